Context: an optimization exercise on an open-source flow, tuned for small area. The choices shown serve that exercise and are no tape-out recipe. At most, simulation tests tie the RTL to the original design; equivalence was not proved. Order is by start time. A run may have started before the one above it ended, and the first run may already hold edits. Not every run is shown, and edits may drop behaviour that the tests do not exercise. Only the layout flow was run in runs 8, 9, 14 and 15; the RTL was not checked for function there. Power is estimated from default activity; no workload was simulated.

--- flow/design.v ---
package uart_pkg;
    typedef logic [7:0] byte_t;
    localparam int DATA_BITS = 8;
    localparam logic LINE_IDLE = 1'b1;
    localparam logic START_LEVEL = 1'b0;
    localparam int CLOCKS_PER_BIT_DEFAULT = 32;
    localparam int FIFO_DEPTH_DEFAULT = 256;
endpackage
`timescale 1ns/1ps
module uart_rx #(
    parameter int CLOCKS_PER_BIT = uart_pkg::CLOCKS_PER_BIT_DEFAULT
) (
    input  logic            clk,
    input  logic            i_reset,
    input  logic            i_uart_rx,
    output logic            o_valid,
    output uart_pkg::byte_t o_data
);
    localparam int CNT_W = $clog2(CLOCKS_PER_BIT);
    localparam int BIT_W = $clog2(uart_pkg::DATA_BITS);
    localparam logic [CNT_W-1:0] FULL_BIT = CNT_W'(CLOCKS_PER_BIT - 1);
    localparam logic [CNT_W-1:0] HALF_BIT = CNT_W'(CLOCKS_PER_BIT / 2 - 1);
    localparam logic [BIT_W-1:0] LAST_BIT = BIT_W'(uart_pkg::DATA_BITS - 1);
    typedef enum logic [1:0] {
        ST_IDLE,
        ST_START,
        ST_DATA,
        ST_STOP
    } state_t;
    state_t          state;
    logic [CNT_W-1:0] bit_time;
    logic [BIT_W-1:0] bit_cnt;
    uart_pkg::byte_t  shift_reg;
    logic rx_meta;
    logic rx_sync;
    logic rx_prev;
    always_ff @(posedge clk) begin
        if (i_reset) begin
            rx_meta <= uart_pkg::LINE_IDLE;
            rx_sync <= uart_pkg::LINE_IDLE;
            rx_prev <= uart_pkg::LINE_IDLE;
        end else begin
            rx_meta <= i_uart_rx;
            rx_sync <= rx_meta;
            rx_prev <= rx_sync;
        end
    end
    always_ff @(posedge clk) begin
        if (i_reset) begin
            state    <= ST_IDLE;
            bit_time <= '0;
            bit_cnt  <= '0;
            o_valid  <= 1'b0;
        end else begin
            o_valid <= 1'b0;
            case (state)
                ST_IDLE: begin
                    if (rx_prev == uart_pkg::LINE_IDLE &&
                        rx_sync == uart_pkg::START_LEVEL) begin
                        state    <= ST_START;
                        bit_time <= HALF_BIT;
                    end
                end
                ST_START: begin
                    if (bit_time != '0) begin
                        bit_time <= bit_time - 1'b1;
                    end else if (rx_sync == uart_pkg::START_LEVEL) begin
                        state    <= ST_DATA;
                        bit_time <= FULL_BIT;
                        bit_cnt  <= '0;
                    end else begin
                        state <= ST_IDLE;
                    end
                end
                ST_DATA: begin
                    if (bit_time != '0) begin
                        bit_time <= bit_time - 1'b1;
                    end else begin
                        bit_time <= FULL_BIT;
                        if (bit_cnt == LAST_BIT) begin
                            state <= ST_STOP;
                        end else begin
                            bit_cnt <= bit_cnt + 1'b1;
                        end
                    end
                end
                ST_STOP: begin
                    if (bit_time != '0) begin
                        bit_time <= bit_time - 1'b1;
                    end else begin
                        o_valid <= (rx_sync == uart_pkg::LINE_IDLE);
                        state   <= ST_IDLE;
                    end
                end
                default: state <= ST_IDLE;
            endcase
        end
    end
    always_ff @(posedge clk) begin
        if (state == ST_DATA && bit_time == '0) begin
            shift_reg <= {rx_sync, shift_reg[7:1]};
        end
    end
    assign o_data = shift_reg;
endmodule
`timescale 1ns/1ps
module byte_fifo #(
    parameter int FIFO_DEPTH = uart_pkg::FIFO_DEPTH_DEFAULT
) (
    input  logic            clk,
    input  logic            i_reset,
    input  logic            i_valid,
    input  uart_pkg::byte_t i_data,
    output logic            o_valid,
    output uart_pkg::byte_t o_data,
    input  logic            i_ready
);
    localparam int AW = $clog2(FIFO_DEPTH);
    logic [AW:0] wr_ptr;
    logic [AW:0] rd_ptr;
    logic mem_empty;
    logic mem_full;
    logic out_load;
    logic bypass;
    logic mem_wr;
    logic mem_rd;
    assign mem_empty = (wr_ptr == rd_ptr);
    assign mem_full  = (wr_ptr[AW] != rd_ptr[AW]) &&
                       (wr_ptr[AW-1:0] == rd_ptr[AW-1:0]);
    assign out_load = !o_valid || i_ready;
    assign bypass = out_load && mem_empty && i_valid;
    assign mem_wr = i_valid && !mem_full && !bypass;
    assign mem_rd = out_load && !mem_empty;
    always_ff @(posedge clk) begin
        if (i_reset) begin
            wr_ptr  <= '0;
            rd_ptr  <= '0;
            o_valid <= 1'b0;
        end else begin
            if (mem_wr) begin
                wr_ptr <= wr_ptr + 1'b1;
            end
            if (mem_rd) begin
                rd_ptr <= rd_ptr + 1'b1;
            end
            if (out_load) begin
                o_valid <= mem_rd || bypass;
            end
        end
    end
    logic [8*FIFO_DEPTH-1:0] ring;
    uart_pkg::byte_t         ring_out;
    uart_pkg::byte_t         ring_in;
    logic [AW-1:0] rot;
    uart_pkg::byte_t wr_buf;
    logic            wr_pend;
    logic            rd_pend;
    logic            wr_hit;
    logic            rd_hit;
    logic            rd_from_buf;
    assign ring_out = ring[8*FIFO_DEPTH-1 -: 8];
    assign wr_hit   = wr_pend && (rot == wr_ptr[AW-1:0]);
    assign rd_hit   = rd_pend && (rot == rd_ptr[AW-1:0]);
    assign ring_in  = wr_hit ? wr_buf : ring_out;
    assign rd_from_buf = wr_pend && (wr_ptr[AW-1:0] == rd_ptr[AW-1:0] + 1'b1);
    always_ff @(posedge clk) begin
        ring <= {ring[8*FIFO_DEPTH-9:0], ring_in};
    end
    always_ff @(posedge clk) begin
        if (i_reset) begin
            rot     <= '0;
            wr_pend <= 1'b0;
            rd_pend <= 1'b0;
        end else begin
            rot <= rot + 1'b1;
            if (mem_wr) begin
                wr_pend <= 1'b1;
            end else if (wr_hit || (mem_rd && rd_from_buf)) begin
                wr_pend <= 1'b0;
            end
            if (mem_rd) begin
                rd_pend <= !rd_from_buf;
            end else if (rd_hit) begin
                rd_pend <= 1'b0;
            end
        end
    end
    always_ff @(posedge clk) begin
        if (mem_wr) begin
            wr_buf <= i_data;
        end
    end
    always_ff @(posedge clk) begin
        if (mem_rd && rd_from_buf) begin
            o_data <= wr_buf;
        end else if (rd_hit) begin
            o_data <= ring_out;
        end else if (bypass) begin
            o_data <= i_data;
        end
    end
endmodule
`timescale 1ns/1ps
module uart_tx #(
    parameter int CLOCKS_PER_BIT = uart_pkg::CLOCKS_PER_BIT_DEFAULT
) (
    input  logic            clk,
    input  logic            i_reset,
    input  logic            i_valid,
    input  uart_pkg::byte_t i_data,
    output logic            o_ready,
    output logic            o_uart_tx
);
    localparam int CNT_W = $clog2(CLOCKS_PER_BIT);
    localparam int BIT_W = $clog2(uart_pkg::DATA_BITS);
    localparam logic [CNT_W-1:0] FULL_BIT = CNT_W'(CLOCKS_PER_BIT - 1);
    localparam logic [BIT_W-1:0] LAST_BIT = BIT_W'(uart_pkg::DATA_BITS - 1);
    typedef enum logic [1:0] {
        ST_IDLE,
        ST_START,
        ST_DATA,
        ST_STOP
    } state_t;
    state_t           state;
    logic [CNT_W-1:0] bit_time;
    logic [BIT_W-1:0] bit_cnt;
    uart_pkg::byte_t  shift_reg;
    logic             bit_end;
    logic             shift_out;
    assign o_ready = (state == ST_IDLE);
    assign bit_end = (bit_time == '0);
    assign shift_out = bit_end &&
                       ((state == ST_START) ||
                        (state == ST_DATA && bit_cnt != LAST_BIT));
    always_ff @(posedge clk) begin
        if (i_reset) begin
            state     <= ST_IDLE;
            bit_time  <= '0;
            bit_cnt   <= '0;
            o_uart_tx <= uart_pkg::LINE_IDLE;
        end else begin
            case (state)
                ST_IDLE: begin
                    if (i_valid) begin
                        state     <= ST_START;
                        bit_time  <= FULL_BIT;
                        o_uart_tx <= uart_pkg::START_LEVEL;
                    end
                end
                ST_START: begin
                    if (bit_end) begin
                        state     <= ST_DATA;
                        bit_time  <= FULL_BIT;
                        bit_cnt   <= '0;
                        o_uart_tx <= shift_reg[0];
                    end else begin
                        bit_time <= bit_time - 1'b1;
                    end
                end
                ST_DATA: begin
                    if (!bit_end) begin
                        bit_time <= bit_time - 1'b1;
                    end else if (bit_cnt == LAST_BIT) begin
                        state     <= ST_STOP;
                        bit_time  <= FULL_BIT;
                        o_uart_tx <= uart_pkg::LINE_IDLE;
                    end else begin
                        bit_time  <= FULL_BIT;
                        bit_cnt   <= bit_cnt + 1'b1;
                        o_uart_tx <= shift_reg[0];
                    end
                end
                ST_STOP: begin
                    if (bit_end) begin
                        state <= ST_IDLE;
                    end else begin
                        bit_time <= bit_time - 1'b1;
                    end
                end
                default: state <= ST_IDLE;
            endcase
        end
    end
    always_ff @(posedge clk) begin
        if (o_ready && i_valid) begin
            shift_reg <= i_data;
        end else if (shift_out) begin
            shift_reg <= shift_reg >> 1;
        end
    end
endmodule
`timescale 1ns/1ps
module uart_echo_top #(
    parameter int CLOCKS_PER_BIT = uart_pkg::CLOCKS_PER_BIT_DEFAULT,
    parameter int FIFO_DEPTH     = uart_pkg::FIFO_DEPTH_DEFAULT
) (
    input  logic clk,
    input  logic i_reset,
    input  logic i_uart_rx,
    output logic o_uart_tx
);
    logic            rx_valid;
    uart_pkg::byte_t rx_data;
    logic            fifo_valid;
    uart_pkg::byte_t fifo_data;
    logic            tx_ready;
    uart_rx #(
        .CLOCKS_PER_BIT (CLOCKS_PER_BIT)
    ) uart_rx0 (
        .clk       (clk),
        .i_reset   (i_reset),
        .i_uart_rx (i_uart_rx),
        .o_valid   (rx_valid),
        .o_data    (rx_data)
    );
    byte_fifo #(
        .FIFO_DEPTH (FIFO_DEPTH)
    ) byte_fifo0 (
        .clk     (clk),
        .i_reset (i_reset),
        .i_valid (rx_valid),
        .i_data  (rx_data),
        .o_valid (fifo_valid),
        .o_data  (fifo_data),
        .i_ready (tx_ready)
    );
    uart_tx #(
        .CLOCKS_PER_BIT (CLOCKS_PER_BIT)
    ) uart_tx0 (
        .clk       (clk),
        .i_reset   (i_reset),
        .i_valid   (fifo_valid),
        .i_data    (fifo_data),
        .o_ready   (tx_ready),
        .o_uart_tx (o_uart_tx)
    );
endmodule
--- flow/run.sh ---
#!/bin/bash
# synth_recipe.tcl (not shown) runs the flow's synth.tcl, then flattens the netlist and writes it again
# the make line also repeats each setting of config.mk as NAME=value (left out here)
make -C /OpenROAD-flow-scripts/flow DESIGN_CONFIG=/design/flow/config.mk WORK_HOME=/design/flow/orfs CLKGATE_MAP_FILE= SYNTH_SCRIPT=/design/flow/synth_recipe.tcl finish
--- flow/config.mk ---
export PLATFORM = sky130hd
export DESIGN_NAME = uart_echo_top
export DESIGN_NICKNAME = uart_echo_top
export VERILOG_FILES = /design/flow/design.v
export SDC_FILE = /design/flow/constraint.sdc
export NUM_CORES = 4
export LEC_CHECK = 0
export CAP_MARGIN = 20
export CORE_MARGIN = 2
export CORE_UTILIZATION = 40
export SLEW_MARGIN = 20
--- flow/constraint.sdc ---
create_clock -name core_clock -period 8.0 [get_ports {clk}]
set_input_delay 1.6000 -clock core_clock [delete_from_list [all_inputs] [get_ports {clk}]]
set_output_delay 1.6000 -clock core_clock [all_outputs]
set_load 0.01 [all_outputs]
==> flow_summary.ini, run 1 <==
[die]
dieHeight_um = 341
start_util = 0.404
dieArea_mm2 = 0.116
chipWidth_um = 341
num_rows = 123
pin_count = 4
core-area_mm2 = 0.112

[logic_synthesis]
syn_avg_cell_area_um2 = 18.2
syn_nets = 2509
ys_seq_area_frac = 0.948
ys_warn_count = 3
ys_types = 49
synth_seq_cells = 2134
synth_enable_flop_cells = 32
synth_ff_type = dfxtp_1
syn_area_mm2 = 0.0454
synthCells = 2489
async_flop_share = 0

[pwr]
vdd_drop_max_v = 0.000213
p_leak_uw = 0.0213
powerDensity_mw_per_mm2 = 370

[detailed_routing]
drt_iter0_markers = 776
wl_per_cell_um = 11.5
vias = 16400
drt-total-wl_um = 49600
ant_nets = 0
vias_per_cell = 3.82
drcViolationCount = 0
firstDrtPassIters = 11

[clock_tree]
clock_sinks = 2134
cts_tree = done
cts.clk_slew.worst_paths_ns = 0.06
cts_root_buf = clkbuf_16
cts_max_path_buffers = 3
worst_skew_pair.late_latency_ns = 0.75
cts_resized = 0
cts_max_level = 4
ctsHoldBuffers = 0
cts_made_buffers = 180
cts_setup_buffers = 0

[sta]
slew_headroom = 0.264
worstMarginPinSlew_ns = 1.10
fin_crit_sh = 0.427
hold_viol_final = 0
finalMaxSlewViolations = 0
skew_ns = 0.0323
finalCriticalPeriod_ns = 3.41
fin_tns_setup_ns = 0
setup_violations = 0
rsz0062_at_grt = false
clock.fmax_mhz = 293

[hold_path]
min_from = byte_fifo0.ring[38]
hold_class = reg -> reg

[worst_setup_path]
startpoint = byte_fifo0.wr_ptr[7]
reg2reg_to = byte_fifo0.o_data[6]
worst_setup_path_end_kind = flip-flop
cp_data_arrival_time_ns = 3.79
critPathCapture = byte_fifo0.o_data[6]
critPathMaxFanout = 11
worstSetupPathType = reg -> reg
reg2regPathDepth = 5
timing.rr.start = byte_fifo0.wr_ptr[7]
worst_setup_path_start_kind = flip-flop
r2r_slack_ns = 4.59
cp.required_ns = 8.38

[layout]
utilization = 0.476
largest-register = byte_fifo0.ring
fin_nets = 2670
drive_gt1_frac = 0.124
syn2layout_area_growth_pct = 18.0
insertedDiodeCount = 0
largest_register_ffs = 2048
reg_top3 = byte_fifo0.ring x2048, byte_fifo0.rd_ptr x9, byte_fifo0.wr_ptr x9

[global_routing]
grt_pass1_wl_um = 86100
grt_antenna_before_repair = 0
track_usage = 0.0889
grt_pass1_vias = 17100
grt_max_degree = 50
overflow = 0

[placed_design]
dpl.hpwl_um = 23300
io_buffers = 3
routabilityCongestion = 0.771

[run_status]
status = finished clean

[job]
maxCapViolCount = 0
where the power goes:
group,internal (uW),total (uW),leakage (uW),switching [uW]
Clock,5190,8910,0.00312,3720
Combinational,81.9,206,0.000964,124
Sequential,10700,10700,0.0172,25.9
Total,16000,19800,0.0213,3870
worst max-delay path: stages, from the launching register on:
cell     delay [ns]
dfxtp_1        0.47
xor2_1         0.41
nor4_2         0.16
a31oi_1        0.91
nand3_1        0.60
nand3_1        0.52
cells in the final DEF, fill, tap and decap left out, types with 4 or more instances in the layout:
cell type,n
a211oi_1,7
a21oi_1,13
a22oi_1,4
and3_1,7
bufinv_16,16
clkbuf_1,36
clkbuf_16,180
clkbuf_8,49
clkinv_16,5
clkinv_2,30
clkinv_8,4
clkinvlp_4,5
dfxtp_1,2102
edfxtp_1,32
ha_1,17
inv_1,14
inv_16,4
inv_6,4
mux2_2,31
mux2i_1,4
nand2_1,32
nand3_1,10
nand4_1,11
nor2_1,63
nor3_1,4
o21ai_0,16
or2_2,5
xnor2_1,18
xor2_1,36
area by class of cell:
cell class,instances,area [um2]
multi-input cells,316,2210
fillers,9202,58900
well taps,1500,1880
flip-flops and latches,2134,43000
repair buffers,4,37.5
clock inverters,73,1040
clock buffers,265,5310
inverters,14,52.6
worst min-delay path by stage:
stage                                        to  slack (ns)  depth (start not counted)
after floorplan           byte_fifo0.ring[1000]        0.31                          0
after CTS                 byte_fifo0.ring[1856]        0.31                          0
after global routing        byte_fifo0.ring[46]        0.31                          0
after detailed placement  byte_fifo0.ring[1091]        0.31                          0
after global placement    byte_fifo0.ring[1705]        0.31                          0
final                       byte_fifo0.ring[46]        0.31                          0
cell families (layout without fill, tap and decap cells):
kind of cell             after synthesis  in the layout  share of synthesized area
XOR/XNOR                              54             54                     0.0104
multiplexers                          35             35                    0.00857
flip-flops                          2134           2134                      0.948
AO/OA/AOI/OAI                         58             58                    0.00838
adder cells (fa/ha/maj)               17             17                    0.00468
buffers and inverters                 39            356                    0.00350
AND/OR/NAND/NOR                      152            152                     0.0166
through the flow:
step | hold WS (ns) | area, um2 | power, uW | worst slack (ns) | instances
2_1_floorplan | 0.310 | 45400 | 11100 | 5.69 | 2489
3_5_place_dp | 0.312 | 47200 | 11200 | 4.73 | 3968
5_1_grt | 0.311 | 53600 | 20600 | 4.29 | 4306
3_3_place_gp | 0.313 | 47200 | 11100 | 4.93 | 3968
4_1_cts | 0.309 | 53600 | 20100 | 4.69 | 4306
6_report | 0.306 | 53600 | 19800 | 4.59 | 4306
synth_stat cells, drive strengths merged (2+ instances only):
cell | count | area (um2)
dfxtp | 2102 | 42100
nor2 | 63 | 236
xor2 | 36 | 315
edfxtp | 32 | 961
nand2 | 32 | 120
mux2 | 31 | 349
clkbuf | 20 | 78.8
xnor2 | 18 | 158
ha | 17 | 213
o21ai | 16 | 80.1
inv | 14 | 52.6
a21oi | 13 | 65.1
nand4 | 11 | 68.8
nand3 | 10 | 50.1
a211oi | 7 | 52.6
and3 | 7 | 43.8
buf | 5 | 27.5
or2 | 5 | 31.3
a22oi | 4 | 30.0
a311oi | 4 | 41.3
mux2i | 4 | 40.0
nor3 | 4 | 20.0
nor4 | 4 | 52.6
a21boi | 3 | 22.5
a31oi | 3 | 25.0
nand2b | 3 | 18.8
nor2b | 3 | 18.8
o21bai | 2 | 15.0
or3b | 2 | 17.5
metal layers:
layer	track usage	share of wire
met5	0	0
met4	0.0496	0.042
met3	0.0295	0.056
met2	0.117	0.38
met1	0.127	0.52
==> inputs of run 2 (changes only) <==
--- a/flow/config.mk
+++ b/flow/config.mk
@@ -7,5 +7,6 @@
 export LEC_CHECK = 0
 export CAP_MARGIN = 20
 export CORE_MARGIN = 2
-export CORE_UTILIZATION = 40
+export CORE_UTILIZATION = 65
+export CTS_BUF_LIST = sky130_fd_sc_hd__clkbuf_4
 export SLEW_MARGIN = 20
==> flow_summary.ini, run 2 <==
[run_status]
status = finished clean

[clock_tree]
cts_root_buf = clkbuf_4
cts_resized = 0
clock_sinks = 2134
ctsHoldBuffers = 0
cts_made_buffers = 468
cts_max_level = 5
cts_max_path_buffers = 4
cts_setup_buffers = 0
worst_skew_pair.late_latency_ns = 1.15
cts.clk_slew.worst_paths_ns = 0.07
cts_tree = done

[logic_synthesis]
synth_ff_type = dfxtp_1
synth_enable_flop_cells = 32
ys_types = 49
synth.area.top_cells = dfxtp_1, edfxtp_1, mux2_2
syn_nets = 2509
synth_area_leader_cell = dfxtp_1
ys_top_cells_by_count = dfxtp_1, nor2_1, xor2_1
synth_seq_cells = 2134
syn_area_mm2 = 0.0454
ys_warn_count = 3
syn_avg_cell_area_um2 = 18.2
synth_most_common_cell = dfxtp_1
yosysTopAreaCellShare = 0.927
async_flop_share = 0
synthCells = 2489
ys_seq_area_frac = 0.948

[pwr]
powerDensity_mw_per_mm2 = 355
power.total_uw = 18500
p_leak_uw = 0.0216
vdd_drop_max_v = 0.000233

[job]
maxCapViolCount = 0

[sta]
skew_ns = 0.140
finalCriticalPeriod_ns = 3.56
setup_violations = 0
clock.fmax_mhz = 281
rsz0062_at_grt = false
hold_viol_final = 0
worstMarginPinSlew_ns = 0.979
finalMaxSlewViolations = 0
fin_crit_sh = 0.445
slew_headroom = 0.345
finalWorstSetupSlack_ns = 4.44
fin_tns_setup_ns = 0

[worst_setup_path]
cp_data_arrival_time_ns = 1.96
worst_setup_path_end_kind = primary output
cp_slowest_cell = clkdlybuf4s50_1
crit_family = buffers and inverters
reg2reg_to = byte_fifo0.o_data[2]
startpoint = uart_tx0.o_uart_tx
timing.rr.start = byte_fifo0.rd_ptr[7]
reg2regPathDepth = 5
cp.required_ns = 6.40
cp_num_buf_inv = 1
worstSetupPathType = reg -> out
max_stage_delay_ns = 0.54
r2r_slack_ns = 4.89
worst_setup_path_start_kind = flip-flop
critPathMaxFanout = 2
crit_path_cell_trace = clkdlybuf4s50_1

[detailed_routing]
firstDrtPassIters = 4
ant_nets = 0
drt_iter0_markers = 520
drcViolationCount = 0
drt-total-wl_um = 51500
vias = 17600
vias_per_cell = 4.21
wl_per_cell_um = 12.3

[layout]
multi_input_area_mm2 = 0.00221
largest-register = byte_fifo0.ring
syn2layout_area_growth_pct = 14.9
regArea_mm2 = 0.0430
fin_nets = 2958
drive_gt1_frac = 0.235
reg_top3 = byte_fifo0.ring x2048, byte_fifo0.rd_ptr x9, byte_fifo0.wr_ptr x9
final_area_mm2 = 0.0522
final_common_cell = dfxtp_1
final_cell_mix = dfxtp_1, clkbuf_4, clkinv_1, nor2_1, xor2_1
nFillCells = 3912
stdcell_count = 4188
largest_register_ffs = 2048

[die]
start_util = 0.660
pin_count = 4
dieArea_mm2 = 0.0720
dieHeight_um = 268
core-area_mm2 = 0.0688
chipWidth_um = 268
num_rows = 96

[placed_design]
dp_cells = 3399
pre_cts_slack_ns = 4.39
dpl.hpwl_um = 23200
routabilityCongestion = 0.732
dpl_cell_area_mm2 = 0.0465
io_buffers = 3

[hold_path]
holdPathStages = 0
min_from = byte_fifo0.ring[754]
hold_class = reg -> reg
holdPathEnd = byte_fifo0.ring[762]

[global_routing]
track_usage = 0.155
grt_max_degree = 34
grt_pass1_wl_um = 90000
overflow = 0
grt_pass1_vias = 19100
grt_antenna_before_repair = 1
-- run 2: cell counts after synthesis --
No cell type changed its count.
-- run 2: stage by stage --
step,util,hold WS (ns)
2_1_floorplan,-,0.310
3_3_place_gp,0.676,0.311
3_5_place_dp,0.676,0.312
4_1_cts,0.758,0.205
5_1_grt,0.758,0.214
6_report,0.758,0.206
-- run 2: worst max-delay path by stage --
stage	slack (ns)	cells after the start	endpoint
2_1_floorplan	5.69	3	byte_fifo0.rd_ptr[0]
3_3_place_gp	4.47	5	uart_tx0.bit_time[2]
3_5_place_dp	4.39	5	uart_tx0.bit_time[2]
4_1_cts	4.26	1	o_uart_tx
5_1_grt	4.28	1	o_uart_tx
6_report	4.44	1	o_uart_tx
-- run 2: cell families after synthesis --
| group | share of synthesized area |
|---|---|
| buffers and inverters | 0.00350 |
| and+or+nand+nor | 0.0166 |
| muxes | 0.00857 |
| AOI/OAI and AO/OA | 0.00838 |
| adders and majority gates | 0.00468 |
| xor gates and xnor gates | 0.0104 |
| DFF | 0.948 |
-- run 2: metal layers --
metal	global-route usage	vias to the layer above	share of wire
met3	0.0527	103	0.032
met1	0.218	8236	0.53
met5	0	-	0
met2	0.208	254	0.42
met4	0.0950	0	0.023
li1	-	9045	-
-- run 2: power breakdown --
| part | switching, uW | internal (uW) |
|---|---|---|
| Combinational | 120 | 82.4 |
| Clock | 3630 | 3980 |
| Sequential | 25.7 | 10700 |
| Total | 3780 | 14800 |
-- run 2: layout make-up --
class,count,area share
Sequential cell,2134,0.825
Clock buffer,695,0.100
Multi-Input combinational cell,316,0.0424
Tap cell,931,0.0223
Clock inverter,92,0.00820
Inverter,14,0.00101
Timing Repair Buffer,4,0.000720
Antenna cell,2,0.0000960
==> inputs of run 3 (changes only) <==
--- a/flow/config.mk
+++ b/flow/config.mk
@@ -8,5 +8,6 @@
 export CAP_MARGIN = 20
 export CORE_MARGIN = 2
 export CORE_UTILIZATION = 65
-export CTS_BUF_LIST = sky130_fd_sc_hd__clkbuf_4
+export CTS_BUF_LIST = sky130_fd_sc_hd__clkbuf_8
+export CTS_CLUSTER_SIZE = 40
 export SLEW_MARGIN = 20
==> flow_summary.ini, run 3 <==
[detailed_routing]
ant_nets = 0
drt-total-wl_um = 53000
wl_per_cell_um = 13.6
vias_per_cell = 4.32
firstDrtPassIters = 4
drcViolationCount = 0
drt_iter0_markers = 548
vias = 16900

[logic_synthesis]
ys_seq_area_frac = 0.948
ys_types = 49
yosysTopAreaCellShare = 0.927
synth_area_leader_cell = dfxtp_1
synthSimpleGateAreaFrac = 0.0166
synth_comb_area_leader = simple AND/OR/NAND/NOR gates
synth_ff_type = dfxtp_1
synth_most_common_cell = dfxtp_1
synth_mux_area_frac = 0.00857
synthCells = 2489
synth_enable_flop_cells = 32
yosys.area_share.adder = 0.00468
synth.area.top_cells = dfxtp_1, edfxtp_1, mux2_2
synth_xor_area_frac = 0.0104
syn_area_mm2 = 0.0454
syn_avg_cell_area_um2 = 18.2
ys_top_cells_by_count = dfxtp_1, nor2_1, xor2_1
ys_warn_count = 3
synth_compound_area_frac = 0.00838
synth_seq_cells = 2134
async_flop_share = 0
syn_nets = 2509

[worst_setup_path]
worst_setup_path_end_kind = primary output
cp_data_arrival_time_ns = 1.73
reg2regPathDepth = 5
worst_setup_path_start_kind = flip-flop
timing.rr.start = byte_fifo0.rd_ptr[7]
worstSetupPathType = reg -> out
cp_slowest_cell = clkdlybuf4s50_1
reg2reg_to = byte_fifo0.o_data[2]
critPathMaxFanout = 2
cp_num_buf_inv = 1
max_stage_delay_ns = 0.54
crit_path_cell_trace = clkdlybuf4s50_1
r2r_slack_ns = 4.96
crit_family = buffers and inverters
cp.required_ns = 6.40

[pwr]
vdd_drop_max_v = 0.000259
p_leak_uw = 0.0215
power.total_uw = 19000
powerDensity_mw_per_mm2 = 362

[clock_tree]
ctsHoldBuffers = 0
cts_max_level = 5
cts_resized = 0
clock_sinks = 2134
cts_made_buffers = 303
cts.clk_slew.worst_paths_ns = 0.06
cts_root_buf = clkbuf_8
cts_tree = done
cts_max_path_buffers = 4
worst_skew_pair.late_latency_ns = 0.90
cts_setup_buffers = 0

[global_routing]
grt_pass1_wl_um = 91100
track_usage = 0.159
grt_pass1_vias = 18200
grt_max_degree = 34
overflow = 0
grt_antenna_before_repair = 1

[sta]
setup_violations = 0
finalMaxSlewViolations = 0
slew_headroom = 0.343
finalWorstSetupSlack_ns = 4.67
worstMarginPinSlew_ns = 0.982
hold_viol_final = 0
finalCriticalPeriod_ns = 3.33
fin_tns_setup_ns = 0
clock.fmax_mhz = 300
rsz0062_at_grt = false
fin_crit_sh = 0.417
skew_ns = 0.0502

[run_status]
status = finished clean

[hold_path]
hold_class = reg -> reg
holdPathStages = 0
min_from = byte_fifo0.ring[738]
holdPathEnd = byte_fifo0.ring[746]

[layout]
nFillCells = 3640
utilization = 0.761
largest-register = byte_fifo0.ring
reg_top3 = byte_fifo0.ring x2048, byte_fifo0.rd_ptr x9, byte_fifo0.wr_ptr x9
fin_nets = 2793
final_common_cell = dfxtp_1
stdcell_count = 3910
drive_gt1_frac = 0.155
syn2layout_area_growth_pct = 15.4
largest_register_ffs = 2048
final_cell_mix = dfxtp_1, clkbuf_8, inv_1, nor2_1, xor2_1

[die]
num_rows = 96
dieHeight_um = 268
core-area_mm2 = 0.0688
pin_count = 4
chipWidth_um = 268
dieArea_mm2 = 0.0720
start_util = 0.660

[placed_design]
dp_cells = 3399
routabilityCongestion = 0.732
dpl.hpwl_um = 23200
io_buffers = 3
pre_cts_slack_ns = 4.39

[job]
maxCapViolCount = 0
==> run 3: cell counts after synthesis <==
No cell type changed its count.
==> run 3: routing by layer <==
metal / vias to the layer above / routed length, um / global-route usage
li1: 8467 / - / -
met4: 0 / 1540 / 0.0889
met2: 271 / 22400 / 0.221
met5: - / 0 / 0
met1: 8012 / 27100 / 0.227
met3: 135 / 1960 / 0.0441
==> run 3: worst max-delay path by stage <==
stage | from | to | slack [ns] | cells after the start
detailed placement | i_reset | uart_tx0.bit_time[2] | 4.39 | 5
CTS | uart_tx0.o_uart_tx | o_uart_tx | 4.54 | 1
floorplan | i_reset | byte_fifo0.rd_ptr[0] | 5.69 | 3
global placement | i_reset | uart_tx0.bit_time[2] | 4.47 | 5
finish | uart_tx0.o_uart_tx | o_uart_tx | 4.67 | 1
global route | uart_tx0.o_uart_tx | o_uart_tx | 4.56 | 1
==> run 3: cell type report <==
class / count / area (um2) / share of cell area
diodes: 4 / 10.0 / 0.000191
clock buffers: 368 / 5060 / 0.0967
clock inverters: 139 / 797 / 0.0152
inverters: 14 / 52.6 / 0.00100
multi-input cells: 316 / 2210 / 0.0423
flip-flops and latches: 2134 / 43000 / 0.822
well taps: 931 / 1160 / 0.0222
repair buffers: 4 / 37.5 / 0.000717
==> run 3: report_power, final <==
group	switching, uW	internal, uW
clock	3660	4370
sequential	25.3	10700
combinational	119	82.3
==> run 3: through the flow <==
step	cell area [um2]	hold slack, ns
after floorplan	45400	0.310
after global placement	46500	0.311
final	52400	0.286
after CTS	52400	0.278
after detailed placement	46500	0.312
after global routing	52400	0.278
==> run 3: cells by family after synthesis <==
| family | after synthesis |
|---|---|
| AND/OR/NAND/NOR | 152 |
| AO/OA/AOI/OAI | 58 |
| flip-flops | 2134 |
| buffers and inverters | 39 |
| multiplexers | 35 |
| XOR/XNOR | 54 |
| adder cells (fa/ha/maj) | 17 |
==> inputs of run 4 (changes only) <==
--- a/flow/config.mk
+++ b/flow/config.mk
@@ -8,6 +8,7 @@
 export CAP_MARGIN = 20
 export CORE_MARGIN = 2
 export CORE_UTILIZATION = 65
-export CTS_BUF_LIST = sky130_fd_sc_hd__clkbuf_8
-export CTS_CLUSTER_SIZE = 40
+export CTS_BUF_LIST = sky130_fd_sc_hd__clkbuf_16
+export CTS_CLUSTER_DIAMETER = 80
+export CTS_CLUSTER_SIZE = 20
 export SLEW_MARGIN = 20
==> flow_summary.ini, run 4 <==
[detailed_routing]
wl_per_cell_um = 15.3
drt-total-wl_um = 54200
drcViolationCount = 0
ant_nets = 0
drt_iter0_markers = 664
vias_per_cell = 4.43
firstDrtPassIters = 4
vias = 15700

[sta]
finalMaxSlewViolations = 0
slew_headroom = 0.347
setup_violations = 0
finalCriticalPeriod_ns = 3.18
hold_viol_final = 0
clock.fmax_mhz = 314
finalWorstSetupSlack_ns = 4.82
worstMarginPinSlew_ns = 0.976
rsz0062_at_grt = false
fin_tns_setup_ns = 0
fin_crit_sh = 0.398
skew_ns = 0.0472

[worst_setup_path]
crit_family = buffers and inverters
worst_setup_path_start_kind = flip-flop
cp_data_arrival_time_ns = 1.58
worst_setup_path_end_kind = primary output
critPathMaxFanout = 2
max_stage_delay_ns = 0.54
worstSetupPathType = reg -> out
cp.required_ns = 6.40
cp_slowest_cell = clkdlybuf4s50_1
crit_path_cell_trace = clkdlybuf4s50_1
cp_num_buf_inv = 1

[die]
core-area_mm2 = 0.0688
chipWidth_um = 268
pin_count = 4
start_util = 0.660
dieArea_mm2 = 0.0720
num_rows = 96
dieHeight_um = 268

[layout]
fin_nets = 2607
nFillCells = 3972
largest_register_ffs = 2048
utilization = 0.721
insertedDiodeCount = 0
final_cell_mix = dfxtp_1, clkbuf_16, nor2_1, xor2_1
final_area_mm2 = 0.0496
drive_gt1_frac = 0.0662
syn2layout_area_growth_pct = 9.27
reg_top3 = byte_fifo0.ring x2048, byte_fifo0.rd_ptr x9, byte_fifo0.wr_ptr x9
largest-register = byte_fifo0.ring
regArea_mm2 = 0.0430
final_common_cell = dfxtp_1
multi_input_area_mm2 = 0.00221

[hold_path]
hold_class = reg -> reg

[logic_synthesis]
synth.area.top_cells = dfxtp_1, edfxtp_1, mux2_2
ys_warn_count = 3
ys_top_cells_by_count = dfxtp_1, nor2_1, xor2_1
syn_avg_cell_area_um2 = 18.2
ys_seq_area_frac = 0.948
async_flop_share = 0
synthCells = 2489
synth_most_common_cell = dfxtp_1
syn_nets = 2509
synth_area_leader_cell = dfxtp_1
synth_ff_type = dfxtp_1
ys_types = 49
synth_enable_flop_cells = 32
yosysTopAreaCellShare = 0.927
synth_seq_cells = 2134
syn_area_mm2 = 0.0454

[clock_tree]
clock_sinks = 2134
cts_setup_buffers = 0
cts_max_level = 3
worst_skew_pair.late_latency_ns = 0.68
cts_root_buf = clkbuf_16
cts_max_path_buffers = 3
cts_resized = 0
cts_tree = done
cts.clk_slew.worst_paths_ns = 0.08
ctsHoldBuffers = 0
cts_made_buffers = 117

[placed_design]
dpl.hpwl_um = 23200
dpl_cell_area_mm2 = 0.0465
io_buffers = 3
routabilityCongestion = 0.732
pre_cts_slack_ns = 4.39

[pwr]
p_leak_uw = 0.0197
vdd_drop_max_v = 0.000235
power.total_uw = 16700
powerDensity_mw_per_mm2 = 336

[global_routing]
grt_antenna_before_repair = 0
track_usage = 0.160
overflow = 0
grt_pass1_vias = 16600
grt_pass1_wl_um = 90600
grt_max_degree = 34

[job]
maxCapViolCount = 0

[run_status]
status = finished clean
[run 4: per-layer routing]
metal | global-route usage | routed length, um | vias to the layer above
met5 | 0 | 0 | -
met4 | 0.0530 | 1300 | 0
li1 | - | - | 7915
met2 | 0.245 | 24000 | 149
met3 | 0.0293 | 1480 | 96
met1 | 0.233 | 27400 | 7493
[run 4: cells by family after synthesis]
family          Yosys count  share of synthesized area
buf+inv                  39                    0.00350
mux                      35                    0.00857
flops                  2134                      0.948
compound gates           58                    0.00838
fa+ha+maj                17                    0.00468
xor+xnor                 54                     0.0104
simple gates            152                     0.0166
[run 4: path summary, 6_finish.rpt]
path	from	to	slack (ns)	cells past startpoint
max	uart_tx0.o_uart_tx	o_uart_tx	4.82	1
min	byte_fifo0.ring[140]	byte_fifo0.ring[148]	0.30	0
max reg2reg	byte_fifo0.rd_ptr[7]	byte_fifo0.o_data[0]	4.99	5
min reg2reg	byte_fifo0.ring[140]	byte_fifo0.ring[148]	0.30	0
[run 4: stage by stage]
step	hold WS, ns	cells
2_1_floorplan	0.310	2489
3_3_place_gp	0.311	3399
3_5_place_dp	0.312	3399
4_1_cts	0.278	3531
5_1_grt	0.298	3531
6_report	0.300	3531
[run 4: layout make-up]
class	instances	area share
inverters	14	0.00106
multi-input cells	316	0.0446
well taps	931	0.0235
clock inverters	14	0.00308
clock buffers	118	0.0595
flip-flops and latches	2134	0.868
repair buffers	4	0.000757
[run 4: report_power, final]
group,total [uW],internal (uW),switching [uW]
Clock,5750,2640,3110
Sequential,10700,10700,25.4
Combinational,201,82.3,118
Total,16700,13400,3250
==> inputs of run 5 (changes only) <==
--- a/flow/config.mk
+++ b/flow/config.mk
@@ -8,7 +8,7 @@
 export CAP_MARGIN = 20
 export CORE_MARGIN = 2
 export CORE_UTILIZATION = 65
-export CTS_BUF_LIST = sky130_fd_sc_hd__clkbuf_16
+export CTS_BUF_LIST = sky130_fd_sc_hd__clkbuf_8
 export CTS_CLUSTER_DIAMETER = 80
-export CTS_CLUSTER_SIZE = 20
+export CTS_CLUSTER_SIZE = 16
 export SLEW_MARGIN = 20
==> flow_summary.ini, run 5 <==
[pwr]
p_sw_frac = 0.197
p_int_uw = 12500
powerDensity_mw_per_mm2 = 320
p_leak_uw = 0.0194
seq_power_share = 0.686
combPwrFrac = 0.013
clkPwrFrac = 0.301
vdd_drop_max_v = 0.000254
p_sw_uw = 3080

[worst_setup_path]
worst_setup_path_start_kind = flip-flop
cp.required_ns = 6.40
reg2reg_to = byte_fifo0.o_data[2]
worst_setup_path_end_kind = primary output
cp_slowest_cell = clkdlybuf4s50_1
cp_num_buf_inv = 1
critPathMaxFanout = 2
crit_path_cell_trace = clkdlybuf4s50_1
timing.rr.start = byte_fifo0.rd_ptr[7]
r2r_slack_ns = 4.94
reg2regPathDepth = 5
max_stage_delay_ns = 0.54
crit_family = buffers and inverters
worstSetupPathType = reg -> out
cp_data_arrival_time_ns = 1.72

[logic_synthesis]
syn_area_mm2 = 0.0454
ys_seq_area_frac = 0.948
ys_top_cells_by_count = dfxtp_1, nor2_1, xor2_1
synth_ff_type = dfxtp_1
synth_area_leader_cell = dfxtp_1
ys_types = 49
synth_most_common_cell = dfxtp_1
syn_nets = 2509
syn_avg_cell_area_um2 = 18.2
synth.area.top_cells = dfxtp_1, edfxtp_1, mux2_2
synthCells = 2489
synth_enable_flop_cells = 32
synth_seq_cells = 2134
yosysTopAreaCellShare = 0.927
async_flop_share = 0
ys_warn_count = 3

[die]
num_rows = 96
dieHeight_um = 268
chipWidth_um = 268
dieArea_mm2 = 0.0720
core-area_mm2 = 0.0688
pin_count = 4
start_util = 0.660

[sta]
rsz0062_at_grt = false
finalCriticalPeriod_ns = 3.32
skew_ns = 0.0336
fin_crit_sh = 0.414
finalWorstSetupSlack_ns = 4.68
setup_violations = 0
hold_viol_final = 0
slew_headroom = 0.351
fin_tns_setup_ns = 0
finalMaxSlewViolations = 0
clock.fmax_mhz = 302
worstMarginPinSlew_ns = 0.970

[detailed_routing]
firstDrtPassIters = 4
vias = 15600
drcViolationCount = 0
drt_iter0_markers = 595
ant_nets = 0
wl_per_cell_um = 13.1
drt-total-wl_um = 46900
vias_per_cell = 4.35

[clock_tree]
ctsHoldBuffers = 0
cts_resized = 0
cts.clk_slew.worst_paths_ns = 0.11
cts_made_buffers = 151
cts_setup_buffers = 0
cts_max_path_buffers = 3
clock_sinks = 2134
cts_tree = done
cts_max_level = 4
worst_skew_pair.late_latency_ns = 0.80
cts_root_buf = clkbuf_8

[layout]
drive_gt1_frac = 0.0806
fin_nets = 2641
largest_register_ffs = 2048
syn2layout_area_growth_pct = 7.53
final_common_cell = dfxtp_1
stdcell_count = 3577
largest-register = byte_fifo0.ring
final_cell_mix = dfxtp_1, clkbuf_8, nor2_1, xor2_1
reg_top3 = byte_fifo0.ring x2048, byte_fifo0.rd_ptr x9, byte_fifo0.wr_ptr x9
final_area_mm2 = 0.0488

[placed_design]
routabilityCongestion = 0.732
pre_cts_slack_ns = 4.39
dpl_cell_area_mm2 = 0.0465
io_buffers = 3
dpl.hpwl_um = 23200
dp_cells = 3399

[global_routing]
overflow = 0
grt_max_degree = 34
track_usage = 0.139
grt_antenna_before_repair = 1
grt_pass1_wl_um = 80100
grt_pass1_vias = 15900

[hold_path]
holdPathStages = 0
min_from = byte_fifo0.ring[140]
hold_class = reg -> reg
holdPathEnd = byte_fifo0.ring[148]

[run_status]
status = finished clean

[job]
maxCapViolCount = 0
run 5: metrics by stage:
step | power [uW] | hold slack, ns | util
CTS | 15800 | 0.301 | 0.709
floorplan | 11100 | 0.310 | -
detailed placement | 11200 | 0.312 | 0.676
finish | 15600 | 0.303 | 0.709
global route | 16200 | 0.312 | 0.709
global placement | 11100 | 0.311 | 0.676
run 5: worst max path at each step:
stage | cells after the start | slack (ns) | to | startpoint
2_1_floorplan | 3 | 5.69 | byte_fifo0.rd_ptr[0] | i_reset
3_3_place_gp | 5 | 4.47 | uart_tx0.bit_time[2] | i_reset
3_5_place_dp | 5 | 4.39 | uart_tx0.bit_time[2] | i_reset
4_1_cts | 1 | 4.56 | o_uart_tx | uart_tx0.o_uart_tx
5_1_grt | 1 | 4.56 | o_uart_tx | uart_tx0.o_uart_tx
6_report | 1 | 4.68 | o_uart_tx | uart_tx0.o_uart_tx
run 5: cells by family (layout without fill, tap and decap cells):
| family | after synthesis | after routing | synth area share |
|---|---|---|---|
| AOI/OAI and AO/OA | 58 | 58 | 0.00838 |
| adders and majority gates | 17 | 17 | 0.00468 |
| muxes | 35 | 35 | 0.00857 |
| xor gates and xnor gates | 54 | 54 | 0.0104 |
| buffers and inverters | 39 | 192 | 0.00350 |
| and+or+nand+nor | 152 | 152 | 0.0166 |
| other | 0 | 4 | 0 |
| DFF | 2134 | 2134 | 0.948 |
run 5: cell type report:
type / instances / area [um2]
repair buffers: 4 / 37.5
flip-flops and latches: 2134 / 43000
well taps: 931 / 1160
diodes: 4 / 10.0
clock buffers: 153 / 2110
clock inverters: 21 / 200
multi-input cells: 316 / 2210
fillers: 4200 / 20000
inverters: 14 / 52.6
run 5: per-layer routing:
layer,wire (um),GRT usage,up-vias
li1,-,-,7975
met1,25500,0.213,7267
met2,18000,0.185,208
met3,1830,0.0362,127
met4,1520,0.0678,0
met5,0,0,-
run 5: power groups by stage:
| stage | clock (uW) | combinational (uW) | sequential [uW] |
|---|---|---|---|
| global route | 5280 | 226 | 10700 |
| finish | 4710 | 201 | 10700 |
| global placement | 0 | 190 | 11000 |
| floorplan | 0 | 165 | 10900 |
| detailed placement | 0 | 199 | 11000 |
| CTS | 4920 | 201 | 10700 |
==> inputs of run 6 (changes only) <==
--- a/flow/config.mk
+++ b/flow/config.mk
@@ -7,7 +7,7 @@
 export LEC_CHECK = 0
 export CAP_MARGIN = 20
 export CORE_MARGIN = 2
-export CORE_UTILIZATION = 65
+export CORE_UTILIZATION = 88
 export CTS_BUF_LIST = sky130_fd_sc_hd__clkbuf_8
 export CTS_CLUSTER_DIAMETER = 80
 export CTS_CLUSTER_SIZE = 16
==> flow_summary.ini, run 6 <==
[logic_synthesis]
synth_area_leader_cell = dfxtp_1
syn_avg_cell_area_um2 = 18.2
synth.area.top_cells = dfxtp_1, edfxtp_1, mux2_2
synth_ff_type = dfxtp_1
synthCells = 2489
syn_nets = 2509
ys_seq_area_frac = 0.948
synth_most_common_cell = dfxtp_1
async_flop_share = 0
ys_types = 49
syn_area_mm2 = 0.0454
yosysTopAreaCellShare = 0.927
synth_enable_flop_cells = 32
synth_seq_cells = 2134
ys_top_cells_by_count = dfxtp_1, nor2_1, xor2_1
ys_warn_count = 3

[run_status]
stop_stage = detailed placement
stop_error = Error: detail_place.tcl, 38 bad optional access
status = stopped before the end

[die]
pin_count = 4
start_util = 0.887
num_rows = 83
dieHeight_um = 231
chipWidth_um = 231

[placed_design]
io_buffers = 3
routabilityCongestion = 0.757
run 6: kinds of logic after synthesis:
group           share of synthesized area
compound gates                    0.00838
buf+inv                           0.00350
simple gates                       0.0166
xor+xnor                           0.0104
mux                               0.00857
flops                               0.948
fa+ha+maj                         0.00468
run 6: worst max-delay path by stage:
stage                             startpoint                   end  depth (start not counted)
after floorplan                      i_reset  byte_fifo0.rd_ptr[0]                          3
after global placement  byte_fifo0.wr_ptr[7]  byte_fifo0.o_data[6]                          5
run 6: power groups by stage:
stage / registers (uW) / clock network, uW / logic (uW)
floorplan: 10900 / 0 / 165
global placement: 11000 / 0 / 194
run 6: through the flow:
stage / power (uW) / hold slack [ns]
after floorplan: 11100 / 0.310
after global placement: 11200 / 0.310
==> inputs of run 7 (changes only) <==
--- a/flow/config.mk
+++ b/flow/config.mk
@@ -7,7 +7,7 @@
 export LEC_CHECK = 0
 export CAP_MARGIN = 20
 export CORE_MARGIN = 2
-export CORE_UTILIZATION = 88
+export CORE_UTILIZATION = 80
 export CTS_BUF_LIST = sky130_fd_sc_hd__clkbuf_8
 export CTS_CLUSTER_DIAMETER = 80
 export CTS_CLUSTER_SIZE = 16
==> flow_summary.ini, run 7 <==
[placed_design]
io_buffers = 3
routabilityCongestion = 0.770
dpl.hpwl_um = 47500

[logic_synthesis]
ys_top_cells_by_count = dfxtp_1, nor2_1, xor2_1
async_flop_share = 0
synthCells = 2489
synth_enable_flop_cells = 32
synth_area_leader_cell = dfxtp_1
ys_types = 49
ys_warn_count = 3
ys_seq_area_frac = 0.948
syn_nets = 2509
yosysTopAreaCellShare = 0.927
synth_ff_type = dfxtp_1
synth_most_common_cell = dfxtp_1
syn_avg_cell_area_um2 = 18.2
synth.area.top_cells = dfxtp_1, edfxtp_1, mux2_2
synth_seq_cells = 2134
syn_area_mm2 = 0.0454

[die]
chipWidth_um = 242
pin_count = 4
num_rows = 87
start_util = 0.807
dieHeight_um = 242

[run_status]
status = stopped before the end
stop_stage = detailed placement
stop_error = [ERROR DPL-0033] detailed placement checks failed during check placement.
[run 7: cell counts after synthesis]
Identical to the previous run, type by type.
[run 7: how the worst max path moves through the flow]
stage	end	slack, ns
global placement	byte_fifo0.o_data[0]	4.72
floorplan	byte_fifo0.rd_ptr[0]	5.69
[run 7: through the flow]
| step | power (uW) | area (um2) | setup WS, ns | instances | hold WS (ns) |
|---|---|---|---|---|---|
| floorplan | 11100 | 45400 | 5.69 | 2489 | 0.310 |
| global placement | 11100 | 46300 | 4.72 | 3224 | 0.310 |
[run 7: kinds of logic after synthesis]
kind of cell	count (synthesis)	share of synthesized area
compound gates	58	0.00838
fa+ha+maj	17	0.00468
simple gates	152	0.0166
mux	35	0.00857
flops	2134	0.948
buf+inv	39	0.00350
xor+xnor	54	0.0104
[run 7: power by group through the flow]
stage / combinational, uW / sequential [uW] / clock, uW
global placement: 187 / 11000 / 0
floorplan: 165 / 10900 / 0
==> inputs of run 8 (changes only) <==
--- a/flow/design.v
+++ b/flow/design.v
@@ -116,73 +116,64 @@
     input  logic            i_ready
 );
     localparam int AW = $clog2(FIFO_DEPTH);
-    logic [AW:0] wr_ptr;
-    logic [AW:0] rd_ptr;
+    logic [AW-1:0] wr_pos;
+    logic [AW-1:0] rd_pos;
+    logic          last_wr;
+    logic          rd_pend;
+    logic ptr_eq;
     logic mem_empty;
     logic mem_full;
     logic out_load;
     logic bypass;
     logic mem_wr;
     logic mem_rd;
-    assign mem_empty = (wr_ptr == rd_ptr);
-    assign mem_full  = (wr_ptr[AW] != rd_ptr[AW]) &&
-                       (wr_ptr[AW-1:0] == rd_ptr[AW-1:0]);
+    assign ptr_eq    = (wr_pos == rd_pos);
+    assign mem_empty = ptr_eq && !last_wr;
+    assign mem_full  = ptr_eq && last_wr;
     assign out_load = !o_valid || i_ready;
     assign bypass = out_load && mem_empty && i_valid;
     assign mem_wr = i_valid && !mem_full && !bypass;
     assign mem_rd = out_load && !mem_empty;
-    always_ff @(posedge clk) begin
-        if (i_reset) begin
-            wr_ptr  <= '0;
-            rd_ptr  <= '0;
-            o_valid <= 1'b0;
-        end else begin
-            if (mem_wr) begin
-                wr_ptr <= wr_ptr + 1'b1;
-            end
-            if (mem_rd) begin
-                rd_ptr <= rd_ptr + 1'b1;
-            end
-            if (out_load) begin
-                o_valid <= mem_rd || bypass;
-            end
-        end
-    end
     logic [8*FIFO_DEPTH-1:0] ring;
     uart_pkg::byte_t         ring_out;
     uart_pkg::byte_t         ring_in;
-    logic [AW-1:0] rot;
-    uart_pkg::byte_t wr_buf;
-    logic            wr_pend;
-    logic            rd_pend;
-    logic            wr_hit;
-    logic            rd_hit;
-    logic            rd_from_buf;
+    uart_pkg::byte_t         wr_buf;
+    logic                    wr_hit;
+    logic                    rd_hit;
     assign ring_out = ring[8*FIFO_DEPTH-1 -: 8];
-    assign wr_hit   = wr_pend && (rot == wr_ptr[AW-1:0]);
-    assign rd_hit   = rd_pend && (rot == rd_ptr[AW-1:0]);
+    assign wr_hit   = (wr_pos == '0);
+    assign rd_hit   = rd_pend && (rd_pos == '0);
     assign ring_in  = wr_hit ? wr_buf : ring_out;
-    assign rd_from_buf = wr_pend && (wr_ptr[AW-1:0] == rd_ptr[AW-1:0] + 1'b1);
     always_ff @(posedge clk) begin
         ring <= {ring[8*FIFO_DEPTH-9:0], ring_in};
     end
     always_ff @(posedge clk) begin
         if (i_reset) begin
-            rot     <= '0;
-            wr_pend <= 1'b0;
+            wr_pos  <= '0;
+            rd_pos  <= '0;
+            last_wr <= 1'b0;
             rd_pend <= 1'b0;
+            o_valid <= 1'b0;
         end else begin
-            rot <= rot + 1'b1;
+            if (!mem_wr) begin
+                wr_pos <= wr_pos - 1'b1;
+            end
+            if (!mem_rd) begin
+                rd_pos <= rd_pos - 1'b1;
+            end
             if (mem_wr) begin
-                wr_pend <= 1'b1;
-            end else if (wr_hit || (mem_rd && rd_from_buf)) begin
-                wr_pend <= 1'b0;
+                last_wr <= 1'b1;
+            end else if (mem_rd) begin
+                last_wr <= 1'b0;
             end
             if (mem_rd) begin
-                rd_pend <= !rd_from_buf;
+                rd_pend <= 1'b1;
             end else if (rd_hit) begin
                 rd_pend <= 1'b0;
             end
+            if (out_load) begin
+                o_valid <= mem_rd || bypass;
+            end
         end
     end
     always_ff @(posedge clk) begin
@@ -191,10 +182,8 @@
         end
     end
     always_ff @(posedge clk) begin
-        if (mem_rd && rd_from_buf) begin
-            o_data <= wr_buf;
-        end else if (rd_hit) begin
-            o_data <= ring_out;
+        if (rd_hit) begin
+            o_data <= mem_full ? ring_out : ring_in;
         end else if (bypass) begin
             o_data <= i_data;
         end
--- a/flow/config.mk
+++ b/flow/config.mk
@@ -7,7 +7,7 @@
 export LEC_CHECK = 0
 export CAP_MARGIN = 20
 export CORE_MARGIN = 2
-export CORE_UTILIZATION = 80
+export CORE_UTILIZATION = 72
 export CTS_BUF_LIST = sky130_fd_sc_hd__clkbuf_8
 export CTS_CLUSTER_DIAMETER = 80
 export CTS_CLUSTER_SIZE = 16
==> flow_summary.ini, run 8 <==
[run_status]
status = finished clean

[placed_design]
dpl.hpwl_um = 24800
io_buffers = 3
routabilityCongestion = 0.706
dp_cells = 3277

[clock_tree]
cts.clk_slew.worst_paths_ns = 0.09
ctsHoldBuffers = 0
cts_setup_buffers = 0
cts_root_buf = clkbuf_8
cts_made_buffers = 150
cts_max_level = 4
clock_sinks = 2124
worst_skew_pair.late_latency_ns = 0.78
cts_max_path_buffers = 3
cts_tree = done
cts_resized = 0

[hold_path]
holdPathStages = 0
holdPathEnd = byte_fifo0.ring[1337]
hold_class = reg -> reg
min_from = byte_fifo0.ring[1329]

[job]
maxCapViolCount = 0

[sta]
rsz0062_at_grt = false
clock.fmax_mhz = 299
hold_viol_final = 0
finalCriticalPeriod_ns = 3.35
finalMaxSlewViolations = 0
fin_crit_sh = 0.419
fin_tns_setup_ns = 0
setup_violations = 0
skew_ns = 0.0282
worstMarginPinSlew_ns = 0.932
slew_headroom = 0.370

[pwr]
p_leak_uw = 0.0192
powerDensity_mw_per_mm2 = 340
power.total_uw = 16300
vdd_drop_max_v = 0.000246

[layout]
syn2layout_area_growth_pct = 7.34
multi_input_area_mm2 = 0.00181
regArea_mm2 = 0.0428
stdcell_count = 3449
largest-register = byte_fifo0.ring
largest_register_ffs = 2048
nFillCells = 3003
drive_gt1_frac = 0.0751
fin_nets = 2612
final_cell_mix = dfxtp_1, clkbuf_8, nand2_1, a21oi_1, nor2_1
final_common_cell = dfxtp_1

[logic_synthesis]
ys_seq_area_frac = 0.956
synth_enable_flop_cells = 32
synth.area.top_cells = dfxtp_1, edfxtp_1, ha_1
yosysTopAreaCellShare = 0.935
ys_top_cells_by_count = dfxtp_1, nand2_1, a21oi_1
synth_seq_cells = 2124
ys_types = 50
ys_warn_count = 3
async_flop_share = 0
syn_area_mm2 = 0.0448
synth_most_common_cell = dfxtp_1
synthCells = 2449
synth_ff_type = dfxtp_1
syn_avg_cell_area_um2 = 18.3
synth_area_leader_cell = dfxtp_1
syn_nets = 2469

[worst_setup_path]
critPathMaxFanout = 2
max_stage_delay_ns = 0.62
timing.rr.start = uart_rx0.bit_time[0]
worst_setup_path_start_kind = flip-flop
startpoint = uart_tx0.o_uart_tx
cp_slowest_cell = clkdlybuf4s50_1
crit_family = buffers and inverters
reg2regPathDepth = 7
worst_setup_path_end_kind = primary output
r2r_slack_ns = 5.62
worstSetupPathType = reg -> out
cp_num_buf_inv = 1
cp_data_arrival_time_ns = 1.75
cp.required_ns = 6.40
crit_path_cell_trace = clkdlybuf4s50_1

[global_routing]
overflow = 0
grt_max_degree = 45
grt_antenna_before_repair = 2
grt_pass1_wl_um = 85500
grt_pass1_vias = 16500
track_usage = 0.169

[detailed_routing]
drt_iter0_markers = 666
drt-total-wl_um = 51100
wl_per_cell_um = 14.8
ant_nets = 0
vias_per_cell = 4.53
firstDrtPassIters = 5
drcViolationCount = 0
vias = 15600

[die]
dieArea_mm2 = 0.0642
chipWidth_um = 253
dieHeight_um = 253
num_rows = 91
start_util = 0.727
core-area_mm2 = 0.0616
pin_count = 4
==> run 8: changes by cell type after synthesis, moves of 10 or more <==
cell,delta
mux2_2,-21
nor3_1,+12
o21ai_0,+11
nand2_1,+12
nand4_1,-11
nor2_1,-26
or3_1,+13
xor2_1,-28
xnor2_1,-14
a21oi_1,+26
dfxtp_1,-10
==> run 8: cells by family (layout without fill, tap and decap cells) <==
family | Yosys count | count (layout) | synth area share
compound gates | 103 | 103 | 0.0137
xor+xnor | 12 | 12 | 0.00235
fa+ha+maj | 17 | 17 | 0.00475
buf+inv | 37 | 199 | 0.00335
flops | 2124 | 2124 | 0.956
mux | 11 | 11 | 0.00274
other cells | 0 | 1 | 0
simple gates | 145 | 145 | 0.0167
==> run 8: worst max path at each step <==
| stage | cells after the start | endpoint |
|---|---|---|
| global placement | 4 | byte_fifo0.rd_pos[1] |
| global route | 1 | o_uart_tx |
| detailed placement | 4 | uart_rx0.bit_cnt[2] |
| finish | 1 | o_uart_tx |
| floorplan | 4 | byte_fifo0.o_valid |
| CTS | 1 | o_uart_tx |
==> run 8: worst register-to-register path: stages, from the launching register on <==
cell and delay [ns]:
dfxtp_1 0.34, inv_1 0.11, ha_1 0.22, nor4b_1 0.77, o21bai_1 0.16, a21oi_1 0.31, a211oi_1 0.13, a41o_1 0.23
==> run 8: through the flow <==
step                hold WS (ns)  area [um2]  setup WS, ns  utilization
floorplan                  0.310       44800          5.43            -
global placement           0.312       45800          4.84        0.744
detailed placement         0.312       45800          4.80        0.744
CTS                        0.313       48100          4.55        0.780
global route               0.321       48100          4.56        0.781
finish                     0.308       48100          4.65        0.781
==> run 8: layout make-up <==
| class | count | share of cell area |
|---|---|---|
| inverters | 22 | 0.00172 |
| diodes | 1 | 0.0000520 |
| repair buffers | 6 | 0.00109 |
| clock buffers | 156 | 0.0447 |
| multi-input cells | 288 | 0.0376 |
| flip-flops and latches | 2124 | 0.891 |
| well taps | 837 | 0.0218 |
| clock inverters | 15 | 0.00203 |
==> run 8: metal layers <==
layer  up-vias  track usage  part of all wire
met5         -            0                 0
met4         0       0.0702             0.024
met3       117       0.0397             0.034
met2       230        0.250              0.43
met1      7357        0.245              0.51
li1       7916            -                 -
==> run 8: power by group <==
| part | switching, uW | leakage (uW) | internal [uW] | total (uW) |
|---|---|---|---|---|
| clock network | 2940 | 0.00117 | 1770 | 4710 |
| registers | 139 | 0.0172 | 10900 | 11100 |
| logic | 322 | 0.000807 | 241 | 563 |
==> inputs of run 9 (changes only) <==
--- a/flow/config.mk
+++ b/flow/config.mk
@@ -7,7 +7,7 @@
 export LEC_CHECK = 0
 export CAP_MARGIN = 20
 export CORE_MARGIN = 2
-export CORE_UTILIZATION = 72
+export CORE_UTILIZATION = 65
 export CTS_BUF_LIST = sky130_fd_sc_hd__clkbuf_8
 export CTS_CLUSTER_DIAMETER = 80
 export CTS_CLUSTER_SIZE = 16
==> flow_summary.ini, run 9 <==
[sta]
fin_crit_sh = 0.421
hold_ws_ns = 0.312
setup_violations = 0
hold_viol_final = 0
slew_headroom = 0.289
skew_ns = 0.0291
finalWorstSetupSlack_ns = 4.64
finalMaxSlewViolations = 0
rsz0062_at_grt = false
finalCriticalPeriod_ns = 3.36
fin_tns_setup_ns = 0
worstMarginPinSlew_ns = 1.06
clock.fmax_mhz = 297

[layout]
largest_register_ffs = 2048
nFillCells = 4366
largest-register = byte_fifo0.ring
stdcell_count = 3493
syn2layout_area_growth_pct = 7.48
fin_nets = 2612
final_common_cell = dfxtp_1
final_cell_mix = dfxtp_1, clkbuf_8, nand2_1, a21oi_1, nor2_1
drive_gt1_frac = 0.0743

[worst_setup_path]
reg2reg_to = byte_fifo0.wr_pos[1]
cp_slowest_cell = clkdlybuf4s50_1
reg2regPathDepth = 8
cp_data_arrival_time_ns = 1.76
max_stage_delay_ns = 0.63
crit_path_cell_trace = clkdlybuf4s50_1
worst_setup_path_start_kind = flip-flop
timing.rr.start = uart_tx0.state[0]
worst_setup_path_end_kind = primary output
worstSetupPathType = reg -> out
cp_num_buf_inv = 1
critPathMaxFanout = 2
crit_family = buffers and inverters
r2r_slack_ns = 5.36
cp.required_ns = 6.40

[global_routing]
grt_pass1_vias = 15700
overflow = 0
grt_max_degree = 45
track_usage = 0.131
grt_antenna_before_repair = 2
grt_pass1_wl_um = 75700

[logic_synthesis]
ys_top_cells_by_count = dfxtp_1, nand2_1, a21oi_1
synth_ff_type = dfxtp_1
syn_avg_cell_area_um2 = 18.3
syn_nets = 2469
yosysTopAreaCellShare = 0.935
synth_comb_area_leader = simple AND/OR/NAND/NOR gates
yosys.area_share.adder = 0.00475
synth_mux_area_frac = 0.00274
synthSimpleGateAreaFrac = 0.0167
synth_xor_area_frac = 0.00235
synth_seq_cells = 2124
synthCells = 2449
synth_area_leader_cell = dfxtp_1
ys_seq_area_frac = 0.956
async_flop_share = 0
ys_types = 50
synth_most_common_cell = dfxtp_1
synth.area.top_cells = dfxtp_1, edfxtp_1, ha_1
synth_compound_area_frac = 0.0137
syn_area_mm2 = 0.0448
ys_warn_count = 3
synth_enable_flop_cells = 32

[clock_tree]
cts_setup_buffers = 0
cts_root_buf = clkbuf_8
cts_tree = done
cts_max_path_buffers = 3
cts_max_level = 4
cts_made_buffers = 150
cts_resized = 0
worst_skew_pair.late_latency_ns = 0.78
ctsHoldBuffers = 0
clock_sinks = 2124
cts.clk_slew.worst_paths_ns = 0.10

[die]
core-area_mm2 = 0.0685
chipWidth_um = 267
num_rows = 96
pin_count = 4
start_util = 0.654
dieHeight_um = 267
dieArea_mm2 = 0.0710

[pwr]
clkPwrFrac = 0.285
combPwrFrac = 0.035
vdd_drop_max_v = 0.000210
p_sw_frac = 0.205
p_int_uw = 12900
p_sw_uw = 3330
powerDensity_mw_per_mm2 = 338
seq_power_share = 0.680
p_leak_uw = 0.0192

[hold_path]
hold_class = reg -> reg
holdPathStages = 0
holdPathEnd = byte_fifo0.ring[1837]
min_from = byte_fifo0.ring[1829]

[detailed_routing]
drt_iter0_markers = 648
vias_per_cell = 4.46
firstDrtPassIters = 5
wl_per_cell_um = 12.6
drcViolationCount = 0
vias = 15600
drt-total-wl_um = 43800
ant_nets = 0

[placed_design]
pre_cts_slack_ns = 4.80
dpl.hpwl_um = 21500
io_buffers = 3
routabilityCongestion = 0.703
dp_cells = 3322

[job]
maxCapViolCount = 0

[run_status]
status = finished clean
-- run 9: layer usage --
metal | up-vias | global-route usage | share of wire
li1 | 7902 | - | -
met1 | 7345 | 0.203 | 0.55
met2 | 218 | 0.167 | 0.38
met3 | 115 | 0.0346 | 0.041
met4 | 0 | 0.0679 | 0.032
met5 | - | 0 | 0
-- run 9: how the worst max path moves through the flow --
stage,startpoint,cells after the start,endpoint
2_1_floorplan,i_reset,4,byte_fifo0.o_valid
3_3_place_gp,i_reset,4,byte_fifo0.rd_pos[1]
3_5_place_dp,i_reset,4,uart_rx0.bit_cnt[2]
4_1_cts,uart_tx0.o_uart_tx,1,o_uart_tx
5_1_grt,uart_tx0.o_uart_tx,1,o_uart_tx
6_report,uart_tx0.o_uart_tx,1,o_uart_tx
-- run 9: metrics by stage --
step | power, uW | utilization | area [um2]
6_report | 16300 | 0.703 | 48100
2_1_floorplan | 11700 | - | 44800
5_1_grt | 17000 | 0.703 | 48100
3_5_place_dp | 11900 | 0.670 | 45900
4_1_cts | 16500 | 0.703 | 48100
3_3_place_gp | 11800 | 0.670 | 45900
-- run 9: cell families (layout without fill, tap and decap cells) --
group           after synthesis  after routing
buf+inv                      37            198
flops                      2124           2124
fa+ha+maj                    17             17
compound gates              103            103
other cells                   0              1
xor+xnor                     12             12
simple gates                145            145
mux                          11             11
-- run 9: layout make-up --
cell class / count / area (um2) / area share
Sequential cell: 2124 / 42800 / 0.890
Clock buffer: 151 / 2080 / 0.0432
Multi-Input combinational cell: 288 / 1800 / 0.0374
Tap cell: 882 / 1100 / 0.0229
Clock inverter: 19 / 183 / 0.00379
Inverter: 22 / 82.6 / 0.00172
Timing Repair Buffer: 6 / 52.6 / 0.00109
Antenna cell: 1 / 2.50 / 0.0000520
-- run 9: power by group through the flow --
stage	clock [uW]	sequential [uW]	combinational, uW
3_3_place_gp	0	11300	520
5_1_grt	5240	11100	637
4_1_cts	4840	11100	567
2_1_floorplan	0	11300	462
6_report	4640	11100	573
3_5_place_dp	0	11300	562
==> inputs of run 10 (changes only) <==
==> flow/design.v (replaced) <==
package uart_pkg;
    typedef logic [7:0] byte_t;
    localparam int DATA_BITS = 8;
    localparam logic LINE_IDLE = 1'b1;
    localparam logic START_LEVEL = 1'b0;
    localparam int CLOCKS_PER_BIT_DEFAULT = 32;
    localparam int FIFO_DEPTH_DEFAULT = 256;
endpackage
`timescale 1ns/1ps
module uart_rx #(
    parameter int CLOCKS_PER_BIT = uart_pkg::CLOCKS_PER_BIT_DEFAULT
) (
    input  logic            clk,
    input  logic            i_reset,
    input  logic            i_uart_rx,
    output logic            o_valid,
    output uart_pkg::byte_t o_data
);
    localparam int CNT_W = $clog2(CLOCKS_PER_BIT);
    localparam logic [CNT_W-1:0] SAMPLE_AT = CNT_W'(CLOCKS_PER_BIT / 2 - 1);
    localparam logic [3:0] PH_IDLE  = 4'd0;
    localparam logic [3:0] PH_START = 4'd1;
    localparam logic [3:0] PH_STOP  = 4'd2;
    localparam logic [3:0] PH_DATA0 = 4'd8;
    localparam logic [3:0] PH_DATA7 = 4'd15;
    logic [3:0]       phase;
    logic [CNT_W-1:0] bit_time;
    uart_pkg::byte_t  shift_reg;
    logic             sample;
    logic             in_data;
    logic rx_meta;
    logic rx_sync;
    logic rx_prev;
    always_ff @(posedge clk) begin
        if (i_reset) begin
            rx_meta <= uart_pkg::LINE_IDLE;
            rx_sync <= uart_pkg::LINE_IDLE;
            rx_prev <= uart_pkg::LINE_IDLE;
        end else begin
            rx_meta <= i_uart_rx;
            rx_sync <= rx_meta;
            rx_prev <= rx_sync;
        end
    end
    assign sample  = (bit_time == SAMPLE_AT);
    assign in_data = phase[3];
    always_ff @(posedge clk) begin
        if (phase == PH_IDLE) begin
            bit_time <= '0;
        end else begin
            bit_time <= bit_time + 1'b1;
        end
    end
    always_ff @(posedge clk) begin
        if (i_reset) begin
            phase   <= PH_IDLE;
            o_valid <= 1'b0;
        end else begin
            o_valid <= 1'b0;
            if (phase == PH_IDLE) begin
                if (rx_prev == uart_pkg::LINE_IDLE &&
                    rx_sync == uart_pkg::START_LEVEL) begin
                    phase <= PH_START;
                end
            end else if (sample) begin
                if (phase == PH_START) begin
                    phase <= (rx_sync == uart_pkg::START_LEVEL) ? PH_DATA0 : PH_IDLE;
                end else if (phase == PH_STOP) begin
                    o_valid <= (rx_sync == uart_pkg::LINE_IDLE);
                    phase   <= PH_IDLE;
                end else if (phase == PH_DATA7) begin
                    phase <= PH_STOP;
                end else begin
                    phase <= phase + 1'b1;
                end
            end
        end
    end
    always_ff @(posedge clk) begin
        if (in_data && sample) begin
            shift_reg <= {rx_sync, shift_reg[7:1]};
        end
    end
    assign o_data = shift_reg;
endmodule
`timescale 1ns/1ps
module byte_fifo #(
    parameter int FIFO_DEPTH = uart_pkg::FIFO_DEPTH_DEFAULT
) (
    input  logic            clk,
    input  logic            i_reset,
    input  logic            i_valid,
    input  uart_pkg::byte_t i_data,
    output logic            o_valid,
    output uart_pkg::byte_t o_data,
    input  logic            i_ready
);
    localparam int AW = $clog2(FIFO_DEPTH);
    logic [AW-1:0] wr_pos;
    logic [AW-1:0] rd_pos;
    logic          last_wr;
    logic          rd_pend;
    logic ptr_eq;
    logic mem_empty;
    logic mem_full;
    logic out_load;
    logic bypass;
    logic mem_wr;
    logic mem_rd;
    assign ptr_eq    = (wr_pos == rd_pos);
    assign mem_empty = ptr_eq && !last_wr;
    assign mem_full  = ptr_eq && last_wr;
    assign out_load = !o_valid || i_ready;
    assign bypass = out_load && mem_empty && i_valid;
    assign mem_wr = i_valid && !mem_full && !bypass;
    assign mem_rd = out_load && !mem_empty;
    logic [8*FIFO_DEPTH-1:0] ring;
    uart_pkg::byte_t         ring_out;
    uart_pkg::byte_t         ring_in;
    uart_pkg::byte_t         wr_buf;
    logic                    wr_hit;
    logic                    rd_hit;
    assign ring_out = ring[8*FIFO_DEPTH-1 -: 8];
    assign wr_hit   = (wr_pos == '0);
    assign rd_hit   = rd_pend && (rd_pos == '0);
    assign ring_in  = wr_hit ? wr_buf : ring_out;
    always_ff @(posedge clk) begin
        ring <= {ring[8*FIFO_DEPTH-9:0], ring_in};
    end
    always_ff @(posedge clk) begin
        if (i_reset) begin
            wr_pos  <= '0;
            rd_pos  <= '0;
            last_wr <= 1'b0;
            rd_pend <= 1'b0;
            o_valid <= 1'b0;
        end else begin
            if (!mem_wr) begin
                wr_pos <= wr_pos - 1'b1;
            end
            if (!mem_rd) begin
                rd_pos <= rd_pos - 1'b1;
            end
            if (mem_wr) begin
                last_wr <= 1'b1;
            end else if (mem_rd) begin
                last_wr <= 1'b0;
            end
            if (mem_rd) begin
                rd_pend <= 1'b1;
            end else if (rd_hit) begin
                rd_pend <= 1'b0;
            end
            if (out_load) begin
                o_valid <= mem_rd || bypass;
            end
        end
    end
    always_ff @(posedge clk) begin
        if (mem_wr) begin
            wr_buf <= i_data;
        end
    end
    always_ff @(posedge clk) begin
        if (rd_hit) begin
            o_data <= mem_full ? ring_out : ring_in;
        end else if (bypass) begin
            o_data <= i_data;
        end
    end
endmodule
`timescale 1ns/1ps
module uart_tx #(
    parameter int CLOCKS_PER_BIT = uart_pkg::CLOCKS_PER_BIT_DEFAULT
) (
    input  logic            clk,
    input  logic            i_reset,
    input  logic            i_valid,
    input  uart_pkg::byte_t i_data,
    output logic            o_ready,
    output logic            o_uart_tx
);
    localparam int CNT_W = $clog2(CLOCKS_PER_BIT);
    logic [9:0]       frame;
    logic [CNT_W-1:0] bit_time;
    logic             take;
    logic             bit_end;
    assign o_ready   = (frame == '0);
    assign o_uart_tx = frame[0] || o_ready;
    assign take      = o_ready && i_valid;
    assign bit_end   = (bit_time == CNT_W'(CLOCKS_PER_BIT - 1));
    always_ff @(posedge clk) begin
        if (o_ready) begin
            bit_time <= '0;
        end else begin
            bit_time <= bit_time + 1'b1;
        end
    end
    always_ff @(posedge clk) begin
        if (i_reset) begin
            frame <= '0;
        end else if (take) begin
            frame <= {1'b1, i_data, uart_pkg::START_LEVEL};
        end else if (bit_end) begin
            frame <= frame >> 1;
        end
    end
endmodule
`timescale 1ns/1ps
module uart_echo_top #(
    parameter int CLOCKS_PER_BIT = uart_pkg::CLOCKS_PER_BIT_DEFAULT,
    parameter int FIFO_DEPTH     = uart_pkg::FIFO_DEPTH_DEFAULT
) (
    input  logic clk,
    input  logic i_reset,
    input  logic i_uart_rx,
    output logic o_uart_tx
);
    logic            rx_valid;
    uart_pkg::byte_t rx_data;
    logic            fifo_valid;
    uart_pkg::byte_t fifo_data;
    logic            tx_ready;
    uart_rx #(
        .CLOCKS_PER_BIT (CLOCKS_PER_BIT)
    ) uart_rx0 (
        .clk       (clk),
        .i_reset   (i_reset),
        .i_uart_rx (i_uart_rx),
        .o_valid   (rx_valid),
        .o_data    (rx_data)
    );
    byte_fifo #(
        .FIFO_DEPTH (FIFO_DEPTH)
    ) byte_fifo0 (
        .clk     (clk),
        .i_reset (i_reset),
        .i_valid (rx_valid),
        .i_data  (rx_data),
        .o_valid (fifo_valid),
        .o_data  (fifo_data),
        .i_ready (tx_ready)
    );
    uart_tx #(
        .CLOCKS_PER_BIT (CLOCKS_PER_BIT)
    ) uart_tx0 (
        .clk       (clk),
        .i_reset   (i_reset),
        .i_valid   (fifo_valid),
        .i_data    (fifo_data),
        .o_ready   (tx_ready),
        .o_uart_tx (o_uart_tx)
    );
endmodule
--- a/flow/config.mk
+++ b/flow/config.mk
@@ -7,7 +7,7 @@
 export LEC_CHECK = 0
 export CAP_MARGIN = 20
 export CORE_MARGIN = 2
-export CORE_UTILIZATION = 65
+export CORE_UTILIZATION = 70
 export CTS_BUF_LIST = sky130_fd_sc_hd__clkbuf_8
 export CTS_CLUSTER_DIAMETER = 80
 export CTS_CLUSTER_SIZE = 16
==> flow_summary.ini, run 10 <==
[die]
start_util = 0.707
dieHeight_um = 256
core-area_mm2 = 0.0629
dieArea_mm2 = 0.0655
num_rows = 92
chipWidth_um = 256
pin_count = 4

[clock_tree]
cts_root_buf = clkbuf_8
cts_max_level = 4
cts_resized = 0
cts_setup_buffers = 0
cts_tree = done
cts_made_buffers = 150
cts_max_path_buffers = 3
worst_skew_pair.late_latency_ns = 0.79
clock_sinks = 2119
cts.clk_slew.worst_paths_ns = 0.09
ctsHoldBuffers = 0

[logic_synthesis]
synth_ff_type = dfxtp_1
synth_area_leader_cell = dfxtp_1
synth_most_common_cell = dfxtp_1
async_flop_share = 0
synthCells = 2382
syn_area_mm2 = 0.0444
ys_seq_area_frac = 0.961
ys_top_cells_by_count = dfxtp_1, nor2_1, a21oi_1
synth_enable_flop_cells = 24
synth_seq_cells = 2119
syn_nets = 2397
yosysTopAreaCellShare = 0.944
synth.area.top_cells = dfxtp_1, edfxtp_1, mux2i_1
ys_types = 44
syn_avg_cell_area_um2 = 18.6
ys_warn_count = 3

[layout]
largest_register_ffs = 2048
syn2layout_area_growth_pct = 7.38
nFillCells = 3621
drive_gt1_frac = 0.0737
final_cell_mix = dfxtp_1, clkbuf_8, nor2_1, a21oi_1, edfxtp_1
final_common_cell = dfxtp_1
fin_nets = 2537
largest-register = byte_fifo0.ring
reg_top3 = byte_fifo0.ring x2048, uart_tx0.frame x10

[detailed_routing]
drt-total-wl_um = 43500
vias = 15100
wl_per_cell_um = 12.9
vias_per_cell = 4.46
drcViolationCount = 0
ant_nets = 0
drt_iter0_markers = 700
firstDrtPassIters = 5

[worst_setup_path]
worst_setup_path_start_kind = flip-flop
worstSetupPathType = reg -> out
startpoint = uart_tx0.frame[5]
cp_slowest_cell = clkdlybuf4s50_1
cp.required_ns = 6.40
worst_setup_path_end_kind = primary output
r2r_slack_ns = 5.62
timing.rr.start = byte_fifo0.rd_pos[2]
reg2regPathDepth = 4
cp_data_arrival_time_ns = 2.69
max_stage_delay_ns = 0.53
critPathMaxFanout = 9
crit_path_cell_trace = nor4_1, and3_1, or2_2, clkdlybuf4s50_1
reg2reg_to = byte_fifo0.o_data[2]
critPathCapture = o_uart_tx

[placed_design]
routabilityCongestion = 0.729
io_buffers = 3
dpl.hpwl_um = 21300

[global_routing]
grt_pass1_vias = 15500
track_usage = 0.142
overflow = 0
grt_antenna_before_repair = 3
grt_max_degree = 43
grt_pass1_wl_um = 75400

[sta]
hold_ws_ns = 0.315
finalCriticalPeriod_ns = 4.29
rsz0062_at_grt = false
finalMaxSlewViolations = 0
clock.fmax_mhz = 233
skew_ns = 0.0243
hold_viol_final = 0
slew_headroom = 0.479
fin_crit_sh = 0.536
worstMarginPinSlew_ns = 0.780
setup_violations = 0
fin_tns_setup_ns = 0

[job]
maxCapViolCount = 0

[hold_path]
hold_class = reg -> reg

[pwr]
powerDensity_mw_per_mm2 = 339
vdd_drop_max_v = 0.000265
p_leak_uw = 0.0189

[run_status]
status = finished clean
[run 10: metrics by stage]
step	util	std cells	total power, uW	setup slack (ns)	instance area (um2)
floorplan	-	2382	11600	5.22	44400
global placement	0.723	3216	11700	4.58	45400
detailed placement	0.723	3216	11800	4.54	45400
CTS	0.759	3384	16400	3.65	47700
global route	0.759	3385	16800	3.56	47700
finish	0.759	3385	16200	3.71	47700
[run 10: worst min path at each step]
| stage | cells after the start | startpoint | slack (ns) | to |
|---|---|---|---|---|
| 2_1_floorplan | 0 | byte_fifo0.ring[992] | 0.31 | byte_fifo0.ring[1000] |
| 3_3_place_gp | 0 | byte_fifo0.ring[562] | 0.31 | byte_fifo0.ring[570] |
| 3_5_place_dp | 0 | byte_fifo0.ring[1312] | 0.31 | byte_fifo0.ring[1320] |
| 4_1_cts | 0 | byte_fifo0.ring[784] | 0.32 | byte_fifo0.ring[792] |
| 5_1_grt | 0 | byte_fifo0.ring[144] | 0.33 | byte_fifo0.ring[152] |
| 6_report | 0 | byte_fifo0.ring[1796] | 0.32 | byte_fifo0.ring[1804] |
[run 10: cell families after synthesis]
family,count (synthesis),share of synthesized area
DFF,2119,0.961
and+or+nand+nor,115,0.0143
AOI/OAI and AO/OA,64,0.00918
buffers and inverters,29,0.00285
muxes,29,0.00682
xor gates and xnor gates,14,0.00276
adders and majority gates,12,0.00338
[run 10: worst max-delay path: cells and delay by family, from the launching register on]
kind | cells | cell delay [ns]
buffers and inverters | 1 | 0.53
flip-flops | 1 | 0.34
AND/OR/NAND/NOR | 3 | 1.04
[run 10: power breakdown]
| part | internal, uW | total, uW | leakage [uW] | switching (uW) |
|---|---|---|---|---|
| combinational | 187 | 454 | 0.000634 | 267 |
| clock | 1790 | 4640 | 0.00118 | 2860 |
| sequential | 10900 | 11100 | 0.0171 | 137 |
| total | 12900 | 16200 | 0.0189 | 3260 |
[run 10: routing by layer]
metal,track usage,wire length (um),up-vias
li1,-,-,7655
met1,0.219,23600,7077
met2,0.183,16600,251
met3,0.0412,2130,112
met4,0.0690,1210,0
met5,0,0,-
[run 10: cell type report]
| type | count | area [um2] | area share |
|---|---|---|---|
| antenna | 1 | 2.50 | 0.0000525 |
| timing repair buffer | 4 | 37.5 | 0.000787 |
| tap | 846 | 1060 | 0.0222 |
| multi-input combinational | 234 | 1620 | 0.0340 |
| clock buffer | 158 | 2170 | 0.0456 |
| clock inverter | 10 | 81.3 | 0.00171 |
| inverter | 13 | 48.8 | 0.00102 |
| sequential | 2119 | 42700 | 0.895 |
==> inputs of run 11 (changes only) <==
--- a/flow/config.mk
+++ b/flow/config.mk
@@ -9,6 +9,6 @@
 export CORE_MARGIN = 2
 export CORE_UTILIZATION = 70
 export CTS_BUF_LIST = sky130_fd_sc_hd__clkbuf_8
-export CTS_CLUSTER_DIAMETER = 80
-export CTS_CLUSTER_SIZE = 16
+export CTS_CLUSTER_DIAMETER = 60
+export CTS_CLUSTER_SIZE = 20
 export SLEW_MARGIN = 20
==> flow_summary.ini, run 11 <==
[worst_setup_path]
worst_setup_path_end_kind = primary output
cp_data_arrival_time_ns = 2.67
critPathMaxFanout = 9
cp_slowest_cell = clkdlybuf4s50_1
worst_setup_path_start_kind = flip-flop
cp.required_ns = 6.40
max_stage_delay_ns = 0.54
worstSetupPathType = reg -> out
crit_path_cell_trace = nor4_1, and3_1, or2_2, clkdlybuf4s50_1

[global_routing]
grt_max_degree = 43
grt_pass1_wl_um = 73800
grt_pass1_vias = 15000
track_usage = 0.137
overflow = 0
grt_antenna_before_repair = 2

[placed_design]
routabilityCongestion = 0.729
io_buffers = 3
dpl.hpwl_um = 21300

[logic_synthesis]
ys_top_cells_by_count = dfxtp_1, nor2_1, a21oi_1
ys_warn_count = 3
synth_most_common_cell = dfxtp_1
synth.area.top_cells = dfxtp_1, edfxtp_1, mux2i_1
synthCells = 2382
async_flop_share = 0
syn_nets = 2397
ys_types = 44
ys_seq_area_frac = 0.961
synth_seq_cells = 2119
syn_avg_cell_area_um2 = 18.6
syn_area_mm2 = 0.0444
yosysTopAreaCellShare = 0.944
synth_area_leader_cell = dfxtp_1
synth_ff_type = dfxtp_1
synth_enable_flop_cells = 24

[clock_tree]
cts_setup_buffers = 0
ctsHoldBuffers = 0
cts.clk_slew.worst_paths_ns = 0.11
cts_max_level = 3
clock_sinks = 2119
worst_skew_pair.late_latency_ns = 0.73
cts_resized = 0
cts_max_path_buffers = 3
cts_made_buffers = 116
cts_tree = done
cts_root_buf = clkbuf_8

[sta]
clock.fmax_mhz = 234
hold_viol_final = 0
finalMaxSlewViolations = 0
skew_ns = 0.0239
hold_ws_ns = 0.324
finalCriticalPeriod_ns = 4.27
fin_tns_setup_ns = 0
slew_headroom = 0.489
worstMarginPinSlew_ns = 0.765
rsz0062_at_grt = false
setup_violations = 0
fin_crit_sh = 0.534

[layout]
reg_top3 = byte_fifo0.ring x2048, uart_tx0.frame x10
fin_nets = 2503
regArea_mm2 = 0.0427
largest-register = byte_fifo0.ring
final_cell_mix = dfxtp_1, clkbuf_8, nor2_1, a21oi_1, edfxtp_1
drive_gt1_frac = 0.0589
multi_input_area_mm2 = 0.00162
syn2layout_area_growth_pct = 6.09
largest_register_ffs = 2048
nFillCells = 3684
final_common_cell = dfxtp_1

[pwr]
vdd_drop_max_v = 0.000283
powerDensity_mw_per_mm2 = 331
p_leak_uw = 0.0186

[detailed_routing]
drt-total-wl_um = 42600
firstDrtPassIters = 5
vias = 14800
vias_per_cell = 4.44
drcViolationCount = 0
drt_iter0_markers = 636
ant_nets = 0
wl_per_cell_um = 12.8

[die]
dieArea_mm2 = 0.0655
num_rows = 92
core-area_mm2 = 0.0629
start_util = 0.707
dieHeight_um = 256
chipWidth_um = 256
pin_count = 4

[job]
maxCapViolCount = 0

[run_status]
status = finished clean

[hold_path]
hold_class = reg -> reg
## run 11: cell counts after synthesis
Identical to the previous run, type by type.
## run 11: path summary, 6_finish.rpt
kind	endpoint	depth (start not counted)	slack [ns]	startpoint
worst max-delay path	o_uart_tx	4	3.73	uart_tx0.frame[5]
worst max register to register	byte_fifo0.o_data[0]	4	5.60	byte_fifo0.rd_pos[2]
worst min-delay path	byte_fifo0.ring[985]	0	0.32	byte_fifo0.ring[977]
worst min register to register	byte_fifo0.ring[985]	0	0.32	byte_fifo0.ring[977]
## run 11: routing by layer
layer	GRT usage	vias to the layer above	share of wire
met1	0.220	6955	0.55
met3	0.0307	98	0.042
met2	0.178	208	0.38
met5	0	-	0
met4	0.0565	0	0.028
li1	-	7574	-
## run 11: cell families after synthesis
logic type	count (synthesis)	share of synthesized area
AO/OA/AOI/OAI	64	0.00918
flip-flops	2119	0.961
adder cells (fa/ha/maj)	12	0.00338
AND/OR/NAND/NOR	115	0.0143
multiplexers	29	0.00682
XOR/XNOR	14	0.00276
buffers and inverters	29	0.00285
## run 11: worst max-delay path, delay by kind of cell (launching register included)
family	cells	cell delay (ns)
buf+inv	1	0.54
flops	1	0.35
simple gates	3	1.07
## run 11: power breakdown
group          switching (uW)  internal, uW
clock network            2720          1330
logic                     270           187
registers                 137         10900
## run 11: stage by stage
| stage | std cells | power (uW) | instance area [um2] | utilization | setup slack (ns) |
|---|---|---|---|---|---|
| after floorplan | 2382 | 11600 | 44400 | - | 5.22 |
| after global placement | 3216 | 11700 | 45400 | 0.723 | 4.58 |
| after detailed placement | 3216 | 11800 | 45400 | 0.723 | 4.54 |
| after CTS | 3342 | 15800 | 47100 | 0.750 | 3.69 |
| after global routing | 3343 | 16200 | 47100 | 0.750 | 3.61 |
| final | 3343 | 15600 | 47100 | 0.750 | 3.73 |
## run 11: cell type report
type | count | area share
clock buffers | 117 | 0.0342
repair buffers | 4 | 0.000797
inverters | 13 | 0.00104
clock inverters | 9 | 0.00151
flip-flops and latches | 2119 | 0.906
well taps | 846 | 0.0225
diodes | 1 | 0.0000531
multi-input cells | 234 | 0.0344
==> inputs of run 12 (changes only) <==
--- a/flow/config.mk
+++ b/flow/config.mk
@@ -5,6 +5,7 @@
 export SDC_FILE = /design/flow/constraint.sdc
 export NUM_CORES = 4
 export LEC_CHECK = 0
+export ABC_AREA = 1
 export CAP_MARGIN = 20
 export CORE_MARGIN = 2
 export CORE_UTILIZATION = 70
==> flow_summary.ini, run 12 <==
[global_routing]
grt_pass1_vias = 15500
track_usage = 0.146
overflow = 0
grt_antenna_before_repair = 1
grt_pass1_wl_um = 78300
grt_max_degree = 32

[detailed_routing]
routed-wl-met2_um = 18100
drt-total-wl_um = 46000
vias_per_cell = 4.41
firstDrtPassIters = 6
drcViolationCount = 0
ant_nets = 0
met1_length_um = 24900
routed-wl-met3_um = 1780
vias = 15200
drt_iter0_markers = 840
wl_per_cell_um = 13.3
top_layer = met4

[logic_synthesis]
ys_seq_area_frac = 0.959
ys_warn_count = 3
synth_seq_cells = 2119
syn_nets = 2504
synth.area.top_cells = dfxtp_1, edfxtp_1, nand2_1
yosysTopAreaCellShare = 0.942
synth_ff_type = dfxtp_1
syn_area_mm2 = 0.0445
synth_enable_flop_cells = 24
synth_area_leader_cell = dfxtp_1
synthCells = 2489
async_flop_share = 0
ys_top_cells_by_count = dfxtp_1, nand2_1, nor2_1
synth_most_common_cell = dfxtp_1
syn_avg_cell_area_um2 = 17.9
ys_types = 31

[clock_tree]
cts_max_level = 3
cts_setup_buffers = 0
cts_resized = 0
cts_max_path_buffers = 3
cts.clk_slew.worst_paths_ns = 0.11
cts_tree = done
cts_made_buffers = 117
ctsHoldBuffers = 0
cts_root_buf = clkbuf_8
worst_skew_pair.late_latency_ns = 0.74
clock_sinks = 2119

[placed_design]
dpl.hpwl_um = 23700
io_buffers = 3
routabilityCongestion = 0.804

[die]
start_util = 0.707
num_rows = 92
pin_count = 4
dieHeight_um = 256
chipWidth_um = 256
dieArea_mm2 = 0.0656
core-area_mm2 = 0.0630

[job]
maxCapViolCount = 0

[sta]
setup_violations = 0
hold_viol_final = 0
slew_headroom = 0.313
fin_crit_sh = 0.541
skew_ns = 0.0336
worstMarginPinSlew_ns = 1.02
rsz0062_at_grt = false
finalCriticalPeriod_ns = 4.33
finalMaxSlewViolations = 0
clock.fmax_mhz = 231
fin_tns_setup_ns = 0

[pwr]
powerDensity_mw_per_mm2 = 333
p_leak_uw = 0.0189
vdd_drop_max_v = 0.000256

[layout]
largest-register = byte_fifo0.ring
syn2layout_area_growth_pct = 6.28
reg_top3 = byte_fifo0.ring x2048, uart_tx0.frame x10
drive_gt1_frac = 0.0601
largest_register_ffs = 2048
final_cell_mix = dfxtp_1, clkbuf_8, nand2_1, nor2_1, inv_1
final_common_cell = dfxtp_1
utilization = 0.751
fin_nets = 2618

[worst_setup_path]
cp.required_ns = 6.40
worst_setup_path_start_kind = flip-flop
critPathMaxFanout = 15
cp_data_arrival_time_ns = 2.73
worstSetupPathType = reg -> out
worst_setup_path_end_kind = primary output

[run_status]
status = finished clean

[hold_path]
hold_class = reg -> reg
-- run 12: cell count changes in the layout (fill, tap and decap cells not counted), sizes merged, moves of 11 or more --
cell / delta
nand3: +26
inv: +37
nor2b: -11
nand2: +98
mux2i: -19
o21ai: +11
nor2: +16
a21oi: +13
-- run 12: power breakdown --
part	total, uW	switching [uW]	internal (uW)
combinational	510	338	171
sequential	11100	131	10900
clock	4160	2770	1390
total	15700	3240	12500
-- run 12: critical path, cell delays in order (launching register included) --
cell             delay [ns]
dfxtp_1                0.35
nor2_1                 0.10
nand3_1                0.11
nor2_1                 0.69
or2_2                  0.23
clkdlybuf4s50_1        0.53
-- run 12: logic make-up (layout without fill, tap and decap cells) --
kind of cell,after synthesis,count (layout),share of synthesized area
buf+inv,59,182,0.00559
compound gates,70,70,0.00855
fa+ha+maj,12,12,0.00337
flops,2119,2119,0.959
simple gates,215,215,0.0212
xor+xnor,14,14,0.00276
other cells,0,1,0
-- run 12: area by class of cell --
| class | count | area [um2] |
|---|---|---|
| clock inverter | 9 | 118 |
| inverter | 50 | 191 |
| timing repair buffer | 4 | 37.5 |
| antenna | 1 | 2.50 |
| clock buffer | 119 | 1640 |
| multi-input combinational | 311 | 1600 |
| sequential | 2119 | 42700 |
| fill | 3531 | 15700 |
| tap | 846 | 1060 |
-- run 12: final timing paths --
path	depth (start not counted)	slack (ns)	from	end
setup / recovery	5	3.67	uart_tx0.frame[1]	o_uart_tx
hold / removal	0	0.32	byte_fifo0.ring[1930]	byte_fifo0.ring[1938]
setup reg to reg	8	5.41	byte_fifo0.wr_pos[4]	byte_fifo0.o_data[7]
hold reg to reg	0	0.32	byte_fifo0.ring[1930]	byte_fifo0.ring[1938]
-- run 12: stage by stage --
| step | std cells | hold slack, ns | total power (uW) | setup WS, ns | instance area, um2 |
|---|---|---|---|---|---|
| after floorplan | 2489 | 0.310 | 11700 | 5.52 | 44500 |
| after global placement | 3330 | 0.312 | 11800 | 4.51 | 45500 |
| after detailed placement | 3330 | 0.312 | 11800 | 4.49 | 45500 |
| after CTS | 3458 | 0.316 | 15900 | 3.61 | 47300 |
| after global routing | 3459 | 0.327 | 16300 | 3.42 | 47300 |
| final | 3459 | 0.319 | 15700 | 3.67 | 47300 |
-- run 12: metal layers --
layer  track usage  up-vias
li1              -     7835
met1         0.230     7073
met2         0.201      221
met3        0.0335      116
met4        0.0515        0
met5             0        -
==> inputs of run 13 (changes only) <==
==> flow/flow/run.sh (new file) <==
#!/bin/bash
# Standard layout, with the clock tree built without dummy loads.
set -euo pipefail
export CTS_ARGS="-sink_clustering_enable -repair_clock_nets -dont_use_dummy_load -buf_list sky130_fd_sc_hd__clkbuf_8 -sink_clustering_size 20 -sink_clustering_max_diameter 60"
bash standard.sh > flow_make.log 2>&1
==> flow/standard.sh (new file) <==
#!/bin/bash
# synth_recipe.tcl (not shown) runs the flow's synth.tcl, then flattens the netlist and writes it again
# the make line also repeats each setting of config.mk as NAME=value (left out here)
make -C /OpenROAD-flow-scripts/flow DESIGN_CONFIG=/design/flow/config.mk WORK_HOME=/design/flow/orfs CLKGATE_MAP_FILE= SYNTH_SCRIPT=/design/flow/synth_recipe.tcl "${@:-finish}"
--- a/flow/config.mk
+++ b/flow/config.mk
@@ -5,7 +5,6 @@
 export SDC_FILE = /design/flow/constraint.sdc
 export NUM_CORES = 4
 export LEC_CHECK = 0
-export ABC_AREA = 1
 export CAP_MARGIN = 20
 export CORE_MARGIN = 2
 export CORE_UTILIZATION = 70
removed: flow/run.sh
==> flow_summary.ini, run 13 <==
[detailed_routing]
firstDrtPassIters = 5
drt-total-wl_um = 42600
drcViolationCount = 0
vias_per_cell = 4.45
ant_nets = 0
drt_iter0_markers = 652
wl_per_cell_um = 12.8
vias = 14800

[placed_design]
routabilityCongestion = 0.729
io_buffers = 3
dpl.hpwl_um = 21300
pre_cts_slack_ns = 4.54
dpl_cell_area_mm2 = 0.0454

[layout]
final_common_cell = dfxtp_1
final_cell_mix = dfxtp_1, clkbuf_8, nor2_1, a21oi_1, edfxtp_1
final_area_mm2 = 0.0470
drive_gt1_frac = 0.0555
syn2layout_area_growth_pct = 5.90
largest-register = byte_fifo0.ring
fin_nets = 2503
reg_top3 = byte_fifo0.ring x2048, uart_tx0.frame x10
largest_register_ffs = 2048
nFillCells = 3689

[logic_synthesis]
syn_avg_cell_area_um2 = 18.6
synth_ff_type = dfxtp_1
synth_seq_cells = 2119
ys_seq_area_frac = 0.961
synthCells = 2382
async_flop_share = 0
yosysTopAreaCellShare = 0.944
synth_xor_area_frac = 0.00276
synth_mux_area_frac = 0.00682
synth_enable_flop_cells = 24
synth_comb_area_leader = simple AND/OR/NAND/NOR gates
syn_area_mm2 = 0.0444
synthSimpleGateAreaFrac = 0.0143
synth_compound_area_frac = 0.00919
synth_most_common_cell = dfxtp_1
ys_top_cells_by_count = dfxtp_1, nor2_1, a21oi_1
yosys.area_share.adder = 0.00338
ys_types = 44
synth.area.top_cells = dfxtp_1, edfxtp_1, mux2i_1
syn_nets = 2397
ys_warn_count = 3
synth_area_leader_cell = dfxtp_1

[worst_setup_path]
startpoint = uart_tx0.frame[5]
cp_slowest_cell = clkdlybuf4s50_1
critPathMaxFanout = 9
cp_data_arrival_time_ns = 2.60
timing.rr.start = byte_fifo0.rd_pos[2]
worst_setup_path_end_kind = primary output
reg2regPathDepth = 4
max_stage_delay_ns = 0.54
r2r_slack_ns = 5.55
worst_setup_path_start_kind = flip-flop
crit_path_cell_trace = nor4_1, and3_1, or2_2, clkdlybuf4s50_1
reg2reg_to = byte_fifo0.o_data[0]
worstSetupPathType = reg -> out
cp.required_ns = 6.40

[global_routing]
grt_pass1_vias = 15000
grt_pass1_wl_um = 73800
gr-usage-met3 = 0.0290
use_met1 = 0.220
track_usage = 0.136
grt_max_degree = 43
overflow = 0
grt_antenna_before_repair = 2
met2_usage = 0.178
busiest_layer = met1

[sta]
setup_violations = 0
finalWorstSetupSlack_ns = 3.80
finalMaxSlewViolations = 0
worstMarginPinSlew_ns = 0.812
fin_crit_sh = 0.525
clock.fmax_mhz = 238
skew_ns = 0.0650
slew_headroom = 0.458
hold_viol_final = 0
finalCriticalPeriod_ns = 4.20
rsz0062_at_grt = false
fin_tns_setup_ns = 0

[clock_tree]
cts_root_buf = clkbuf_8
cts_tree = done
clock_sinks = 2119
cts_made_buffers = 116
cts_max_level = 3
cts.clk_slew.worst_paths_ns = 0.11
ctsHoldBuffers = 0
cts_setup_buffers = 0
worst_skew_pair.late_latency_ns = 0.73
cts_max_path_buffers = 3
cts_resized = 0

[pwr]
p_leak_uw = 0.0186
power.total_uw = 15500
powerDensity_mw_per_mm2 = 330
vdd_drop_max_v = 0.000283

[die]
start_util = 0.707
dieArea_mm2 = 0.0655
chipWidth_um = 256
pin_count = 4
num_rows = 92
dieHeight_um = 256
core-area_mm2 = 0.0629

[hold_path]
min_from = byte_fifo0.ring[1793]
holdPathEnd = byte_fifo0.ring[1801]
hold_class = reg -> reg
holdPathStages = 0

[job]
maxCapViolCount = 0

[run_status]
status = finished clean
## run 13: cell count changes after synthesis, sizes merged, moves of 5 or more
| cell | change |
|---|---|
| mux2i | +19 |
| inv | -36 |
| nor2b | +11 |
| mux2 | +10 |
| o221ai | +5 |
| nor2 | -16 |
| nand3 | -26 |
| or3 | +5 |
| o21ai | -11 |
| nand2 | -98 |
| nor3 | +10 |
| a21oi | -13 |
## run 13: routing by layer
metal / routed length [um] / share of wire / vias to the layer above
li1: - / - / 7564
met4: 1250 / 0.029 / 0
met5: 0 / 0 / -
met1: 23600 / 0.55 / 6945
met2: 16000 / 0.38 / 220
met3: 1790 / 0.042 / 102
## run 13: worst max path at each step
stage | cells after the start | end
CTS | 4 | o_uart_tx
global placement | 4 | o_uart_tx
detailed placement | 4 | o_uart_tx
finish | 4 | o_uart_tx
global route | 4 | o_uart_tx
floorplan | 4 | o_uart_tx
## run 13: layout make-up
class                           instances  area (um2)  share of cell area
Timing Repair Buffer                    4        37.5            0.000798
Inverter                               13        48.8             0.00104
Tap cell                              846        1060              0.0225
Multi-Input combinational cell        234        1620              0.0345
Antenna cell                            2        5.00            0.000106
Clock buffer                          116        1600              0.0339
Sequential cell                      2119       42700               0.907
## run 13: power breakdown
part	internal (uW)	switching (uW)	leakage [uW]
Sequential	10900	137	0.0171
Clock	1310	2680	0.000834
Combinational	187	267	0.000634
Total	12400	3090	0.0186
## run 13: cell families after synthesis
group | Yosys count
xor gates and xnor gates | 14
AOI/OAI and AO/OA | 64
muxes | 29
adders and majority gates | 12
buffers and inverters | 29
and+or+nand+nor | 115
DFF | 2119
## run 13: worst max-delay path: cells and delay by family, from the launching register on
family / cells / cell delay [ns]
buffers and inverters: 1 / 0.54
and+or+nand+nor: 3 / 1.03
DFF: 1 / 0.35
## run 13: through the flow
step            util  std cells  hold slack (ns)
2_1_floorplan      -       2382            0.310
3_3_place_gp   0.723       3216            0.310
3_5_place_dp   0.723       3216            0.312
4_1_cts        0.748       3332            0.305
5_1_grt        0.748       3333            0.317
6_report       0.748       3334            0.309
==> inputs of run 14 (changes only) <==
--- a/flow/design.v
+++ b/flow/design.v
@@ -16,11 +16,12 @@
     output logic            o_valid,
     output uart_pkg::byte_t o_data
 );
-    localparam int CNT_W = $clog2(CLOCKS_PER_BIT);
-    localparam logic [CNT_W-1:0] SAMPLE_AT = CNT_W'(CLOCKS_PER_BIT / 2 - 1);
+    localparam int CNT_W = 5;
+    localparam logic [CNT_W-1:0] SAMPLE_AT = 5'b11110;
     localparam logic [3:0] PH_IDLE  = 4'd0;
     localparam logic [3:0] PH_START = 4'd1;
     localparam logic [3:0] PH_STOP  = 4'd2;
+    localparam logic [3:0] PH_VALID = 4'd4;
     localparam logic [3:0] PH_DATA0 = 4'd8;
     localparam logic [3:0] PH_DATA7 = 4'd15;
     logic [3:0]       phase;
@@ -28,6 +29,7 @@
     uart_pkg::byte_t  shift_reg;
     logic             sample;
     logic             in_data;
+    logic             in_idle;
     logic rx_meta;
     logic rx_sync;
     logic rx_prev;
@@ -44,30 +46,32 @@
     end
     assign sample  = (bit_time == SAMPLE_AT);
     assign in_data = phase[3];
-    always_ff @(posedge clk) begin
-        if (phase == PH_IDLE) begin
+    assign in_idle = (phase == PH_IDLE) || (phase == PH_VALID);
+    assign o_valid = (phase == PH_VALID);
+    always_ff @(posedge clk) begin
+        if (in_idle) begin
             bit_time <= '0;
         end else begin
-            bit_time <= bit_time + 1'b1;
-        end
-    end
-    always_ff @(posedge clk) begin
-        if (i_reset) begin
-            phase   <= PH_IDLE;
-            o_valid <= 1'b0;
-        end else begin
-            o_valid <= 1'b0;
-            if (phase == PH_IDLE) begin
+            bit_time <= {bit_time[3:0],
+                         bit_time[4] ^ bit_time[2] ^ (bit_time[3:0] == '0)};
+        end
+    end
+    always_ff @(posedge clk) begin
+        if (i_reset) begin
+            phase <= PH_IDLE;
+        end else begin
+            if (in_idle) begin
                 if (rx_prev == uart_pkg::LINE_IDLE &&
                     rx_sync == uart_pkg::START_LEVEL) begin
                     phase <= PH_START;
+                end else begin
+                    phase <= PH_IDLE;
                 end
             end else if (sample) begin
                 if (phase == PH_START) begin
                     phase <= (rx_sync == uart_pkg::START_LEVEL) ? PH_DATA0 : PH_IDLE;
                 end else if (phase == PH_STOP) begin
-                    o_valid <= (rx_sync == uart_pkg::LINE_IDLE);
-                    phase   <= PH_IDLE;
+                    phase <= (rx_sync == uart_pkg::LINE_IDLE) ? PH_VALID : PH_IDLE;
                 end else if (phase == PH_DATA7) begin
                     phase <= PH_STOP;
                 end else begin
@@ -180,7 +184,7 @@
     output logic            o_ready,
     output logic            o_uart_tx
 );
-    localparam int CNT_W = $clog2(CLOCKS_PER_BIT);
+    localparam int CNT_W = 5;
     logic [9:0]       frame;
     logic [CNT_W-1:0] bit_time;
     logic             take;
@@ -188,12 +192,13 @@
     assign o_ready   = (frame == '0);
     assign o_uart_tx = frame[0] || o_ready;
     assign take      = o_ready && i_valid;
-    assign bit_end   = (bit_time == CNT_W'(CLOCKS_PER_BIT - 1));
+    assign bit_end   = (bit_time == 5'b10000);
     always_ff @(posedge clk) begin
         if (o_ready) begin
             bit_time <= '0;
         end else begin
-            bit_time <= bit_time + 1'b1;
+            bit_time <= {bit_time[3:0],
+                         bit_time[4] ^ bit_time[2] ^ (bit_time[3:0] == '0)};
         end
     end
     always_ff @(posedge clk) begin
==> flow/flow/run.sh (replaced) <==
#!/bin/bash
# Standard layout, with the clock tree built without dummy loads.
set -euo pipefail
export CTS_ARGS="-sink_clustering_enable -repair_clock_nets -dont_use_dummy_load -buf_list sky130_fd_sc_hd__clkbuf_8 -sink_clustering_size 22 -sink_clustering_max_diameter 60"
bash standard.sh > flow_make.log 2>&1
==> flow_summary.ini, run 14 <==
[detailed_routing]
drt_iter0_markers = 614
drcViolationCount = 0
drt-total-wl_um = 42500
routed-wl-met3_um = 1350
met1_length_um = 24000
top_layer = met4
vias = 14600
routed-wl-met2_um = 16000
ant_nets = 0
vias_per_cell = 4.39
firstDrtPassIters = 6
wl_per_cell_um = 12.8

[layout]
reg_top3 = byte_fifo0.ring x2048, uart_tx0.frame x10
largest-register = byte_fifo0.ring
regArea_mm2 = 0.0426
nFillCells = 3685
final_common_cell = dfxtp_1
largest_register_ffs = 2048
final_area_mm2 = 0.0468
fin_nets = 2491
drive_gt1_frac = 0.0529
stdcell_count = 3325
syn2layout_area_growth_pct = 5.59
multi_input_area_mm2 = 0.00156
final_cell_mix = dfxtp_1, clkbuf_8, nor2_1, a21oi_1, nand2_1
utilization = 0.745

[global_routing]
track_usage = 0.136
grt_pass1_vias = 15000
grt_max_degree = 44
overflow = 0
grt_pass1_wl_um = 73700
grt_antenna_before_repair = 1

[sta]
fin_tns_setup_ns = 0
setup_violations = 0
slew_headroom = 0.515
hold_ws_ns = 0.312
skew_ns = 0.0322
finalCriticalPeriod_ns = 4.35
hold_viol_final = 0
clock.fmax_mhz = 230
worstMarginPinSlew_ns = 0.726
finalMaxSlewViolations = 0
rsz0062_at_grt = false
fin_crit_sh = 0.544

[worst_setup_path]
r2r_slack_ns = 5.48
reg2reg_to = byte_fifo0.wr_buf[7]
timing.rr.start = uart_rx0.phase[0]
critPathMaxFanout = 9
worst_setup_path_end_kind = primary output
worst_setup_path_start_kind = flip-flop
cp.required_ns = 6.40
cp_data_arrival_time_ns = 2.75
worstSetupPathType = reg -> out
reg2regPathDepth = 6

[clock_tree]
cts_max_path_buffers = 3
ctsHoldBuffers = 0
cts_made_buffers = 106
clock_sinks = 2118
cts_root_buf = clkbuf_8
worst_skew_pair.late_latency_ns = 0.70
cts_setup_buffers = 0
cts_tree = done
cts.clk_slew.worst_paths_ns = 0.12
cts_max_level = 3
cts_resized = 0

[pwr]
powerDensity_mw_per_mm2 = 328
p_leak_uw = 0.0185
vdd_drop_max_v = 0.000225

[die]
num_rows = 92
core-area_mm2 = 0.0629
start_util = 0.705
pin_count = 4
chipWidth_um = 256
dieArea_mm2 = 0.0654
dieHeight_um = 256

[hold_path]
min_from = byte_fifo0.ring[55]
hold_class = reg -> reg
holdPathEnd = byte_fifo0.ring[63]
holdPathStages = 0

[logic_synthesis]
ys_seq_area_frac = 0.962
synth_seq_cells = 2118
yosysTopAreaCellShare = 0.946
ys_warn_count = 3
synth_ff_type = dfxtp_1
ys_top_cells_by_count = dfxtp_1, nor2_1, a21oi_1
synth_enable_flop_cells = 24
synth.area.top_cells = dfxtp_1, edfxtp_1, a21oi_1
syn_avg_cell_area_um2 = 18.6
ys_types = 51
synthCells = 2384
synth_most_common_cell = dfxtp_1
syn_nets = 2395
synth_area_leader_cell = dfxtp_1
syn_area_mm2 = 0.0443
async_flop_share = 0

[placed_design]
dp_cells = 3218
dpl_cell_area_mm2 = 0.0453
routabilityCongestion = 0.727
dpl.hpwl_um = 21000
io_buffers = 3

[job]
maxCapViolCount = 0

[run_status]
status = finished clean
-- run 14: changes by cell type after synthesis, sizes merged, moves of 4 or more --
cell and delta:
mux2i -10, nand2 +7, a31oi +6, nand2b +6
a31o +5, nor3 +5, ha -4, o21ai -4
o221ai -4
-- run 14: kinds of logic after synthesis --
logic type      after synthesis  synth area share
compound gates               70            0.0109
buf+inv                      28           0.00279
xor+xnor                     12           0.00237
mux                          19           0.00457
flops                      2118             0.962
fa+ha+maj                     8           0.00226
simple gates                129            0.0152
-- run 14: critical path, stage by stage, from the launching register on --
cell and delay [ns]:
dfxtp_1 0.35, nor4_1 0.57, nand3_1 0.37, nand2b_1 0.21, clkdlybuf4s50_1 0.55
-- run 14: area by class of cell --
cell class | count | share of cell area
inverters | 12 | 0.000962
flip-flops and latches | 2118 | 0.911
diodes | 1 | 0.0000535
clock buffers | 106 | 0.0312
repair buffers | 4 | 0.000802
multi-input cells | 238 | 0.0334
well taps | 846 | 0.0226
-- run 14: routing by layer --
metal | vias to the layer above | global-route usage
li1 | 7547 | -
met1 | 6811 | 0.220
met2 | 148 | 0.178
met3 | 95 | 0.0282
met4 | 0 | 0.0554
met5 | - | 0
-- run 14: worst max-delay path by stage --
stage           endpoint         startpoint  depth (start not counted)  slack, ns
2_1_floorplan  o_uart_tx  uart_tx0.frame[5]                          3       5.19
3_3_place_gp   o_uart_tx  uart_tx0.frame[5]                          4       4.47
3_5_place_dp   o_uart_tx  uart_tx0.frame[5]                          4       4.41
4_1_cts        o_uart_tx  uart_tx0.frame[5]                          4       3.59
5_1_grt        o_uart_tx  uart_tx0.frame[5]                          4       3.40
6_report       o_uart_tx  uart_tx0.frame[5]                          4       3.65
-- run 14: through the flow --
stage	worst slack [ns]	power [uW]
final	3.65	15400
after global routing	3.40	16000
after CTS	3.59	15500
after detailed placement	4.41	11700
after global placement	4.47	11700
after floorplan	5.19	11600
-- run 14: report_power, final --
part,internal [uW],switching (uW),total [uW]
clock,1200,2660,3860
sequential,10900,131,11100
combinational,187,273,460
==> inputs of run 15 (changes only) <==
==> flow/flow/run.sh (replaced) <==
#!/bin/bash
# Standard layout, with the clock tree built without dummy loads.
set -euo pipefail
export CTS_ARGS="-sink_clustering_enable -repair_clock_nets -dont_use_dummy_load -buf_list sky130_fd_sc_hd__clkbuf_8 -sink_clustering_size 20 -sink_clustering_max_diameter 60"
bash standard.sh > flow_make.log 2>&1
==> flow_summary.ini, run 15 <==
[run_status]
status = finished clean

[placed_design]
dpl.hpwl_um = 21000
routabilityCongestion = 0.727
io_buffers = 3

[worst_setup_path]
worst_setup_path_end_kind = primary output
cp.required_ns = 6.40
worst_setup_path_start_kind = flip-flop
critPathMaxFanout = 9
max_stage_delay_ns = 0.58
worstSetupPathType = reg -> out
cp_num_buf_inv = 1
crit_path_cell_trace = nor4_1, nand3_1, nand2b_1, clkdlybuf4s50_1
cp_slowest_cell = nor4_1
crit_family = simple AND/OR/NAND/NOR gates
cp_data_arrival_time_ns = 2.75

[logic_synthesis]
syn_avg_cell_area_um2 = 18.6
yosysTopAreaCellShare = 0.946
ys_seq_area_frac = 0.962
syn_area_mm2 = 0.0443
ys_types = 51
synth_seq_cells = 2118
synthCells = 2384
ys_warn_count = 3
synth_most_common_cell = dfxtp_1
synth_area_leader_cell = dfxtp_1
syn_nets = 2395
synth_enable_flop_cells = 24
ys_top_cells_by_count = dfxtp_1, nor2_1, a21oi_1
synth.area.top_cells = dfxtp_1, edfxtp_1, a21oi_1
synth_ff_type = dfxtp_1
async_flop_share = 0

[layout]
reg_top3 = byte_fifo0.ring x2048, uart_tx0.frame x10
fin_nets = 2501
syn2layout_area_growth_pct = 5.90
largest_register_ffs = 2048
largest-register = byte_fifo0.ring
drive_gt1_frac = 0.0567
final_cell_mix = dfxtp_1, clkbuf_8, nor2_1, a21oi_1, nand2_1
final_common_cell = dfxtp_1

[global_routing]
grt_pass1_vias = 15100
track_usage = 0.137
grt_antenna_before_repair = 1
grt_max_degree = 44
overflow = 0
grt_pass1_wl_um = 74400

[die]
num_rows = 92
dieArea_mm2 = 0.0654
chipWidth_um = 256
core-area_mm2 = 0.0629
pin_count = 4
dieHeight_um = 256
start_util = 0.705

[sta]
hold_viol_final = 0
fin_crit_sh = 0.544
worstMarginPinSlew_ns = 0.731
setup_violations = 0
fin_tns_setup_ns = 0
finalCriticalPeriod_ns = 4.35
clock.fmax_mhz = 230
finalMaxSlewViolations = 0
hold_ws_ns = 0.264
rsz0062_at_grt = false
slew_headroom = 0.512
skew_ns = 0.0621

[clock_tree]
worst_skew_pair.late_latency_ns = 0.73
cts_setup_buffers = 0
cts_made_buffers = 116
cts.clk_slew.worst_paths_ns = 0.11
cts_root_buf = clkbuf_8
cts_resized = 0
cts_max_level = 3
cts_max_path_buffers = 3
ctsHoldBuffers = 0
clock_sinks = 2118
cts_tree = done

[detailed_routing]
ant_nets = 0
vias = 14700
drcViolationCount = 0
drt_iter0_markers = 571
firstDrtPassIters = 4
wl_per_cell_um = 12.8
drt-total-wl_um = 42800
vias_per_cell = 4.40

[job]
maxCapViolCount = 0

[pwr]
powerDensity_mw_per_mm2 = 330
p_leak_uw = 0.0186
vdd_drop_max_v = 0.000246

[hold_path]
hold_class = reg -> reg
[run 15: cell counts after synthesis]
Identical to the previous run, type by type.
[run 15: cells by family (layout without fill, tap and decap cells)]
logic type | after synthesis | in the layout | share of synthesized area
fa+ha+maj | 8 | 8 | 0.00226
compound gates | 70 | 70 | 0.0109
mux | 19 | 19 | 0.00457
xor+xnor | 12 | 12 | 0.00237
other cells | 0 | 1 | 0
simple gates | 129 | 129 | 0.0152
flops | 2118 | 2118 | 0.962
buf+inv | 28 | 132 | 0.00279
[run 15: layout make-up]
class | instances | area [um2]
sequential | 2118 | 42600
fill | 3681 | 15900
clock buffer | 116 | 1600
multi-input combinational | 238 | 1560
tap | 846 | 1060
inverter | 12 | 45.0
timing repair buffer | 4 | 37.5
antenna | 1 | 2.50
[run 15: layer usage]
layer / up-vias / track usage / share of wire
met5: - / 0 / 0
met4: 0 / 0.0541 / 0.031
met3: 107 / 0.0318 / 0.032
met2: 153 / 0.179 / 0.37
met1: 6831 / 0.222 / 0.56
li1: 7576 / - / -
[run 15: final timing paths]
kind                                           start              endpoint  slack (ns)  cells past startpoint
worst min-delay path            byte_fifo0.ring[711]  byte_fifo0.ring[719]        0.26                      0
worst max register to register     uart_rx0.phase[0]  byte_fifo0.wr_buf[1]        5.47                      6
worst min register to register  byte_fifo0.ring[711]  byte_fifo0.ring[719]        0.26                      0
worst max-delay path               uart_tx0.frame[5]             o_uart_tx        3.65                      4
[run 15: power breakdown]
| group | internal (uW) | total, uW | switching (uW) | leakage [uW] |
|---|---|---|---|---|
| Combinational | 187 | 462 | 274 | 0.000603 |
| Clock | 1310 | 3990 | 2690 | 0.000834 |
| Sequential | 10900 | 11000 | 131 | 0.0171 |
| Total | 12400 | 15500 | 3090 | 0.0186 |
[run 15: metrics by stage]
step                      power, uW   util  cells  instance area, um2  setup slack (ns)
after detailed placement      11700  0.721   3218               45300              4.41
after floorplan               11600      -   2384               44300              5.19
after global placement        11700  0.721   3218               45300              4.47
final                         15500  0.747   3335               46900              3.65
after global routing          16100  0.747   3335               46900              3.39
after CTS                     15700  0.747   3334               46900              3.60
==> inputs of run 16 (changes only) <==
--- a/flow/design.v
+++ b/flow/design.v
@@ -23,7 +23,7 @@
     localparam logic [3:0] PH_STOP  = 4'd2;
     localparam logic [3:0] PH_VALID = 4'd4;
     localparam logic [3:0] PH_DATA0 = 4'd8;
-    localparam logic [3:0] PH_DATA7 = 4'd15;
+    localparam logic [3:0] PH_DATA7 = 4'd12;
     logic [3:0]       phase;
     logic [CNT_W-1:0] bit_time;
     uart_pkg::byte_t  shift_reg;
@@ -75,7 +75,8 @@
                 end else if (phase == PH_DATA7) begin
                     phase <= PH_STOP;
                 end else begin
-                    phase <= phase + 1'b1;
+                    phase <= {1'b1, phase[1:0],
+                              phase[2] ^ phase[1] ^ (phase[1:0] == '0)};
                 end
             end
         end
@@ -104,6 +105,8 @@
     logic [AW-1:0] rd_pos;
     logic          last_wr;
     logic          rd_pend;
+    logic [AW-1:0] wr_next;
+    logic [AW-1:0] rd_next;
     logic ptr_eq;
     logic mem_empty;
     logic mem_full;
@@ -111,6 +114,10 @@
     logic bypass;
     logic mem_wr;
     logic mem_rd;
+    assign wr_next = {wr_pos[6:0],
+                      wr_pos[7] ^ wr_pos[5] ^ wr_pos[4] ^ wr_pos[3] ^ (wr_pos[6:0] == '0)};
+    assign rd_next = {rd_pos[6:0],
+                      rd_pos[7] ^ rd_pos[5] ^ rd_pos[4] ^ rd_pos[3] ^ (rd_pos[6:0] == '0)};
     assign ptr_eq    = (wr_pos == rd_pos);
     assign mem_empty = ptr_eq && !last_wr;
     assign mem_full  = ptr_eq && last_wr;
@@ -140,10 +147,10 @@
             o_valid <= 1'b0;
         end else begin
             if (!mem_wr) begin
-                wr_pos <= wr_pos - 1'b1;
+                wr_pos <= wr_next;
             end
             if (!mem_rd) begin
-                rd_pos <= rd_pos - 1'b1;
+                rd_pos <= rd_next;
             end
             if (mem_wr) begin
                 last_wr <= 1'b1;
==> flow_summary.ini, run 16 <==
[logic_synthesis]
syn_nets = 2339
synth_ff_type = dfxtp_1
ys_seq_area_frac = 0.969
synth.area.top_cells = dfxtp_1, edfxtp_1, mux2i_1
synth_area_leader_cell = dfxtp_1
ys_warn_count = 3
syn_area_mm2 = 0.0440
synth_most_common_cell = dfxtp_1
async_flop_share = 0
synth_seq_cells = 2118
synthCells = 2336
syn_avg_cell_area_um2 = 18.8
ys_types = 42
yosysTopAreaCellShare = 0.953
ys_top_cells_by_count = dfxtp_1, nor2_1, nand2_1
synth_enable_flop_cells = 24

[detailed_routing]
ant_nets = 0
firstDrtPassIters = 4
wl_per_cell_um = 12.8
vias = 14400
vias_per_cell = 4.39
drt_iter0_markers = 665
drcViolationCount = 0
drt-total-wl_um = 42100

[layout]
regArea_mm2 = 0.0426
nFillCells = 3533
reg_top3 = byte_fifo0.ring x2048, uart_tx0.frame x10
final_cell_mix = dfxtp_1, clkbuf_8, nor2_1, nand2_1, edfxtp_1
drive_gt1_frac = 0.0557
multi_input_area_mm2 = 0.00128
final_common_cell = dfxtp_1
utilization = 0.753
fin_nets = 2447
syn2layout_area_growth_pct = 5.95
largest_register_ffs = 2048
largest-register = byte_fifo0.ring

[sta]
skew_ns = 0.0440
finalMaxSlewViolations = 0
fin_crit_sh = 0.505
worstMarginPinSlew_ns = 0.681
finalCriticalPeriod_ns = 4.04
clock.fmax_mhz = 248
hold_ws_ns = 0.298
hold_viol_final = 0
setup_violations = 0
slew_headroom = 0.546
rsz0062_at_grt = false
fin_tns_setup_ns = 0

[worst_setup_path]
cp_slowest_cell = clkdlybuf4s50_1
cp.required_ns = 6.40
worst_setup_path_end_kind = primary output
crit_family = simple AND/OR/NAND/NOR gates
critPathMaxFanout = 6
cp_num_buf_inv = 1
max_stage_delay_ns = 0.58
crit_path_cell_trace = nor4_1, nand3_1, nand2b_1, clkdlybuf4s50_1
worst_setup_path_start_kind = flip-flop
cp_data_arrival_time_ns = 2.44
worstSetupPathType = reg -> out
r2r_slack_ns = 5.56

[pwr]
p_sw_uw = 3010
vdd_drop_max_v = 0.000252
p_sw_frac = 0.196
p_leak_uw = 0.0186
p_int_uw = 12300
seq_power_share = 0.715
combPwrFrac = 0.025
clkPwrFrac = 0.260
powerDensity_mw_per_mm2 = 329

[clock_tree]
ctsHoldBuffers = 0
cts_max_path_buffers = 3
cts_max_level = 3
cts_resized = 0
cts.clk_slew.worst_paths_ns = 0.12
worst_skew_pair.late_latency_ns = 0.72
cts_setup_buffers = 0
cts_root_buf = clkbuf_8
cts_tree = done
cts_made_buffers = 115
clock_sinks = 2118

[global_routing]
grt_antenna_before_repair = 2
grt_pass1_vias = 14300
grt_max_degree = 37
grt_pass1_wl_um = 70900
overflow = 0
track_usage = 0.135

[job]
maxCapViolCount = 0

[hold_path]
hold_class = reg -> reg

[placed_design]
io_buffers = 3
routabilityCongestion = 0.745
dpl.hpwl_um = 20700

[die]
chipWidth_um = 255
num_rows = 91
dieHeight_um = 255
start_util = 0.710
dieArea_mm2 = 0.0649
core-area_mm2 = 0.0619
pin_count = 4

[run_status]
status = finished clean
run 16: cell count changes in the layout (fill, tap and decap cells not counted), moves of 6 or more:
cell / change
mux2i_1: +14
nor3_1: -12
a21oi_1: -10
xnor2_1: +9
ha_1: -8
xor2_1: -7
inv_1: -6
run 16: logic make-up (layout without fill, tap and decap cells):
kind of cell	after synthesis	count (layout)	synth area share
AOI/OAI and AO/OA	49	49	0.00745
xor gates and xnor gates	14	14	0.00279
buffers and inverters	20	126	0.00176
DFF	2118	2118	0.969
muxes	31	31	0.00728
other	0	1	0
and+or+nand+nor	104	104	0.0115
run 16: layout make-up:
cell class	count	area share
antenna	1	0.0000537
clock buffer	115	0.0340
inverter	6	0.000483
multi-input combinational	198	0.0274
sequential	2118	0.915
tap	837	0.0225
timing repair buffer	5	0.000859
run 16: final timing paths:
kind / depth (start not counted) / from / endpoint
setup / recovery: 4 / uart_tx0.frame[5] / o_uart_tx
hold / removal: 0 / byte_fifo0.ring[1773] / byte_fifo0.ring[1781]
hold reg to reg: 0 / byte_fifo0.ring[1773] / byte_fifo0.ring[1781]
setup reg to reg: 4 / uart_tx0.frame[9] / byte_fifo0.wr_buf[4]
run 16: power groups by stage:
stage,combinational (uW),clock [uW],sequential (uW)
6_report,388,3990,11000
5_1_grt,431,4490,11000
4_1_cts,391,4140,11000
3_5_place_dp,389,0,11200
3_3_place_gp,373,0,11200
2_1_floorplan,299,0,11200
run 16: through the flow:
stage / area (um2) / total power (uW) / setup slack (ns) / std cells
finish: 46600 / 15400 / 3.96 / 3280
global route: 46600 / 15900 / 3.78 / 3280
CTS: 46600 / 15500 / 3.88 / 3279
detailed placement: 45000 / 11600 / 4.72 / 3164
global placement: 45000 / 11600 / 4.59 / 3164
floorplan: 44000 / 11500 / 5.47 / 2336
run 16: routing by layer:
| layer | vias to the layer above | GRT usage | wire length (um) |
|---|---|---|---|
| met3 | 106 | 0.0333 | 1440 |
| met5 | - | 0 | 0 |
| li1 | 7396 | - | - |
| met4 | 0 | 0.0523 | 1270 |
| met2 | 157 | 0.175 | 15500 |
| met1 | 6727 | 0.218 | 23800 |
==> inputs of run 17 (changes only) <==
==> flow/run.sh (new file) <==
#!/bin/bash
# synth_recipe.tcl (not shown) runs the flow's synth.tcl, then flattens the netlist and writes it again
# the make line also repeats each setting of config.mk as NAME=value (left out here)
make -C /OpenROAD-flow-scripts/flow DESIGN_CONFIG=/design/flow/config.mk WORK_HOME=/design/flow/orfs CLKGATE_MAP_FILE= SYNTH_SCRIPT=/design/flow/synth_recipe.tcl finish
removed: flow/flow/run.sh
removed: flow/standard.sh
==> flow_summary.ini, run 17 <==
[sta]
rsz0062_at_grt = false
skew_ns = 0.0244
worstMarginPinSlew_ns = 0.688
fin_tns_setup_ns = 0
fin_crit_sh = 0.507
finalMaxSlewViolations = 0
slew_headroom = 0.541
setup_violations = 0
hold_ws_ns = 0.316
clock.fmax_mhz = 247
finalCriticalPeriod_ns = 4.05
hold_viol_final = 0

[logic_synthesis]
syn_avg_cell_area_um2 = 18.8
synthCells = 2336
syn_area_mm2 = 0.0440
ys_top_cells_by_count = dfxtp_1, nor2_1, nand2_1
yosysTopAreaCellShare = 0.953
synth_seq_cells = 2118
synth_enable_flop_cells = 24
ys_warn_count = 3
ys_types = 42
synth_area_leader_cell = dfxtp_1
synth_ff_type = dfxtp_1
ys_seq_area_frac = 0.969
synth.area.top_cells = dfxtp_1, edfxtp_1, mux2i_1
syn_nets = 2339
synth_most_common_cell = dfxtp_1
async_flop_share = 0

[layout]
final_cell_mix = dfxtp_1, clkbuf_8, nor2_1, nand2_1, edfxtp_1
fin_nets = 2447
final_common_cell = dfxtp_1
regArea_mm2 = 0.0426
reg_top3 = byte_fifo0.ring x2048, uart_tx0.frame x10
nFillCells = 3532
drive_gt1_frac = 0.0583
syn2layout_area_growth_pct = 6.15
largest_register_ffs = 2048
multi_input_area_mm2 = 0.00128
largest-register = byte_fifo0.ring
utilization = 0.754

[clock_tree]
cts_max_level = 3
cts_setup_buffers = 0
ctsHoldBuffers = 0
cts.clk_slew.worst_paths_ns = 0.12
cts_tree = done
cts_made_buffers = 115
worst_skew_pair.late_latency_ns = 0.74
cts_max_path_buffers = 3
clock_sinks = 2118
cts_resized = 0
cts_root_buf = clkbuf_8

[worst_setup_path]
worst_setup_path_end_kind = primary output
cp.required_ns = 6.40
critPathMaxFanout = 6
cp_data_arrival_time_ns = 2.45
worst_setup_path_start_kind = flip-flop
worstSetupPathType = reg -> out

[global_routing]
grt_max_degree = 37
busiest_layer = met1
use_met1 = 0.218
gr-usage-met3 = 0.0333
met2_usage = 0.177
grt_pass1_vias = 14400
overflow = 0
track_usage = 0.136
grt_antenna_before_repair = 2
grt_pass1_wl_um = 71200

[placed_design]
routabilityCongestion = 0.745
io_buffers = 3
dpl.hpwl_um = 20700

[die]
dieArea_mm2 = 0.0649
dieHeight_um = 255
pin_count = 4
core-area_mm2 = 0.0619
chipWidth_um = 255
start_util = 0.710
num_rows = 91

[detailed_routing]
vias_per_cell = 4.37
vias = 14400
drt_iter0_markers = 648
firstDrtPassIters = 4
wl_per_cell_um = 12.9
drcViolationCount = 0
ant_nets = 0
drt-total-wl_um = 42300

[pwr]
vdd_drop_max_v = 0.000252
powerDensity_mw_per_mm2 = 330
p_leak_uw = 0.0186

[hold_path]
hold_class = reg -> reg

[job]
maxCapViolCount = 0

[run_status]
status = finished clean
[run 17: cell types whose count changed in the layout (fill, tap and decap cells not counted), sizes merged]
cell and delta:
clkbuf +2, clkinvlp +4, inv +6
[run 17: where the power goes]
part / leakage [uW] / switching, uW / internal (uW)
Clock: 0.000874 / 2730 / 1330
Combinational: 0.000538 / 213 / 174
Sequential: 0.0172 / 109 / 10900
Total: 0.0186 / 3050 / 12400
[run 17: final cells by class]
class	count	area share
Clock buffer	117	0.0345
Timing Repair Buffer	5	0.000857
Inverter	6	0.000482
Multi-Input combinational cell	198	0.0274
Sequential cell	2118	0.913
Clock inverter	10	0.00129
Tap cell	837	0.0224
Antenna cell	1	0.0000536
[run 17: worst paths after layout]
path                         startpoint                     to  slack [ns]  depth (start not counted)
setup / recovery      uart_tx0.frame[5]              o_uart_tx        3.95                          4
hold / removal    byte_fifo0.ring[1773]  byte_fifo0.ring[1781]        0.32                          0
setup reg to reg      uart_tx0.frame[9]   byte_fifo0.wr_buf[5]        5.58                          4
hold reg to reg   byte_fifo0.ring[1773]  byte_fifo0.ring[1781]        0.32                          0
[run 17: kinds of logic after synthesis]
family / after synthesis / synth area share
AOI/OAI and AO/OA: 49 / 0.00745
xor gates and xnor gates: 14 / 0.00279
buffers and inverters: 20 / 0.00176
DFF: 2118 / 0.969
muxes: 31 / 0.00728
and+or+nand+nor: 104 / 0.0115
[run 17: worst max-delay path, stage by stage (launching register included)]
cell             delay (ns)
dfxtp_1                0.36
nor4_1                 0.41
nand3_1                0.26
nand2b_1               0.13
clkdlybuf4s50_1        0.58
[run 17: stage by stage]
stage	instances	power [uW]	cell area (um2)	setup slack, ns
2_1_floorplan	2336	11500	44000	5.47
3_3_place_gp	3164	11600	45000	4.59
3_5_place_dp	3164	11600	45000	4.72
4_1_cts	3291	15600	46700	3.86
5_1_grt	3292	16000	46700	3.76
6_report	3292	15400	46700	3.95
[run 17: per-layer routing]
layer,up-vias,routed length [um]
li1,7408,-
met1,6709,23800
met2,161,15700
met3,97,1580
met4,0,1200
met5,-,0
==> inputs of run 18 (changes only) <==
==> flow/flow/run.sh (new file) <==
#!/bin/bash
# Standard layout, with the clock tree built without dummy loads.
set -euo pipefail
export CTS_ARGS="-sink_clustering_enable -repair_clock_nets -dont_use_dummy_load -buf_list sky130_fd_sc_hd__clkbuf_8 -sink_clustering_size 18 -sink_clustering_max_diameter 60"
bash standard.sh > flow_make.log 2>&1
==> flow/standard.sh (new file) <==
#!/bin/bash
# synth_recipe.tcl (not shown) runs the flow's synth.tcl, then flattens the netlist and writes it again
# the make line also repeats each setting of config.mk as NAME=value (left out here)
make -C /OpenROAD-flow-scripts/flow DESIGN_CONFIG=/design/flow/config.mk WORK_HOME=/design/flow/orfs CLKGATE_MAP_FILE= SYNTH_SCRIPT=/design/flow/synth_recipe.tcl "${@:-finish}"
removed: flow/run.sh
==> flow_summary.ini, run 18 <==
[worst_setup_path]
cp_data_arrival_time_ns = 2.46
worst_setup_path_end_kind = primary output
reg2reg_to = byte_fifo0.wr_buf[0]
r2r_slack_ns = 5.59
cp.required_ns = 6.40
cp_slowest_cell = clkdlybuf4s50_1
crit_path_cell_trace = nor4_1, nand3_1, nand2b_1, clkdlybuf4s50_1
max_stage_delay_ns = 0.58
critPathMaxFanout = 6
worst_setup_path_start_kind = flip-flop
timing.rr.start = uart_tx0.frame[9]
worstSetupPathType = reg -> out
reg2regPathDepth = 4

[clock_tree]
cts.clk_slew.worst_paths_ns = 0.10
cts_root_buf = clkbuf_8
cts_made_buffers = 135
cts_max_path_buffers = 3
worst_skew_pair.late_latency_ns = 0.77
cts_resized = 0
ctsHoldBuffers = 0
cts_setup_buffers = 0
cts_tree = done
cts_max_level = 4
clock_sinks = 2118

[logic_synthesis]
syn_nets = 2339
ys_types = 42
synth_seq_cells = 2118
ys_warn_count = 3
synth_area_leader_cell = dfxtp_1
synth_ff_type = dfxtp_1
synthCells = 2336
syn_area_mm2 = 0.0440
synth_enable_flop_cells = 24
synth_most_common_cell = dfxtp_1
synth.area.top_cells = dfxtp_1, edfxtp_1, mux2i_1
async_flop_share = 0
yosysTopAreaCellShare = 0.953
ys_top_cells_by_count = dfxtp_1, nor2_1, nand2_1
ys_seq_area_frac = 0.969
syn_avg_cell_area_um2 = 18.8

[sta]
finalMaxSlewViolations = 0
hold_viol_final = 0
clock.fmax_mhz = 246
slew_headroom = 0.534
fin_tns_setup_ns = 0
setup_violations = 0
finalCriticalPeriod_ns = 4.06
rsz0062_at_grt = false
worstMarginPinSlew_ns = 0.699
skew_ns = 0.0407
fin_crit_sh = 0.508

[pwr]
p_leak_uw = 0.0187
vdd_drop_max_v = 0.000204
powerDensity_mw_per_mm2 = 334
power.total_uw = 15600

[global_routing]
grt_pass1_vias = 14600
track_usage = 0.140
grt_max_degree = 37
grt_pass1_wl_um = 72100
overflow = 0
grt_antenna_before_repair = 2

[die]
pin_count = 4
dieArea_mm2 = 0.0649
chipWidth_um = 255
num_rows = 91
dieHeight_um = 255
start_util = 0.710
core-area_mm2 = 0.0619

[layout]
drive_gt1_frac = 0.0634
final_common_cell = dfxtp_1
final_area_mm2 = 0.0469
reg_top3 = byte_fifo0.ring x2048, uart_tx0.frame x10
fin_nets = 2467
syn2layout_area_growth_pct = 6.57
largest_register_ffs = 2048
largest-register = byte_fifo0.ring
final_cell_mix = dfxtp_1, clkbuf_8, nor2_1, nand2_1, edfxtp_1

[detailed_routing]
drt_iter0_markers = 595
drcViolationCount = 0
vias_per_cell = 4.39
drt-total-wl_um = 42800
wl_per_cell_um = 13.0
ant_nets = 0
vias = 14500
firstDrtPassIters = 5

[placed_design]
io_buffers = 3
dpl_cell_area_mm2 = 0.0450
routabilityCongestion = 0.745
dpl.hpwl_um = 20700

[hold_path]
min_from = byte_fifo0.ring[1193]
holdPathEnd = byte_fifo0.ring[1201]
holdPathStages = 0
hold_class = reg -> reg

[run_status]
status = finished clean

[job]
maxCapViolCount = 0
==> run 18: cell counts after synthesis <==
Identical to the previous run, type by type.
==> run 18: worst max-delay path: cells and delay by family, from the launching register on <==
kind | cells | cell delay (ns)
buffers and inverters | 1 | 0.58
AND/OR/NAND/NOR | 3 | 0.80
flip-flops | 1 | 0.35
==> run 18: power by group <==
part	total, uW	internal (uW)	switching, uW
Sequential	11000	10900	110
Clock	4280	1530	2760
Combinational	387	174	214
==> run 18: stage by stage <==
stage               cells  setup WS (ns)  utilization  hold slack, ns
finish               3300           3.94        0.757           0.304
global placement     3164           4.59        0.727           0.309
detailed placement   3164           4.72        0.727           0.312
CTS                  3299           3.83        0.757           0.302
global route         3300           3.75        0.757           0.301
floorplan            2336           5.47            -           0.310
==> run 18: worst max-delay path by stage <==
stage / slack [ns] / cells past startpoint / start / endpoint
2_1_floorplan: 5.47 / 3 / uart_tx0.frame[5] / o_uart_tx
3_5_place_dp: 4.72 / 4 / uart_tx0.frame[5] / o_uart_tx
5_1_grt: 3.75 / 4 / uart_tx0.frame[5] / o_uart_tx
6_report: 3.94 / 4 / uart_tx0.frame[5] / o_uart_tx
4_1_cts: 3.83 / 4 / uart_tx0.frame[5] / o_uart_tx
3_3_place_gp: 4.59 / 2 / i_reset / uart_rx0.rx_prev
==> run 18: area by class of cell <==
type | instances | area [um2]
repair buffers | 5 | 40.0
well taps | 837 | 1050
clock buffers | 135 | 1860
inverters | 6 | 22.5
multi-input cells | 198 | 1280
flip-flops and latches | 2118 | 42600
diodes | 1 | 2.50
fillers | 3501 | 15000
==> run 18: metal layers <==
| metal | global-route usage | share of wire | vias to the layer above |
|---|---|---|---|
| met1 | 0.219 | 0.56 | 6769 |
| met4 | 0.0650 | 0.029 | 0 |
| met5 | 0 | 0 | - |
| met3 | 0.0410 | 0.040 | 107 |
| li1 | - | - | 7435 |
| met2 | 0.177 | 0.37 | 182 |
==> run 18: cell families (layout without fill, tap and decap cells) <==
logic type,after synthesis,in the layout,share of synthesized area
other,0,1,0
XOR/XNOR,14,14,0.00279
multiplexers,31,31,0.00728
AO/OA/AOI/OAI,49,49,0.00745
flip-flops,2118,2118,0.969
AND/OR/NAND/NOR,104,104,0.0115
buffers and inverters,20,146,0.00176
==> inputs of run 19 (changes only) <==
==> flow/flow/run.sh (replaced) <==
#!/bin/bash
# Standard layout, with the clock tree built without dummy loads.
set -euo pipefail
export CTS_ARGS="-sink_clustering_enable -repair_clock_nets -dont_use_dummy_load -buf_list sky130_fd_sc_hd__clkbuf_8 -sink_clustering_size 20 -sink_clustering_max_diameter 55"
bash standard.sh > flow_make.log 2>&1
==> flow_summary.ini, run 19 <==
[layout]
final_cell_mix = dfxtp_1, clkbuf_8, nor2_1, nand2_1, edfxtp_1
final_common_cell = dfxtp_1
syn2layout_area_growth_pct = 6.02
reg_top3 = byte_fifo0.ring x2048, uart_tx0.frame x10
stdcell_count = 3284
fin_nets = 2449
utilization = 0.753
drive_gt1_frac = 0.0565
largest-register = byte_fifo0.ring
largest_register_ffs = 2048

[sta]
clock.fmax_mhz = 251
rsz0062_at_grt = false
finalMaxSlewViolations = 0
fin_crit_sh = 0.498
hold_viol_final = 0
setup_violations = 0
fin_tns_setup_ns = 0
worstMarginPinSlew_ns = 0.674
skew_ns = 0.0533
slew_headroom = 0.550
finalCriticalPeriod_ns = 3.98

[worst_setup_path]
cp_data_arrival_time_ns = 2.38
max_stage_delay_ns = 0.58
cp_num_buf_inv = 1
worst_setup_path_start_kind = flip-flop
crit_path_cell_trace = nor4_1, nand3_1, nand2b_1, clkdlybuf4s50_1
cp.required_ns = 6.40
worst_setup_path_end_kind = primary output
cp_slowest_cell = clkdlybuf4s50_1
crit_family = simple AND/OR/NAND/NOR gates
critPathMaxFanout = 6
worstSetupPathType = reg -> out

[global_routing]
track_usage = 0.135
use_met1 = 0.217
overflow = 0
grt_pass1_wl_um = 70900
busiest_layer = met1
gr-usage-met3 = 0.0331
grt_antenna_before_repair = 2
met2_usage = 0.175
grt_pass1_vias = 14300
grt_max_degree = 37

[logic_synthesis]
async_flop_share = 0
synth_area_leader_cell = dfxtp_1
ys_warn_count = 3
yosysTopAreaCellShare = 0.953
synth_seq_cells = 2118
synth_enable_flop_cells = 24
synth_mux_area_frac = 0.00728
synth_compound_area_frac = 0.00745
ys_types = 42
synth_comb_area_leader = simple AND/OR/NAND/NOR gates
syn_area_mm2 = 0.0440
synth.area.top_cells = dfxtp_1, edfxtp_1, mux2i_1
synth_ff_type = dfxtp_1
ys_top_cells_by_count = dfxtp_1, nor2_1, nand2_1
synthCells = 2336
synth_most_common_cell = dfxtp_1
ys_seq_area_frac = 0.969
synth_xor_area_frac = 0.00279
syn_nets = 2339
syn_avg_cell_area_um2 = 18.8
yosys.area_share.adder = 0
synthSimpleGateAreaFrac = 0.0115

[clock_tree]
cts.clk_slew.worst_paths_ns = 0.11
cts_resized = 0
cts_made_buffers = 117
ctsHoldBuffers = 0
clock_sinks = 2118
cts_max_level = 3
cts_tree = done
cts_root_buf = clkbuf_8
cts_setup_buffers = 0
cts_max_path_buffers = 3
worst_skew_pair.late_latency_ns = 0.74

[die]
core-area_mm2 = 0.0619
start_util = 0.710
dieArea_mm2 = 0.0649
dieHeight_um = 255
pin_count = 4
chipWidth_um = 255
num_rows = 91

[detailed_routing]
wl_per_cell_um = 12.9
firstDrtPassIters = 4
drt_iter0_markers = 595
vias = 14400
ant_nets = 0
drcViolationCount = 0
drt-total-wl_um = 42300
vias_per_cell = 4.37

[placed_design]
io_buffers = 3
routabilityCongestion = 0.745
dp_cells = 3164
dpl.hpwl_um = 20700

[run_status]
status = finished clean

[pwr]
p_leak_uw = 0.0186
power.total_uw = 15400
vdd_drop_max_v = 0.000268
powerDensity_mw_per_mm2 = 330

[job]
maxCapViolCount = 0

[hold_path]
hold_class = reg -> reg
## run 19: cell counts after synthesis
Identical to the previous run, type by type.
## run 19: final cells by class
type	count	area [um2]
Inverter	6	22.5
Multi-Input combinational cell	198	1280
Antenna cell	3	7.51
Sequential cell	2118	42600
Timing Repair Buffer	5	40.0
Tap cell	837	1050
Clock buffer	117	1610
Fill cell	3528	15300
## run 19: kinds of logic (layout without fill, tap and decap cells)
family / count (synthesis) / after routing
compound gates: 49 / 49
simple gates: 104 / 104
mux: 31 / 31
flops: 2118 / 2118
buf+inv: 20 / 128
xor+xnor: 14 / 14
other cells: 0 / 3
## run 19: path summary, 6_finish.rpt
| kind | cells after the start | endpoint | startpoint | slack, ns |
|---|---|---|---|---|
| max reg2reg | 4 | byte_fifo0.wr_buf[0] | uart_tx0.frame[9] | 5.56 |
| max | 4 | o_uart_tx | uart_tx0.frame[5] | 4.02 |
| min reg2reg | 0 | byte_fifo0.ring[1906] | byte_fifo0.ring[1898] | 0.28 |
| min | 0 | byte_fifo0.ring[1906] | byte_fifo0.ring[1898] | 0.28 |
## run 19: metal layers
layer | share of wire | routed length [um]
met5 | 0 | 0
met4 | 0.030 | 1280
met3 | 0.039 | 1630
met2 | 0.37 | 15500
met1 | 0.56 | 23800
## run 19: through the flow
| step | hold WS (ns) | setup WS [ns] | instance area (um2) |
|---|---|---|---|
| detailed placement | 0.312 | 4.72 | 45000 |
| global route | 0.291 | 3.82 | 46600 |
| finish | 0.284 | 4.02 | 46600 |
| CTS | 0.281 | 3.94 | 46600 |
| global placement | 0.309 | 4.59 | 45000 |
| floorplan | 0.310 | 5.47 | 44000 |
## run 19: worst register-to-register path, cell delays in order, from the launching register on
cell and delay (ns):
dfxtp_1 0.36, or4_1 0.61, o311a_4 0.36, o31ai_4 0.48, inv_1 0.32
## run 19: power breakdown
group / total [uW] / internal, uW / switching (uW)
sequential: 11000 / 10900 / 109
combinational: 390 / 174 / 216
clock: 4020 / 1320 / 2700
==> inputs of run 20 (changes only) <==
--- a/flow/config.mk
+++ b/flow/config.mk
@@ -7,7 +7,7 @@
 export LEC_CHECK = 0
 export CAP_MARGIN = 20
 export CORE_MARGIN = 2
-export CORE_UTILIZATION = 70
+export CORE_UTILIZATION = 60
 export CTS_BUF_LIST = sky130_fd_sc_hd__clkbuf_8
 export CTS_CLUSTER_DIAMETER = 60
 export CTS_CLUSTER_SIZE = 20
==> flow_summary.ini, run 20 <==
[run_status]
status = finished clean

[logic_synthesis]
synth_enable_flop_cells = 24
ys_warn_count = 3
synth_seq_cells = 2118
ys_types = 42
synth.area.top_cells = dfxtp_1, edfxtp_1, mux2i_1
synth_area_leader_cell = dfxtp_1
synthCells = 2336
synth_ff_type = dfxtp_1
ys_seq_area_frac = 0.969
synth_most_common_cell = dfxtp_1
yosysTopAreaCellShare = 0.953
ys_top_cells_by_count = dfxtp_1, nor2_1, nand2_1
syn_area_mm2 = 0.0440
syn_avg_cell_area_um2 = 18.8
syn_nets = 2339
async_flop_share = 0

[detailed_routing]
top_layer = met4
met1_length_um = 23400
vias_per_cell = 4.26
drcViolationCount = 0
vias = 14500
wl_per_cell_um = 12.2
routed-wl-met3_um = 1890
routed-wl-met2_um = 15000
drt_iter0_markers = 669
drt-total-wl_um = 41600
firstDrtPassIters = 4
ant_nets = 0

[sta]
skew_ns = 0.0492
finalMaxSlewViolations = 0
fin_crit_sh = 0.516
slew_headroom = 0.452
worstMarginPinSlew_ns = 0.818
clock.fmax_mhz = 242
setup_violations = 0
rsz0062_at_grt = false
finalCriticalPeriod_ns = 4.13
hold_viol_final = 0
fin_tns_setup_ns = 0

[job]
maxCapViolCount = 0

[layout]
nFillCells = 5057
largest-register = byte_fifo0.ring
fin_nets = 2451
final_cell_mix = dfxtp_1, clkbuf_8, nor2_1, nand2_1, edfxtp_1
largest_register_ffs = 2048
syn2layout_area_growth_pct = 6.46
reg_top3 = byte_fifo0.ring x2048, uart_tx0.frame x10
final_common_cell = dfxtp_1
drive_gt1_frac = 0.0572

[hold_path]
hold_class = reg -> reg

[clock_tree]
clock_sinks = 2118
cts_made_buffers = 120
ctsHoldBuffers = 0
cts_max_path_buffers = 3
cts_setup_buffers = 0
cts_resized = 0
cts_root_buf = clkbuf_8
worst_skew_pair.late_latency_ns = 0.72
cts.clk_slew.worst_paths_ns = 0.12
cts_max_level = 3
cts_tree = done

[worst_setup_path]
worst_setup_path_end_kind = primary output
cp.required_ns = 6.40
cp_data_arrival_time_ns = 2.53
worstSetupPathType = reg -> out
r2r_slack_ns = 5.56
worst_setup_path_start_kind = flip-flop
critPathMaxFanout = 6

[pwr]
powerDensity_mw_per_mm2 = 329
power.total_uw = 15400
vdd_drop_max_v = 0.000217
p_leak_uw = 0.0186

[global_routing]
grt_antenna_before_repair = 2
overflow = 0
grt_pass1_wl_um = 71000
grt_pass1_vias = 14500
track_usage = 0.115
grt_max_degree = 37

[die]
dieHeight_um = 275
core-area_mm2 = 0.0728
chipWidth_um = 275
num_rows = 99
dieArea_mm2 = 0.0755
start_util = 0.604
pin_count = 4

[placed_design]
io_buffers = 3
routabilityCongestion = 0.730
dpl.hpwl_um = 20100
[run 20: cell counts after synthesis]
Identical to the previous run, type by type.
[run 20: where the power goes]
part | switching (uW) | internal [uW]
clock network | 2710 | 1350
logic | 220 | 173
registers | 112 | 10900
total | 3040 | 12400
[run 20: cell families (layout without fill, tap and decap cells)]
logic type | Yosys count | after routing | share of synthesized area
flip-flops | 2118 | 2118 | 0.969
AND/OR/NAND/NOR | 104 | 104 | 0.0115
AO/OA/AOI/OAI | 49 | 49 | 0.00745
multiplexers | 31 | 31 | 0.00728
buffers and inverters | 20 | 130 | 0.00176
XOR/XNOR | 14 | 14 | 0.00279
other | 0 | 1 | 0
[run 20: routing by layer]
layer,GRT usage,vias to the layer above
met5,0,-
met4,0.0535,0
met3,0.0274,114
met2,0.147,188
met1,0.181,6814
li1,-,7394
[run 20: per-stage QoR]
stage,hold WS (ns),instances,worst slack (ns),utilization,cell area (um2)
floorplan,0.310,2336,5.47,-,44000
global placement,0.310,3285,4.61,0.620,45200
detailed placement,0.312,3285,4.60,0.620,45200
CTS,0.281,3405,3.75,0.643,46800
global route,0.294,3406,3.71,0.643,46800
finish,0.284,3406,3.87,0.643,46800
[run 20: worst paths after layout]
path / cells after the start / to / from
worst max-delay path: 4 / o_uart_tx / uart_tx0.frame[5]
worst min-delay path: 0 / byte_fifo0.ring[1813] / byte_fifo0.ring[1805]
worst max register to register: 4 / byte_fifo0.wr_buf[2] / uart_tx0.frame[5]
worst min register to register: 0 / byte_fifo0.ring[1813] / byte_fifo0.ring[1805]
[run 20: critical path, cell delays in order, from the launching register on]
cell             delay (ns)
dfxtp_1                0.37
nor4_1                 0.41
nand3_1                0.25
nand2b_1               0.22
clkdlybuf4s50_1        0.57
[run 20: cell type report]
type | instances | area, um2 | share of cell area
Sequential cell | 2118 | 42600 | 0.910
Clock buffer | 120 | 1650 | 0.0353
Multi-Input combinational cell | 198 | 1290 | 0.0275
Tap cell | 959 | 1200 | 0.0256
Timing Repair Buffer | 4 | 32.5 | 0.000695
Inverter | 6 | 22.5 | 0.000481
Antenna cell | 1 | 2.50 | 0.0000534
==> inputs of run 21 (changes only) <==
==> flow/flow/run.sh (replaced) <==
#!/bin/bash
# The standard layout (standard.sh, whole), except that the clock
# tree is built without dummy loads and with leaf clusters of at most 20
# sinks within 55 um. make's full output goes to flow_make.log here; each
# tool's own log is under orfs/logs/
set -euo pipefail
export CTS_ARGS="-sink_clustering_enable -repair_clock_nets -dont_use_dummy_load -buf_list sky130_fd_sc_hd__clkbuf_8 -sink_clustering_size 20 -sink_clustering_max_diameter 55"
bash standard.sh > flow_make.log 2>&1
--- a/flow/config.mk
+++ b/flow/config.mk
@@ -7,7 +7,7 @@
 export LEC_CHECK = 0
 export CAP_MARGIN = 20
 export CORE_MARGIN = 2
-export CORE_UTILIZATION = 60
+export CORE_UTILIZATION = 70
 export CTS_BUF_LIST = sky130_fd_sc_hd__clkbuf_8
 export CTS_CLUSTER_DIAMETER = 60
 export CTS_CLUSTER_SIZE = 20
==> flow_summary.ini, run 21 <==
[pwr]
combPwrFrac = 0.025
p_leak_uw = 0.0186
powerDensity_mw_per_mm2 = 330
p_sw_frac = 0.197
power.total_uw = 15400
vdd_drop_max_v = 0.000268
p_int_uw = 12400
p_sw_uw = 3030
seq_power_share = 0.713
clkPwrFrac = 0.261

[worst_setup_path]
crit_cells = 4
cp_data_arrival_time_ns = 2.38
critPathMaxFanout = 6
worst_setup_path_start_kind = flip-flop
worst_setup_path_end_kind = primary output
max_stage_delay_ns = 0.58
timing.rr.start = uart_tx0.frame[9]
worstSetupPathType = reg -> out
reg2regPathDepth = 4
crit_family = simple AND/OR/NAND/NOR gates
cp_num_buf_inv = 1
crit_path_cell_trace = nor4_1, nand3_1, nand2b_1, clkdlybuf4s50_1
r2r_slack_ns = 5.56
cp_slowest_cell = clkdlybuf4s50_1
cp.required_ns = 6.40
reg2reg_to = byte_fifo0.wr_buf[0]

[sta]
finalMaxSlewViolations = 0
fin_tns_setup_ns = 0
slew_headroom = 0.550
clock.fmax_mhz = 251
setup_violations = 0
hold_viol_final = 0
finalCriticalPeriod_ns = 3.98
rsz0062_at_grt = false
fin_crit_sh = 0.498
worstMarginPinSlew_ns = 0.674
skew_ns = 0.0533

[job]
maxCapViolCount = 0

[logic_synthesis]
syn_nets = 2339
yosysTopAreaCellShare = 0.953
synth_ff_type = dfxtp_1
syn_avg_cell_area_um2 = 18.8
synth_most_common_cell = dfxtp_1
synth.area.top_cells = dfxtp_1, edfxtp_1, mux2i_1
synthCells = 2336
ys_warn_count = 3
ys_types = 42
synth_enable_flop_cells = 24
async_flop_share = 0
synth_seq_cells = 2118
ys_seq_area_frac = 0.969
syn_area_mm2 = 0.0440
synth_area_leader_cell = dfxtp_1
ys_top_cells_by_count = dfxtp_1, nor2_1, nand2_1

[die]
pin_count = 4
num_rows = 91
dieArea_mm2 = 0.0649
chipWidth_um = 255
core-area_mm2 = 0.0619
dieHeight_um = 255
start_util = 0.710

[detailed_routing]
firstDrtPassIters = 4
ant_nets = 0
vias_per_cell = 4.37
drt_iter0_markers = 595
vias = 14400
drt-total-wl_um = 42300
drcViolationCount = 0
wl_per_cell_um = 12.9

[placed_design]
dpl_cell_area_mm2 = 0.0450
routabilityCongestion = 0.745
dpl.hpwl_um = 20700
io_buffers = 3

[clock_tree]
cts_max_path_buffers = 3
cts_root_buf = clkbuf_8
cts_resized = 0
cts_setup_buffers = 0
cts_tree = done
worst_skew_pair.late_latency_ns = 0.74
cts_made_buffers = 117
ctsHoldBuffers = 0
cts.clk_slew.worst_paths_ns = 0.11
cts_max_level = 3
clock_sinks = 2118

[global_routing]
grt_pass1_wl_um = 70900
grt_max_degree = 37
grt_antenna_before_repair = 2
track_usage = 0.135
grt_pass1_vias = 14300
overflow = 0

[layout]
regArea_mm2 = 0.0426
largest-register = byte_fifo0.ring
final_area_mm2 = 0.0466
nFillCells = 3528
multi_input_area_mm2 = 0.00128
fin_nets = 2449
final_common_cell = dfxtp_1
largest_register_ffs = 2048
reg_top3 = byte_fifo0.ring x2048, uart_tx0.frame x10
final_cell_mix = dfxtp_1, clkbuf_8, nor2_1, nand2_1, edfxtp_1
utilization = 0.753
drive_gt1_frac = 0.0565
syn2layout_area_growth_pct = 6.02

[hold_path]
holdPathEnd = byte_fifo0.ring[1906]
holdPathStages = 0
min_from = byte_fifo0.ring[1898]
hold_class = reg -> reg

[run_status]
status = finished clean
-- run 21: cell counts after synthesis --
Identical to the previous run, type by type.
-- run 21: cell type report --
class	count	area share
Inverter	6	0.000483
Timing Repair Buffer	5	0.000858
Antenna cell	3	0.000161
Multi-Input combinational cell	198	0.0274
Clock buffer	117	0.0345
Sequential cell	2118	0.914
Tap cell	837	0.0225
-- run 21: per-layer routing --
layer / part of all wire / track usage / routed length, um
met3: 0.039 / 0.0331 / 1630
met2: 0.37 / 0.175 / 15500
met1: 0.56 / 0.217 / 23800
met5: 0 / 0 / 0
met4: 0.030 / 0.0541 / 1280
-- run 21: worst max path at each step --
| stage | startpoint | end | slack, ns |
|---|---|---|---|
| after global placement | i_reset | uart_rx0.rx_prev | 4.59 |
| after detailed placement | uart_tx0.frame[5] | o_uart_tx | 4.72 |
| after floorplan | uart_tx0.frame[5] | o_uart_tx | 5.47 |
| after CTS | uart_tx0.frame[9] | o_uart_tx | 3.94 |
| after global routing | uart_tx0.frame[9] | o_uart_tx | 3.82 |
| final | uart_tx0.frame[5] | o_uart_tx | 4.02 |
-- run 21: power groups by stage --
stage	logic (uW)	registers [uW]	clock network, uW
after floorplan	299	11200	0
after global placement	373	11200	0
after detailed placement	389	11200	0
after CTS	392	11000	4180
after global routing	432	11000	4510
final	390	11000	4020
-- run 21: logic make-up after synthesis --
family	count (synthesis)	share of synthesized area
AO/OA/AOI/OAI	49	0.00745
flip-flops	2118	0.969
multiplexers	31	0.00728
XOR/XNOR	14	0.00279
buffers and inverters	20	0.00176
AND/OR/NAND/NOR	104	0.0115
-- run 21: metrics by stage --
| stage | setup WS (ns) | instances | hold slack [ns] |
|---|---|---|---|
| final | 4.02 | 3284 | 0.284 |
| after global routing | 3.82 | 3284 | 0.291 |
| after CTS | 3.94 | 3281 | 0.281 |
| after detailed placement | 4.72 | 3164 | 0.312 |
| after global placement | 4.59 | 3164 | 0.309 |
| after floorplan | 5.47 | 2336 | 0.310 |
==> inputs of run 22 (changes only) <==
--- a/flow/config.mk
+++ b/flow/config.mk
@@ -7,7 +7,7 @@
 export LEC_CHECK = 0
 export CAP_MARGIN = 20
 export CORE_MARGIN = 2
-export CORE_UTILIZATION = 70
+export CORE_UTILIZATION = 75
 export CTS_BUF_LIST = sky130_fd_sc_hd__clkbuf_8
 export CTS_CLUSTER_DIAMETER = 60
 export CTS_CLUSTER_SIZE = 20
==> flow_summary.ini, run 22 <==
[die]
core-area_mm2 = 0.0578
dieArea_mm2 = 0.0606
pin_count = 4
chipWidth_um = 246
dieHeight_um = 246
start_util = 0.761
num_rows = 88

[logic_synthesis]
synth.area.top_cells = dfxtp_1, edfxtp_1, mux2i_1
synth_seq_cells = 2118
synth_enable_flop_cells = 24
async_flop_share = 0
yosysTopAreaCellShare = 0.953
ys_top_cells_by_count = dfxtp_1, nor2_1, nand2_1
syn_area_mm2 = 0.0440
ys_seq_area_frac = 0.969
syn_avg_cell_area_um2 = 18.8
synth_most_common_cell = dfxtp_1
synth_area_leader_cell = dfxtp_1
synthCells = 2336
ys_types = 42
synth_ff_type = dfxtp_1
syn_nets = 2339
ys_warn_count = 3

[layout]
final_cell_mix = dfxtp_1, clkbuf_8, nor2_1, nand2_1, edfxtp_1
final_common_cell = dfxtp_1
multi_input_area_mm2 = 0.00129
syn2layout_area_growth_pct = 5.81
largest_register_ffs = 2048
drive_gt1_frac = 0.0557
regArea_mm2 = 0.0426
fin_nets = 2448
utilization = 0.805
nFillCells = 2461
largest-register = byte_fifo0.ring
reg_top3 = byte_fifo0.ring x2048, uart_tx0.frame x10

[clock_tree]
cts.clk_slew.worst_paths_ns = 0.11
cts_resized = 0
ctsHoldBuffers = 0
cts_made_buffers = 116
cts_max_level = 3
cts_max_path_buffers = 3
cts_tree = done
cts_root_buf = clkbuf_8
cts_setup_buffers = 0
clock_sinks = 2118
worst_skew_pair.late_latency_ns = 0.73

[hold_path]
holdPathStages = 0
min_from = byte_fifo0.ring[65]
hold_class = reg -> reg
holdPathEnd = byte_fifo0.ring[73]

[sta]
clock.fmax_mhz = 248
fin_tns_setup_ns = 0
finalCriticalPeriod_ns = 4.03
finalWorstSetupSlack_ns = 3.97
finalMaxSlewViolations = 0
hold_viol_final = 0
fin_crit_sh = 0.504
worstMarginPinSlew_ns = 0.804
slew_headroom = 0.462
rsz0062_at_grt = false
setup_violations = 0
skew_ns = 0.0712

[worst_setup_path]
r2r_slack_ns = 5.54
cp_data_arrival_time_ns = 2.43
reg2regPathDepth = 4
worst_setup_path_start_kind = flip-flop
cp_slowest_cell = clkdlybuf4s50_1
max_stage_delay_ns = 0.56
cp.required_ns = 6.40
timing.rr.start = uart_tx0.frame[9]
crit_path_cell_trace = nor4_1, nand3_1, nand2b_1, clkdlybuf4s50_1
critPathMaxFanout = 6
worst_setup_path_end_kind = primary output
reg2reg_to = byte_fifo0.wr_buf[6]
worstSetupPathType = reg -> out

[global_routing]
grt_antenna_before_repair = 2
grt_pass1_vias = 15900
grt_max_degree = 37
grt_pass1_wl_um = 85900
track_usage = 0.185
overflow = 0

[detailed_routing]
vias_per_cell = 4.54
ant_nets = 0
drcViolationCount = 0
vias = 14600
wl_per_cell_um = 16.6
drt_iter0_markers = 607
firstDrtPassIters = 5
drt-total-wl_um = 53100

[pwr]
powerDensity_mw_per_mm2 = 332
power.total_uw = 15400
p_leak_uw = 0.0186
vdd_drop_max_v = 0.000290

[placed_design]
routabilityCongestion = 0.723
io_buffers = 3
dpl.hpwl_um = 30900
pre_cts_slack_ns = 4.76

[job]
maxCapViolCount = 0

[run_status]
status = finished clean
-- run 22: cell count changes in the layout (fill, tap and decap cells not counted) --
cell,before,now
clkbuf_8,117,116
clkdlybuf4s50_1,2,3
diode_2,3,1
nor4b_4,0,1
buf_2,1,0
nor4b_2,1,0
-- run 22: where the power goes --
| part | internal (uW) | leakage (uW) | switching (uW) |
|---|---|---|---|
| Sequential | 10900 | 0.0172 | 128 |
| Clock | 1310 | 0.000834 | 2720 |
| Combinational | 174 | 0.000541 | 235 |
-- run 22: worst max path at each step --
| stage | startpoint | endpoint | slack [ns] |
|---|---|---|---|
| 2_1_floorplan | uart_tx0.frame[5] | o_uart_tx | 5.47 |
| 4_1_cts | uart_tx0.frame[6] | o_uart_tx | 3.90 |
| 6_report | uart_tx0.frame[6] | o_uart_tx | 3.97 |
| 3_5_place_dp | uart_tx0.frame[5] | o_uart_tx | 4.76 |
| 3_3_place_gp | uart_tx0.frame[5] | o_uart_tx | 4.76 |
| 5_1_grt | uart_tx0.frame[6] | o_uart_tx | 3.68 |
-- run 22: cell families after synthesis --
kind of cell,Yosys count,synth area share
AOI/OAI and AO/OA,49,0.00745
xor gates and xnor gates,14,0.00279
buffers and inverters,20,0.00176
DFF,2118,0.969
muxes,31,0.00728
and+or+nand+nor,104,0.0115
-- run 22: area by class of cell --
class | count | area share
well taps | 765 | 0.0206
flip-flops and latches | 2118 | 0.916
inverters | 6 | 0.000484
diodes | 1 | 0.0000538
repair buffers | 5 | 0.000968
multi-input cells | 198 | 0.0277
clock buffers | 116 | 0.0343
-- run 22: per-layer routing --
layer,global-route usage,vias up,share of wire
met4,0.0627,0,0.027
met3,0.0362,120,0.031
met1,0.259,6887,0.47
met2,0.295,187,0.47
met5,0,-,0
li1,-,7387,-
-- run 22: through the flow --
stage / instances / hold slack [ns] / instance area, um2
floorplan: 2336 / 0.310 / 44000
global placement: 3092 / 0.309 / 44900
detailed placement: 3092 / 0.312 / 45000
CTS: 3208 / 0.293 / 46500
global route: 3209 / 0.294 / 46600
finish: 3209 / 0.288 / 46600
-- run 22: critical path, delay by kind of cell (launching register included) --
family	cells	cell delay, ns
buf+inv	1	0.56
flops	1	0.35
simple gates	3	0.83
==> inputs of run 23 (changes only) <==
==> flow/run.sh (new file) <==
#!/bin/bash
# synth_recipe.tcl (not shown) runs the flow's synth.tcl, then flattens the netlist and writes it again
# the make line also repeats each setting of config.mk as NAME=value (left out here)
make -C /OpenROAD-flow-scripts/flow DESIGN_CONFIG=/design/flow/config.mk WORK_HOME=/design/flow/orfs CLKGATE_MAP_FILE= SYNTH_SCRIPT=/design/flow/synth_recipe.tcl finish
--- a/flow/config.mk
+++ b/flow/config.mk
@@ -7,8 +7,8 @@
 export LEC_CHECK = 0
 export CAP_MARGIN = 20
 export CORE_MARGIN = 2
-export CORE_UTILIZATION = 75
+export CORE_UTILIZATION = 70
 export CTS_BUF_LIST = sky130_fd_sc_hd__clkbuf_8
-export CTS_CLUSTER_DIAMETER = 60
+export CTS_CLUSTER_DIAMETER = 55
 export CTS_CLUSTER_SIZE = 20
 export SLEW_MARGIN = 20
removed: flow/flow/run.sh
removed: flow/standard.sh
==> flow_summary.ini, run 23 <==
[pwr]
combPwrFrac = 0.025
clkPwrFrac = 0.269
powerDensity_mw_per_mm2 = 332
vdd_drop_max_v = 0.000210
seq_power_share = 0.706
p_int_uw = 12500
power.total_uw = 15500
p_sw_frac = 0.199
p_leak_uw = 0.0187
p_sw_uw = 3090

[detailed_routing]
ant_nets = 0
vias = 14500
drcViolationCount = 0
wl_per_cell_um = 12.9
drt_iter0_markers = 626
vias_per_cell = 4.38
drt-total-wl_um = 42600
firstDrtPassIters = 5

[sta]
fin_crit_sh = 0.503
slew_headroom = 0.539
worstMarginPinSlew_ns = 0.691
rsz0062_at_grt = false
skew_ns = 0.0227
clock.fmax_mhz = 248
finalWorstSetupSlack_ns = 3.97
finalCriticalPeriod_ns = 4.03
setup_violations = 0
fin_tns_setup_ns = 0
hold_viol_final = 0
finalMaxSlewViolations = 0

[worst_setup_path]
cp.required_ns = 6.40
reg2reg_to = byte_fifo0.wr_buf[5]
timing.rr.start = uart_tx0.frame[9]
r2r_slack_ns = 5.61
worst_setup_path_start_kind = flip-flop
worstSetupPathType = reg -> out
cp_data_arrival_time_ns = 2.43
reg2regPathDepth = 4
worst_setup_path_end_kind = primary output
critPathMaxFanout = 6

[logic_synthesis]
syn_area_mm2 = 0.0440
ys_top_cells_by_count = dfxtp_1, nor2_1, nand2_1
async_flop_share = 0
ys_types = 42
synth.area.top_cells = dfxtp_1, edfxtp_1, mux2i_1
synth_area_leader_cell = dfxtp_1
ys_seq_area_frac = 0.969
syn_nets = 2339
synth_most_common_cell = dfxtp_1
syn_avg_cell_area_um2 = 18.8
synthCells = 2336
synth_seq_cells = 2118
synth_enable_flop_cells = 24
synth_ff_type = dfxtp_1
yosysTopAreaCellShare = 0.953
ys_warn_count = 3

[global_routing]
overflow = 0
grt_max_degree = 37
grt_pass1_wl_um = 71500
grt_antenna_before_repair = 2
track_usage = 0.137
grt_pass1_vias = 14400

[clock_tree]
cts_root_buf = clkbuf_8
cts_tree = done
ctsHoldBuffers = 0
cts_resized = 0
cts_max_path_buffers = 3
clock_sinks = 2118
cts_max_level = 3
cts_setup_buffers = 0
cts_made_buffers = 117
worst_skew_pair.late_latency_ns = 0.74
cts.clk_slew.worst_paths_ns = 0.11

[die]
start_util = 0.710
num_rows = 91
pin_count = 4
dieArea_mm2 = 0.0649
chipWidth_um = 255
dieHeight_um = 255
core-area_mm2 = 0.0619

[layout]
drive_gt1_frac = 0.0622
regArea_mm2 = 0.0426
final_common_cell = dfxtp_1
fin_nets = 2449
reg_top3 = byte_fifo0.ring x2048, uart_tx0.frame x10
multi_input_area_mm2 = 0.00128
nFillCells = 3487
largest_register_ffs = 2048
largest-register = byte_fifo0.ring
final_cell_mix = dfxtp_1, clkbuf_8, nor2_1, nand2_1, edfxtp_1
syn2layout_area_growth_pct = 6.42

[placed_design]
pre_cts_slack_ns = 4.72
routabilityCongestion = 0.745
dpl.hpwl_um = 20700
io_buffers = 3

[hold_path]
holdPathStages = 0
hold_class = reg -> reg
min_from = byte_fifo0.ring[1898]
holdPathEnd = byte_fifo0.ring[1906]

[run_status]
status = finished clean

[job]
maxCapViolCount = 0
run 23: worst max-delay path by stage:
| stage | start | end | slack [ns] | depth (start not counted) |
|---|---|---|---|---|
| 6_report | uart_tx0.frame[5] | o_uart_tx | 3.97 | 4 |
| 5_1_grt | uart_tx0.frame[9] | o_uart_tx | 3.78 | 4 |
| 4_1_cts | uart_tx0.frame[5] | o_uart_tx | 3.89 | 4 |
| 3_5_place_dp | uart_tx0.frame[5] | o_uart_tx | 4.72 | 4 |
| 3_3_place_gp | i_reset | uart_rx0.rx_prev | 4.59 | 2 |
| 2_1_floorplan | uart_tx0.frame[5] | o_uart_tx | 5.47 | 3 |
run 23: final cells by class:
| class | instances | share of cell area |
|---|---|---|
| Sequential cell | 2118 | 0.911 |
| Clock buffer | 121 | 0.0356 |
| Multi-Input combinational cell | 198 | 0.0273 |
| Tap cell | 837 | 0.0224 |
| Clock inverter | 13 | 0.00251 |
| Timing Repair Buffer | 5 | 0.000855 |
| Inverter | 6 | 0.000481 |
| Antenna cell | 4 | 0.000214 |
run 23: through the flow:
step / instances / util / instance area, um2 / hold WS (ns)
3_5_place_dp: 3164 / 0.727 / 45000 / 0.312
4_1_cts: 3298 / 0.756 / 46800 / 0.306
5_1_grt: 3301 / 0.756 / 46800 / 0.322
6_report: 3302 / 0.756 / 46800 / 0.315
3_3_place_gp: 3164 / 0.727 / 45000 / 0.309
2_1_floorplan: 2336 / - / 44000 / 0.310
run 23: power groups by stage:
stage | clock network (uW) | logic (uW) | registers [uW]
2_1_floorplan | 0 | 299 | 11200
3_3_place_gp | 0 | 373 | 11200
3_5_place_dp | 0 | 389 | 11200
4_1_cts | 4330 | 394 | 11000
5_1_grt | 4670 | 432 | 11000
6_report | 4170 | 390 | 11000
run 23: worst max-delay path, cell delays in order (launching register included):
cell,delay (ns)
dfxtp_1,0.35
nor4_1,0.41
nand3_1,0.25
nand2b_1,0.12
clkdlybuf4s50_1,0.58
run 23: routing by layer:
layer | GRT usage | vias to the layer above | share of wire
li1 | - | 7421 | -
met1 | 0.218 | 6767 | 0.57
met2 | 0.179 | 161 | 0.37
met3 | 0.0331 | 107 | 0.035
met4 | 0.0548 | 0 | 0.031
met5 | 0 | - | 0
run 23: logic make-up (layout without fill, tap and decap cells):
group | Yosys count | in the layout | synth area share
flops | 2118 | 2118 | 0.969
simple gates | 104 | 104 | 0.0115
compound gates | 49 | 49 | 0.00745
mux | 31 | 31 | 0.00728
buf+inv | 20 | 145 | 0.00176
xor+xnor | 14 | 14 | 0.00279
other cells | 0 | 4 | 0
==> inputs of run 24 (changes only) <==
==> flow/flow/run.sh (new file) <==
#!/bin/bash
# The standard layout (standard.sh, whole), except that the clock
# tree is built without dummy loads and with leaf clusters of at most 20
# sinks within 55 um. make's full output goes to flow_make.log here; each
# tool's own log is under orfs/logs/
set -euo pipefail
export CTS_ARGS="-sink_clustering_enable -repair_clock_nets -dont_use_dummy_load -buf_list sky130_fd_sc_hd__clkbuf_8 -sink_clustering_size 20 -sink_clustering_max_diameter 55"
export RECOVER_POWER=100
bash standard.sh > flow_make.log 2>&1
==> flow/standard.sh (new file) <==
#!/bin/bash
# synth_recipe.tcl (not shown) runs the flow's synth.tcl, then flattens the netlist and writes it again
# the make line also repeats each setting of config.mk as NAME=value (left out here)
make -C /OpenROAD-flow-scripts/flow DESIGN_CONFIG=/design/flow/config.mk WORK_HOME=/design/flow/orfs CLKGATE_MAP_FILE= SYNTH_SCRIPT=/design/flow/synth_recipe.tcl "${@:-finish}"
--- a/flow/config.mk
+++ b/flow/config.mk
@@ -9,6 +9,6 @@
 export CORE_MARGIN = 2
 export CORE_UTILIZATION = 70
 export CTS_BUF_LIST = sky130_fd_sc_hd__clkbuf_8
-export CTS_CLUSTER_DIAMETER = 55
+export CTS_CLUSTER_DIAMETER = 60
 export CTS_CLUSTER_SIZE = 20
 export SLEW_MARGIN = 20
removed: flow/run.sh
==> flow_summary.ini, run 24 <==
[die]
dieArea_mm2 = 0.0649
core-area_mm2 = 0.0619
pin_count = 4
dieHeight_um = 255
chipWidth_um = 255
start_util = 0.710
num_rows = 91

[pwr]
p_leak_uw = 0.0186
powerDensity_mw_per_mm2 = 330
vdd_drop_max_v = 0.000268
power.total_uw = 15400

[job]
maxCapViolCount = 2

[worst_setup_path]
max_stage_delay_ns = 0.64
worst_setup_path_start_kind = flip-flop
cp.required_ns = 6.40
cp_slowest_cell = dlygate4sd3_1
crit_family = simple AND/OR/NAND/NOR gates
cp_data_arrival_time_ns = 2.44
cp_num_buf_inv = 1
critPathMaxFanout = 6
worstSetupPathType = reg -> out
crit_path_cell_trace = nor4_1, nand3_1, nand2b_1, dlygate4sd3_1
worst_setup_path_end_kind = primary output

[sta]
fin_crit_sh = 0.505
slew_headroom = -0.0766
setup_violations = 0
fin_tns_setup_ns = 0
worstMarginPinSlew_ns = 1.61
hold_viol_final = 0
finalMaxSlewViolations = 37
finalCriticalPeriod_ns = 4.04
clock.fmax_mhz = 247
skew_ns = 0.0501
rsz0062_at_grt = false
finalWorstSetupSlack_ns = 3.96

[global_routing]
grt_pass1_vias = 14300
grt_antenna_before_repair = 2
overflow = 0
track_usage = 0.135
grt_max_degree = 37
grt_pass1_wl_um = 70900

[clock_tree]
cts_resized = 0
cts_tree = done
worst_skew_pair.late_latency_ns = 0.74
cts_max_path_buffers = 3
clock_sinks = 2118
cts_root_buf = clkbuf_8
cts.clk_slew.worst_paths_ns = 0.11
cts_made_buffers = 117
cts_max_level = 3
cts_setup_buffers = 0
ctsHoldBuffers = 0

[logic_synthesis]
yosys.area_share.adder = 0
synth_ff_type = dfxtp_1
synth_enable_flop_cells = 24
synth_most_common_cell = dfxtp_1
synth_compound_area_frac = 0.00745
ys_seq_area_frac = 0.969
ys_top_cells_by_count = dfxtp_1, nor2_1, nand2_1
synth.area.top_cells = dfxtp_1, edfxtp_1, mux2i_1
synthCells = 2336
yosysTopAreaCellShare = 0.953
syn_avg_cell_area_um2 = 18.8
synth_area_leader_cell = dfxtp_1
synth_comb_area_leader = simple AND/OR/NAND/NOR gates
synthSimpleGateAreaFrac = 0.0115
syn_nets = 2339
ys_types = 42
synth_xor_area_frac = 0.00279
async_flop_share = 0
ys_warn_count = 3
synth_mux_area_frac = 0.00728
syn_area_mm2 = 0.0440
synth_seq_cells = 2118

[layout]
nFillCells = 3533
syn2layout_area_growth_pct = 5.97
final_cell_mix = dfxtp_1, clkbuf_8, nor2_1, nand2_1, edfxtp_1
final_common_cell = dfxtp_1
largest-register = byte_fifo0.ring
largest_register_ffs = 2048
fin_nets = 2449
reg_top3 = byte_fifo0.ring x2048, uart_tx0.frame x10
drive_gt1_frac = 0.0552

[placed_design]
dpl.hpwl_um = 20700
io_buffers = 3
routabilityCongestion = 0.745
pre_cts_slack_ns = 4.72

[detailed_routing]
routed-wl-met3_um = 1440
vias = 14400
routed-wl-met2_um = 15600
top_layer = met4
ant_nets = 0
drt-total-wl_um = 42300
wl_per_cell_um = 12.9
met1_length_um = 24000
drt_iter0_markers = 624
vias_per_cell = 4.38
drcViolationCount = 0
firstDrtPassIters = 4

[hold_path]
hold_class = reg -> reg

[run_status]
status = finished with violations
violations = capacitance limit, slew limit
==> run 24: cell counts after synthesis <==
No cell type changed its count.
==> run 24: report_power, final <==
group          switching, uW  leakage (uW)  internal, uW
combinational            207      0.000530           164
sequential               109        0.0172         10900
clock                   2700      0.000841          1320
total                   3020        0.0186         12400
==> run 24: final cells by class <==
type	instances	area (um2)	share of cell area
Antenna cell	3	7.51	0.000161
Clock buffer	117	1610	0.0345
Inverter	6	22.5	0.000483
Multi-Input combinational cell	198	1250	0.0269
Sequential cell	2118	42600	0.915
Tap cell	837	1050	0.0225
Timing Repair Buffer	5	38.8	0.000832
==> run 24: worst paths after layout <==
path | from | to | slack, ns | depth (start not counted)
max | uart_tx0.frame[5] | o_uart_tx | 3.96 | 4
min | byte_fifo0.ring[1898] | byte_fifo0.ring[1906] | 0.29 | 0
max reg2reg | uart_tx0.frame[9] | byte_fifo0.wr_buf[0] | 4.65 | 4
min reg2reg | byte_fifo0.ring[1898] | byte_fifo0.ring[1906] | 0.29 | 0
==> run 24: cells by family (layout without fill, tap and decap cells) <==
kind of cell,count (synthesis),count (layout)
multiplexers,31,31
AND/OR/NAND/NOR,104,104
other,0,3
AO/OA/AOI/OAI,49,49
flip-flops,2118,2118
buffers and inverters,20,128
XOR/XNOR,14,14
==> run 24: per-stage QoR <==
step                      cells  instance area [um2]  utilization  hold WS (ns)
after global routing       3284                46600        0.753         0.291
after CTS                  3281                46600        0.753         0.281
final                      3284                46600        0.753         0.287
after floorplan            2336                44000            -         0.310
after global placement     3164                45000        0.727         0.309
after detailed placement   3164                45000        0.727         0.312
==> run 24: per-layer routing <==
metal,up-vias,GRT usage
li1,7395,-
met1,6745,0.217
met2,153,0.175
met3,97,0.0331
met4,0,0.0541
met5,-,0
==> inputs of run 25 (changes only) <==
==> flow/flow/run.sh (replaced) <==
#!/bin/bash
# The standard layout (standard.sh, whole), except that the clock
# tree is built without dummy loads and with leaf clusters of at most 21
# sinks within 55 um. make's full output goes to flow_make.log here; each
# tool's own log is under orfs/logs/
set -euo pipefail
export CTS_ARGS="-sink_clustering_enable -repair_clock_nets -dont_use_dummy_load -buf_list sky130_fd_sc_hd__clkbuf_8 -sink_clustering_size 21 -sink_clustering_max_diameter 55"
bash standard.sh > flow_make.log 2>&1
==> flow_summary.ini, run 25 <==
[logic_synthesis]
syn_nets = 2339
synth_area_leader_cell = dfxtp_1
synth_ff_type = dfxtp_1
yosysTopAreaCellShare = 0.953
syn_avg_cell_area_um2 = 18.8
ys_warn_count = 3
synth.area.top_cells = dfxtp_1, edfxtp_1, mux2i_1
async_flop_share = 0
syn_area_mm2 = 0.0440
ys_types = 42
ys_seq_area_frac = 0.969
synth_enable_flop_cells = 24
synthCells = 2336
ys_top_cells_by_count = dfxtp_1, nor2_1, nand2_1
synth_seq_cells = 2118
synth_most_common_cell = dfxtp_1

[die]
pin_count = 4
dieArea_mm2 = 0.0649
chipWidth_um = 255
core-area_mm2 = 0.0619
dieHeight_um = 255
num_rows = 91
start_util = 0.710

[placed_design]
routabilityCongestion = 0.745
io_buffers = 3
dpl.hpwl_um = 20700

[layout]
final_cell_mix = dfxtp_1, clkbuf_8, nor2_1, nand2_1, edfxtp_1
largest-register = byte_fifo0.ring
drive_gt1_frac = 0.0549
largest_register_ffs = 2048
reg_top3 = byte_fifo0.ring x2048, uart_tx0.frame x10
final_common_cell = dfxtp_1
syn2layout_area_growth_pct = 5.89
fin_nets = 2445
nFillCells = 3530

[detailed_routing]
drcViolationCount = 0
vias_per_cell = 4.41
firstDrtPassIters = 4
drt_iter0_markers = 625
drt-total-wl_um = 42300
ant_nets = 0
vias = 14400
wl_per_cell_um = 12.9

[clock_tree]
clock_sinks = 2118
cts.clk_slew.worst_paths_ns = 0.11
cts_resized = 0
cts_max_level = 3
worst_skew_pair.late_latency_ns = 0.71
cts_root_buf = clkbuf_8
cts_tree = done
cts_made_buffers = 113
cts_setup_buffers = 0
cts_max_path_buffers = 3
ctsHoldBuffers = 0

[job]
maxCapViolCount = 0

[pwr]
p_leak_uw = 0.0185
powerDensity_mw_per_mm2 = 329
power.total_uw = 15300
vdd_drop_max_v = 0.000243

[sta]
slew_headroom = 0.543
clock.fmax_mhz = 252
rsz0062_at_grt = false
finalCriticalPeriod_ns = 3.97
setup_violations = 0
skew_ns = 0.0486
hold_viol_final = 0
finalMaxSlewViolations = 0
fin_crit_sh = 0.496
worstMarginPinSlew_ns = 0.686
fin_tns_setup_ns = 0

[global_routing]
grt_pass1_wl_um = 71100
grt_pass1_vias = 14300
track_usage = 0.135
overflow = 0
grt_max_degree = 37
grt_antenna_before_repair = 2

[worst_setup_path]
worst_setup_path_start_kind = flip-flop
critPathMaxFanout = 6
cp_data_arrival_time_ns = 2.37
worstSetupPathType = reg -> out
cp.required_ns = 6.40
worst_setup_path_end_kind = primary output

[run_status]
status = finished clean

[hold_path]
hold_class = reg -> reg
-- run 25: cell types whose count changed in the layout (fill, tap and decap cells not counted), moves of 2 or more --
cell and delta:
and2_0 -4, and2_1 +4, clkbuf_8 -4, diode_2 -2
-- run 25: per-layer routing --
layer	vias to the layer above	routed length [um]	global-route usage
met5	-	0	0
met2	163	15800	0.177
met1	6791	23700	0.218
met3	100	1620	0.0328
li1	7392	-	-
met4	0	1230	0.0510
-- run 25: cell families (layout without fill, tap and decap cells) --
logic type / after synthesis / in the layout / synth area share
AND/OR/NAND/NOR: 104 / 104 / 0.0115
XOR/XNOR: 14 / 14 / 0.00279
flip-flops: 2118 / 2118 / 0.969
multiplexers: 31 / 31 / 0.00728
other: 0 / 1 / 0
AO/OA/AOI/OAI: 49 / 49 / 0.00745
buffers and inverters: 20 / 124 / 0.00176
-- run 25: cell type report --
type / count / area [um2] / share of cell area
Antenna cell: 1 / 2.50 / 0.0000537
Clock buffer: 113 / 1560 / 0.0334
Multi-Input combinational cell: 198 / 1280 / 0.0274
Timing Repair Buffer: 5 / 40.0 / 0.000859
Inverter: 6 / 22.5 / 0.000483
Tap cell: 837 / 1050 / 0.0225
Sequential cell: 2118 / 42600 / 0.915
-- run 25: power by group --
group / total [uW] / leakage [uW] / internal, uW / switching [uW]
sequential: 11000 / 0.0172 / 10900 / 109
combinational: 389 / 0.000538 / 174 / 215
clock: 3960 / 0.000812 / 1280 / 2690
total: 15300 / 0.0185 / 12300 / 3010
-- run 25: worst max-delay path: stages (launching register included) --
cell,delay [ns]
dfxtp_1,0.34
nor4_1,0.41
nand3_1,0.25
nand2b_1,0.12
clkdlybuf4s50_1,0.58
-- run 25: stage by stage --
step	hold slack, ns	util	cells	worst slack (ns)	instance area, um2
after floorplan	0.310	-	2336	5.47	44000
after global placement	0.309	0.727	3164	4.59	45000
after detailed placement	0.312	0.727	3164	4.72	45000
after CTS	0.283	0.752	3277	3.94	46600
after global routing	0.277	0.752	3278	3.83	46600
final	0.279	0.752	3278	4.03	46600
-- run 25: final timing paths --
check	start	end	slack, ns	cells after the start
worst min-delay path	byte_fifo0.ring[887]	byte_fifo0.ring[895]	0.28	0
worst max register to register	uart_tx0.frame[9]	byte_fifo0.wr_buf[0]	5.57	4
worst max-delay path	uart_tx0.frame[5]	o_uart_tx	4.03	4
worst min register to register	byte_fifo0.ring[887]	byte_fifo0.ring[895]	0.28	0
==> inputs of run 26 (changes only) <==
==> flow/flow/run.sh (replaced) <==
#!/bin/bash
# The standard layout (standard.sh, whole), except that the clock
# tree is built without dummy loads and with clkbuf_4 buffers and leaf clusters of at most 12
# sinks within 50 um. make's full output goes to flow_make.log here; each
# tool's own log is under orfs/logs/
set -euo pipefail
export CTS_ARGS="-sink_clustering_enable -repair_clock_nets -dont_use_dummy_load -buf_list sky130_fd_sc_hd__clkbuf_4 -sink_clustering_size 12 -sink_clustering_max_diameter 50"
bash standard.sh > flow_make.log 2>&1
==> flow_summary.ini, run 26 <==
[run_status]
status = finished clean

[logic_synthesis]
ys_warn_count = 3
ys_top_cells_by_count = dfxtp_1, nor2_1, nand2_1
synthSimpleGateAreaFrac = 0.0115
synth.area.top_cells = dfxtp_1, edfxtp_1, mux2i_1
synth_area_leader_cell = dfxtp_1
yosys.area_share.adder = 0
synth_seq_cells = 2118
synth_comb_area_leader = simple AND/OR/NAND/NOR gates
synth_ff_type = dfxtp_1
syn_avg_cell_area_um2 = 18.8
async_flop_share = 0
synth_mux_area_frac = 0.00728
syn_nets = 2339
synth_most_common_cell = dfxtp_1
syn_area_mm2 = 0.0440
synth_enable_flop_cells = 24
synth_xor_area_frac = 0.00279
yosysTopAreaCellShare = 0.953
synthCells = 2336
ys_seq_area_frac = 0.969
synth_compound_area_frac = 0.00745
ys_types = 42

[pwr]
p_leak_uw = 0.0186
vdd_drop_max_v = 0.000214
powerDensity_mw_per_mm2 = 327

[clock_tree]
cts_max_path_buffers = 3
cts_resized = 0
ctsHoldBuffers = 0
cts_max_level = 4
clock_sinks = 2118
cts.clk_slew.worst_paths_ns = 0.11
cts_root_buf = clkbuf_4
worst_skew_pair.late_latency_ns = 0.99
cts_setup_buffers = 0
cts_made_buffers = 194
cts_tree = done

[layout]
largest-register = byte_fifo0.ring
syn2layout_area_growth_pct = 5.69
largest_register_ffs = 2048
reg_top3 = byte_fifo0.ring x2048, uart_tx0.frame x10
final_common_cell = dfxtp_1
fin_nets = 2526
final_cell_mix = dfxtp_1, clkbuf_4, nor2_1, nand2_1, edfxtp_1
drive_gt1_frac = 0.0853

[global_routing]
track_usage = 0.140
grt_antenna_before_repair = 3
grt_pass1_vias = 15100
overflow = 0
grt_pass1_wl_um = 72800
grt_max_degree = 37

[worst_setup_path]
cp_data_arrival_time_ns = 2.71
worst_setup_path_start_kind = flip-flop
critPathMaxFanout = 6
cp.required_ns = 6.40
worst_setup_path_end_kind = primary output
worstSetupPathType = reg -> out

[sta]
clock.fmax_mhz = 232
worstMarginPinSlew_ns = 0.698
rsz0062_at_grt = false
setup_violations = 0
hold_ws_ns = 0.274
hold_viol_final = 0
fin_tns_setup_ns = 0
skew_ns = 0.0767
fin_crit_sh = 0.539
slew_headroom = 0.535
finalMaxSlewViolations = 0
finalCriticalPeriod_ns = 4.31

[detailed_routing]
firstDrtPassIters = 4
ant_nets = 0
vias_per_cell = 4.43
drcViolationCount = 0
vias = 14900
wl_per_cell_um = 12.7
drt_iter0_markers = 613
drt-total-wl_um = 42800

[placed_design]
dpl.hpwl_um = 20700
io_buffers = 3
routabilityCongestion = 0.745

[job]
maxCapViolCount = 0

[die]
dieHeight_um = 255
start_util = 0.710
core-area_mm2 = 0.0619
dieArea_mm2 = 0.0649
num_rows = 91
chipWidth_um = 255
pin_count = 4

[hold_path]
hold_class = reg -> reg
==> run 26: cell counts after synthesis <==
Identical to the previous run, type by type.
==> run 26: worst paths after layout <==
kind | startpoint | endpoint | slack [ns] | cells after the start
max reg2reg | uart_tx0.frame[9] | byte_fifo0.wr_buf[4] | 5.54 | 4
min | byte_fifo0.ring[2003] | byte_fifo0.ring[2011] | 0.27 | 0
max | uart_tx0.frame[5] | o_uart_tx | 3.69 | 4
min reg2reg | byte_fifo0.ring[2003] | byte_fifo0.ring[2011] | 0.27 | 0
==> run 26: final cells by class <==
| class | count | area, um2 |
|---|---|---|
| flip-flops and latches | 2118 | 42600 |
| clock buffers | 194 | 1460 |
| well taps | 837 | 1050 |
| fillers | 3643 | 15400 |
| multi-input cells | 198 | 1280 |
| inverters | 6 | 22.5 |
| repair buffers | 5 | 40.0 |
| diodes | 6 | 15.0 |
==> run 26: report_power, final <==
part           total [uW]  leakage, uW  switching, uW  internal [uW]
clock network        3860     0.000893           2740           1120
registers           11000       0.0172            109          10900
logic                 388     0.000538            214            174
total               15200       0.0186           3060          12200
==> run 26: critical path: stages, from the launching register on <==
cell and delay (ns):
dfxtp_1 0.36, nor4_1 0.41, nand3_1 0.26, nand2b_1 0.13, clkdlybuf4s50_1 0.58
==> run 26: logic make-up after synthesis <==
logic type                Yosys count
AOI/OAI and AO/OA                  49
and+or+nand+nor                   104
buffers and inverters              20
DFF                              2118
xor gates and xnor gates           14
muxes                              31
==> run 26: per-stage QoR <==
| stage | cell area, um2 | setup slack (ns) | power, uW | utilization | cells |
|---|---|---|---|---|---|
| 6_report | 46500 | 3.69 | 15200 | 0.751 | 3364 |
| 4_1_cts | 46500 | 3.53 | 15400 | 0.751 | 3358 |
| 3_3_place_gp | 45000 | 4.59 | 11600 | 0.727 | 3164 |
| 2_1_floorplan | 44000 | 5.47 | 11500 | - | 2336 |
| 3_5_place_dp | 45000 | 4.72 | 11600 | 0.727 | 3164 |
| 5_1_grt | 46500 | 3.45 | 15900 | 0.751 | 3363 |
==> run 26: routing by layer <==
metal | routed length, um | track usage | share of wire
met3 | 2030 | 0.0415 | 0.047
met1 | 23700 | 0.218 | 0.55
met2 | 15800 | 0.175 | 0.37
met5 | 0 | 0 | 0
met4 | 1260 | 0.0760 | 0.029

[static timing again, ports no longer ideal]
How much do the figures lean on ideal ports? The routed layouts below were timed once more, with nothing changed but the port constraints.
Step 1 sets driving cells, clkbuf_16 on the clock port and buf_2 on the other inputs (assumed; they add their load-dependent delay and slew).
Step 2 moves the port delays by t, midway between the first and last clock arrival at a register: inputs arrive t later, outputs are due t later. That takes back most of the time a late clock gives input paths.
Three values: ideal ports, drivers, drivers and shift; two values: the first two.
run | shift t [ns] | slack for setup (ns) | hold WS [ns] | worst data-port slew with drivers (ns)
run 1 | 0.795 | 4.586 / 4.586 / 4.586 | 0.306 / 0.306 / 0.306 | 0.04
run 2 | 1.148 | 4.443 / 4.382 / 4.447 | 0.206 / 0.206 / 0.206 | 0.03
run 3 | 0.922 | 4.668 / 4.607 / 4.400 | 0.286 / 0.286 / 0.286 | 0.03
run 4 | 0.737 | 4.816 / 4.751 / 4.415 | 0.300 / 0.300 / 0.300 | 0.03
run 5 | 0.840 | 4.684 / 4.626 / 4.427 | 0.303 / 0.303 / 0.303 | 0.03
run 8 | 0.822 | 4.652 / 4.593 / 4.793 | 0.308 / 0.308 / 0.308 | 0.03
run 9 | 0.821 | 4.636 / 4.578 / 4.817 | 0.312 / 0.312 / 0.312 | 0.04
run 10 | 0.835 | 3.714 / 3.657 / 4.492 | 0.315 / 0.315 / 0.315 | 0.03
run 11 | 0.768 | 3.729 / 3.676 / 4.444 | 0.324 / 0.324 / 0.324 | 0.03
run 12 | 0.778 | 3.669 / 3.613 / 4.391 | 0.319 / 0.319 / 0.319 | 0.03
run 13 | 0.747 | 3.801 / 3.748 / 4.495 | 0.309 / 0.309 / 0.309 | 0.03
run 14 | 0.752 | 3.650 / 3.592 / 4.343 | 0.312 / 0.312 / 0.312 | 0.03
run 15 | 0.758 | 3.646 / 3.588 / 4.346 | 0.264 / 0.264 / 0.264 | 0.03
run 16 | 0.756 | 3.961 / 3.908 / 4.663 | 0.298 / 0.298 / 0.298 | 0.03
run 17 | 0.772 | 3.947 / 3.894 / 4.667 | 0.316 / 0.316 / 0.316 | 0.03
run 18 | 0.799 | 3.936 / 3.882 / 4.682 | 0.304 / 0.304 / 0.304 | 0.03
run 19 | 0.756 | 4.020 / 3.964 / 4.721 | 0.284 / 0.284 / 0.284 | 0.03
run 20 | 0.754 | 3.874 / 3.814 / 4.569 | 0.284 / 0.284 / 0.284 | 0.03
run 21 | 0.756 | 4.020 / 3.964 / 4.721 | 0.284 / 0.284 / 0.284 | 0.03
run 22 | 0.762 | 3.967 / 3.911 / 4.672 | 0.288 / 0.288 / 0.288 | 0.04
run 23 | 0.781 | 3.974 / 3.919 / 4.700 | 0.315 / 0.315 / 0.315 | 0.03
run 24 | 0.759 | 3.957 / 3.902 / 4.646 | 0.287 / 0.287 / 0.287 | 0.03
run 25 | 0.743 | 4.029 / 3.976 / 4.719 | 0.279 / 0.279 / 0.279 | 0.03
run 26 | 1.008 | 3.685 / 3.631 / 4.639 | 0.274 / 0.274 / 0.274 | 0.03
The setup slack of run 4, which loses most, moves by -0.065 ns with the drivers and by -0.401 ns with both steps.
